From an optimization exercise on the open Yosys and OpenROAD flow, aimed at small area and few clock cycles per item; shortcuts taken in it are not production practice. At most, simulation tests tie the RTL to the original design; equivalence was not proved. The runs stand in the order in which they began. Some may have run side by side, so a run need not build on the results above it, and the first need not be the original design. Not every run is shown, and edits may drop behaviour that the tests do not exercise. The RTL of runs 3 to 9 was laid out without a check of its function. Power and IR drop assume default switching activity.

## flow/run.sh

```bash
#!/bin/bash
# synth_recipe.tcl (not shown) runs the flow's synth.tcl, then flattens the netlist and writes it again
# the make line also repeats each setting of config.mk as NAME=value (left out here)
make -C /OpenROAD-flow-scripts/flow DESIGN_CONFIG=/design/flow/config.mk WORK_HOME=/design/flow/orfs CLKGATE_MAP_FILE= SYNTH_SCRIPT=/design/flow/synth_recipe.tcl finish
```

## flow/config.mk

```make
export PLATFORM = sky130hd
export DESIGN_NAME = scan_polar_to_cartesian_wall_filter_top
export DESIGN_NICKNAME = scan_polar_to_cartesian_wall_filter_top
export VERILOG_FILES = /design/flow/design.v
export SDC_FILE = /design/flow/constraint.sdc
export NUM_CORES = 4
export LEC_CHECK = 0
export CAP_MARGIN = 20
export CORE_MARGIN = 2
export CORE_UTILIZATION = 40
export SLEW_MARGIN = 20
```

## flow/constraint.sdc

```tcl
create_clock -name core_clock -period 8.0 [get_ports {clk}]
set_input_delay 1.6000 -clock core_clock [delete_from_list [all_inputs] [get_ports {clk}]]
set_output_delay 1.6000 -clock core_clock [all_outputs]
set_load 0.01 [all_outputs]
```

## flow/design.v

```verilog
package spcwf_pkg;
  localparam int RANGE_W = 16;
  localparam int COORD_W = 17;
  localparam int ANGLE_W = 9;
  localparam int THRESH_W = 18;
  localparam int QUARTER_STEPS = 90;
  localparam int REM_W = 7;
  localparam int CFG_INDEX_W = 2;
  localparam int CFG_DATA_W = 17;
  localparam int QUEUE_DEPTH = 2;
  typedef enum logic [CFG_INDEX_W-1:0] {
    REG_WALL_FILTER_ENABLE = 2'd0,
    REG_WALL_BOUNDARY      = 2'd1,
    REG_WALL_TOLERANCE     = 2'd2
  } reg_index_t;
  typedef enum logic [1:0] {
    QUAD_FIRST  = 2'd0,
    QUAD_SECOND = 2'd1,
    QUAD_THIRD  = 2'd2,
    QUAD_FOURTH = 2'd3
  } quad_t;
  typedef struct packed {
    logic [RANGE_W-1:0] range_sample;
    quad_t              quad;
    logic [REM_W-1:0]   rem;
    logic [ANGLE_W-1:0] angle_degrees;
  } spcwf_item_t;
  localparam int ITEM_W = RANGE_W + 2 + REM_W + ANGLE_W;
endpackage
import spcwf_pkg::*;
module spcwf_front #(
  parameter int ANGLE_STEPS = 360
) (
  input  logic                     clk,
  input  logic                     rst,
  input  logic                     sample_valid,
  output logic                     sample_ready,
  input  logic [15:0]              sample_range,
  input  logic                     sample_scan_start,
  output logic                     push_valid,
  input  logic                     push_ready,
  output logic [ITEM_W-1:0]        push_item
);
  localparam int CW = $clog2(ANGLE_STEPS);
  localparam logic [CW-1:0] LAST_ANGLE = CW'(ANGLE_STEPS - 1);
  localparam logic [REM_W-1:0] LAST_REM = REM_W'(QUARTER_STEPS - 1);
  logic [CW-1:0]    angle_counter;
  logic [CW-1:0]    angle_counter_next;
  spcwf_pkg::quad_t            quad;
  spcwf_pkg::quad_t            quad_next;
  logic [REM_W-1:0] rem;
  logic [REM_W-1:0] rem_next;
  logic [CW-1:0]    angle_cur;
  spcwf_pkg::quad_t            quad_cur;
  logic [REM_W-1:0] rem_cur;
  logic [CW+8:0]    angle_wide;
  logic             accept;
  spcwf_pkg::spcwf_item_t push_fields;
  assign sample_ready = push_ready;
  assign push_valid = sample_valid;
  assign accept = sample_valid && push_ready;
  always_comb begin
    angle_cur = sample_scan_start ? '0 : angle_counter;
    quad_cur = sample_scan_start ? QUAD_FIRST : quad;
    rem_cur = sample_scan_start ? '0 : rem;
  end
  always_comb begin
    if (angle_cur == LAST_ANGLE) begin
      angle_counter_next = '0;
      quad_next = QUAD_FIRST;
      rem_next = '0;
    end else if (rem_cur == LAST_REM) begin
      angle_counter_next = angle_cur + 1'b1;
      quad_next = spcwf_pkg::quad_t'(2'(quad_cur + 2'd1));
      rem_next = '0;
    end else begin
      angle_counter_next = angle_cur + 1'b1;
      quad_next = quad_cur;
      rem_next = rem_cur + 1'b1;
    end
  end
  always_ff @(posedge clk) begin
    if (rst) begin
      angle_counter <= '0;
      quad <= QUAD_FIRST;
      rem <= '0;
    end else if (accept) begin
      angle_counter <= angle_counter_next;
      quad <= quad_next;
      rem <= rem_next;
    end
  end
  assign angle_wide = {9'd0, angle_cur};
  always_comb begin
    push_fields.range_sample = sample_range;
    push_fields.quad = quad_cur;
    push_fields.rem = rem_cur;
    push_fields.angle_degrees = angle_wide[ANGLE_W-1:0];
  end
  assign push_item = push_fields;
endmodule
import spcwf_pkg::*;
module spcwf_queue (
  input  logic                   clk,
  input  logic                   rst,
  input  logic                   in_valid,
  output logic                   in_ready,
  input  logic [ITEM_W-1:0]      in_item,
  output logic                   out_valid,
  input  logic                   out_ready,
  output logic [ITEM_W-1:0]      out_item
);
  localparam int PW = $clog2(QUEUE_DEPTH);
  localparam int CNT_W = $clog2(QUEUE_DEPTH + 1);
  logic [ITEM_W-1:0] entries [QUEUE_DEPTH];
  logic [PW-1:0]    wr_ptr;
  logic [PW-1:0]    rd_ptr;
  logic [CNT_W-1:0] count;
  logic             push;
  logic             pop;
  assign in_ready = (count != CNT_W'(QUEUE_DEPTH));
  assign out_valid = (count != '0);
  assign push = in_valid && in_ready;
  assign pop = out_valid && out_ready;
  assign out_item = entries[rd_ptr];
  always_ff @(posedge clk) begin
    if (rst) begin
      wr_ptr <= '0;
      rd_ptr <= '0;
      count <= '0;
    end else begin
      if (push) begin
        wr_ptr <= (wr_ptr == PW'(QUEUE_DEPTH - 1)) ? '0 : wr_ptr + 1'b1;
      end
      if (pop) begin
        rd_ptr <= (rd_ptr == PW'(QUEUE_DEPTH - 1)) ? '0 : rd_ptr + 1'b1;
      end
      if (push && !pop) begin
        count <= count + 1'b1;
      end else if (pop && !push) begin
        count <= count - 1'b1;
      end
    end
  end
  always_ff @(posedge clk) begin
    if (push) begin
      entries[wr_ptr] <= in_item;
    end
  end
endmodule
import spcwf_pkg::*;
module spcwf_back (
  input  logic                   clk,
  input  logic                   rst,
  input  logic                   item_valid,
  output logic                   item_ready,
  input  logic [ITEM_W-1:0]      item_bits,
  input  logic                   filter_enable,
  input  logic signed [17:0]     wall_threshold,
  output logic                   point_valid,
  input  logic                   point_ready,
  output logic signed [16:0]     point_x,
  output logic signed [16:0]     point_y,
  output logic [8:0]             point_angle
);
  localparam int TRIG_FRACTION_BITS = 15;
  localparam int MW = TRIG_FRACTION_BITS + 1;
  localparam int PW = RANGE_W + MW;
  function automatic logic [MW-1:0] sine_rom(input logic [REM_W-1:0] d);
    case (d)
      7'd0: sine_rom = 16'd0;
      7'd1: sine_rom = 16'd572;
      7'd2: sine_rom = 16'd1144;
      7'd3: sine_rom = 16'd1715;
      7'd4: sine_rom = 16'd2286;
      7'd5: sine_rom = 16'd2856;
      7'd6: sine_rom = 16'd3425;
      7'd7: sine_rom = 16'd3993;
      7'd8: sine_rom = 16'd4560;
      7'd9: sine_rom = 16'd5126;
      7'd10: sine_rom = 16'd5690;
      7'd11: sine_rom = 16'd6252;
      7'd12: sine_rom = 16'd6813;
      7'd13: sine_rom = 16'd7371;
      7'd14: sine_rom = 16'd7927;
      7'd15: sine_rom = 16'd8481;
      7'd16: sine_rom = 16'd9032;
      7'd17: sine_rom = 16'd9580;
      7'd18: sine_rom = 16'd10126;
      7'd19: sine_rom = 16'd10668;
      7'd20: sine_rom = 16'd11207;
      7'd21: sine_rom = 16'd11743;
      7'd22: sine_rom = 16'd12275;
      7'd23: sine_rom = 16'd12803;
      7'd24: sine_rom = 16'd13328;
      7'd25: sine_rom = 16'd13848;
      7'd26: sine_rom = 16'd14365;
      7'd27: sine_rom = 16'd14876;
      7'd28: sine_rom = 16'd15384;
      7'd29: sine_rom = 16'd15886;
      7'd30: sine_rom = 16'd16384;
      7'd31: sine_rom = 16'd16877;
      7'd32: sine_rom = 16'd17364;
      7'd33: sine_rom = 16'd17847;
      7'd34: sine_rom = 16'd18324;
      7'd35: sine_rom = 16'd18795;
      7'd36: sine_rom = 16'd19261;
      7'd37: sine_rom = 16'd19720;
      7'd38: sine_rom = 16'd20174;
      7'd39: sine_rom = 16'd20622;
      7'd40: sine_rom = 16'd21063;
      7'd41: sine_rom = 16'd21498;
      7'd42: sine_rom = 16'd21926;
      7'd43: sine_rom = 16'd22348;
      7'd44: sine_rom = 16'd22763;
      7'd45: sine_rom = 16'd23170;
      7'd46: sine_rom = 16'd23571;
      7'd47: sine_rom = 16'd23965;
      7'd48: sine_rom = 16'd24351;
      7'd49: sine_rom = 16'd24730;
      7'd50: sine_rom = 16'd25102;
      7'd51: sine_rom = 16'd25466;
      7'd52: sine_rom = 16'd25822;
      7'd53: sine_rom = 16'd26170;
      7'd54: sine_rom = 16'd26510;
      7'd55: sine_rom = 16'd26842;
      7'd56: sine_rom = 16'd27166;
      7'd57: sine_rom = 16'd27482;
      7'd58: sine_rom = 16'd27789;
      7'd59: sine_rom = 16'd28088;
      7'd60: sine_rom = 16'd28378;
      7'd61: sine_rom = 16'd28660;
      7'd62: sine_rom = 16'd28932;
      7'd63: sine_rom = 16'd29197;
      7'd64: sine_rom = 16'd29452;
      7'd65: sine_rom = 16'd29698;
      7'd66: sine_rom = 16'd29935;
      7'd67: sine_rom = 16'd30163;
      7'd68: sine_rom = 16'd30382;
      7'd69: sine_rom = 16'd30592;
      7'd70: sine_rom = 16'd30792;
      7'd71: sine_rom = 16'd30983;
      7'd72: sine_rom = 16'd31164;
      7'd73: sine_rom = 16'd31336;
      7'd74: sine_rom = 16'd31499;
      7'd75: sine_rom = 16'd31651;
      7'd76: sine_rom = 16'd31795;
      7'd77: sine_rom = 16'd31928;
      7'd78: sine_rom = 16'd32052;
      7'd79: sine_rom = 16'd32166;
      7'd80: sine_rom = 16'd32270;
      7'd81: sine_rom = 16'd32365;
      7'd82: sine_rom = 16'd32449;
      7'd83: sine_rom = 16'd32524;
      7'd84: sine_rom = 16'd32588;
      7'd85: sine_rom = 16'd32643;
      7'd86: sine_rom = 16'd32688;
      7'd87: sine_rom = 16'd32723;
      7'd88: sine_rom = 16'd32748;
      7'd89: sine_rom = 16'd32763;
      7'd90: sine_rom = 16'd32768;
      default: sine_rom = 16'd0;
    endcase
  endfunction
  spcwf_pkg::spcwf_item_t item;
  logic               adv;
  logic [REM_W-1:0]   rem_c;
  logic [MW-1:0]      s_r;
  logic [MW-1:0]      s_c;
  logic [MW-1:0]      smag;
  logic [MW-1:0]      cmag;
  logic               sneg;
  logic               cneg;
  logic               s1_valid;
  logic [RANGE_W-1:0] s1_range;
  logic [MW-1:0]      s1_smag;
  logic [MW-1:0]      s1_cmag;
  logic               s1_sneg;
  logic               s1_cneg;
  logic [ANGLE_W-1:0] s1_angle;
  logic [PW-1:0]      prod_x;
  logic [PW-1:0]      prod_y;
  logic               s2_valid;
  logic [RANGE_W-1:0] s2_px;
  logic [RANGE_W-1:0] s2_py;
  logic               s2_sneg;
  logic               s2_cneg;
  logic [ANGLE_W-1:0] s2_angle;
  logic [COORD_W-1:0] x_val;
  logic [COORD_W-1:0] y_val;
  logic               keep;
  assign item = item_bits;
  assign adv = !point_valid || point_ready;
  assign item_ready = adv;
  assign rem_c = REM_W'(QUARTER_STEPS) - item.rem;
  assign s_r = sine_rom(item.rem);
  assign s_c = sine_rom(rem_c);
  always_comb begin
    case (item.quad)
      QUAD_FIRST: begin
        smag = s_r; sneg = 1'b0; cmag = s_c; cneg = 1'b0;
      end
      QUAD_SECOND: begin
        smag = s_c; sneg = 1'b0; cmag = s_r; cneg = 1'b1;
      end
      QUAD_THIRD: begin
        smag = s_r; sneg = 1'b1; cmag = s_c; cneg = 1'b1;
      end
      default: begin
        smag = s_c; sneg = 1'b1; cmag = s_r; cneg = 1'b0;
      end
    endcase
  end
  assign prod_x = PW'(s1_range) * PW'(s1_cmag);
  assign prod_y = PW'(s1_range) * PW'(s1_smag);
  always_comb begin
    x_val = s2_cneg ? -{1'b0, s2_px} : {1'b0, s2_px};
    y_val = s2_sneg ? -{1'b0, s2_py} : {1'b0, s2_py};
    keep = !filter_enable || ($signed({y_val[COORD_W-1], y_val}) > wall_threshold);
  end
  always_ff @(posedge clk) begin
    if (rst) begin
      s1_valid <= 1'b0;
      s2_valid <= 1'b0;
      point_valid <= 1'b0;
    end else if (adv) begin
      s1_valid <= item_valid;
      s2_valid <= s1_valid;
      point_valid <= s2_valid && keep;
    end
  end
  always_ff @(posedge clk) begin
    if (adv) begin
      s1_range <= item.range_sample;
      s1_smag <= smag;
      s1_cmag <= cmag;
      s1_sneg <= sneg;
      s1_cneg <= cneg;
      s1_angle <= item.angle_degrees;
      s2_px <= prod_x[TRIG_FRACTION_BITS +: RANGE_W];
      s2_py <= prod_y[TRIG_FRACTION_BITS +: RANGE_W];
      s2_sneg <= s1_sneg;
      s2_cneg <= s1_cneg;
      s2_angle <= s1_angle;
      point_x <= $signed(x_val);
      point_y <= $signed(y_val);
      point_angle <= s2_angle;
    end
  end
endmodule
import spcwf_pkg::*;
module scan_polar_to_cartesian_wall_filter_top #(
  parameter int ANGLE_STEPS = 360
) (
  input  logic                               clk,
  input  logic                               rst,
  input  logic                               sample_valid,
  output logic                               sample_ready,
  input  logic [15:0]                        sample_range,
  input  logic                               sample_scan_start,
  output logic                               point_valid,
  input  logic                               point_ready,
  output logic signed [16:0]                 point_x,
  output logic signed [16:0]                 point_y,
  output logic [8:0]                         point_angle,
  input  logic                               cfg_we,
  input  logic [spcwf_pkg::CFG_INDEX_W-1:0]  cfg_index,
  input  logic [spcwf_pkg::CFG_DATA_W-1:0]   cfg_data
);
  logic                       wall_filter_enable;
  logic signed [COORD_W-1:0]  wall_boundary;
  logic [RANGE_W-1:0]         wall_tolerance;
  logic signed [THRESH_W-1:0] wall_threshold;
  logic        push_valid;
  logic        push_ready;
  logic [ITEM_W-1:0] push_item;
  logic        q_valid;
  logic        q_ready;
  logic [ITEM_W-1:0] q_item;
  always_ff @(posedge clk) begin
    if (rst) begin
      wall_filter_enable <= 1'b0;
      wall_boundary <= '0;
      wall_tolerance <= '0;
    end else if (cfg_we) begin
      case (cfg_index)
        REG_WALL_FILTER_ENABLE: wall_filter_enable <= cfg_data[0];
        REG_WALL_BOUNDARY:      wall_boundary <= $signed(cfg_data[COORD_W-1:0]);
        REG_WALL_TOLERANCE:     wall_tolerance <= cfg_data[RANGE_W-1:0];
        default: begin
        end
      endcase
    end
  end
  assign wall_threshold = $signed({wall_boundary[COORD_W-1], wall_boundary})
                        - $signed({2'b00, wall_tolerance});
  spcwf_front #(
    .ANGLE_STEPS(ANGLE_STEPS)
  ) u_front (
    .clk        (clk),
    .rst        (rst),
    .sample_valid      (sample_valid),
    .sample_ready      (sample_ready),
    .sample_range      (sample_range),
    .sample_scan_start (sample_scan_start),
    .push_valid (push_valid),
    .push_ready (push_ready),
    .push_item  (push_item)
  );
  spcwf_queue u_queue (
    .clk       (clk),
    .rst       (rst),
    .in_valid  (push_valid),
    .in_ready  (push_ready),
    .in_item   (push_item),
    .out_valid (q_valid),
    .out_ready (q_ready),
    .out_item  (q_item)
  );
  spcwf_back u_back (
    .clk            (clk),
    .rst            (rst),
    .item_valid     (q_valid),
    .item_ready     (q_ready),
    .item_bits      (q_item),
    .filter_enable  (wall_filter_enable),
    .wall_threshold (wall_threshold),
    .point_valid    (point_valid),
    .point_ready    (point_ready),
    .point_x        (point_x),
    .point_y        (point_y),
    .point_angle    (point_angle)
  );
endmodule
```

==> results by group, run 1 <==
Critical path
  • Startpoint types: flip-flop
  • CP Capture Type: flip-flop
  • Worst path required time: 8.33 ns
  • Kind of critical path: reg -> reg
  • Max Fanout on Critical Path: 26
  • CP arrival: 7.33 ns

Placed design
  • Placed Instances: 4292
  • DP Wirelength: 57900 µm
  • DP Area: 33000 µm²
  • Setup WS pre-CTS: 0.967 ns
  • Routability cong.: 0.942
  • Port Buffers: 85

Yosys
  • Most frequent cell after synthesis: nand2_1
  • Yosys reg bits: 273
  • Top cell type's share of synthesized area: 24.8%
  • Post-synth top flop: edfxtp_1
  • Syn nets: 3985
  • Synth top area cells: fa_1, edfxtp_1, ha_1, nand2_1, inv_1
  • Yosys warnings: 4
  • Register area share after synthesis: 24.4%
  • Post-synth top area cell: fa_1
  • Mapped Area: 31100 µm²
  • Synth cell count leaders: nand2_1, inv_1, fa_1
  • Number of synthesized flops with an enable pin: 213
  • Gate Count Post-Synth: 3302
  • Asr flop ratio synth: 0%
  • Syn Area/Cell: 9.42 µm²
  • Post-synthesis cell type count: 91

Die
  • # rows: 102
  • I/O pins: 86
  • Core area: 77200 µm²
  • Die Area: 80000 µm²
  • Starting density of the core: 40.3%
  • Die X: 283 µm
  • Chip height: 283 µm

Detailed routing
  • Via count: 23.4k
  • Antenna Violating Nets Remaining: 0
  • Starting DRT DRC Count: 1811
  • Drt wl/cell: 18.2 µm
  • DR pass1 iterations: 7
  • Drc violations: 0
  • Vias per cell: 5.38
  • Routed wire length: 79200 µm

Global route
  • All-Layer GR Usage: 19.7%
  • Largest net degree at the start of global routing: 148
  • GRT Residual Overflow: 0
  • First-pass GRT wire length: 128000 µm
  • Vias in the first global route: 23.8k
  • Initial antenna violation count: 2

CTS
  • Clock tree buffer depth: 3
  • Clock transition at the registers of the reported paths: 0.06 ns
  • CTS buffer count: 30
  • TritonCTS clock tree: done
  • Hold-fix buffers at CTS: 0
  • Postcts setup bufs: 0
  • Root Buffer: clkbuf_16
  • Worst-Skew Late Latency: 0.61 ns
  • CTS Sinks: 273
  • CTS H-tree depth: 1
  • CTS resizes: 0

STA
  • Slew Limit Headroom: 25.3%
  • Final hold vios: 0
  • Period minus WS final: 7.01 ns
  • FMAX: 143 MHz
  • Worst-margin pin slew: 1.12 ns
  • Fin Clk Skew: 0.0404 ns
  • RSZ-0062 raised after global routing: false
  • Setup ws final: 0.994 ns
  • Final slew viol count: 0
  • Fin crit share: 87.6%
  • Setup TNS: 0 ns
  • Final setup vio count: 0

Worst hold path
  • Hold WC Path Type: reg -> reg

Finish
  • Nets@finish: 3967
  • Fillcell total: 7555
  • Layout cell share with drive strength beyond 1: 5.65%
  • Register area: 7600 µm²
  • ANT cells: 0
  • Area growth, synth to finish: 9.31%
  • Final std cells w/o fill: 4347
  • Area of the multi-input gates: 21000 µm²
  • Post-route design area: 34000 µm²

Job
  • Max-cap violations: 0

Run status
  • Outcome: finished clean
per-stage QoR:
stage	hold slack (ns)	util (%)
after floorplan	0.400	-
after global placement	0.403	42.7
after detailed placement	0.406	42.7
after CTS	0.417	44.1
after global routing	0.423	44.1
final	0.417	44.1
layer usage:
layer / track usage [%] / up-vias / share of wire [%]
met2: 33.7 / 692 / 49
met3: 2.59 / 138 / 6.5
met1: 26.3 / 11700 / 42
met4: 5.43 / 0 / 2.6
li1: - / 10800 / -
met5: 0 / - / 0
worst max-delay path, stage by stage, from the launching register on:
cell      delay (ns)
edfxtp_1        1.09
nand2_1         0.19
fa_1            0.59
inv_1           0.05
fa_1            0.47
fa_1            0.59
fa_1            0.43
fa_1            0.48
inv_1           0.05
fa_1            0.47
inv_1           0.04
ha_1            0.32
a21o_1          0.21
a21o_1          0.18
a21o_1          0.18
and2_1          0.16
a211oi_1        0.59
o21ai_0         0.20
o41ai_1         0.35
xnor2_1         0.10
sequential cells by signal, summed over array words and instances (netlist names), 9 cells and up, named ones only:
signal                 cells
wall_tolerance            16
u_back.point_angle         9
u_front.angle_counter      9
u_back.s2_py              16
wall_boundary             17
u_back.s1_range           16
u_back.s2_angle            9
u_back.s1_smag            16
u_back.s2_px              16
u_back.point_y            17
u_queue.entries           68
u_back.point_x            17
u_back.s1_angle            9
u_back.s1_cmag            16
layout by cell type (no fill, tap or decap), types with 35 or more instances in the layout:
cell	synthesis	routed
nor2_1	116	115
mux2_2	41	41
clkdlybuf4s50_1	0	84
o21ai_0	112	112
fa_1	385	385
buf_4	2	48
and2_1	227	227
ha_1	257	257
dfxtp_1	60	59
xnor2_1	74	73
inv_1	488	487
nand3_1	35	35
edfxtp_1	213	213
a21oi_1	151	151
nand2_1	489	489
cell type report:
| cell class | count | area share, % |
|---|---|---|
| clock buffers | 35 | 2.32 |
| flip-flops and latches | 273 | 22.3 |
| repair buffers | 134 | 3.60 |
| clock inverters | 20 | 0.791 |
| multi-input cells | 2355 | 61.7 |
| inverters | 490 | 5.41 |
| well taps | 1040 | 3.83 |
final timing paths:
kind | startpoint | end | slack, ns | cells after the start
setup / recovery | u_back.s1_range[8] | u_back.s2_px[10] | 0.99 | 19
setup reg to reg | u_back.s1_range[8] | u_back.s2_px[10] | 0.99 | 19
hold / removal | u_back.s2_angle[3] | u_back.point_angle[3] | 0.42 | 0
hold reg to reg | u_back.s2_angle[3] | u_back.point_angle[3] | 0.42 | 0
cells by family (layout without fill, tap and decap cells):
| kind of cell | after synthesis | in the layout | share of synthesized area [%] |
|---|---|---|---|
| AO/OA/AOI/OAI | 529 | 529 | 11.1 |
| XOR/XNOR | 96 | 96 | 2.73 |
| adder cells (fa/ha/maj) | 642 | 642 | 35.1 |
| buffers and inverters | 674 | 679 | 8.31 |
| flip-flops | 273 | 273 | 24.4 |
| multiplexers | 75 | 75 | 2.98 |
| AND/OR/NAND/NOR | 1013 | 1013 | 15.3 |
Testbench counts, summed over its fixed seeds: cycles 23,158, items 23,040.
Power of run 1 is left out: the tool's default activity adds up to more than one toggle a clock period on the data nets, which glitch-free logic cannot reach.
==> run 2: changes to the inputs <==
==> flow/design.v (replaced) <==
package spcwf_pkg;
  localparam int RANGE_W = 16;
  localparam int COORD_W = 17;
  localparam int ANGLE_W = 9;
  localparam int CFG_INDEX_W = 2;
  localparam int CFG_DATA_W = 17;
endpackage
module spcwf_rom (
  input  logic [6:0]  d,
  output logic [14:0] t
);
  always_comb begin
    case (d)
      7'd0: t = 15'd0;
      7'd1: t = 15'd572;
      7'd2: t = 15'd1144;
      7'd3: t = 15'd1715;
      7'd4: t = 15'd2286;
      7'd5: t = 15'd2856;
      7'd6: t = 15'd3425;
      7'd7: t = 15'd3993;
      7'd8: t = 15'd4560;
      7'd9: t = 15'd5126;
      7'd10: t = 15'd5690;
      7'd11: t = 15'd6252;
      7'd12: t = 15'd6813;
      7'd13: t = 15'd7371;
      7'd14: t = 15'd7927;
      7'd15: t = 15'd8481;
      7'd16: t = 15'd9032;
      7'd17: t = 15'd9580;
      7'd18: t = 15'd10126;
      7'd19: t = 15'd10668;
      7'd20: t = 15'd11207;
      7'd21: t = 15'd11743;
      7'd22: t = 15'd12275;
      7'd23: t = 15'd12803;
      7'd24: t = 15'd13328;
      7'd25: t = 15'd13848;
      7'd26: t = 15'd14365;
      7'd27: t = 15'd14876;
      7'd28: t = 15'd15384;
      7'd29: t = 15'd15886;
      7'd30: t = 15'd16384;
      7'd31: t = 15'd16877;
      7'd32: t = 15'd17364;
      7'd33: t = 15'd17847;
      7'd34: t = 15'd18324;
      7'd35: t = 15'd18795;
      7'd36: t = 15'd19261;
      7'd37: t = 15'd19720;
      7'd38: t = 15'd20174;
      7'd39: t = 15'd20622;
      7'd40: t = 15'd21063;
      7'd41: t = 15'd21498;
      7'd42: t = 15'd21926;
      7'd43: t = 15'd22348;
      7'd44: t = 15'd22763;
      7'd45: t = 15'd23170;
      7'd46: t = 15'd23571;
      7'd47: t = 15'd23965;
      7'd48: t = 15'd24351;
      7'd49: t = 15'd24730;
      7'd50: t = 15'd25102;
      7'd51: t = 15'd25466;
      7'd52: t = 15'd25822;
      7'd53: t = 15'd26170;
      7'd54: t = 15'd26510;
      7'd55: t = 15'd26842;
      7'd56: t = 15'd27166;
      7'd57: t = 15'd27482;
      7'd58: t = 15'd27789;
      7'd59: t = 15'd28088;
      7'd60: t = 15'd28378;
      7'd61: t = 15'd28660;
      7'd62: t = 15'd28932;
      7'd63: t = 15'd29197;
      7'd64: t = 15'd29452;
      7'd65: t = 15'd29698;
      7'd66: t = 15'd29935;
      7'd67: t = 15'd30163;
      7'd68: t = 15'd30382;
      7'd69: t = 15'd30592;
      7'd70: t = 15'd30792;
      7'd71: t = 15'd30983;
      7'd72: t = 15'd31164;
      7'd73: t = 15'd31336;
      7'd74: t = 15'd31499;
      7'd75: t = 15'd31651;
      7'd76: t = 15'd31795;
      7'd77: t = 15'd31928;
      7'd78: t = 15'd32052;
      7'd79: t = 15'd32166;
      7'd80: t = 15'd32270;
      7'd81: t = 15'd32365;
      7'd82: t = 15'd32449;
      7'd83: t = 15'd32524;
      7'd84: t = 15'd32588;
      7'd85: t = 15'd32643;
      7'd86: t = 15'd32688;
      7'd87: t = 15'd32723;
      7'd88: t = 15'd32748;
      7'd89: t = 15'd32763;
      7'd90: t = 15'd0;
      default: t = 15'd0;
    endcase
  end
endmodule
module spcwf_mul (
  input  logic [7:0]  one,
  input  logic [7:0]  two,
  input  logic [7:0]  neg,
  input  logic        r15,
  input  logic [14:0] t,
  output logic [15:0] p
);
  wire pp0_0 = (one[0] & t[0]) ^ neg[0];
  wire pp0_1 = ((one[0] & t[1]) | (two[0] & t[0])) ^ neg[0];
  wire pp0_2 = ((one[0] & t[2]) | (two[0] & t[1])) ^ neg[0];
  wire pp0_3 = ((one[0] & t[3]) | (two[0] & t[2])) ^ neg[0];
  wire pp0_4 = ((one[0] & t[4]) | (two[0] & t[3])) ^ neg[0];
  wire pp0_5 = ((one[0] & t[5]) | (two[0] & t[4])) ^ neg[0];
  wire pp0_6 = ((one[0] & t[6]) | (two[0] & t[5])) ^ neg[0];
  wire pp0_7 = ((one[0] & t[7]) | (two[0] & t[6])) ^ neg[0];
  wire pp0_8 = ((one[0] & t[8]) | (two[0] & t[7])) ^ neg[0];
  wire pp0_9 = ((one[0] & t[9]) | (two[0] & t[8])) ^ neg[0];
  wire pp0_10 = ((one[0] & t[10]) | (two[0] & t[9])) ^ neg[0];
  wire pp0_11 = ((one[0] & t[11]) | (two[0] & t[10])) ^ neg[0];
  wire pp0_12 = ((one[0] & t[12]) | (two[0] & t[11])) ^ neg[0];
  wire pp0_13 = ((one[0] & t[13]) | (two[0] & t[12])) ^ neg[0];
  wire pp0_14 = ((one[0] & t[14]) | (two[0] & t[13])) ^ neg[0];
  wire pp0_15 = (two[0] & t[14]) ^ neg[0];
  wire ns0 = ~neg[0];
  wire pp1_0 = (one[1] & t[0]) ^ neg[1];
  wire pp1_1 = ((one[1] & t[1]) | (two[1] & t[0])) ^ neg[1];
  wire pp1_2 = ((one[1] & t[2]) | (two[1] & t[1])) ^ neg[1];
  wire pp1_3 = ((one[1] & t[3]) | (two[1] & t[2])) ^ neg[1];
  wire pp1_4 = ((one[1] & t[4]) | (two[1] & t[3])) ^ neg[1];
  wire pp1_5 = ((one[1] & t[5]) | (two[1] & t[4])) ^ neg[1];
  wire pp1_6 = ((one[1] & t[6]) | (two[1] & t[5])) ^ neg[1];
  wire pp1_7 = ((one[1] & t[7]) | (two[1] & t[6])) ^ neg[1];
  wire pp1_8 = ((one[1] & t[8]) | (two[1] & t[7])) ^ neg[1];
  wire pp1_9 = ((one[1] & t[9]) | (two[1] & t[8])) ^ neg[1];
  wire pp1_10 = ((one[1] & t[10]) | (two[1] & t[9])) ^ neg[1];
  wire pp1_11 = ((one[1] & t[11]) | (two[1] & t[10])) ^ neg[1];
  wire pp1_12 = ((one[1] & t[12]) | (two[1] & t[11])) ^ neg[1];
  wire pp1_13 = ((one[1] & t[13]) | (two[1] & t[12])) ^ neg[1];
  wire pp1_14 = ((one[1] & t[14]) | (two[1] & t[13])) ^ neg[1];
  wire pp1_15 = (two[1] & t[14]) ^ neg[1];
  wire ns1 = ~neg[1];
  wire pp2_0 = (one[2] & t[0]) ^ neg[2];
  wire pp2_1 = ((one[2] & t[1]) | (two[2] & t[0])) ^ neg[2];
  wire pp2_2 = ((one[2] & t[2]) | (two[2] & t[1])) ^ neg[2];
  wire pp2_3 = ((one[2] & t[3]) | (two[2] & t[2])) ^ neg[2];
  wire pp2_4 = ((one[2] & t[4]) | (two[2] & t[3])) ^ neg[2];
  wire pp2_5 = ((one[2] & t[5]) | (two[2] & t[4])) ^ neg[2];
  wire pp2_6 = ((one[2] & t[6]) | (two[2] & t[5])) ^ neg[2];
  wire pp2_7 = ((one[2] & t[7]) | (two[2] & t[6])) ^ neg[2];
  wire pp2_8 = ((one[2] & t[8]) | (two[2] & t[7])) ^ neg[2];
  wire pp2_9 = ((one[2] & t[9]) | (two[2] & t[8])) ^ neg[2];
  wire pp2_10 = ((one[2] & t[10]) | (two[2] & t[9])) ^ neg[2];
  wire pp2_11 = ((one[2] & t[11]) | (two[2] & t[10])) ^ neg[2];
  wire pp2_12 = ((one[2] & t[12]) | (two[2] & t[11])) ^ neg[2];
  wire pp2_13 = ((one[2] & t[13]) | (two[2] & t[12])) ^ neg[2];
  wire pp2_14 = ((one[2] & t[14]) | (two[2] & t[13])) ^ neg[2];
  wire pp2_15 = (two[2] & t[14]) ^ neg[2];
  wire ns2 = ~neg[2];
  wire pp3_0 = (one[3] & t[0]) ^ neg[3];
  wire pp3_1 = ((one[3] & t[1]) | (two[3] & t[0])) ^ neg[3];
  wire pp3_2 = ((one[3] & t[2]) | (two[3] & t[1])) ^ neg[3];
  wire pp3_3 = ((one[3] & t[3]) | (two[3] & t[2])) ^ neg[3];
  wire pp3_4 = ((one[3] & t[4]) | (two[3] & t[3])) ^ neg[3];
  wire pp3_5 = ((one[3] & t[5]) | (two[3] & t[4])) ^ neg[3];
  wire pp3_6 = ((one[3] & t[6]) | (two[3] & t[5])) ^ neg[3];
  wire pp3_7 = ((one[3] & t[7]) | (two[3] & t[6])) ^ neg[3];
  wire pp3_8 = ((one[3] & t[8]) | (two[3] & t[7])) ^ neg[3];
  wire pp3_9 = ((one[3] & t[9]) | (two[3] & t[8])) ^ neg[3];
  wire pp3_10 = ((one[3] & t[10]) | (two[3] & t[9])) ^ neg[3];
  wire pp3_11 = ((one[3] & t[11]) | (two[3] & t[10])) ^ neg[3];
  wire pp3_12 = ((one[3] & t[12]) | (two[3] & t[11])) ^ neg[3];
  wire pp3_13 = ((one[3] & t[13]) | (two[3] & t[12])) ^ neg[3];
  wire pp3_14 = ((one[3] & t[14]) | (two[3] & t[13])) ^ neg[3];
  wire pp3_15 = (two[3] & t[14]) ^ neg[3];
  wire ns3 = ~neg[3];
  wire pp4_0 = (one[4] & t[0]) ^ neg[4];
  wire pp4_1 = ((one[4] & t[1]) | (two[4] & t[0])) ^ neg[4];
  wire pp4_2 = ((one[4] & t[2]) | (two[4] & t[1])) ^ neg[4];
  wire pp4_3 = ((one[4] & t[3]) | (two[4] & t[2])) ^ neg[4];
  wire pp4_4 = ((one[4] & t[4]) | (two[4] & t[3])) ^ neg[4];
  wire pp4_5 = ((one[4] & t[5]) | (two[4] & t[4])) ^ neg[4];
  wire pp4_6 = ((one[4] & t[6]) | (two[4] & t[5])) ^ neg[4];
  wire pp4_7 = ((one[4] & t[7]) | (two[4] & t[6])) ^ neg[4];
  wire pp4_8 = ((one[4] & t[8]) | (two[4] & t[7])) ^ neg[4];
  wire pp4_9 = ((one[4] & t[9]) | (two[4] & t[8])) ^ neg[4];
  wire pp4_10 = ((one[4] & t[10]) | (two[4] & t[9])) ^ neg[4];
  wire pp4_11 = ((one[4] & t[11]) | (two[4] & t[10])) ^ neg[4];
  wire pp4_12 = ((one[4] & t[12]) | (two[4] & t[11])) ^ neg[4];
  wire pp4_13 = ((one[4] & t[13]) | (two[4] & t[12])) ^ neg[4];
  wire pp4_14 = ((one[4] & t[14]) | (two[4] & t[13])) ^ neg[4];
  wire pp4_15 = (two[4] & t[14]) ^ neg[4];
  wire ns4 = ~neg[4];
  wire pp5_0 = (one[5] & t[0]) ^ neg[5];
  wire pp5_1 = ((one[5] & t[1]) | (two[5] & t[0])) ^ neg[5];
  wire pp5_2 = ((one[5] & t[2]) | (two[5] & t[1])) ^ neg[5];
  wire pp5_3 = ((one[5] & t[3]) | (two[5] & t[2])) ^ neg[5];
  wire pp5_4 = ((one[5] & t[4]) | (two[5] & t[3])) ^ neg[5];
  wire pp5_5 = ((one[5] & t[5]) | (two[5] & t[4])) ^ neg[5];
  wire pp5_6 = ((one[5] & t[6]) | (two[5] & t[5])) ^ neg[5];
  wire pp5_7 = ((one[5] & t[7]) | (two[5] & t[6])) ^ neg[5];
  wire pp5_8 = ((one[5] & t[8]) | (two[5] & t[7])) ^ neg[5];
  wire pp5_9 = ((one[5] & t[9]) | (two[5] & t[8])) ^ neg[5];
  wire pp5_10 = ((one[5] & t[10]) | (two[5] & t[9])) ^ neg[5];
  wire pp5_11 = ((one[5] & t[11]) | (two[5] & t[10])) ^ neg[5];
  wire pp5_12 = ((one[5] & t[12]) | (two[5] & t[11])) ^ neg[5];
  wire pp5_13 = ((one[5] & t[13]) | (two[5] & t[12])) ^ neg[5];
  wire pp5_14 = ((one[5] & t[14]) | (two[5] & t[13])) ^ neg[5];
  wire pp5_15 = (two[5] & t[14]) ^ neg[5];
  wire ns5 = ~neg[5];
  wire pp6_0 = (one[6] & t[0]) ^ neg[6];
  wire pp6_1 = ((one[6] & t[1]) | (two[6] & t[0])) ^ neg[6];
  wire pp6_2 = ((one[6] & t[2]) | (two[6] & t[1])) ^ neg[6];
  wire pp6_3 = ((one[6] & t[3]) | (two[6] & t[2])) ^ neg[6];
  wire pp6_4 = ((one[6] & t[4]) | (two[6] & t[3])) ^ neg[6];
  wire pp6_5 = ((one[6] & t[5]) | (two[6] & t[4])) ^ neg[6];
  wire pp6_6 = ((one[6] & t[6]) | (two[6] & t[5])) ^ neg[6];
  wire pp6_7 = ((one[6] & t[7]) | (two[6] & t[6])) ^ neg[6];
  wire pp6_8 = ((one[6] & t[8]) | (two[6] & t[7])) ^ neg[6];
  wire pp6_9 = ((one[6] & t[9]) | (two[6] & t[8])) ^ neg[6];
  wire pp6_10 = ((one[6] & t[10]) | (two[6] & t[9])) ^ neg[6];
  wire pp6_11 = ((one[6] & t[11]) | (two[6] & t[10])) ^ neg[6];
  wire pp6_12 = ((one[6] & t[12]) | (two[6] & t[11])) ^ neg[6];
  wire pp6_13 = ((one[6] & t[13]) | (two[6] & t[12])) ^ neg[6];
  wire pp6_14 = ((one[6] & t[14]) | (two[6] & t[13])) ^ neg[6];
  wire pp6_15 = (two[6] & t[14]) ^ neg[6];
  wire ns6 = ~neg[6];
  wire pp7_0 = (one[7] & t[0]) ^ neg[7];
  wire pp7_1 = ((one[7] & t[1]) | (two[7] & t[0])) ^ neg[7];
  wire pp7_2 = ((one[7] & t[2]) | (two[7] & t[1])) ^ neg[7];
  wire pp7_3 = ((one[7] & t[3]) | (two[7] & t[2])) ^ neg[7];
  wire pp7_4 = ((one[7] & t[4]) | (two[7] & t[3])) ^ neg[7];
  wire pp7_5 = ((one[7] & t[5]) | (two[7] & t[4])) ^ neg[7];
  wire pp7_6 = ((one[7] & t[6]) | (two[7] & t[5])) ^ neg[7];
  wire pp7_7 = ((one[7] & t[7]) | (two[7] & t[6])) ^ neg[7];
  wire pp7_8 = ((one[7] & t[8]) | (two[7] & t[7])) ^ neg[7];
  wire pp7_9 = ((one[7] & t[9]) | (two[7] & t[8])) ^ neg[7];
  wire pp7_10 = ((one[7] & t[10]) | (two[7] & t[9])) ^ neg[7];
  wire pp7_11 = ((one[7] & t[11]) | (two[7] & t[10])) ^ neg[7];
  wire pp7_12 = ((one[7] & t[12]) | (two[7] & t[11])) ^ neg[7];
  wire pp7_13 = ((one[7] & t[13]) | (two[7] & t[12])) ^ neg[7];
  wire pp7_14 = ((one[7] & t[14]) | (two[7] & t[13])) ^ neg[7];
  wire pp7_15 = (two[7] & t[14]) ^ neg[7];
  wire ns7 = ~neg[7];
  wire pr8_0 = r15 & t[0];
  wire pr8_1 = r15 & t[1];
  wire pr8_2 = r15 & t[2];
  wire pr8_3 = r15 & t[3];
  wire pr8_4 = r15 & t[4];
  wire pr8_5 = r15 & t[5];
  wire pr8_6 = r15 & t[6];
  wire pr8_7 = r15 & t[7];
  wire pr8_8 = r15 & t[8];
  wire pr8_9 = r15 & t[9];
  wire pr8_10 = r15 & t[10];
  wire pr8_11 = r15 & t[11];
  wire pr8_12 = r15 & t[12];
  wire pr8_13 = r15 & t[13];
  wire pr8_14 = r15 & t[14];
  wire s1 = ns0 ^ pp1_14;
  wire c2 = ns0 & pp1_14;
  wire s3 = pp1_15 ^ pp2_13;
  wire c4 = pp1_15 & pp2_13;
  wire s5 = pp0_10 ^ pp1_8;
  wire c6 = pp0_10 & pp1_8;
  wire s7 = pp0_11 ^ pp1_9;
  wire c8 = pp0_11 & pp1_9;
  wire s9 = pp0_12 ^ pp1_10 ^ pp2_8;
  wire c10 = (pp0_12 & pp1_10) | (pp0_12 & pp2_8) | (pp1_10 & pp2_8);
  wire s11 = pp3_6 ^ pp4_4;
  wire c12 = pp3_6 & pp4_4;
  wire s13 = pp0_13 ^ pp1_11 ^ pp2_9;
  wire c14 = (pp0_13 & pp1_11) | (pp0_13 & pp2_9) | (pp1_11 & pp2_9);
  wire s15 = pp3_7 ^ pp4_5;
  wire c16 = pp3_7 & pp4_5;
  wire s17 = pp0_14 ^ pp1_12 ^ pp2_10;
  wire c18 = (pp0_14 & pp1_12) | (pp0_14 & pp2_10) | (pp1_12 & pp2_10);
  wire s19 = pp3_8 ^ pp4_6 ^ pp5_4;
  wire c20 = (pp3_8 & pp4_6) | (pp3_8 & pp5_4) | (pp4_6 & pp5_4);
  wire s21 = pp6_2 ^ pp7_0;
  wire c22 = pp6_2 & pp7_0;
  wire s23 = pp0_15 ^ pp1_13 ^ pp2_11;
  wire c24 = (pp0_15 & pp1_13) | (pp0_15 & pp2_11) | (pp1_13 & pp2_11);
  wire s25 = pp3_9 ^ pp4_7 ^ pp5_5;
  wire c26 = (pp3_9 & pp4_7) | (pp3_9 & pp5_5) | (pp4_7 & pp5_5);
  wire s27 = pp6_3 ^ pp7_1;
  wire c28 = pp6_3 & pp7_1;
  wire s29 = pp2_12 ^ pp3_10 ^ pp4_8;
  wire c30 = (pp2_12 & pp3_10) | (pp2_12 & pp4_8) | (pp3_10 & pp4_8);
  wire s31 = pp5_6 ^ pp6_4 ^ pp7_2;
  wire c32 = (pp5_6 & pp6_4) | (pp5_6 & pp7_2) | (pp6_4 & pp7_2);
  wire s33 = pr8_0 ^ 1'b1 ^ s1;
  wire c34 = (pr8_0 & 1'b1) | (pr8_0 & s1) | (1'b1 & s1);
  wire s35 = pp3_11 ^ pp4_9 ^ pp5_7;
  wire c36 = (pp3_11 & pp4_9) | (pp3_11 & pp5_7) | (pp4_9 & pp5_7);
  wire s37 = pp6_5 ^ pp7_3 ^ pr8_1;
  wire c38 = (pp6_5 & pp7_3) | (pp6_5 & pr8_1) | (pp7_3 & pr8_1);
  wire s39 = 1'b1 ^ s3 ^ c2;
  wire c40 = (1'b1 & s3) | (1'b1 & c2) | (s3 & c2);
  wire s41 = ns1 ^ pp2_14 ^ pp3_12;
  wire c42 = (ns1 & pp2_14) | (ns1 & pp3_12) | (pp2_14 & pp3_12);
  wire s43 = pp4_10 ^ pp5_8 ^ pp6_6;
  wire c44 = (pp4_10 & pp5_8) | (pp4_10 & pp6_6) | (pp5_8 & pp6_6);
  wire s45 = pp7_4 ^ pr8_2 ^ c4;
  wire c46 = (pp7_4 & pr8_2) | (pp7_4 & c4) | (pr8_2 & c4);
  wire s47 = pp2_15 ^ pp3_13 ^ pp4_11;
  wire c48 = (pp2_15 & pp3_13) | (pp2_15 & pp4_11) | (pp3_13 & pp4_11);
  wire s49 = pp5_9 ^ pp6_7 ^ pp7_5;
  wire c50 = (pp5_9 & pp6_7) | (pp5_9 & pp7_5) | (pp6_7 & pp7_5);
  wire s51 = pr8_3 ^ 1'b1;
  wire c52 = pr8_3 & 1'b1;
  wire s53 = ns2 ^ pp3_14 ^ pp4_12;
  wire c54 = (ns2 & pp3_14) | (ns2 & pp4_12) | (pp3_14 & pp4_12);
  wire s55 = pp5_10 ^ pp6_8 ^ pp7_6;
  wire c56 = (pp5_10 & pp6_8) | (pp5_10 & pp7_6) | (pp6_8 & pp7_6);
  wire s57 = pp3_15 ^ pp4_13 ^ pp5_11;
  wire c58 = (pp3_15 & pp4_13) | (pp3_15 & pp5_11) | (pp4_13 & pp5_11);
  wire s59 = pp6_9 ^ pp7_7;
  wire c60 = pp6_9 & pp7_7;
  wire s61 = ns3 ^ pp4_14 ^ pp5_12;
  wire c62 = (ns3 & pp4_14) | (ns3 & pp5_12) | (pp4_14 & pp5_12);
  wire s63 = pp4_15 ^ pp5_13;
  wire c64 = pp4_15 & pp5_13;
  wire s65 = pp0_6 ^ pp1_4;
  wire c66 = pp0_6 & pp1_4;
  wire s67 = pp0_7 ^ pp1_5;
  wire c68 = pp0_7 & pp1_5;
  wire s69 = pp0_8 ^ pp1_6 ^ pp2_4;
  wire c70 = (pp0_8 & pp1_6) | (pp0_8 & pp2_4) | (pp1_6 & pp2_4);
  wire s71 = pp3_2 ^ pp4_0;
  wire c72 = pp3_2 & pp4_0;
  wire s73 = pp0_9 ^ pp1_7 ^ pp2_5;
  wire c74 = (pp0_9 & pp1_7) | (pp0_9 & pp2_5) | (pp1_7 & pp2_5);
  wire s75 = pp3_3 ^ pp4_1;
  wire c76 = pp3_3 & pp4_1;
  wire s77 = pp2_6 ^ pp3_4 ^ pp4_2;
  wire c78 = (pp2_6 & pp3_4) | (pp2_6 & pp4_2) | (pp3_4 & pp4_2);
  wire s79 = pp5_0 ^ neg[5] ^ s5;
  wire c80 = (pp5_0 & neg[5]) | (pp5_0 & s5) | (neg[5] & s5);
  wire s81 = pp2_7 ^ pp3_5 ^ pp4_3;
  wire c82 = (pp2_7 & pp3_5) | (pp2_7 & pp4_3) | (pp3_5 & pp4_3);
  wire s83 = pp5_1 ^ s7 ^ c6;
  wire c84 = (pp5_1 & s7) | (pp5_1 & c6) | (s7 & c6);
  wire s85 = pp5_2 ^ pp6_0 ^ neg[6];
  wire c86 = (pp5_2 & pp6_0) | (pp5_2 & neg[6]) | (pp6_0 & neg[6]);
  wire s87 = s9 ^ s11 ^ c8;
  wire c88 = (s9 & s11) | (s9 & c8) | (s11 & c8);
  wire s89 = pp5_3 ^ pp6_1 ^ s13;
  wire c90 = (pp5_3 & pp6_1) | (pp5_3 & s13) | (pp6_1 & s13);
  wire s91 = s15 ^ c10 ^ c12;
  wire c92 = (s15 & c10) | (s15 & c12) | (c10 & c12);
  wire s93 = neg[7] ^ s17 ^ s19;
  wire c94 = (neg[7] & s17) | (neg[7] & s19) | (s17 & s19);
  wire s95 = s21 ^ c14 ^ c16;
  wire c96 = (s21 & c14) | (s21 & c16) | (c14 & c16);
  wire s97 = s23 ^ s25 ^ s27;
  wire c98 = (s23 & s25) | (s23 & s27) | (s25 & s27);
  wire s99 = c18 ^ c20 ^ c22;
  wire c100 = (c18 & c20) | (c18 & c22) | (c20 & c22);
  wire s101 = s29 ^ s31 ^ s33;
  wire c102 = (s29 & s31) | (s29 & s33) | (s31 & s33);
  wire s103 = c24 ^ c26 ^ c28;
  wire c104 = (c24 & c26) | (c24 & c28) | (c26 & c28);
  wire s105 = s35 ^ s37 ^ s39;
  wire c106 = (s35 & s37) | (s35 & s39) | (s37 & s39);
  wire s107 = c30 ^ c32 ^ c34;
  wire c108 = (c30 & c32) | (c30 & c34) | (c32 & c34);
  wire s109 = s41 ^ s43 ^ s45;
  wire c110 = (s41 & s43) | (s41 & s45) | (s43 & s45);
  wire s111 = c36 ^ c38 ^ c40;
  wire c112 = (c36 & c38) | (c36 & c40) | (c38 & c40);
  wire s113 = s47 ^ s49 ^ s51;
  wire c114 = (s47 & s49) | (s47 & s51) | (s49 & s51);
  wire s115 = c42 ^ c44 ^ c46;
  wire c116 = (c42 & c44) | (c42 & c46) | (c44 & c46);
  wire s117 = pr8_4 ^ s53 ^ s55;
  wire c118 = (pr8_4 & s53) | (pr8_4 & s55) | (s53 & s55);
  wire s119 = c48 ^ c50 ^ c52;
  wire c120 = (c48 & c50) | (c48 & c52) | (c50 & c52);
  wire s121 = pr8_5 ^ 1'b1 ^ s57;
  wire c122 = (pr8_5 & 1'b1) | (pr8_5 & s57) | (1'b1 & s57);
  wire s123 = s59 ^ c54 ^ c56;
  wire c124 = (s59 & c54) | (s59 & c56) | (c54 & c56);
  wire s125 = pp6_10 ^ pp7_8 ^ pr8_6;
  wire c126 = (pp6_10 & pp7_8) | (pp6_10 & pr8_6) | (pp7_8 & pr8_6);
  wire s127 = s61 ^ c58 ^ c60;
  wire c128 = (s61 & c58) | (s61 & c60) | (c58 & c60);
  wire s129 = pp6_11 ^ pp7_9 ^ pr8_7;
  wire c130 = (pp6_11 & pp7_9) | (pp6_11 & pr8_7) | (pp7_9 & pr8_7);
  wire s131 = 1'b1 ^ s63 ^ c62;
  wire c132 = (1'b1 & s63) | (1'b1 & c62) | (s63 & c62);
  wire s133 = ns4 ^ pp5_14 ^ pp6_12;
  wire c134 = (ns4 & pp5_14) | (ns4 & pp6_12) | (pp5_14 & pp6_12);
  wire s135 = pp7_10 ^ pr8_8 ^ c64;
  wire c136 = (pp7_10 & pr8_8) | (pp7_10 & c64) | (pr8_8 & c64);
  wire s137 = pp5_15 ^ pp6_13 ^ pp7_11;
  wire c138 = (pp5_15 & pp6_13) | (pp5_15 & pp7_11) | (pp6_13 & pp7_11);
  wire s139 = pr8_9 ^ 1'b1;
  wire c140 = pr8_9 & 1'b1;
  wire s141 = ns5 ^ pp6_14 ^ pp7_12;
  wire c142 = (ns5 & pp6_14) | (ns5 & pp7_12) | (pp6_14 & pp7_12);
  wire s143 = pp6_15 ^ pp7_13;
  wire c144 = pp6_15 & pp7_13;
  wire s145 = pp0_4 ^ pp1_2;
  wire c146 = pp0_4 & pp1_2;
  wire s147 = pp0_5 ^ pp1_3;
  wire c148 = pp0_5 & pp1_3;
  wire s149 = pp2_2 ^ pp3_0 ^ neg[3];
  wire c150 = (pp2_2 & pp3_0) | (pp2_2 & neg[3]) | (pp3_0 & neg[3]);
  wire s151 = pp2_3 ^ pp3_1 ^ s67;
  wire c152 = (pp2_3 & pp3_1) | (pp2_3 & s67) | (pp3_1 & s67);
  wire s153 = neg[4] ^ s69 ^ s71;
  wire c154 = (neg[4] & s69) | (neg[4] & s71) | (s69 & s71);
  wire s155 = s73 ^ s75 ^ c70;
  wire c156 = (s73 & s75) | (s73 & c70) | (s75 & c70);
  wire s157 = s77 ^ s79 ^ c74;
  wire c158 = (s77 & s79) | (s77 & c74) | (s79 & c74);
  wire s159 = s81 ^ s83 ^ c78;
  wire c160 = (s81 & s83) | (s81 & c78) | (s83 & c78);
  wire s161 = s85 ^ s87 ^ c82;
  wire c162 = (s85 & s87) | (s85 & c82) | (s87 & c82);
  wire s163 = s89 ^ s91 ^ c86;
  wire c164 = (s89 & s91) | (s89 & c86) | (s91 & c86);
  wire s165 = s93 ^ s95 ^ c90;
  wire c166 = (s93 & s95) | (s93 & c90) | (s95 & c90);
  wire s167 = s97 ^ s99 ^ c94;
  wire c168 = (s97 & s99) | (s97 & c94) | (s99 & c94);
  wire s169 = s101 ^ s103 ^ c98;
  wire c170 = (s101 & s103) | (s101 & c98) | (s103 & c98);
  wire s171 = s105 ^ s107 ^ c102;
  wire c172 = (s105 & s107) | (s105 & c102) | (s107 & c102);
  wire s173 = s109 ^ s111 ^ c106;
  wire c174 = (s109 & s111) | (s109 & c106) | (s111 & c106);
  wire s175 = s113 ^ s115 ^ c110;
  wire c176 = (s113 & s115) | (s113 & c110) | (s115 & c110);
  wire s177 = s117 ^ s119 ^ c114;
  wire c178 = (s117 & s119) | (s117 & c114) | (s119 & c114);
  wire s179 = s121 ^ s123 ^ c118;
  wire c180 = (s121 & s123) | (s121 & c118) | (s123 & c118);
  wire s181 = s125 ^ s127 ^ c122;
  wire c182 = (s125 & s127) | (s125 & c122) | (s127 & c122);
  wire s183 = s129 ^ s131 ^ c126;
  wire c184 = (s129 & s131) | (s129 & c126) | (s131 & c126);
  wire s185 = s133 ^ s135 ^ c130;
  wire c186 = (s133 & s135) | (s133 & c130) | (s135 & c130);
  wire s187 = s137 ^ s139 ^ c134;
  wire c188 = (s137 & s139) | (s137 & c134) | (s139 & c134);
  wire s189 = pr8_10 ^ s141 ^ c138;
  wire c190 = (pr8_10 & s141) | (pr8_10 & c138) | (s141 & c138);
  wire s191 = pr8_11 ^ 1'b1 ^ s143;
  wire c192 = (pr8_11 & 1'b1) | (pr8_11 & s143) | (1'b1 & s143);
  wire s193 = ns6 ^ pp7_14 ^ pr8_12;
  wire c194 = (ns6 & pp7_14) | (ns6 & pr8_12) | (pp7_14 & pr8_12);
  wire s195 = pp7_15 ^ pr8_13;
  wire c196 = pp7_15 & pr8_13;
  wire s197 = pp0_2 ^ pp1_0;
  wire c198 = pp0_2 & pp1_0;
  wire s199 = pp0_3 ^ pp1_1;
  wire c200 = pp0_3 & pp1_1;
  wire s201 = pp2_0 ^ neg[2] ^ s145;
  wire c202 = (pp2_0 & neg[2]) | (pp2_0 & s145) | (neg[2] & s145);
  wire s203 = pp2_1 ^ s147 ^ c146;
  wire c204 = (pp2_1 & s147) | (pp2_1 & c146) | (s147 & c146);
  wire s205 = s65 ^ s149 ^ c148;
  wire c206 = (s65 & s149) | (s65 & c148) | (s149 & c148);
  wire s207 = c66 ^ s151 ^ c150;
  wire c208 = (c66 & s151) | (c66 & c150) | (s151 & c150);
  wire s209 = c68 ^ s153 ^ c152;
  wire c210 = (c68 & s153) | (c68 & c152) | (s153 & c152);
  wire s211 = c72 ^ s155 ^ c154;
  wire c212 = (c72 & s155) | (c72 & c154) | (s155 & c154);
  wire s213 = c76 ^ s157 ^ c156;
  wire c214 = (c76 & s157) | (c76 & c156) | (s157 & c156);
  wire s215 = c80 ^ s159 ^ c158;
  wire c216 = (c80 & s159) | (c80 & c158) | (s159 & c158);
  wire s217 = c84 ^ s161 ^ c160;
  wire c218 = (c84 & s161) | (c84 & c160) | (s161 & c160);
  wire s219 = c88 ^ s163 ^ c162;
  wire c220 = (c88 & s163) | (c88 & c162) | (s163 & c162);
  wire s221 = c92 ^ s165 ^ c164;
  wire c222 = (c92 & s165) | (c92 & c164) | (s165 & c164);
  wire s223 = c96 ^ s167 ^ c166;
  wire c224 = (c96 & s167) | (c96 & c166) | (s167 & c166);
  wire s225 = c100 ^ s169 ^ c168;
  wire c226 = (c100 & s169) | (c100 & c168) | (s169 & c168);
  wire s227 = c104 ^ s171 ^ c170;
  wire c228 = (c104 & s171) | (c104 & c170) | (s171 & c170);
  wire s229 = c108 ^ s173 ^ c172;
  wire c230 = (c108 & s173) | (c108 & c172) | (s173 & c172);
  wire s231 = c112 ^ s175 ^ c174;
  wire c232 = (c112 & s175) | (c112 & c174) | (s175 & c174);
  wire s233 = c116 ^ s177 ^ c176;
  wire c234 = (c116 & s177) | (c116 & c176) | (s177 & c176);
  wire s235 = c120 ^ s179 ^ c178;
  wire c236 = (c120 & s179) | (c120 & c178) | (s179 & c178);
  wire s237 = c124 ^ s181 ^ c180;
  wire c238 = (c124 & s181) | (c124 & c180) | (s181 & c180);
  wire s239 = c128 ^ s183 ^ c182;
  wire c240 = (c128 & s183) | (c128 & c182) | (s183 & c182);
  wire s241 = c132 ^ s185 ^ c184;
  wire c242 = (c132 & s185) | (c132 & c184) | (s185 & c184);
  wire s243 = c136 ^ s187 ^ c186;
  wire c244 = (c136 & s187) | (c136 & c186) | (s187 & c186);
  wire s245 = c140 ^ s189 ^ c188;
  wire c246 = (c140 & s189) | (c140 & c188) | (s189 & c188);
  wire s247 = c142 ^ s191 ^ c190;
  wire c248 = (c142 & s191) | (c142 & c190) | (s191 & c190);
  wire s249 = c144 ^ s193 ^ c192;
  wire c250 = (c144 & s193) | (c144 & c192) | (s193 & c192);
  wire s251 = 1'b1 ^ s195 ^ c194;
  wire c252 = (1'b1 & s195) | (1'b1 & c194) | (s195 & c194);
  wire s253 = ns7 ^ pr8_14 ^ c196;
  wire c254 = (ns7 & pr8_14) | (ns7 & c196) | (pr8_14 & c196);
  wire [30:0] va = {s253, s251, s249, s247, s245, s243, s241, s239, s237, s235, s233, s231, s229, s227, s225, s223, s221, s219, s217, s215, s213, s211, s209, s207, s205, s203, s201, s199, neg[1], pp0_1, pp0_0};
  wire [30:0] vb = {c252, c250, c248, c246, c244, c242, c240, c238, c236, c234, c232, c230, c228, c226, c224, c222, c220, c218, c216, c214, c212, c210, c208, c206, c204, c202, c200, c198, s197, 1'b0, neg[0]};
  wire [30:0] sum = va + vb;
  assign p = sum[30:15];
endmodule
module scan_polar_to_cartesian_wall_filter_top (
  input  logic                clk,
  input  logic                rst,
  input  logic                sample_valid,
  output logic                sample_ready,
  input  logic [15:0]         sample_range,
  input  logic                sample_scan_start,
  output logic                point_valid,
  input  logic                point_ready,
  output logic signed [16:0]  point_x,
  output logic signed [16:0]  point_y,
  output logic [8:0]          point_angle,
  input  logic                cfg_we,
  input  logic [1:0]          cfg_index,
  input  logic [16:0]         cfg_data
);
  logic        en;
  logic [16:0] bnd;
  logic [15:0] tol;
  logic [1:0]  q;
  logic [6:0]  r;
  logic [15:0] px, py;
  logic        v;
  logic        accept;
  logic        start;
  logic        r0;
  logic [1:0]  qo;
  logic [6:0]  r90, sidx, cidx;
  logic [14:0] ts, tc, rs, rc;
  logic        fs, fc;
  logic [7:0]  one, two, neg;
  logic [15:0] mx, my;
  logic        xn, yn, keep;
  logic [18:0] z;
  logic [8:0]  abase;
  assign sample_ready = !v || point_ready;
  assign accept = sample_valid && sample_ready;
  assign start = sample_scan_start;
  assign r90 = 7'd90 - r;
  assign sidx = q[0] ? r90 : r;
  assign cidx = q[0] ? r : r90;
  spcwf_rom u_rs (.d(sidx), .t(rs));
  spcwf_rom u_rc (.d(cidx), .t(rc));
  assign ts = start ? 15'd0 : rs;
  assign tc = start ? 15'd0 : rc;
  assign fs = !start && (sidx == 7'd90);
  assign fc = start || (cidx == 7'd90);
  always_comb begin
    for (int k = 0; k < 8; k++) begin
      logic b2, b1, b0;
      b2 = sample_range[2*k+1];
      b1 = sample_range[2*k];
      b0 = (k == 0) ? 1'b0 : sample_range[2*k-1];
      one[k] = b1 ^ b0;
      two[k] = b2 ? (!b1 && !b0) : (b1 && b0);
      neg[k] = b2;
    end
  end
  spcwf_mul u_mx (.one(one), .two(two), .neg(neg), .r15(sample_range[15]), .t(tc), .p(mx));
  spcwf_mul u_my (.one(one), .two(two), .neg(neg), .r15(sample_range[15]), .t(ts), .p(my));
  always_ff @(posedge clk) begin
    if (rst) begin
      en <= 1'b0;
      bnd <= '0;
      tol <= '0;
      q <= 2'd0;
      r <= 7'd0;
      v <= 1'b0;
    end else begin
      if (cfg_we) begin
        case (cfg_index)
          2'd0: en <= cfg_data[0];
          2'd1: bnd <= cfg_data;
          2'd2: tol <= cfg_data[15:0];
          default: ;
        endcase
      end
      if (sample_ready) v <= sample_valid;
      if (accept) begin
        if (start) begin
          q <= 2'd0;
          r <= 7'd1;
        end else if (r == 7'd89) begin
          q <= q + 2'd1;
          r <= 7'd0;
        end else begin
          r <= r + 7'd1;
        end
      end
    end
  end
  always_ff @(posedge clk) begin
    if (sample_ready) begin
      px <= mx | (sample_range & {16{fc}});
      py <= my | (sample_range & {16{fs}});
    end
  end
  assign r0 = (r == 7'd0);
  assign qo = q - {1'b0, r0};
  assign xn = qo[0] ^ qo[1];
  assign yn = qo[1];
  assign point_x = ({1'b0, px} ^ {17{xn}}) + {16'd0, xn};
  assign point_y = ({1'b0, py} ^ {17{yn}}) + {16'd0, yn};
  always_comb begin
    case (q)
      2'd0: abase = r0 ? 9'd359 : 9'd511;
      2'd1: abase = 9'd89;
      2'd2: abase = 9'd179;
      default: abase = 9'd269;
    endcase
  end
  assign point_angle = abase + {2'b00, r};
  assign z = {{3{yn}}, py ^ {16{yn}}} + {3'b000, tol} + ~{bnd[16], bnd[16], bnd}
           + {18'd0, yn};
  assign keep = !en || !z[18];
  assign point_valid = v && keep;
endmodule
==> run 2 against run 1 <==
Net effect:
- still clean on timing, DRC and antenna
- critical path type is now in -> reg
- critical path depth increased by 11
- synthesized cell count decreased by 12%
- clock-buffer cell count decreased by 22
==> results by group, run 2 <==
Run status
  • Outcome: finished clean (unchanged)

Die
  • Starting density of the core: 40.4% (was 40.3%)
  • Die X: 240 µm (was 283 µm)
  • # rows: 86 (was 102)
  • Chip height: 240 µm (was 283 µm)
  • I/O pins: 86 (unchanged)
  • Die Area: 57400 µm² (was 80000 µm²)
  • Core area: 55000 µm² (was 77200 µm²)

CTS
  • Hold-fix buffers at CTS: 0 (unchanged)
  • CTS buffer count: 9 (was 30)
  • Root Buffer: clkbuf_16 (unchanged)
  • Clock transition at the registers of the reported paths: 0.06 ns (about the same)
  • TritonCTS clock tree: done (unchanged)
  • CTS Sinks: 76 (was 273)
  • CTS H-tree depth: 3 (was 1)
  • Clock tree buffer depth: 2 (was 3)
  • Worst-Skew Late Latency: 0.36 ns (was 0.61 ns)

Placed design
  • DP Wirelength: 64900 µm (was 57900 µm)
  • Placed Instances: 3831 (was 4292)
  • Routability cong.: 0.981 (was 0.942)
  • Port Buffers: 85 (unchanged)

Job
  • Max-cap violations: 0 (unchanged)

STA
  • Period minus WS final: 7.74 ns (was 7.01 ns)
  • Setup TNS: 0 ns (unchanged)
  • RSZ-0062 raised after global routing: true (was false)
  • FMAX: 129 MHz (was 143 MHz)
  • Fin crit share: 96.7% (was 87.6%)
  • Final Hold Slack: 0.454 ns (was 0.417 ns)
  • Slew Limit Headroom: 31.9% (was 25.3%)
  • Final hold vios: 0 (unchanged)
  • Final setup vio count: 0 (unchanged)
  • Fin Clk Skew: 0.0146 ns (was 0.0404 ns)
  • Worst-margin pin slew: 1.01 ns (was 1.12 ns)
  • Final slew viol count: 0 (unchanged)

Worst hold path
  • Hold WC Path Type: reg -> reg (unchanged)
  • Hold depth: 2 (was 0)

Power
  • Leakage: 11.4 nW
  • Maximum ir drop on the vdd rail: 553 µV
  • Power per Cell Area: 355 nW/µm²
  • Total Power: 9.60 mW

Critical path
  • CP max stage delay: 0.54 ns (was 1.09 ns)
  • Crit path top cell by count: buf_4 (was fa_1)
  • Worst path required time: 8.11 ns (was 8.33 ns)
  • WP depth: 30 (was 19)
  • FF-to-FF path depth: 39 (was 19)
  • CP arrival: 7.84 ns (was 7.33 ns)
  • Top Family by Delay on Critical Path: adder cells (unchanged)
  • Startpoint types: input port (was flip-flop)
  • Crit path buffers/inverters: 10 (was 3)
  • Slowest cell on crit path: clkdlybuf4s50_1 (was edfxtp_1)
  • CP Capture Type: flip-flop (unchanged)
  • Max Fanout on Critical Path: 7 (was 26)
  • Kind of critical path: in -> reg (was reg -> reg)

Yosys
  • XOR/XNOR Fraction of Synth Area: 13.1% (was 2.73%)
  • Most frequent cell after synthesis: nand2_1 (unchanged)
  • Post-synthesis cell type count: 86 (was 91)
  • Syn nets: 3323 (was 3985)
  • Asr flop ratio synth: 0% (unchanged)
  • Syn Area/Cell: 7.67 µm² (was 9.42 µm²)
  • Synth top area cells: fa_1, xnor2_1, ha_1, a22oi_1, nand2_1 (was fa_1, edfxtp_1, ha_1, nand2_1, inv_1)
  • Post-synth top area cell: fa_1 (unchanged)
  • Yosys reg bits: 76 (was 273)
  • Top cell type's share of synthesized area: 17.1% (was 24.8%)
  • Post-synth top flop: dfxtp_1 (was edfxtp_1)
  • Gate Count Post-Synth: 2896 (was 3302)
  • Adder-cell share of the synthesized area: 28.2% (was 35.1%)
  • Synth cell count leaders: nand2_1, inv_1, xnor2_1 (was nand2_1, inv_1, fa_1)
  • Mapped Area: 22200 µm² (was 31100 µm²)
  • Post-synthesis mux area share: 1.76% (was 2.98%)
  • Yosys warnings: 2 (was 4)
  • Number of synthesized flops with an enable pin: 32 (was 213)
  • Register area share after synthesis: 8.29% (was 24.4%)
  • Compound-cell area share of the yosys netlist: 25.4% (was 11.1%)
  • Simple-gate share of the synthesized area: 14.1% (was 15.3%)
  • Largest family of logic cells by synthesized area: adder cells (unchanged)

Global route
  • First-pass GRT wire length: 130000 µm (was 128000 µm)
  • Initial antenna violation count: 1 (was 2)
  • Largest net degree at the start of global routing: 50 (was 148)
  • GRT Residual Overflow: 0 (unchanged)
  • Vias in the first global route: 22.5k (was 23.8k)
  • All-Layer GR Usage: 29.0% (was 19.7%)

Finish
  • Most common cell after layout, fill and taps aside: nand2_1 (unchanged)
  • Final std cells w/o fill: 3873 (was 4347)
  • Most frequent cells in the layout: nand2_1, buf_4, inv_1 (was nand2_1, inv_1, fa_1)
  • Fillcell total: 5314 (was 7555)
  • Area growth, synth to finish: 21.8% (was 9.31%)
  • Layout cell share with drive strength beyond 1: 16.8% (was 5.65%)
  • ANT cells: 0 (unchanged)
  • Max reg flops: 17 (was 68)
  • Register with the most flip-flops: bnd (was u_queue.entries)
  • Register area: 1850 µm² (was 7600 µm²)
  • Area of the multi-input gates: 19000 µm² (was 21000 µm²)
  • Nets@finish: 3547 (was 3967)

Detailed routing
  • Antenna Violating Nets Remaining: 0 (unchanged)
  • Via count: 22.8k (was 23.4k)
  • DR pass1 iterations: 5 (was 7)
  • Vias per cell: 5.89 (was 5.38)
  • Starting DRT DRC Count: 2286 (was 1811)
  • Routed wire length: 83500 µm (was 79200 µm)
  • Drc violations: 0 (unchanged)
  • Drt wl/cell: 21.6 µm (was 18.2 µm)
==> run 2: cell types whose count changed in the layout (fill, tap and decap cells not counted), moves of 26 or more <==
cell / previous run / this run
inv_1: 487 / 293
buf_4: 48 / 316
nand2_1: 489 / 328
and2_1: 227 / 18
xnor2_1: 73 / 286
mux2_2: 41 / 15
fa_1: 385 / 190
a22oi_1: 8 / 201
edfxtp_1: 213 / 32
ha_1: 257 / 181
==> run 2: final cells by class <==
| type | count | share of cell area [%] |
|---|---|---|
| Tap cell | 748 | 3.46 |
| Clock inverter | 3 | 0.0786 |
| Timing Repair Buffer | 436 | 14.2 |
| Multi-Input combinational cell | 2294 | 70.1 |
| Inverter | 303 | 4.22 |
| Clock buffer | 13 | 1.08 |
| Sequential cell | 76 | 6.83 |
==> run 2: path summary, 6_finish.rpt <==
path | start | to | slack (ns)
setup reg to reg | r[0] | py[14] | 0.32
hold reg to reg | bnd[3] | bnd[3] | 0.45
setup / recovery | sample_scan_start | py[14] | 0.26
hold / removal | bnd[3] | bnd[3] | 0.45
==> run 2: per-stage QoR <==
stage          area [µm²]  util [%]  setup WS (ns)
5_1_grt             27100      49.2        -0.0851
2_1_floorplan       22300         -        0.00645
3_3_place_gp        26000      47.2         -0.173
4_1_cts             26400      47.9        0.00552
6_report            27100      49.2          0.263
3_5_place_dp        26000      47.2         -0.201
==> run 2: repair_timing <==
| action | 4_1_cts | 5_1_grt |
|---|---|---|
| gates cloned | 0 | 3 |
| setup buffers | 2 | 21 |
| gates resized for setup | 18 | 120 |
| setup endpoints to repair | 11 | 28 |
| pin swaps | 2 | 35 |
==> run 2: layer usage <==
layer / up-vias / routed length (µm) / GRT usage, %
li1: 10500 / - / -
met1: 11200 / 36300 / 39.7
met2: 962 / 38300 / 47.1
met3: 158 / 6050 / 3.85
met4: 2 / 2780 / 9.26
met5: - / 19 / 0
==> run 2: worst register-to-register path: cells and delay by family, from the launching register on <==
kind / cells / cell delay [ns]
adder cells (fa/ha/maj): 7 / 2.81
AO/OA/AOI/OAI: 13 / 2.14
buffers and inverters: 12 / 1.37
AND/OR/NAND/NOR: 5 / 0.39
flip-flops: 1 / 0.38
XOR/XNOR: 2 / 0.31
==> run 2: cell families after synthesis <==
kind of cell / count (synthesis)
compound gates: 839
xor+xnor: 331
fa+ha+maj: 386
buf+inv: 526
flops: 76
mux: 36
simple gates: 702
==> run 2: power breakdown <==
part	switching (mW)	internal (mW)
Clock	0.178	0.258
Sequential	0.0780	0.694
Combinational	4.62	3.78
Testbench counts for the RTL of run 2, summed over its fixed seeds: cycles 23,072, items 23,040.
==> run 3: changes to the inputs <==
--- a/flow/design.v
+++ b/flow/design.v
@@ -544,53 +544,53 @@
   logic [16:0] bnd;
   logic [15:0] tol;
   logic [1:0]  q;
-  logic [6:0]  r;
+  logic [6:0]  s, c;
   logic [15:0] px, py;
   logic        v;
   logic        accept;
   logic        start;
+  logic        last;
+  logic [6:0]  r;
   logic        r0;
   logic [1:0]  qo;
-  logic [6:0]  r90, sidx, cidx;
-  logic [14:0] ts, tc, rs, rc;
+  logic [14:0] ts, tc;
   logic        fs, fc;
   logic [7:0]  one, two, neg;
+  logic        r15;
   logic [15:0] mx, my;
   logic        xn, yn, keep;
   logic [18:0] z;
   logic [8:0]  abase;
   assign sample_ready = !v || point_ready;
   assign accept = sample_valid && sample_ready;
+  assign last = (q[0] ? c : s) == 7'd89;
   assign start = sample_scan_start;
-  assign r90 = 7'd90 - r;
-  assign sidx = q[0] ? r90 : r;
-  assign cidx = q[0] ? r : r90;
-  spcwf_rom u_rs (.d(sidx), .t(rs));
-  spcwf_rom u_rc (.d(cidx), .t(rc));
-  assign ts = start ? 15'd0 : rs;
-  assign tc = start ? 15'd0 : rc;
-  assign fs = !start && (sidx == 7'd90);
-  assign fc = start || (cidx == 7'd90);
+  spcwf_rom u_rs (.d(s), .t(ts));
+  spcwf_rom u_rc (.d(c), .t(tc));
+  assign fs = !start && (s == 7'd90);
+  assign fc = start || (c == 7'd90);
   always_comb begin
     for (int k = 0; k < 8; k++) begin
       logic b2, b1, b0;
       b2 = sample_range[2*k+1];
       b1 = sample_range[2*k];
       b0 = (k == 0) ? 1'b0 : sample_range[2*k-1];
-      one[k] = b1 ^ b0;
-      two[k] = b2 ? (!b1 && !b0) : (b1 && b0);
-      neg[k] = b2;
+      one[k] = !start && (b1 ^ b0);
+      two[k] = !start && (b2 ? (!b1 && !b0) : (b1 && b0));
+      neg[k] = !start && b2 && !(b1 && b0);
     end
+    r15 = !start && sample_range[15];
   end
-  spcwf_mul u_mx (.one(one), .two(two), .neg(neg), .r15(sample_range[15]), .t(tc), .p(mx));
-  spcwf_mul u_my (.one(one), .two(two), .neg(neg), .r15(sample_range[15]), .t(ts), .p(my));
+  spcwf_mul u_mx (.one(one), .two(two), .neg(neg), .r15(r15), .t(tc), .p(mx));
+  spcwf_mul u_my (.one(one), .two(two), .neg(neg), .r15(r15), .t(ts), .p(my));
   always_ff @(posedge clk) begin
     if (rst) begin
       en <= 1'b0;
       bnd <= '0;
       tol <= '0;
       q <= 2'd0;
-      r <= 7'd0;
+      s <= 7'd0;
+      c <= 7'd90;
       v <= 1'b0;
     end else begin
       if (cfg_we) begin
@@ -605,12 +605,12 @@
       if (accept) begin
         if (start) begin
           q <= 2'd0;
-          r <= 7'd1;
-        end else if (r == 7'd89) begin
-          q <= q + 2'd1;
-          r <= 7'd0;
+          s <= 7'd1;
+          c <= 7'd89;
         end else begin
-          r <= r + 7'd1;
+          if (last) q <= q + 2'd1;
+          s <= q[0] ? s - 7'd1 : s + 7'd1;
+          c <= q[0] ? c + 7'd1 : c - 7'd1;
         end
       end
     end
@@ -621,6 +621,7 @@
       py <= my | (sample_range & {16{fs}});
     end
   end
+  assign r = q[0] ? c : s;
   assign r0 = (r == 7'd0);
   assign qo = q - {1'b0, r0};
   assign xn = qo[0] ^ qo[1];
--- a/flow/config.mk
+++ b/flow/config.mk
@@ -8,4 +8,5 @@
 export CAP_MARGIN = 20
 export CORE_MARGIN = 2
 export CORE_UTILIZATION = 40
+export GPL_TIMING_DRIVEN = 0
 export SLEW_MARGIN = 20
==> run 3 against run 2 <==
Net effect:
- setup slack got worse by 0.027 ns
- critical path depth decreased by 6
- hold slack improved by 0.0061 ns
- clock power increased by 81%
- sequential share of layout area increased by 3.2 points
- routed wire length increased by 7.5%
- critical endpoint is now px[15]
- largest power group unchanged
==> results by group, run 3 <==
CTS
  • Clock transition at the registers of the reported paths: 0.07 ns (was 0.06 ns)
  • CTS Sinks: 113 (was 76)
  • CTS H-tree depth: 4 (was 3)
  • TritonCTS clock tree: done (unchanged)
  • Root Buffer: clkbuf_16 (unchanged)
  • CTS buffer count: 17 (was 9)
  • Clock tree buffer depth: 2 (unchanged)
  • Hold-fix buffers at CTS: 0 (unchanged)
  • Worst-Skew Late Latency: 0.48 ns (was 0.36 ns)

STA
  • Setup TNS: 0 ns (unchanged)
  • Final slew viol count: 0 (unchanged)
  • Fin Clk Skew: 0.0125 ns (was 0.0146 ns)
  • FMAX: 129 MHz (about the same)
  • Period minus WS final: 7.76 ns (was 7.74 ns)
  • Setup ws final: 0.236 ns (was 0.263 ns)
  • Final setup vio count: 0 (unchanged)
  • Fin crit share: 97.1% (was 96.7%)
  • Final hold vios: 0 (unchanged)
  • Slew Limit Headroom: 35.3% (was 31.9%)
  • Worst-margin pin slew: 0.971 ns (was 1.01 ns)

Critical path
  • CP cell instances: clkbuf_2, buf_6, buf_6, clkbuf_8, buf_4, nor2_1, clkbuf_1, a22oi_1, xnor2_1, ha_1, fa_1, inv_1, fa_1, inv_1, fa_1, ha_1, a2111oi_4, nand4b_1, o2111ai_4, o22ai_4, a41oi_2, o2111ai_1, xnor2_1, nand2_1
  • Worst path required time: 8.23 ns (was 8.11 ns)
  • CP Capture Type: flip-flop (unchanged)
  • CP max stage delay: 0.61 ns (was 0.54 ns)
  • Kind of critical path: in -> reg (unchanged)
  • Slowest cell on crit path: clkbuf_1 (was clkdlybuf4s50_1)
  • CP arrival: 7.99 ns (was 7.84 ns)
  • Max Fanout on Critical Path: 10 (was 7)
  • Crit path top cell by count: fa_1 (was buf_4)
  • FF-to-FF path depth: 21 (was 39)
  • Startpoint types: input port (unchanged)

Run status
  • Outcome: finished clean (unchanged)

Yosys
  • Largest family of logic cells by synthesized area: adder cells (unchanged)
  • Yosys reg bits: 113 (was 76)
  • XOR/XNOR Fraction of Synth Area: 13.5% (was 13.1%)
  • Post-synthesis mux area share: 2.53% (was 1.76%)
  • Asr flop ratio synth: 0% (unchanged)
  • Mapped Area: 22900 µm² (was 22200 µm²)
  • Most frequent cell after synthesis: xnor2_1 (was nand2_1)
  • Adder-cell share of the synthesized area: 28.0% (was 28.2%)
  • Synth cell count leaders: xnor2_1, nand2_1, inv_1 (was nand2_1, inv_1, xnor2_1)
  • Syn nets: 3290 (was 3323)
  • Post-synthesis cell type count: 88 (was 86)
  • Simple-gate share of the synthesized area: 13.6% (was 14.1%)
  • Register area share after synthesis: 11.3% (was 8.29%)
  • Syn Area/Cell: 8.03 µm² (was 7.67 µm²)
  • Gate Count Post-Synth: 2852 (was 2896)
  • Post-synth top area cell: fa_1 (unchanged)
  • Number of synthesized flops with an enable pin: 32 (unchanged)
  • Yosys warnings: 2 (unchanged)
  • Compound-cell area share of the yosys netlist: 22.3% (was 25.4%)
  • Top cell type's share of synthesized area: 16.8% (was 17.1%)
  • Post-synth top flop: dfxtp_1 (unchanged)
  • Synth top area cells: fa_1, xnor2_1, ha_1, dfxtp_1, a22oi_1 (was fa_1, xnor2_1, ha_1, a22oi_1, nand2_1)

Power
  • Power per Cell Area: 275 nW/µm² (was 355 nW/µm²)
  • Maximum ir drop on the vdd rail: 285 µV (was 553 µV)
  • Leakage: 10.5 nW (was 11.4 nW)

Detailed routing
  • Met2 routed WL: 40600 µm (was 38300 µm)
  • WL met3: 7970 µm (was 6050 µm)
  • Via count: 22.7k (was 22.8k)
  • Drc violations: 0 (unchanged)
  • DR pass1 iterations: 6 (was 5)
  • Top routing layer used: met5 (unchanged)
  • Vias per cell: 6.07 (was 5.89)
  • Starting DRT DRC Count: 2623 (was 2286)
  • Routed wire length: 89700 µm (was 83500 µm)
  • Drt wl/cell: 24.0 µm (was 21.6 µm)
  • Antenna Violating Nets Remaining: 0 (unchanged)
  • Wl on met1: 37000 µm (was 36300 µm)

Placed design
  • DP Wirelength: 68900 µm (was 64900 µm)
  • Setup WS pre-CTS: -2.62 ns (was -0.201 ns)
  • Routability cong.: 0.985 (was 0.981)
  • Port Buffers: 83 (was 85)

Global route
  • All-Layer GR Usage: 29.9% (was 29.0%)
  • Initial antenna violation count: 3 (was 1)
  • Largest net degree at the start of global routing: 39 (was 50)
  • First-pass GRT wire length: 136000 µm (was 130000 µm)
  • GRT Residual Overflow: 0 (unchanged)
  • Vias in the first global route: 22.7k (was 22.5k)

Finish
  • Max reg flops: 17 (unchanged)
  • Most common cell after layout, fill and taps aside: xnor2_1 (was nand2_1)
  • Nets@finish: 3403 (was 3547)
  • Core Util, Final: 45.6% (was 49.2%)
  • Register with the most flip-flops: bnd (unchanged)
  • Most frequent cells in the layout: xnor2_1, nand2_1, inv_1 (was nand2_1, buf_4, inv_1)
  • Layout cell share with drive strength beyond 1: 7.02% (was 16.8%)
  • Area growth, synth to finish: 12.6% (was 21.8%)

Die
  • Chip height: 243 µm (was 240 µm)
  • Starting density of the core: 40.5% (was 40.4%)
  • I/O pins: 86 (unchanged)
  • Core area: 56500 µm² (was 55000 µm²)
  • Die Area: 59200 µm² (was 57400 µm²)
  • Die X: 243 µm (was 240 µm)
  • # rows: 87 (was 86)

Worst hold path
  • Hold depth: 2 (unchanged)
  • Hold WC Path Type: reg -> reg (unchanged)

Job
  • Max-cap violations: 0 (unchanged)
run 3: through the flow:
stage	cell area [µm²]	cells	hold WS, ns	power [mW]
final	25800	3735	0.460	7.08
after global routing	25800	3734	0.479	7.75
after CTS	25600	3730	0.461	6.95
after detailed placement	24700	3691	0.453	5.97
after global placement	24700	3691	0.448	5.88
after floorplan	22900	2852	0.436	4.59
run 3: repair_timing:
action	4_1_cts	5_1_grt
pin swaps	8	11
setup buffers	9	5
resized for setup	94	50
setup endpoints to repair	49	20
run 3: path summary, 6_finish.rpt:
path                          start       to  slack (ns)
setup / recovery  sample_scan_start   px[15]        0.24
hold / removal              bnd[15]  bnd[15]        0.46
setup reg to reg          u_my.t[6]   py[15]        1.59
hold reg to reg             bnd[15]  bnd[15]        0.46
run 3: where the power goes:
part	switching, mW	total (mW)	internal [mW]
sequential	0.0901	0.929	0.839
combinational	2.96	5.36	2.40
clock	0.336	0.791	0.456
total	3.39	7.08	3.69
run 3: final cells by class:
| cell class | count | area [µm²] |
|---|---|---|
| fillers | 5650 | 30700 |
| multi-input cells | 2226 | 18600 |
| flip-flops and latches | 113 | 2590 |
| plain buffers | 236 | 1090 |
| inverters | 274 | 1040 |
| well taps | 756 | 946 |
| repair buffers | 97 | 943 |
| clock buffers | 19 | 454 |
| clock inverters | 13 | 139 |
| diodes | 1 | 2.50 |
run 3: kinds of logic after synthesis:
| kind of cell | count (synthesis) |
|---|---|
| flip-flops | 113 |
| AO/OA/AOI/OAI | 757 |
| multiplexers | 51 |
| buffers and inverters | 513 |
| AND/OR/NAND/NOR | 668 |
| adder cells (fa/ha/maj) | 397 |
| XOR/XNOR | 353 |
run 3: critical path: cells and delay by family:
kind | cells | cell delay [ns]
AND/OR/NAND/NOR | 3 | 0.51
AO/OA/AOI/OAI | 6 | 1.63
adder cells (fa/ha/maj) | 5 | 2.12
XOR/XNOR | 2 | 0.38
buffers and inverters | 8 | 1.74
run 3: metal layers:
layer	global-route usage, %	vias to the layer above
met5	0	-
met1	38.8	11000
li1	-	10100
met2	47.6	1280
met4	13.8	4
met3	6.14	290
==> run 4: changes to the inputs <==
--- a/flow/config.mk
+++ b/flow/config.mk
@@ -7,6 +7,7 @@
 export LEC_CHECK = 0
 export CAP_MARGIN = 20
 export CORE_MARGIN = 2
-export CORE_UTILIZATION = 40
-export GPL_TIMING_DRIVEN = 0
+export CORE_UTILIZATION = 65
+export CTS_BUF_LIST = sky130_fd_sc_hd__clkbuf_8
+export GPL_TIMING_DRIVEN = 1
 export SLEW_MARGIN = 20
==> run 4 against run 3 <==
Net effect:
- clock skew increased by 0.022 ns
- synthesized cell count unchanged
- total power decreased by 6.6%
- critical endpoint is now py[11]
- die area decreased by 38%
- setup slack improved by 0.14 ns
- register-to-register slack improved by 0.20 ns
- routed wire length decreased by 20%
- area after synthesis unchanged
- sequential power increased by 7.3%
- clock power decreased by 28%
- largest cell class unchanged
==> results by group, run 4 <==
Run status
  • Outcome: finished clean (unchanged)

Yosys
  • Top cell type's share of synthesized area: 16.8% (unchanged)
  • Most frequent cell after synthesis: xnor2_1 (unchanged)
  • Register area share after synthesis: 11.3% (unchanged)
  • Synth top area cells: fa_1, xnor2_1, ha_1, dfxtp_1, a22oi_1 (unchanged)
  • Post-synth top area cell: fa_1 (unchanged)
  • Post-synth top flop: dfxtp_1 (unchanged)
  • Asr flop ratio synth: 0% (unchanged)
  • Yosys reg bits: 113 (unchanged)
  • Synth cell count leaders: xnor2_1, nand2_1, inv_1 (unchanged)
  • Mapped Area: 22900 µm² (unchanged)
  • Gate Count Post-Synth: 2852 (unchanged)
  • Syn Area/Cell: 8.03 µm² (unchanged)
  • Post-synthesis cell type count: 88 (unchanged)
  • Number of synthesized flops with an enable pin: 32 (unchanged)
  • Syn nets: 3290 (unchanged)
  • Yosys warnings: 2 (unchanged)

Die
  • Die X: 192 µm (was 243 µm)
  • # rows: 68 (was 87)
  • Die Area: 36700 µm² (was 59200 µm²)
  • I/O pins: 86 (unchanged)
  • Core area: 34600 µm² (was 56500 µm²)
  • Starting density of the core: 66.1% (was 40.5%)
  • Chip height: 192 µm (was 243 µm)

Placed design
  • Port Buffers: 85 (was 83)
  • Setup WS pre-CTS: -0.0749 ns (was -2.62 ns)
  • Placed Instances: 3262 (was 3691)
  • DP Wirelength: 53400 µm (was 68900 µm)
  • Routability cong.: 1.00 (was 0.985)

Global route
  • GRT Residual Overflow: 0 (unchanged)
  • Largest net degree at the start of global routing: 60 (was 39)
  • Initial antenna violation count: 0 (was 3)
  • All-Layer GR Usage: 39.7% (was 29.9%)
  • Vias in the first global route: 21.7k (was 22.7k)
  • First-pass GRT wire length: 116000 µm (was 136000 µm)

STA
  • Setup ws final: 0.379 ns (was 0.236 ns)
  • Final setup vio count: 0 (unchanged)
  • Worst-margin pin slew: 1.14 ns (was 0.971 ns)
  • Period minus WS final: 7.62 ns (was 7.76 ns)
  • Final Hold Slack: 0.460 ns (about the same)
  • FMAX: 131 MHz (was 129 MHz)
  • Final slew viol count: 0 (unchanged)
  • Final hold vios: 0 (unchanged)
  • Fin crit share: 95.3% (was 97.1%)
  • Fin Clk Skew: 0.0348 ns (was 0.0125 ns)
  • RSZ-0062 raised after global routing: false
  • Slew Limit Headroom: 23.7% (was 35.3%)

Critical path
  • Startpoint types: input port (unchanged)
  • Crit path from: sample_range[4] (was sample_scan_start)
  • FF-to-FF path depth: 18 (was 21)
  • Reg2reg end: px[13] (was py[15])
  • Max Fanout on Critical Path: 18 (was 10)
  • CP arrival: 7.98 ns (was 7.99 ns)
  • Worst path required time: 8.36 ns (was 8.23 ns)
  • Kind of critical path: in -> reg (unchanged)
  • End point of the critical path: py[11] (was px[15])
  • R2r startpoint: u_mx.t[8] (was u_my.t[6])
  • Worst reg2reg setup slack: 1.79 ns (was 1.59 ns)
  • CP Capture Type: flip-flop (unchanged)

Finish
  • Most frequent cells in the layout: xnor2_1, nand2_1, inv_1 (unchanged)
  • Layout cell share with drive strength beyond 1: 7.99% (was 7.02%)
  • Area growth, synth to finish: 8.64% (was 12.6%)
  • Nets@finish: 3266 (was 3403)
  • Register with the most flip-flops: bnd (unchanged)
  • Fillcell total: 2787 (was 5650)
  • Core Util, Final: 71.8% (was 45.6%)
  • Final std cells w/o fill: 3296 (was 3735)
  • Max reg flops: 17 (unchanged)
  • Most common cell after layout, fill and taps aside: xnor2_1 (unchanged)
  • ANT cells: 0 (was 1)

CTS
  • Root Buffer: clkbuf_8 (was clkbuf_16)
  • Hold-fix buffers at CTS: 0 (unchanged)
  • TritonCTS clock tree: done (unchanged)
  • Worst-Skew Late Latency: 0.54 ns (was 0.48 ns)
  • CTS H-tree depth: 4 (unchanged)
  • Clock tree buffer depth: 2 (unchanged)
  • CTS Sinks: 113 (unchanged)
  • Clock transition at the registers of the reported paths: 0.09 ns (was 0.07 ns)
  • CTS buffer count: 17 (unchanged)

Detailed routing
  • Starting DRT DRC Count: 2307 (was 2623)
  • Routed wire length: 71600 µm (was 89700 µm)
  • Vias per cell: 6.63 (was 6.07)
  • Drc violations: 0 (unchanged)
  • Antenna Violating Nets Remaining: 0 (unchanged)
  • Drt wl/cell: 21.7 µm (was 24.0 µm)
  • Via count: 21.9k (was 22.7k)
  • DR pass1 iterations: 6 (unchanged)

Power
  • Leakage: 10.3 nW (was 10.5 nW)
  • Total Power: 6.61 mW (was 7.08 mW)
  • Maximum ir drop on the vdd rail: 373 µV (was 285 µV)
  • Power per Cell Area: 266 nW/µm² (was 275 nW/µm²)

Job
  • Max-cap violations: 0 (unchanged)

Worst hold path
  • Hold WC Path Type: reg -> reg (unchanged)
[run 4: cell counts after synthesis]
Identical to the previous run, type by type.
[run 4: repair_timing]
action                                  in CTS  in global routing
setup buffers                                0                  2
pin swaps                                    0                  7
endpoints found under the setup margin       1                  3
endpoints found under the hold margin        0                  0
resized for setup                            8                 28
[run 4: how the worst min path moves through the flow]
stage / startpoint / end / cells past startpoint
detailed placement: bnd[3] / bnd[3] / 2
finish: bnd[15] / bnd[15] / 2
global route: bnd[3] / bnd[3] / 2
floorplan: bnd[0] / bnd[0] / 2
CTS: bnd[3] / bnd[3] / 2
global placement: bnd[16] / bnd[16] / 2
[run 4: stage by stage]
stage          setup TNS (ns)  cell area, µm²
2_1_floorplan               0           22900
3_3_place_gp                0           24300
3_5_place_dp           -0.206           24300
4_1_cts                     0           24700
5_1_grt                     0           24900
6_report                    0           24900
[run 4: cell families after synthesis]
kind of cell / after synthesis / synth area share [%]
mux: 51 / 2.53
flops: 113 / 11.3
fa+ha+maj: 397 / 28.0
simple gates: 668 / 13.6
xor+xnor: 353 / 13.5
compound gates: 757 / 22.3
buf+inv: 513 / 8.76
[run 4: cell type report]
cell class              count  area [µm²]  area share [%]
clock inverters            15         149           0.599
flip-flops and latches    113        2590            10.4
well taps                 455         569            2.29
inverters                 274        1030            4.14
repair buffers            196        1780            7.14
multi-input cells        2226       18500            74.5
clock buffers              17         234           0.941
[run 4: per-layer routing]
layer | track usage (%) | routed length (µm) | vias up
met5 | 0 | 0 | -
met3 | 6.41 | 6860 | 291
met2 | 63.8 | 32700 | 1308
li1 | - | - | 9820
met1 | 51.3 | 28000 | 10400
met4 | 21.7 | 4070 | 0
[run 4: critical path: stages]
cell and delay [ns]:
clkdlybuf4s50_1 0.70, inv_1 0.09, ha_1 0.29, nor2b_2 0.28, buf_4 0.30, a22oi_1 0.13
xnor2_1 0.21, fa_1 0.57, inv_1 0.06, fa_1 0.44, fa_1 0.55, inv_1 0.06
fa_1 0.49, inv_1 0.04, ha_1 0.30, a21o_1 0.18, a21o_1 0.17, a21o_1 0.19
a21oi_1 0.25, a21oi_1 0.22, o211a_1 0.29, o21a_1 0.22, o21a_1 0.17, o21ai_0 0.15
[run 4: report_power, final]
part           switching [mW]  internal, mW  leakage [nW]
Combinational            2.70          2.34          9.10
Clock                   0.319         0.254         0.186
Sequential              0.160         0.837         0.980
==> run 5: changes to the inputs <==
--- a/flow/design.v
+++ b/flow/design.v
@@ -559,7 +559,7 @@
   logic        r15;
   logic [15:0] mx, my;
   logic        xn, yn, keep;
-  logic [18:0] z;
+  logic [18:0] wa, wb, wc, ws, wcv;
   logic [8:0]  abase;
   assign sample_ready = !v || point_ready;
   assign accept = sample_valid && sample_ready;
@@ -626,8 +626,19 @@
   assign qo = q - {1'b0, r0};
   assign xn = qo[0] ^ qo[1];
   assign yn = qo[1];
-  assign point_x = ({1'b0, px} ^ {17{xn}}) + {16'd0, xn};
-  assign point_y = ({1'b0, py} ^ {17{yn}}) + {16'd0, yn};
+  always_comb begin
+    logic ox, oy;
+    ox = 1'b0;
+    oy = 1'b0;
+    for (int i = 0; i < 16; i++) begin
+      point_x[i] = px[i] ^ (xn && ox);
+      point_y[i] = py[i] ^ (yn && oy);
+      ox = ox || px[i];
+      oy = oy || py[i];
+    end
+    point_x[16] = xn && ox;
+    point_y[16] = yn && oy;
+  end
   always_comb begin
     case (q)
       2'd0: abase = r0 ? 9'd359 : 9'd511;
@@ -637,8 +648,19 @@
     endcase
   end
   assign point_angle = abase + {2'b00, r};
-  assign z = {{3{yn}}, py ^ {16{yn}}} + {3'b000, tol} + ~{bnd[16], bnd[16], bnd}
-           + {18'd0, yn};
-  assign keep = !en || !z[18];
+  assign wa = {{3{yn}}, py ^ {16{yn}}};
+  assign wb = {3'b000, tol};
+  assign wc = ~{bnd[16], bnd[16], bnd};
+  always_comb begin
+    logic cy;
+    wcv[0] = yn;
+    for (int i = 0; i < 19; i++) begin
+      ws[i] = wa[i] ^ wb[i] ^ wc[i];
+      if (i < 18) wcv[i+1] = (wa[i] && wb[i]) || (wa[i] && wc[i]) || (wb[i] && wc[i]);
+    end
+    cy = 1'b0;
+    for (int i = 0; i < 18; i++) cy = (ws[i] && wcv[i]) || ((ws[i] ^ wcv[i]) && cy);
+    keep = !en || !(ws[18] ^ wcv[18] ^ cy);
+  end
   assign point_valid = v && keep;
 endmodule
--- a/flow/config.mk
+++ b/flow/config.mk
@@ -9,5 +9,4 @@
 export CORE_MARGIN = 2
 export CORE_UTILIZATION = 65
 export CTS_BUF_LIST = sky130_fd_sc_hd__clkbuf_8
-export GPL_TIMING_DRIVEN = 1
 export SLEW_MARGIN = 20
==> run 5 against run 4 <==
Net effect:
- still clean on timing, DRC and antenna
- die area about the same
- area after synthesis about the same
- routed wire length increased by 7.8%
- critical endpoint is now py[15]
==> results by group, run 5 <==
Yosys
  • Register area share after synthesis: 11.3% (about the same)
  • Synth cell count leaders: nand2_1, inv_1, xnor2_1 (was xnor2_1, nand2_1, inv_1)
  • Asr flop ratio synth: 0% (unchanged)
  • Post-synth top area cell: fa_1 (unchanged)
  • Mapped Area: 22900 µm² (about the same)
  • Post-synth top flop: dfxtp_1 (unchanged)
  • Gate Count Post-Synth: 2873 (was 2852)
  • Synth top area cells: fa_1, ha_1, xnor2_1, dfxtp_1, a22oi_1 (was fa_1, xnor2_1, ha_1, dfxtp_1, a22oi_1)
  • Yosys warnings: 2 (unchanged)
  • Post-synthesis cell type count: 87 (was 88)
  • Number of synthesized flops with an enable pin: 32 (unchanged)
  • Most frequent cell after synthesis: nand2_1 (was xnor2_1)
  • Top cell type's share of synthesized area: 18.1% (was 16.8%)
  • Syn Area/Cell: 7.97 µm² (was 8.03 µm²)
  • Syn nets: 3307 (was 3290)
  • Yosys reg bits: 113 (unchanged)

STA
  • Worst-margin pin slew: 1.06 ns (was 1.14 ns)
  • Fin crit share: 96.4% (was 95.3%)
  • Final slew viol count: 0 (unchanged)
  • Period minus WS final: 7.71 ns (was 7.62 ns)
  • FMAX: 130 MHz (was 131 MHz)
  • Final hold vios: 0 (unchanged)
  • Fin Clk Skew: 0.0198 ns (was 0.0348 ns)
  • Setup ws final: 0.291 ns (was 0.379 ns)
  • Final setup vio count: 0 (unchanged)
  • RSZ-0062 raised after global routing: false (unchanged)
  • Slew Limit Headroom: 29.2% (was 23.7%)
  • Final Hold Slack: 0.462 ns (was 0.460 ns)

Die
  • Core area: 34600 µm² (unchanged)
  • Starting density of the core: 66.1% (about the same)
  • # rows: 68 (unchanged)
  • Chip height: 192 µm (about the same)
  • Die Area: 36700 µm² (about the same)
  • I/O pins: 86 (unchanged)
  • Die X: 192 µm (about the same)

CTS
  • TritonCTS clock tree: done (unchanged)
  • CTS Sinks: 113 (unchanged)
  • CTS buffer count: 17 (unchanged)
  • CTS H-tree depth: 4 (unchanged)
  • Worst-Skew Late Latency: 0.50 ns (was 0.54 ns)
  • Clock tree buffer depth: 2 (unchanged)
  • Clock transition at the registers of the reported paths: 0.08 ns (was 0.09 ns)
  • Root Buffer: clkbuf_8 (unchanged)

Placed design
  • DP Area: 24300 µm² (about the same)
  • Routability cong.: 0.996 (was 1.00)
  • Setup WS pre-CTS: -0.287 ns (was -0.0749 ns)
  • DP Wirelength: 55800 µm (was 53400 µm)
  • Port Buffers: 85 (unchanged)

Worst hold path
  • Hold path endpoint: bnd[6] (was bnd[15])
  • Hold_sp: bnd[6] (was bnd[15])
  • Hold depth: 2 (unchanged)
  • Hold WC Path Type: reg -> reg (unchanged)

Critical path
  • Max Fanout on Critical Path: 29 (was 18)
  • Top Family by Delay on Critical Path: adder cells (unchanged)
  • Crit path from: sample_range[1] (was sample_range[4])
  • Kind of critical path: in -> reg (unchanged)
  • Worst reg2reg setup slack: 2.06 ns (was 1.79 ns)
  • Slowest cell on crit path: fa_1 (was clkdlybuf4s50_1)
  • CP cell instances: clkdlybuf4s50_1, buf_4, ha_1, nand2b_1, nor2_2, inv_1, buf_4, xnor2_1, fa_1, fa_1, inv_1, fa_1, fa_1, ha_1, o21a_1, o21ai_0, a21o_1, nor4bb_2, nor2_1, a211o_1, a221oi_1, a31oi_1 (was clkdlybuf4s50_1, inv_1, ha_1, nor2b_2, buf_4, a22oi_1, xnor2_1, fa_1, inv_1, fa_1, fa_1, inv_1, fa_1, inv_1, ha_1, a21o_1, a21o_1, a21o_1, a21oi_1, a21oi_1, o211a_1, o21a_1, o21a_1, o21ai_0)
  • FF-to-FF path depth: 18 (unchanged)
  • CP Capture Type: flip-flop (unchanged)
  • Startpoint types: input port (unchanged)
  • Worst path required time: 8.25 ns (was 8.36 ns)
  • WP depth: 22 (was 24)
  • CP max stage delay: 0.56 ns (was 0.70 ns)
  • Reg2reg end: py[15] (was px[13])
  • Crit path buffers/inverters: 5 (was 6)
  • CP arrival: 7.96 ns (was 7.98 ns)
  • Crit path top cell by count: fa_1
  • R2r startpoint: u_my.t[12] (was u_mx.t[8])

Global route
  • All-Layer GR Usage: 42.0% (was 39.7%)
  • GRT met1 Usage: 52.3% (was 51.3%)
  • GRT Residual Overflow: 0 (unchanged)
  • Grt met2 use: 67.4% (was 63.8%)
  • Grt peak-use layer: met2 (unchanged)
  • First-pass GRT wire length: 121000 µm (was 116000 µm)
  • Largest net degree at the start of global routing: 50 (was 60)
  • Vias in the first global route: 22.3k (was 21.7k)
  • GRT met3 Usage: 9.15% (was 6.41%)
  • Initial antenna violation count: 1 (was 0)

Detailed routing
  • Via count: 22.5k (was 21.9k)
  • Starting DRT DRC Count: 2538 (was 2307)
  • Antenna Violating Nets Remaining: 0 (unchanged)
  • DR pass1 iterations: 6 (unchanged)
  • Drc violations: 0 (unchanged)
  • Drt wl/cell: 23.4 µm (was 21.7 µm)
  • Routed wire length: 77200 µm (was 71600 µm)
  • Vias per cell: 6.82 (was 6.63)

Finish
  • Layout cell share with drive strength beyond 1: 7.55% (was 7.99%)
  • Most common cell after layout, fill and taps aside: nand2_1 (was xnor2_1)
  • Area of the multi-input gates: 18400 µm² (was 18500 µm²)
  • Register area: 2580 µm² (was 2590 µm²)
  • Max reg flops: 17 (unchanged)
  • Register with the most flip-flops: bnd (unchanged)
  • Nets@finish: 3268 (was 3266)
  • Core Util, Final: 71.6% (was 71.8%)
  • Fillcell total: 2802 (was 2787)
  • Most frequent cells in the layout: nand2_1, inv_1, xnor2_1 (was xnor2_1, nand2_1, inv_1)
  • Post-route design area: 24800 µm² (was 24900 µm²)
  • Area growth, synth to finish: 8.37% (was 8.64%)

Power
  • Clock power share: 9.1% (was 8.7%)
  • Total Power: 6.92 mW (was 6.61 mW)
  • Sw Ratio: 49.7% (was 48.0%)
  • Int Pwr: 3.48 mW (was 3.44 mW)
  • Switching power total: 3.44 mW (was 3.17 mW)
  • Comb pwr share: 75.8% (was 76.3%)
  • Leakage: 10.2 nW (was 10.3 nW)
  • Maximum ir drop on the vdd rail: 599 µV (was 373 µV)
  • Sequential power share: 15.1% (about the same)
  • Power per Cell Area: 279 nW/µm² (was 266 nW/µm²)

Job
  • Max-cap violations: 0 (unchanged)

Run status
  • Outcome: finished clean (unchanged)
[run 5: cell count changes after synthesis, sizes merged, moves of 8 or more]
| cell | change |
|---|---|
| and2 | -10 |
| nor2 | +12 |
| inv | +20 |
| a31oi | +9 |
| fa | +15 |
| o21a | -8 |
| o21ai | +14 |
| xor2 | +35 |
| ha | -19 |
| clkbuf | +57 |
| xnor2 | -71 |
| buf | -47 |
| a21oi | -23 |
[run 5: power groups by stage]
stage / Clock (mW) / Sequential (mW) / Combinational, mW
5_1_grt: 0.658 / 1.05 / 5.87
2_1_floorplan: 0 / 0.921 / 3.80
4_1_cts: 0.632 / 1.03 / 5.18
3_3_place_gp: 0 / 1.03 / 4.96
3_5_place_dp: 0 / 1.04 / 5.14
6_report: 0.630 / 1.05 / 5.25
[run 5: worst register-to-register path: cells and delay by family (launching register included)]
family | cells | cell delay (ns)
fa+ha+maj | 6 | 2.56
compound gates | 5 | 1.21
flops | 1 | 0.93
simple gates | 4 | 0.68
xor+xnor | 1 | 0.21
buf+inv | 2 | 0.10
[run 5: how the worst max path moves through the flow]
stage                   to  slack (ns)
finish              py[15]        0.29
global route        py[15]        0.02
CTS                 py[15]        0.23
detailed placement  py[13]       -0.29
global placement    py[15]       -0.45
floorplan           py[15]        0.28
[run 5: routing by layer]
layer,share of wire (%),vias up
met3,11,392
met5,0,-
met1,37,10800
met2,46,1497
li1,-,9878
met4,6.1,0
[run 5: stage by stage]
step | setup TNS (ns) | std cells
after floorplan | 0 | 2873
after global placement | -3.47 | 3269
after detailed placement | -0.982 | 3269
final | 0 | 3303
after global routing | 0 | 3303
after CTS | 0 | 3301
[run 5: cell families (layout without fill, tap and decap cells)]
| group | after synthesis | count (layout) | synth area share, % |
|---|---|---|---|
| flops | 113 | 113 | 11.3 |
| xor+xnor | 317 | 317 | 12.1 |
| compound gates | 781 | 781 | 23.4 |
| other cells | 0 | 1 | 0 |
| mux | 49 | 49 | 2.28 |
| simple gates | 684 | 685 | 13.8 |
| fa+ha+maj | 393 | 393 | 28.3 |
| buf+inv | 536 | 509 | 8.87 |
[run 5: final cells by class]
cell class	count	area share, %
clock buffer	17	0.943
antenna	1	0.0101
tap	455	2.30
multi-input combinational	2225	74.3
timing repair buffer	190	6.90
inverter	287	4.34
clock inverter	15	0.822
sequential	113	10.4
[run 5: repair_timing]
action	in CTS	in global routing
setup endpoints to repair	0	3
gates resized for setup	0	1
setup buffers	0	0
hold buffers	0	0
==> run 6: changes to the inputs <==
==> flow/flow/run.sh (new file) <==
#!/bin/bash
# Own flow: the standard flow's layout (standard.sh) with one change in synthesis. ABC maps the
# logic for area (flow/abc_area.script) instead of ORFS's delay script; everything
# else in synthesis (passes, flattening, renaming, flip-flop mapping) is unchanged,
# so the registers are the standard synthesis's. Each tool's output goes to a log here.
set -euo pipefail
W=$PWD
F=$W/flow
# ORFS's synth.tcl with only the ABC script replaced.
sed "s|log_cmd abc {\*}\$abc_args|set abc_args [lreplace \$abc_args 1 1 $F/abc_area.script]; log_cmd abc {*}\$abc_args|" \
  "$FLOW_HOME/scripts/synth.tcl" > "$W/orfs_synth_area.tcl"
grep -q "abc_area.script" "$W/orfs_synth_area.tcl"
# The standard flow's synthesis script, sourcing that copy.
sed "s|source \$::env(SCRIPTS_DIR)/synth.tcl|source $W/orfs_synth_area.tcl|" "$W/synth_recipe.tcl" > "$W/own_synth.tcl"
grep -q "orfs_synth_area.tcl" "$W/own_synth.tcl"
# standard.sh with the synthesis script swapped.
sed "s|$W/synth_recipe.tcl|$W/own_synth.tcl|" "$W/standard.sh" > "$W/own_standard.sh"
grep -q "own_synth.tcl" "$W/own_standard.sh"
bash "$W/own_standard.sh" synth > "$W/synth.log" 2>&1
# The rest of the standard flow's layout from that netlist.
bash "$W/standard.sh" finish > "$W/layout.log" 2>&1
test -f "$W/out/final.def"
==> flow/flow/abc_area.script (new file) <==
strash
dch
map -a
topo
stime -c
==> flow/standard.sh (new file) <==
#!/bin/bash
# synth_recipe.tcl (not shown) runs the flow's synth.tcl, then flattens the netlist and writes it again
# the make line also repeats each setting of config.mk as NAME=value (left out here)
make -C /OpenROAD-flow-scripts/flow DESIGN_CONFIG=/design/flow/config.mk WORK_HOME=/design/flow/orfs CLKGATE_MAP_FILE= SYNTH_SCRIPT=/design/flow/synth_recipe.tcl "${@:-finish}"
removed: flow/run.sh
==> run 6 against run 5 <==
Net effect:
- final cell count rose by 1.1%
- sequential power down 8%
- die area decreased by 10%
- global-route usage up 3.0 points
- via count down 1.9%
- clock skew is 0.019 ns higher
- setup slack worse by 0.14 ns
- design area fell by 4.3%
- fmax decreased by 1.7%
- sequential cell count is the same
- largest cell class unchanged
==> results by group, run 6 <==
Run status
  • Outcome: finished clean (unchanged)

Critical path
  • Crit path top cell by count: o21a_1 (was fa_1)
  • Kind of critical path: reg -> out (was in -> reg)
  • Worst reg2reg setup slack: 1.47 ns (was 2.06 ns)
  • FF-to-FF path depth: 24 (was 18)
  • CP Capture Type: primary output (was flip-flop)
  • CP arrival: 6.24 ns (was 7.96 ns)
  • CP max stage delay: 0.37 ns (was 0.56 ns)
  • Slowest cell on crit path: dfxtp_4 (was fa_1)
  • Startpoint types: flip-flop (was input port)
  • Max Fanout on Critical Path: 15 (was 29)
  • Worst path required time: 6.40 ns (was 8.25 ns)

Yosys
  • Number of synthesized flops with an enable pin: 32 (unchanged)
  • Post-synthesis cell type count: 43 (was 87)
  • Syn Area/Cell: 7.68 µm² (was 7.97 µm²)
  • Post-synth top area cell: fa_1 (unchanged)
  • Mapped Area: 20500 µm² (was 22900 µm²)
  • Synth top area cells: fa_1, ha_1, xor2_1, clkinv_1, dfxtp_1 (was fa_1, ha_1, xnor2_1, dfxtp_1, a22oi_1)
  • Synth cell count leaders: clkinv_1, nor2_1, o21ai_0 (was nand2_1, inv_1, xnor2_1)
  • Top cell type's share of synthesized area: 20.2% (was 18.1%)
  • Yosys reg bits: 113 (unchanged)
  • Yosys warnings: 2 (unchanged)
  • Register area share after synthesis: 12.6% (was 11.3%)
  • Asr flop ratio synth: 0% (unchanged)
  • Gate Count Post-Synth: 2673 (was 2873)
  • Syn nets: 3107 (was 3307)
  • Most frequent cell after synthesis: clkinv_1 (was nand2_1)
  • Post-synth top flop: dfxtp_1 (unchanged)

Die
  • I/O pins: 86 (unchanged)
  • Chip height: 182 µm (was 192 µm)
  • Die X: 182 µm (was 192 µm)
  • # rows: 65 (was 68)
  • Core area: 31300 µm² (was 34600 µm²)
  • Starting density of the core: 65.6% (was 66.1%)
  • Die Area: 33000 µm² (was 36700 µm²)

CTS
  • Clock tree buffer depth: 2 (unchanged)
  • CTS buffer count: 17 (unchanged)
  • CTS Sinks: 113 (unchanged)
  • Clock transition at the registers of the reported paths: 0.09 ns (was 0.08 ns)
  • Root Buffer: clkbuf_8 (unchanged)
  • CTS H-tree depth: 4 (unchanged)
  • TritonCTS clock tree: done (unchanged)
  • Worst-Skew Late Latency: 0.52 ns (was 0.50 ns)

STA
  • FMAX: 127 MHz (was 130 MHz)
  • Worst-margin pin slew: 0.916 ns (was 1.06 ns)
  • Period minus WS final: 7.84 ns (was 7.71 ns)
  • Setup TNS: 0 ns (unchanged)
  • Fin crit share: 98.1% (was 96.4%)
  • Final slew viol count: 0 (unchanged)
  • Fin Clk Skew: 0.0390 ns (was 0.0198 ns)
  • Slew Limit Headroom: 38.6% (was 29.2%)
  • Final hold vios: 0 (unchanged)
  • Final setup vio count: 0 (unchanged)

Detailed routing
  • DR pass1 iterations: 10 (was 6)
  • Vias per cell: 6.62 (was 6.82)
  • Antenna Violating Nets Remaining: 0 (unchanged)
  • Starting DRT DRC Count: 2750 (was 2538)
  • Via count: 22.1k (was 22.5k)
  • Drt wl/cell: 22.2 µm (was 23.4 µm)
  • Drc violations: 0 (unchanged)
  • Routed wire length: 74100 µm (was 77200 µm)

Finish
  • Layout cell share with drive strength beyond 1: 8.55% (was 7.55%)
  • Area growth, synth to finish: 15.6% (was 8.37%)
  • Post-route design area: 23700 µm² (was 24800 µm²)
  • Nets@finish: 3357 (was 3268)
  • Register with the most flip-flops: bnd (unchanged)
  • Most common cell after layout, fill and taps aside: clkinv_1 (was nand2_1)
  • Max reg flops: 17 (unchanged)
  • Fillcell total: 2215 (was 2802)
  • Most frequent cells in the layout: clkinv_1, nor2_1, xor2_1 (was nand2_1, inv_1, xnor2_1)
  • ANT cells: 0 (was 1)

Global route
  • All-Layer GR Usage: 45.0% (was 42.0%)
  • Vias in the first global route: 22.5k (was 22.3k)
  • First-pass GRT wire length: 117000 µm (was 121000 µm)
  • Largest net degree at the start of global routing: 44 (was 50)
  • Initial antenna violation count: 1 (unchanged)
  • GRT Residual Overflow: 0 (unchanged)

Power
  • Leakage: 9.50 nW (was 10.2 nW)
  • Maximum ir drop on the vdd rail: 455 µV (was 599 µV)
  • Power per Cell Area: 339 nW/µm² (was 279 nW/µm²)

Worst hold path
  • Hold WC Path Type: reg -> reg (unchanged)
  • Hold depth: 2 (unchanged)

Placed design
  • Port Buffers: 85 (unchanged)
  • DP Area: 23200 µm² (was 24300 µm²)
  • DP Wirelength: 56100 µm (was 55800 µm)
  • Routability cong.: 1.02 (was 0.996)

Job
  • Max-cap violations: 0 (unchanged)
## run 6: metal layers
layer	global-route usage, %	vias up	part of all wire [%]
li1	-	9619	-
met1	52.9	10300	35
met3	10.5	520	11
met2	73.9	1645	46
met4	29.4	2	8.0
met5	0	-	0.016
## run 6: kinds of logic (layout without fill, tap and decap cells)
family          after synthesis  in the layout  synth area share (%)
fa+ha+maj                   393            393                  31.5
xor+xnor                    299            299                  12.8
flops                       113            113                  12.6
compound gates              767            767                  22.1
mux                           3              3                 0.158
simple gates                621            621                  12.1
buf+inv                     477            740                  8.76
## run 6: area by class of cell
class / instances / area (µm²) / share of cell area (%)
multi-input combinational: 2083 / 16300 / 68.9
sequential: 113 / 2590 / 10.9
timing repair buffer: 239 / 2130 / 8.97
inverter: 469 / 1770 / 7.47
tap: 402 / 503 / 2.12
clock buffer: 17 / 234 / 0.986
clock inverter: 15 / 164 / 0.691
## run 6: worst paths after layout
check / to / startpoint
worst max-delay path: point_valid / q[0]
worst min-delay path: bnd[1] / bnd[1]
worst min register to register: bnd[1] / bnd[1]
worst max register to register: py[15] / u_my.t[11]
## run 6: what timing repair did
action	4_1_cts	5_1_grt
cloned	0	0
setup endpoints to repair	1	12
pin swaps	1	7
hold buffers	0	0
setup buffers	1	5
gates resized for setup	19	31
## run 6: where the power goes
group	internal (mW)	switching, mW
registers	0.859	0.106
clock network	0.262	0.346
logic	2.61	3.87
total	3.73	4.32
## run 6: worst max-delay path: cells and delay by family, from the launching register on
kind / cells / cell delay, ns
buffers and inverters: 5 / 0.73
AND/OR/NAND/NOR: 6 / 0.61
AO/OA/AOI/OAI: 18 / 2.98
flip-flops: 1 / 0.37
adder cells (fa/ha/maj): 4 / 1.04
## run 6: per-stage QoR
| stage | util [%] | hold WS, ns | setup WS (ns) | std cells | power (mW) |
|---|---|---|---|---|---|
| floorplan | - | 0.443 | 0.0139 | 2673 | 5.16 |
| global placement | 74.0 | 0.452 | -0.0780 | 3301 | 6.81 |
| detailed placement | 74.0 | 0.463 | -0.360 | 3301 | 7.12 |
| CTS | 75.4 | 0.475 | 0.00830 | 3334 | 7.79 |
| global route | 75.8 | 0.500 | -0.220 | 3338 | 8.75 |
| finish | 75.8 | 0.466 | 0.155 | 3338 | 8.05 |
==> run 7: changes to the inputs <==
--- a/flow/design.v
+++ b/flow/design.v
@@ -575,11 +575,11 @@
       b2 = sample_range[2*k+1];
       b1 = sample_range[2*k];
       b0 = (k == 0) ? 1'b0 : sample_range[2*k-1];
-      one[k] = !start && (b1 ^ b0);
-      two[k] = !start && (b2 ? (!b1 && !b0) : (b1 && b0));
-      neg[k] = !start && b2 && !(b1 && b0);
+      one[k] = b1 ^ b0;
+      two[k] = b2 ? (!b1 && !b0) : (b1 && b0);
+      neg[k] = b2 && !(b1 && b0);
     end
-    r15 = !start && sample_range[15];
+    r15 = sample_range[15];
   end
   spcwf_mul u_mx (.one(one), .two(two), .neg(neg), .r15(r15), .t(tc), .p(mx));
   spcwf_mul u_my (.one(one), .two(two), .neg(neg), .r15(r15), .t(ts), .p(my));
@@ -617,8 +617,8 @@
   end
   always_ff @(posedge clk) begin
     if (sample_ready) begin
-      px <= mx | (sample_range & {16{fc}});
-      py <= my | (sample_range & {16{fs}});
+      px <= fc ? sample_range : mx;
+      py <= start ? 16'd0 : (fs ? sample_range : my);
     end
   end
   assign r = q[0] ? c : s;
==> flow/flow/abc_area.script (replaced) <==
strash
dc2
dch
amap
topo
stime -c
--- a/flow/config.mk
+++ b/flow/config.mk
@@ -7,6 +7,5 @@
 export LEC_CHECK = 0
 export CAP_MARGIN = 20
 export CORE_MARGIN = 2
-export CORE_UTILIZATION = 65
-export CTS_BUF_LIST = sky130_fd_sc_hd__clkbuf_8
+export CORE_UTILIZATION = 80
 export SLEW_MARGIN = 20
==> run 7 against run 6 <==
Net effect:
- the run now fails in clock tree synthesis (4_1_cts)
- area after synthesis decreased by 2.2%
- synthesized cell count increased by 2.1%
==> results by group, run 7 <==
Run status
  • Outcome: did not finish (was finished clean)
  • Exit stage: clock tree synthesis (4_1_cts)
  • Tool error: [ERROR DPL-0038] Utilization greater than 100%, impossible to legalize

CTS
  • Root Buffer: clkbuf_16 (was clkbuf_8)
  • Clock tree buffer depth: 2 (unchanged)
  • CTS H-tree depth: 4 (unchanged)
  • Hold-fix buffers at CTS: 0 (unchanged)
  • CTS Sinks: 113 (unchanged)
  • Postcts setup bufs: 38 (was 1)
  • CTS buffer count: 17 (unchanged)
  • CTS resizes: 254 (was 19)

Yosys
  • Adder-cell share of the synthesized area: 32.2% (was 31.5%)
  • Gate Count Post-Synth: 2729 (was 2673)
  • Synth top area cells: fa_1, ha_1, nor2_1, dfxtp_1, o22ai_1 (was fa_1, ha_1, xor2_1, clkinv_1, dfxtp_1)
  • Post-synthesis cell type count: 49 (was 43)
  • Asr flop ratio synth: 0% (unchanged)
  • Yosys reg bits: 113 (unchanged)
  • Top cell type's share of synthesized area: 20.6% (was 20.2%)
  • Post-synth top area cell: fa_1 (unchanged)
  • Most frequent cell after synthesis: nor2_1 (was clkinv_1)
  • Post-synth top flop: dfxtp_1 (unchanged)
  • Largest family of logic cells by synthesized area: adder cells (unchanged)
  • Post-synthesis mux area share: 0% (was 0.158%)
  • Syn Area/Cell: 7.35 µm² (was 7.68 µm²)
  • Simple-gate share of the synthesized area: 16.6% (was 12.1%)
  • Syn nets: 3163 (was 3107)
  • Mapped Area: 20100 µm² (was 20500 µm²)
  • Yosys warnings: 2 (unchanged)
  • Number of synthesized flops with an enable pin: 32 (unchanged)
  • Synth cell count leaders: nor2_1, clkinv_1, o21ai_0 (was clkinv_1, nor2_1, o21ai_0)
  • XOR/XNOR Fraction of Synth Area: 0% (was 12.8%)
  • Register area share after synthesis: 12.9% (was 12.6%)
  • Compound-cell area share of the yosys netlist: 30.8% (was 22.1%)

Die
  • I/O pins: 86 (unchanged)
  • Starting density of the core: 82.0% (was 65.6%)
  • # rows: 57 (was 65)
  • Die X: 162 µm (was 182 µm)
  • Chip height: 162 µm (was 182 µm)

Placed design
  • Placed Instances: 3342 (was 3301)
  • Routability cong.: 1.15 (was 1.02)
  • DP Wirelength: 62100 µm (was 56100 µm)
  • Port Buffers: 85 (unchanged)
==> run 7: cell types whose count changed after synthesis, moves of 13 or more <==
cell | previous run | this run
clkinv_1 | 469 | 392
nor2_1 | 323 | 518
o22ai_1 | 217 | 247
o221a_1 | 0 | 30
or2_0 | 0 | 13
a21oi_1 | 156 | 248
xor2_1 | 239 | 0
o211ai_1 | 33 | 3
nand3_1 | 39 | 12
a22oi_1 | 4 | 21
nor2b_1 | 0 | 25
xnor2_1 | 60 | 0
o32ai_1 | 6 | 33
==> run 7: cells by family after synthesis <==
kind of cell             Yosys count
flip-flops                       113
adder cells (fa/ha/maj)          393
buffers and inverters            400
AND/OR/NAND/NOR                  824
AO/OA/AOI/OAI                    999
==> run 7: worst max-delay path by stage <==
stage | end | slack [ns] | cells after the start
after floorplan | point_valid | -0.29 | 38
after detailed placement | px[15] | -1.47 | 35
after global placement | py[14] | -0.76 | 31
==> run 7: metrics by stage <==
stage / utilization, % / cell area, µm² / setup TNS (ns) / setup slack [ns]
3_5_place_dp: 94.4 / 23100 / -22.72 / -1.47
3_3_place_gp: 94.4 / 23100 / -7.65 / -0.762
2_1_floorplan: - / 20200 / -0.352 / -0.295
==> run 8: changes to the inputs <==
--- a/flow/design.v
+++ b/flow/design.v
@@ -7,102 +7,103 @@
 endpackage
 module spcwf_rom (
   input  logic [6:0]  d,
-  output logic [14:0] t
+  output logic [15:0] ts,
+  output logic [15:0] tc
 );
   always_comb begin
     case (d)
-      7'd0: t = 15'd0;
-      7'd1: t = 15'd572;
-      7'd2: t = 15'd1144;
-      7'd3: t = 15'd1715;
-      7'd4: t = 15'd2286;
-      7'd5: t = 15'd2856;
-      7'd6: t = 15'd3425;
-      7'd7: t = 15'd3993;
-      7'd8: t = 15'd4560;
-      7'd9: t = 15'd5126;
-      7'd10: t = 15'd5690;
-      7'd11: t = 15'd6252;
-      7'd12: t = 15'd6813;
-      7'd13: t = 15'd7371;
-      7'd14: t = 15'd7927;
-      7'd15: t = 15'd8481;
-      7'd16: t = 15'd9032;
-      7'd17: t = 15'd9580;
-      7'd18: t = 15'd10126;
-      7'd19: t = 15'd10668;
-      7'd20: t = 15'd11207;
-      7'd21: t = 15'd11743;
-      7'd22: t = 15'd12275;
-      7'd23: t = 15'd12803;
-      7'd24: t = 15'd13328;
-      7'd25: t = 15'd13848;
-      7'd26: t = 15'd14365;
-      7'd27: t = 15'd14876;
-      7'd28: t = 15'd15384;
-      7'd29: t = 15'd15886;
-      7'd30: t = 15'd16384;
-      7'd31: t = 15'd16877;
-      7'd32: t = 15'd17364;
-      7'd33: t = 15'd17847;
-      7'd34: t = 15'd18324;
-      7'd35: t = 15'd18795;
-      7'd36: t = 15'd19261;
-      7'd37: t = 15'd19720;
-      7'd38: t = 15'd20174;
-      7'd39: t = 15'd20622;
-      7'd40: t = 15'd21063;
-      7'd41: t = 15'd21498;
-      7'd42: t = 15'd21926;
-      7'd43: t = 15'd22348;
-      7'd44: t = 15'd22763;
-      7'd45: t = 15'd23170;
-      7'd46: t = 15'd23571;
-      7'd47: t = 15'd23965;
-      7'd48: t = 15'd24351;
-      7'd49: t = 15'd24730;
-      7'd50: t = 15'd25102;
-      7'd51: t = 15'd25466;
-      7'd52: t = 15'd25822;
-      7'd53: t = 15'd26170;
-      7'd54: t = 15'd26510;
-      7'd55: t = 15'd26842;
-      7'd56: t = 15'd27166;
-      7'd57: t = 15'd27482;
-      7'd58: t = 15'd27789;
-      7'd59: t = 15'd28088;
-      7'd60: t = 15'd28378;
-      7'd61: t = 15'd28660;
-      7'd62: t = 15'd28932;
-      7'd63: t = 15'd29197;
-      7'd64: t = 15'd29452;
-      7'd65: t = 15'd29698;
-      7'd66: t = 15'd29935;
-      7'd67: t = 15'd30163;
-      7'd68: t = 15'd30382;
-      7'd69: t = 15'd30592;
-      7'd70: t = 15'd30792;
-      7'd71: t = 15'd30983;
-      7'd72: t = 15'd31164;
-      7'd73: t = 15'd31336;
-      7'd74: t = 15'd31499;
-      7'd75: t = 15'd31651;
-      7'd76: t = 15'd31795;
-      7'd77: t = 15'd31928;
-      7'd78: t = 15'd32052;
-      7'd79: t = 15'd32166;
-      7'd80: t = 15'd32270;
-      7'd81: t = 15'd32365;
-      7'd82: t = 15'd32449;
-      7'd83: t = 15'd32524;
-      7'd84: t = 15'd32588;
-      7'd85: t = 15'd32643;
-      7'd86: t = 15'd32688;
-      7'd87: t = 15'd32723;
-      7'd88: t = 15'd32748;
-      7'd89: t = 15'd32763;
-      7'd90: t = 15'd0;
-      default: t = 15'd0;
+      7'd0: begin ts = 16'd0; tc = 16'd32768; end
+      7'd1: begin ts = 16'd572; tc = 16'd32763; end
+      7'd2: begin ts = 16'd1144; tc = 16'd32748; end
+      7'd3: begin ts = 16'd1715; tc = 16'd32723; end
+      7'd4: begin ts = 16'd2286; tc = 16'd32688; end
+      7'd5: begin ts = 16'd2856; tc = 16'd32643; end
+      7'd6: begin ts = 16'd3425; tc = 16'd32588; end
+      7'd7: begin ts = 16'd3993; tc = 16'd32524; end
+      7'd8: begin ts = 16'd4560; tc = 16'd32449; end
+      7'd9: begin ts = 16'd5126; tc = 16'd32365; end
+      7'd10: begin ts = 16'd5690; tc = 16'd32270; end
+      7'd11: begin ts = 16'd6252; tc = 16'd32166; end
+      7'd12: begin ts = 16'd6813; tc = 16'd32052; end
+      7'd13: begin ts = 16'd7371; tc = 16'd31928; end
+      7'd14: begin ts = 16'd7927; tc = 16'd31795; end
+      7'd15: begin ts = 16'd8481; tc = 16'd31651; end
+      7'd16: begin ts = 16'd9032; tc = 16'd31499; end
+      7'd17: begin ts = 16'd9580; tc = 16'd31336; end
+      7'd18: begin ts = 16'd10126; tc = 16'd31164; end
+      7'd19: begin ts = 16'd10668; tc = 16'd30983; end
+      7'd20: begin ts = 16'd11207; tc = 16'd30792; end
+      7'd21: begin ts = 16'd11743; tc = 16'd30592; end
+      7'd22: begin ts = 16'd12275; tc = 16'd30382; end
+      7'd23: begin ts = 16'd12803; tc = 16'd30163; end
+      7'd24: begin ts = 16'd13328; tc = 16'd29935; end
+      7'd25: begin ts = 16'd13848; tc = 16'd29698; end
+      7'd26: begin ts = 16'd14365; tc = 16'd29452; end
+      7'd27: begin ts = 16'd14876; tc = 16'd29197; end
+      7'd28: begin ts = 16'd15384; tc = 16'd28932; end
+      7'd29: begin ts = 16'd15886; tc = 16'd28660; end
+      7'd30: begin ts = 16'd16384; tc = 16'd28378; end
+      7'd31: begin ts = 16'd16877; tc = 16'd28088; end
+      7'd32: begin ts = 16'd17364; tc = 16'd27789; end
+      7'd33: begin ts = 16'd17847; tc = 16'd27482; end
+      7'd34: begin ts = 16'd18324; tc = 16'd27166; end
+      7'd35: begin ts = 16'd18795; tc = 16'd26842; end
+      7'd36: begin ts = 16'd19261; tc = 16'd26510; end
+      7'd37: begin ts = 16'd19720; tc = 16'd26170; end
+      7'd38: begin ts = 16'd20174; tc = 16'd25822; end
+      7'd39: begin ts = 16'd20622; tc = 16'd25466; end
+      7'd40: begin ts = 16'd21063; tc = 16'd25102; end
+      7'd41: begin ts = 16'd21498; tc = 16'd24730; end
+      7'd42: begin ts = 16'd21926; tc = 16'd24351; end
+      7'd43: begin ts = 16'd22348; tc = 16'd23965; end
+      7'd44: begin ts = 16'd22763; tc = 16'd23571; end
+      7'd45: begin ts = 16'd23170; tc = 16'd23170; end
+      7'd46: begin ts = 16'd23571; tc = 16'd22763; end
+      7'd47: begin ts = 16'd23965; tc = 16'd22348; end
+      7'd48: begin ts = 16'd24351; tc = 16'd21926; end
+      7'd49: begin ts = 16'd24730; tc = 16'd21498; end
+      7'd50: begin ts = 16'd25102; tc = 16'd21063; end
+      7'd51: begin ts = 16'd25466; tc = 16'd20622; end
+      7'd52: begin ts = 16'd25822; tc = 16'd20174; end
+      7'd53: begin ts = 16'd26170; tc = 16'd19720; end
+      7'd54: begin ts = 16'd26510; tc = 16'd19261; end
+      7'd55: begin ts = 16'd26842; tc = 16'd18795; end
+      7'd56: begin ts = 16'd27166; tc = 16'd18324; end
+      7'd57: begin ts = 16'd27482; tc = 16'd17847; end
+      7'd58: begin ts = 16'd27789; tc = 16'd17364; end
+      7'd59: begin ts = 16'd28088; tc = 16'd16877; end
+      7'd60: begin ts = 16'd28378; tc = 16'd16384; end
+      7'd61: begin ts = 16'd28660; tc = 16'd15886; end
+      7'd62: begin ts = 16'd28932; tc = 16'd15384; end
+      7'd63: begin ts = 16'd29197; tc = 16'd14876; end
+      7'd64: begin ts = 16'd29452; tc = 16'd14365; end
+      7'd65: begin ts = 16'd29698; tc = 16'd13848; end
+      7'd66: begin ts = 16'd29935; tc = 16'd13328; end
+      7'd67: begin ts = 16'd30163; tc = 16'd12803; end
+      7'd68: begin ts = 16'd30382; tc = 16'd12275; end
+      7'd69: begin ts = 16'd30592; tc = 16'd11743; end
+      7'd70: begin ts = 16'd30792; tc = 16'd11207; end
+      7'd71: begin ts = 16'd30983; tc = 16'd10668; end
+      7'd72: begin ts = 16'd31164; tc = 16'd10126; end
+      7'd73: begin ts = 16'd31336; tc = 16'd9580; end
+      7'd74: begin ts = 16'd31499; tc = 16'd9032; end
+      7'd75: begin ts = 16'd31651; tc = 16'd8481; end
+      7'd76: begin ts = 16'd31795; tc = 16'd7927; end
+      7'd77: begin ts = 16'd31928; tc = 16'd7371; end
+      7'd78: begin ts = 16'd32052; tc = 16'd6813; end
+      7'd79: begin ts = 16'd32166; tc = 16'd6252; end
+      7'd80: begin ts = 16'd32270; tc = 16'd5690; end
+      7'd81: begin ts = 16'd32365; tc = 16'd5126; end
+      7'd82: begin ts = 16'd32449; tc = 16'd4560; end
+      7'd83: begin ts = 16'd32524; tc = 16'd3993; end
+      7'd84: begin ts = 16'd32588; tc = 16'd3425; end
+      7'd85: begin ts = 16'd32643; tc = 16'd2856; end
+      7'd86: begin ts = 16'd32688; tc = 16'd2286; end
+      7'd87: begin ts = 16'd32723; tc = 16'd1715; end
+      7'd88: begin ts = 16'd32748; tc = 16'd1144; end
+      7'd89: begin ts = 16'd32763; tc = 16'd572; end
+      7'd90: begin ts = 16'd32768; tc = 16'd0; end
+      default: begin ts = 16'd0; tc = 16'd0; end
     endcase
   end
 endmodule
@@ -544,17 +545,17 @@
   logic [16:0] bnd;
   logic [15:0] tol;
   logic [1:0]  q;
-  logic [6:0]  s, c;
+  logic [6:0]  r;
+  logic [15:0] ts_r, tc_r;
   logic [15:0] px, py;
   logic        v;
   logic        accept;
   logic        start;
-  logic        last;
-  logic [6:0]  r;
+  logic [1:0]  qn;
+  logic [6:0]  rn, sn;
+  logic [15:0] ts_n, tc_n;
   logic        r0;
   logic [1:0]  qo;
-  logic [14:0] ts, tc;
-  logic        fs, fc;
   logic [7:0]  one, two, neg;
   logic        r15;
   logic [15:0] mx, my;
@@ -563,12 +564,33 @@
   logic [8:0]  abase;
   assign sample_ready = !v || point_ready;
   assign accept = sample_valid && sample_ready;
-  assign last = (q[0] ? c : s) == 7'd89;
   assign start = sample_scan_start;
-  spcwf_rom u_rs (.d(s), .t(ts));
-  spcwf_rom u_rc (.d(c), .t(tc));
-  assign fs = !start && (s == 7'd90);
-  assign fc = start || (c == 7'd90);
+  always_comb begin
+    qn = q;
+    rn = r;
+    if (rst) begin
+      qn = 2'd0;
+      rn = 7'd0;
+    end else if (accept) begin
+      if (start) begin
+        qn = 2'd0;
+        rn = 7'd1;
+      end else if (r == 7'd89) begin
+        qn = q + 2'd1;
+        rn = 7'd0;
+      end else begin
+        rn = r + 7'd1;
+      end
+    end
+  end
+  assign sn = qn[0] ? 7'd90 - rn : rn;
+  spcwf_rom u_rom (.d(sn), .ts(ts_n), .tc(tc_n));
+  always_ff @(posedge clk) begin
+    q <= qn;
+    r <= rn;
+    ts_r <= ts_n;
+    tc_r <= tc_n;
+  end
   always_comb begin
     for (int k = 0; k < 8; k++) begin
       logic b2, b1, b0;
@@ -581,16 +603,13 @@
     end
     r15 = sample_range[15];
   end
-  spcwf_mul u_mx (.one(one), .two(two), .neg(neg), .r15(r15), .t(tc), .p(mx));
-  spcwf_mul u_my (.one(one), .two(two), .neg(neg), .r15(r15), .t(ts), .p(my));
+  spcwf_mul u_mx (.one(one), .two(two), .neg(neg), .r15(r15), .t(tc_r[14:0]), .p(mx));
+  spcwf_mul u_my (.one(one), .two(two), .neg(neg), .r15(r15), .t(ts_r[14:0]), .p(my));
   always_ff @(posedge clk) begin
     if (rst) begin
       en <= 1'b0;
       bnd <= '0;
       tol <= '0;
-      q <= 2'd0;
-      s <= 7'd0;
-      c <= 7'd90;
       v <= 1'b0;
     end else begin
       if (cfg_we) begin
@@ -602,26 +621,14 @@
         endcase
       end
       if (sample_ready) v <= sample_valid;
-      if (accept) begin
-        if (start) begin
-          q <= 2'd0;
-          s <= 7'd1;
-          c <= 7'd89;
-        end else begin
-          if (last) q <= q + 2'd1;
-          s <= q[0] ? s - 7'd1 : s + 7'd1;
-          c <= q[0] ? c + 7'd1 : c - 7'd1;
-        end
-      end
     end
   end
   always_ff @(posedge clk) begin
     if (sample_ready) begin
-      px <= fc ? sample_range : mx;
-      py <= start ? 16'd0 : (fs ? sample_range : my);
+      px <= (start || tc_r[15]) ? sample_range : mx;
+      py <= start ? 16'd0 : (ts_r[15] ? sample_range : my);
     end
   end
-  assign r = q[0] ? c : s;
   assign r0 = (r == 7'd0);
   assign qo = q - {1'b0, r0};
   assign xn = qo[0] ^ qo[1];
==> flow/flow/abc_area.script (replaced) <==
strash
dch
map -a
topo
stime -c
--- a/flow/config.mk
+++ b/flow/config.mk
@@ -7,5 +7,5 @@
 export LEC_CHECK = 0
 export CAP_MARGIN = 20
 export CORE_MARGIN = 2
-export CORE_UTILIZATION = 80
+export CORE_UTILIZATION = 65
 export SLEW_MARGIN = 20
==> run 8 against run 7 <==
Net effect:
- now clean on timing, DRC and antenna
- area after synthesis fell by 3.0%
- synthesized cell count fell by 9.7%
==> results by group, run 8 <==
CTS
  • CTS buffer count: 9 (was 17)
  • Clock transition at the registers of the reported paths: 0.08 ns
  • Root Buffer: clkbuf_16 (unchanged)
  • Clock tree buffer depth: 2 (unchanged)
  • Postcts setup bufs: 0 (was 38)
  • TritonCTS clock tree: done
  • CTS H-tree depth: 3 (was 4)
  • CTS Sinks: 108 (was 113)
  • Worst-Skew Late Latency: 0.39 ns

Yosys
  • Most frequent cell after synthesis: clkinv_1 (was nor2_1)
  • Syn Area/Cell: 7.90 µm² (was 7.35 µm²)
  • Mapped Area: 19500 µm² (was 20100 µm²)
  • Gate Count Post-Synth: 2465 (was 2729)
  • Synth top area cells: fa_1, xor2_1, ha_1, clkinv_1, dfxtp_1 (was fa_1, ha_1, nor2_1, dfxtp_1, o22ai_1)
  • Synth cell count leaders: clkinv_1, xor2_1, nor2_1 (was nor2_1, clkinv_1, o21ai_0)
  • Yosys warnings: 2 (unchanged)
  • Post-synth top area cell: fa_1 (unchanged)
  • Syn nets: 2882 (was 3163)
  • Post-synth top flop: dfxtp_1 (unchanged)
  • Yosys reg bits: 108 (was 113)
  • Asr flop ratio synth: 0% (unchanged)
  • Register area share after synthesis: 12.8% (was 12.9%)
  • Top cell type's share of synthesized area: 21.1% (was 20.6%)
  • Number of synthesized flops with an enable pin: 32 (unchanged)
  • Post-synthesis cell type count: 39 (was 49)

Critical path
  • Crit path buffers/inverters: 7
  • Kind of critical path: in -> reg
  • CP Capture Type: flip-flop
  • Slowest cell on crit path: clkdlybuf4s50_1
  • Worst path required time: 8.13 ns
  • Top Family by Delay on Critical Path: adder cells
  • Startpoint types: input port
  • Max Fanout on Critical Path: 5
  • CP max stage delay: 0.61 ns
  • CP cell instances: clkdlybuf4s50_1, ha_1, buf_4, nor2_4, clkinv_1, xor2_1, fa_1, clkinv_1, fa_1, clkinv_1, fa_1, clkinv_1, fa_1, ha_1, a21oi_1, o21ai_0, a21oi_1, buf_4, nor3_1, nor2_1, nor4_1, a2111oi_1, xor2_1, a21oi_1
  • CP arrival: 7.92 ns

Finish
  • Post-route design area: 22300 µm²
  • Max reg flops: 17
  • Most common cell after layout, fill and taps aside: clkinv_1
  • Layout cell share with drive strength beyond 1: 7.00%
  • Core Util, Final: 75.5%
  • Nets@finish: 3111
  • Area growth, synth to finish: 14.6%
  • Fillcell total: 2031
  • Register with the most flip-flops: bnd
  • Most frequent cells in the layout: clkinv_1, xor2_1, nor2_1

Global route
  • GRT Residual Overflow: 0
  • Largest net degree at the start of global routing: 66
  • First-pass GRT wire length: 114000 µm
  • All-Layer GR Usage: 47.3%
  • Vias in the first global route: 21.0k
  • Initial antenna violation count: 4

Placed design
  • DP Area: 21900 µm² (was 23100 µm²)
  • Routability cong.: 1.05 (was 1.15)
  • Port Buffers: 85 (unchanged)
  • DP Wirelength: 54800 µm (was 62100 µm)

Detailed routing
  • Starting DRT DRC Count: 3277
  • Drc violations: 0
  • Via count: 21.1k
  • Antenna Violating Nets Remaining: 0
  • Vias per cell: 6.84
  • Routed wire length: 73900 µm
  • DR pass1 iterations: 7
  • Drt wl/cell: 23.9 µm

STA
  • FMAX: 128 MHz
  • Worst-margin pin slew: 0.881 ns
  • Final setup vio count: 0
  • Slew Limit Headroom: 40.9%
  • Fin Clk Skew: 0.00568 ns
  • Setup TNS: 0 ns
  • Fin crit share: 97.4%
  • Final slew viol count: 0
  • Final hold vios: 0
  • Period minus WS final: 7.79 ns

Die
  • Chip height: 177 µm (was 162 µm)
  • Starting density of the core: 65.9% (was 82.0%)
  • # rows: 63 (was 57)
  • Core area: 29600 µm²
  • Die Area: 31400 µm²
  • Die X: 177 µm (was 162 µm)
  • I/O pins: 86 (unchanged)

Run status
  • Outcome: finished clean (was did not finish)

Worst hold path
  • Hold WC Path Type: reg -> reg

Job
  • Max-cap violations: 0
==> run 8: cell count changes after synthesis, sizes merged, moves of 16 or more <==
cell    change
o221a      -30
xnor2      +53
nor2      -259
nand3      +34
xor2      +274
a21oi      -62
a22oi      -17
clkinv     +34
o22ai      -16
nor2b      -25
o21ai      -99
o32ai      -29
==> run 8: area by class of cell <==
type	instances	area [µm²]	area share (%)
tap	390	488	2.19
multi-input combinational	1929	15500	69.4
clock buffer	9	225	1.01
sequential	108	2490	11.2
antenna	2	5.00	0.0224
inverter	426	1610	7.20
timing repair buffer	220	1940	8.71
clock inverter	7	68.8	0.308
==> run 8: repair_timing <==
item / in CTS / in global routing
resized for setup: 5 / 34
setup endpoints to repair: 1 / 11
hold buffers: 0 / 0
pin swaps: 0 / 4
==> run 8: layer usage <==
| layer | vias up | wire [µm] | GRT usage (%) |
|---|---|---|---|
| li1 | 8873 | - | - |
| met1 | 9742 | 25700 | 58.2 |
| met2 | 2008 | 31900 | 72.0 |
| met3 | 519 | 10900 | 15.3 |
| met4 | 2 | 5350 | 29.0 |
| met5 | - | 13 | 0 |
==> run 8: path summary, 6_finish.rpt <==
path	from	to	slack [ns]	cells after the start
setup / recovery	sample_range[14]	px[14]	0.21	24
hold reg to reg	bnd[0]	bnd[0]	0.47	2
setup reg to reg	tc_r[5]	px[14]	1.51	21
hold / removal	bnd[0]	bnd[0]	0.47	2
==> run 8: metrics by stage <==
stage / hold slack [ns] / setup slack (ns) / instances
5_1_grt: 0.485 / -0.00373 / 3089
4_1_cts: 0.470 / 0.00158 / 3089
3_3_place_gp: 0.450 / 0.0677 / 3073
3_5_place_dp: 0.459 / -0.253 / 3073
6_report: 0.468 / 0.208 / 3091
2_1_floorplan: 0.443 / -0.113 / 2465
==> run 8: cells by family after synthesis <==
logic type,after synthesis,share of synthesized area [%]
AO/OA/AOI/OAI,684,20.7
flip-flops,108,12.8
XOR/XNOR,327,14.7
multiplexers,6,0.308
buffers and inverters,428,8.29
adder cells (fa/ha/maj),376,32.1
AND/OR/NAND/NOR,536,11.1
==> run 8: worst reg2reg max path: cells and delay by family, from the launching register on <==
family / cells / cell delay (ns)
compound gates: 6 / 1.53
xor+xnor: 2 / 0.34
fa+ha+maj: 5 / 2.49
buf+inv: 5 / 1.08
flops: 1 / 0.46
simple gates: 3 / 0.30
Power of run 8 is not shown: the default activity estimate is doubtful for this run.
==> run 9: changes to the inputs <==
==> flow/run.sh (new file) <==
#!/bin/bash
# synth_recipe.tcl (not shown) runs the flow's synth.tcl, then flattens the netlist and writes it again
# the make line also repeats each setting of config.mk as NAME=value (left out here)
make -C /OpenROAD-flow-scripts/flow DESIGN_CONFIG=/design/flow/config.mk WORK_HOME=/design/flow/orfs CLKGATE_MAP_FILE= SYNTH_SCRIPT=/design/flow/synth_recipe.tcl finish
removed: flow/flow/run.sh
removed: flow/flow/abc_area.script
removed: flow/standard.sh
==> run 9 against run 8 <==
Net effect:
- still clean on timing, DRC and antenna
- sequential share of layout area shrank 0.47 points
- first-iteration DRC count down 10%
- non-clock buffer count is 9 higher
- critical path depth rose by 1
- clock-buffer cell count up 1
- critical path type unchanged
- highest routed layer is now met4
==> results by group, run 9 <==
Power
  • Leakage: 9.48 nW
  • Maximum ir drop on the vdd rail: 754 µV
  • Power per Cell Area: 418 nW/µm²

Detailed routing
  • Wl on met1: 27200 µm (was 25700 µm)
  • Antenna Violating Nets Remaining: 0 (unchanged)
  • Via count: 20.8k (was 21.1k)
  • Drc violations: 0 (unchanged)
  • Routed wire length: 73000 µm (was 73900 µm)
  • Vias per cell: 6.80 (was 6.84)
  • WL met3: 8790 µm (was 10900 µm)
  • Met2 routed WL: 32600 µm (was 31900 µm)
  • Drt wl/cell: 23.8 µm (was 23.9 µm)
  • DR pass1 iterations: 7 (unchanged)
  • Top routing layer used: met4 (was met5)
  • Starting DRT DRC Count: 2936 (was 3277)

Finish
  • Nets@finish: 3030 (was 3111)
  • Layout cell share with drive strength beyond 1: 8.29% (was 7.00%)
  • Area growth, synth to finish: 9.26% (was 14.6%)
  • Most common cell after layout, fill and taps aside: nand2_1 (was clkinv_1)
  • Max reg flops: 17 (unchanged)
  • Most frequent cells in the layout: nand2_1, inv_1, xnor2_1 (was clkinv_1, xor2_1, nor2_1)
  • Core Util, Final: 71.8% (was 75.5%)
  • Final std cells w/o fill: 3062 (was 3091)
  • Register with the most flip-flops: bnd (unchanged)
  • Fillcell total: 2455 (was 2031)

Global route
  • First-pass GRT wire length: 113000 µm (was 114000 µm)
  • Initial antenna violation count: 0 (was 4)
  • Largest net degree at the start of global routing: 50 (was 66)
  • Vias in the first global route: 20.6k (was 21.0k)
  • GRT Residual Overflow: 0 (unchanged)
  • All-Layer GR Usage: 42.7% (was 47.3%)

CTS
  • Worst-Skew Late Latency: 0.38 ns (was 0.39 ns)
  • Postcts setup bufs: 0 (unchanged)
  • Root Buffer: clkbuf_16 (unchanged)
  • TritonCTS clock tree: done (unchanged)
  • CTS Sinks: 108 (unchanged)
  • CTS buffer count: 9 (unchanged)
  • CTS H-tree depth: 3 (unchanged)
  • Clock transition at the registers of the reported paths: 0.09 ns (was 0.08 ns)
  • Hold-fix buffers at CTS: 0 (unchanged)
  • Clock tree buffer depth: 2 (unchanged)

Die
  • I/O pins: 86 (unchanged)
  • Core area: 32400 µm² (was 29600 µm²)
  • Die Area: 34200 µm² (was 31400 µm²)
  • Die X: 185 µm (was 177 µm)
  • Starting density of the core: 65.7% (was 65.9%)
  • # rows: 66 (was 63)
  • Chip height: 185 µm (was 177 µm)

Critical path
  • Worst path required time: 8.10 ns (was 8.13 ns)
  • CP Capture Type: flip-flop (unchanged)
  • Crit path from: sample_range[3] (was sample_range[14])
  • Worst reg2reg setup slack: 1.65 ns (was 1.51 ns)
  • Kind of critical path: in -> reg (unchanged)
  • Max Fanout on Critical Path: 15 (was 5)
  • R2r startpoint: tc_r[9] (was tc_r[5])
  • CP arrival: 7.84 ns (was 7.92 ns)
  • FF-to-FF path depth: 19 (was 21)
  • Startpoint types: input port (unchanged)
  • Reg2reg end: px[15] (was px[14])

Yosys
  • Post-synth top flop: dfxtp_1 (unchanged)
  • Post-synth top area cell: fa_1 (unchanged)
  • Post-synthesis cell type count: 94 (was 39)
  • Synth top area cells: fa_1, ha_1, xnor2_1, a22oi_1, dfxtp_1 (was fa_1, xor2_1, ha_1, clkinv_1, dfxtp_1)
  • Most frequent cell after synthesis: nand2_1 (was clkinv_1)
  • Gate Count Post-Synth: 2605 (was 2465)
  • Syn nets: 3022 (was 2882)
  • Register area share after synthesis: 11.7% (was 12.8%)
  • Yosys reg bits: 108 (unchanged)
  • Synth cell count leaders: nand2_1, inv_1, xnor2_1 (was clkinv_1, xor2_1, nor2_1)
  • Mapped Area: 21300 µm² (was 19500 µm²)
  • Syn Area/Cell: 8.16 µm² (was 7.90 µm²)
  • Asr flop ratio synth: 0% (unchanged)
  • Top cell type's share of synthesized area: 19.3% (was 21.1%)
  • Yosys warnings: 2 (unchanged)
  • Number of synthesized flops with an enable pin: 32 (unchanged)

STA
  • Setup ws final: 0.265 ns (was 0.208 ns)
  • Final hold vios: 0 (unchanged)
  • RSZ-0062 raised after global routing: false
  • Setup TNS: 0 ns (unchanged)
  • Final setup vio count: 0 (unchanged)
  • Fin Clk Skew: 0.0189 ns (was 0.00568 ns)
  • Final slew viol count: 0 (unchanged)
  • Fin crit share: 96.7% (was 97.4%)
  • Period minus WS final: 7.74 ns (was 7.79 ns)
  • Worst-margin pin slew: 1.03 ns (was 0.881 ns)
  • Slew Limit Headroom: 30.9% (was 40.9%)
  • FMAX: 129 MHz (was 128 MHz)

Worst hold path
  • Hold WC Path Type: reg -> reg (unchanged)
  • Hold_sp: bnd[14] (was bnd[0])
  • Hold depth: 2 (unchanged)
  • Hold path endpoint: bnd[14] (was bnd[0])

Job
  • Max-cap violations: 0 (unchanged)

Placed design
  • DP Wirelength: 53800 µm (was 54800 µm)
  • Port Buffers: 85 (unchanged)
  • Placed Instances: 3044 (was 3073)
  • Setup WS pre-CTS: -0.102 ns (was -0.253 ns)
  • Routability cong.: 1.05 (about the same)

Run status
  • Outcome: finished clean (unchanged)
[run 9: cell types whose count changed after synthesis, sizes merged, moves of 173 or more]
cell,change
xor2,-175
xnor2,+173
a22oi,+200
clkinv,-426
o22ai,-206
inv,+245
[run 9: cell families after synthesis]
logic type | synth area share, %
AOI/OAI and AO/OA | 23.9
and+or+nand+nor | 11.9
buffers and inverters | 8.72
adders and majority gates | 29.4
xor gates and xnor gates | 13.4
DFF | 11.7
muxes | 1.05
[run 9: area by class of cell]
| type | instances | area [µm²] | area share [%] |
|---|---|---|---|
| repair buffers | 229 | 1980 | 8.51 |
| inverters | 245 | 922 | 3.97 |
| flip-flops and latches | 108 | 2480 | 10.7 |
| clock buffers | 10 | 250 | 1.08 |
| well taps | 442 | 553 | 2.38 |
| clock inverters | 6 | 72.6 | 0.312 |
| diodes | 2 | 5.00 | 0.0215 |
| multi-input cells | 2020 | 17000 | 73.0 |
[run 9: per-stage QoR]
step	instance area (µm²)	total power [mW]	hold slack [ns]
final	23200	9.70	0.461
after floorplan	21300	6.20	0.436
after global placement	22900	8.63	0.443
after detailed placement	22900	8.97	0.452
after global routing	23200	10.6	0.489
after CTS	23200	9.56	0.465
[run 9: where the power goes]
| part | switching, mW | total (mW) | leakage [nW] | internal (mW) |
|---|---|---|---|---|
| combinational | 4.65 | 8.30 | 8.36 | 3.65 |
| clock | 0.253 | 0.495 | 0.158 | 0.243 |
| sequential | 0.158 | 0.908 | 0.967 | 0.749 |
| total | 5.06 | 9.70 | 9.48 | 4.64 |
[run 9: metal layers]
| layer | vias to the layer above | track usage, % |
|---|---|---|
| met3 | 354 | 10.4 |
| met5 | - | 0 |
| met1 | 9884 | 54.7 |
| met2 | 1553 | 67.2 |
| met4 | 0 | 22.1 |
| li1 | 9043 | - |
[run 9: worst max path at each step]
stage / end / slack [ns] / depth (start not counted)
3_5_place_dp: px[15] / -0.10 / 25
5_1_grt: px[12] / 0.01 / 25
4_1_cts: px[12] / 0.27 / 25
3_3_place_gp: px[15] / 0.07 / 25
2_1_floorplan: px[15] / 0.40 / 25
6_report: px[12] / 0.26 / 25
[run 9: what timing repair did]
action,CTS,global route
hold endpoints to repair,0,0
setup endpoints to repair,0,3
gates resized for setup,0,2
[run 9: critical path, stage by stage]
cell and delay, ns:
clkdlybuf4s50_1 0.59, inv_1 0.11, ha_1 0.22, mux2_2 0.34, buf_4 0.20, buf_4 0.21, a22oi_1 0.23, xnor2_1 0.12
fa_1 0.50, inv_1 0.06, fa_1 0.57, fa_1 0.43, ha_1 0.31, a21o_1 0.18, a2111oi_1 0.46, buf_4 0.19
o21a_1 0.13, or3_1 0.14, a31oi_2 0.14, o31ai_1 0.32, buf_4 0.21, inv_1 0.04, a21oi_1 0.21, xor2_1 0.22
o21ai_0 0.10
==> run 10: changes to the inputs <==
==> flow/design.v (replaced) <==
package spcwf_pkg;
  localparam int RANGE_W = 16;
  localparam int COORD_W = 17;
  localparam int ANGLE_W = 9;
  localparam int CFG_INDEX_W = 2;
  localparam int CFG_DATA_W = 17;
endpackage
module spcwf_rom (
  input  logic [6:0]  d,
  output logic [15:0] ts,
  output logic [15:0] tc
);
  always_comb begin
    case (d)
      7'd0: begin ts = 16'd0; tc = 16'd32768; end
      7'd1: begin ts = 16'd572; tc = 16'd32763; end
      7'd2: begin ts = 16'd1144; tc = 16'd32748; end
      7'd3: begin ts = 16'd1715; tc = 16'd32723; end
      7'd4: begin ts = 16'd2286; tc = 16'd32688; end
      7'd5: begin ts = 16'd2856; tc = 16'd32643; end
      7'd6: begin ts = 16'd3425; tc = 16'd32588; end
      7'd7: begin ts = 16'd3993; tc = 16'd32524; end
      7'd8: begin ts = 16'd4560; tc = 16'd32449; end
      7'd9: begin ts = 16'd5126; tc = 16'd32365; end
      7'd10: begin ts = 16'd5690; tc = 16'd32270; end
      7'd11: begin ts = 16'd6252; tc = 16'd32166; end
      7'd12: begin ts = 16'd6813; tc = 16'd32052; end
      7'd13: begin ts = 16'd7371; tc = 16'd31928; end
      7'd14: begin ts = 16'd7927; tc = 16'd31795; end
      7'd15: begin ts = 16'd8481; tc = 16'd31651; end
      7'd16: begin ts = 16'd9032; tc = 16'd31499; end
      7'd17: begin ts = 16'd9580; tc = 16'd31336; end
      7'd18: begin ts = 16'd10126; tc = 16'd31164; end
      7'd19: begin ts = 16'd10668; tc = 16'd30983; end
      7'd20: begin ts = 16'd11207; tc = 16'd30792; end
      7'd21: begin ts = 16'd11743; tc = 16'd30592; end
      7'd22: begin ts = 16'd12275; tc = 16'd30382; end
      7'd23: begin ts = 16'd12803; tc = 16'd30163; end
      7'd24: begin ts = 16'd13328; tc = 16'd29935; end
      7'd25: begin ts = 16'd13848; tc = 16'd29698; end
      7'd26: begin ts = 16'd14365; tc = 16'd29452; end
      7'd27: begin ts = 16'd14876; tc = 16'd29197; end
      7'd28: begin ts = 16'd15384; tc = 16'd28932; end
      7'd29: begin ts = 16'd15886; tc = 16'd28660; end
      7'd30: begin ts = 16'd16384; tc = 16'd28378; end
      7'd31: begin ts = 16'd16877; tc = 16'd28088; end
      7'd32: begin ts = 16'd17364; tc = 16'd27789; end
      7'd33: begin ts = 16'd17847; tc = 16'd27482; end
      7'd34: begin ts = 16'd18324; tc = 16'd27166; end
      7'd35: begin ts = 16'd18795; tc = 16'd26842; end
      7'd36: begin ts = 16'd19261; tc = 16'd26510; end
      7'd37: begin ts = 16'd19720; tc = 16'd26170; end
      7'd38: begin ts = 16'd20174; tc = 16'd25822; end
      7'd39: begin ts = 16'd20622; tc = 16'd25466; end
      7'd40: begin ts = 16'd21063; tc = 16'd25102; end
      7'd41: begin ts = 16'd21498; tc = 16'd24730; end
      7'd42: begin ts = 16'd21926; tc = 16'd24351; end
      7'd43: begin ts = 16'd22348; tc = 16'd23965; end
      7'd44: begin ts = 16'd22763; tc = 16'd23571; end
      7'd45: begin ts = 16'd23170; tc = 16'd23170; end
      7'd46: begin ts = 16'd23571; tc = 16'd22763; end
      7'd47: begin ts = 16'd23965; tc = 16'd22348; end
      7'd48: begin ts = 16'd24351; tc = 16'd21926; end
      7'd49: begin ts = 16'd24730; tc = 16'd21498; end
      7'd50: begin ts = 16'd25102; tc = 16'd21063; end
      7'd51: begin ts = 16'd25466; tc = 16'd20622; end
      7'd52: begin ts = 16'd25822; tc = 16'd20174; end
      7'd53: begin ts = 16'd26170; tc = 16'd19720; end
      7'd54: begin ts = 16'd26510; tc = 16'd19261; end
      7'd55: begin ts = 16'd26842; tc = 16'd18795; end
      7'd56: begin ts = 16'd27166; tc = 16'd18324; end
      7'd57: begin ts = 16'd27482; tc = 16'd17847; end
      7'd58: begin ts = 16'd27789; tc = 16'd17364; end
      7'd59: begin ts = 16'd28088; tc = 16'd16877; end
      7'd60: begin ts = 16'd28378; tc = 16'd16384; end
      7'd61: begin ts = 16'd28660; tc = 16'd15886; end
      7'd62: begin ts = 16'd28932; tc = 16'd15384; end
      7'd63: begin ts = 16'd29197; tc = 16'd14876; end
      7'd64: begin ts = 16'd29452; tc = 16'd14365; end
      7'd65: begin ts = 16'd29698; tc = 16'd13848; end
      7'd66: begin ts = 16'd29935; tc = 16'd13328; end
      7'd67: begin ts = 16'd30163; tc = 16'd12803; end
      7'd68: begin ts = 16'd30382; tc = 16'd12275; end
      7'd69: begin ts = 16'd30592; tc = 16'd11743; end
      7'd70: begin ts = 16'd30792; tc = 16'd11207; end
      7'd71: begin ts = 16'd30983; tc = 16'd10668; end
      7'd72: begin ts = 16'd31164; tc = 16'd10126; end
      7'd73: begin ts = 16'd31336; tc = 16'd9580; end
      7'd74: begin ts = 16'd31499; tc = 16'd9032; end
      7'd75: begin ts = 16'd31651; tc = 16'd8481; end
      7'd76: begin ts = 16'd31795; tc = 16'd7927; end
      7'd77: begin ts = 16'd31928; tc = 16'd7371; end
      7'd78: begin ts = 16'd32052; tc = 16'd6813; end
      7'd79: begin ts = 16'd32166; tc = 16'd6252; end
      7'd80: begin ts = 16'd32270; tc = 16'd5690; end
      7'd81: begin ts = 16'd32365; tc = 16'd5126; end
      7'd82: begin ts = 16'd32449; tc = 16'd4560; end
      7'd83: begin ts = 16'd32524; tc = 16'd3993; end
      7'd84: begin ts = 16'd32588; tc = 16'd3425; end
      7'd85: begin ts = 16'd32643; tc = 16'd2856; end
      7'd86: begin ts = 16'd32688; tc = 16'd2286; end
      7'd87: begin ts = 16'd32723; tc = 16'd1715; end
      7'd88: begin ts = 16'd32748; tc = 16'd1144; end
      7'd89: begin ts = 16'd32763; tc = 16'd572; end
      7'd90: begin ts = 16'd32768; tc = 16'd0; end
      default: begin ts = 16'd0; tc = 16'd0; end
    endcase
  end
endmodule
module spcwf_mul (
  input  logic [7:0]  one,
  input  logic [7:0]  two,
  input  logic [7:0]  neg,
  input  logic [15:0] r,
  output logic [15:0] p
);
  wire pp0_0 = ((one[0] & r[0])) ^ neg[0];
  wire pp0_1 = ((one[0] & r[1]) | (two[0] & r[0])) ^ neg[0];
  wire pp0_2 = ((one[0] & r[2]) | (two[0] & r[1])) ^ neg[0];
  wire pp0_3 = ((one[0] & r[3]) | (two[0] & r[2])) ^ neg[0];
  wire pp0_4 = ((one[0] & r[4]) | (two[0] & r[3])) ^ neg[0];
  wire pp0_5 = ((one[0] & r[5]) | (two[0] & r[4])) ^ neg[0];
  wire pp0_6 = ((one[0] & r[6]) | (two[0] & r[5])) ^ neg[0];
  wire pp0_7 = ((one[0] & r[7]) | (two[0] & r[6])) ^ neg[0];
  wire pp0_8 = ((one[0] & r[8]) | (two[0] & r[7])) ^ neg[0];
  wire pp0_9 = ((one[0] & r[9]) | (two[0] & r[8])) ^ neg[0];
  wire pp0_10 = ((one[0] & r[10]) | (two[0] & r[9])) ^ neg[0];
  wire pp0_11 = ((one[0] & r[11]) | (two[0] & r[10])) ^ neg[0];
  wire pp0_12 = ((one[0] & r[12]) | (two[0] & r[11])) ^ neg[0];
  wire pp0_13 = ((one[0] & r[13]) | (two[0] & r[12])) ^ neg[0];
  wire pp0_14 = ((one[0] & r[14]) | (two[0] & r[13])) ^ neg[0];
  wire pp0_15 = ((one[0] & r[15]) | (two[0] & r[14])) ^ neg[0];
  wire pp0_16 = ((two[0] & r[15])) ^ neg[0];
  wire ns0 = ~neg[0];
  wire pp1_0 = ((one[1] & r[0])) ^ neg[1];
  wire pp1_1 = ((one[1] & r[1]) | (two[1] & r[0])) ^ neg[1];
  wire pp1_2 = ((one[1] & r[2]) | (two[1] & r[1])) ^ neg[1];
  wire pp1_3 = ((one[1] & r[3]) | (two[1] & r[2])) ^ neg[1];
  wire pp1_4 = ((one[1] & r[4]) | (two[1] & r[3])) ^ neg[1];
  wire pp1_5 = ((one[1] & r[5]) | (two[1] & r[4])) ^ neg[1];
  wire pp1_6 = ((one[1] & r[6]) | (two[1] & r[5])) ^ neg[1];
  wire pp1_7 = ((one[1] & r[7]) | (two[1] & r[6])) ^ neg[1];
  wire pp1_8 = ((one[1] & r[8]) | (two[1] & r[7])) ^ neg[1];
  wire pp1_9 = ((one[1] & r[9]) | (two[1] & r[8])) ^ neg[1];
  wire pp1_10 = ((one[1] & r[10]) | (two[1] & r[9])) ^ neg[1];
  wire pp1_11 = ((one[1] & r[11]) | (two[1] & r[10])) ^ neg[1];
  wire pp1_12 = ((one[1] & r[12]) | (two[1] & r[11])) ^ neg[1];
  wire pp1_13 = ((one[1] & r[13]) | (two[1] & r[12])) ^ neg[1];
  wire pp1_14 = ((one[1] & r[14]) | (two[1] & r[13])) ^ neg[1];
  wire pp1_15 = ((one[1] & r[15]) | (two[1] & r[14])) ^ neg[1];
  wire pp1_16 = ((two[1] & r[15])) ^ neg[1];
  wire ns1 = ~neg[1];
  wire pp2_0 = ((one[2] & r[0])) ^ neg[2];
  wire pp2_1 = ((one[2] & r[1]) | (two[2] & r[0])) ^ neg[2];
  wire pp2_2 = ((one[2] & r[2]) | (two[2] & r[1])) ^ neg[2];
  wire pp2_3 = ((one[2] & r[3]) | (two[2] & r[2])) ^ neg[2];
  wire pp2_4 = ((one[2] & r[4]) | (two[2] & r[3])) ^ neg[2];
  wire pp2_5 = ((one[2] & r[5]) | (two[2] & r[4])) ^ neg[2];
  wire pp2_6 = ((one[2] & r[6]) | (two[2] & r[5])) ^ neg[2];
  wire pp2_7 = ((one[2] & r[7]) | (two[2] & r[6])) ^ neg[2];
  wire pp2_8 = ((one[2] & r[8]) | (two[2] & r[7])) ^ neg[2];
  wire pp2_9 = ((one[2] & r[9]) | (two[2] & r[8])) ^ neg[2];
  wire pp2_10 = ((one[2] & r[10]) | (two[2] & r[9])) ^ neg[2];
  wire pp2_11 = ((one[2] & r[11]) | (two[2] & r[10])) ^ neg[2];
  wire pp2_12 = ((one[2] & r[12]) | (two[2] & r[11])) ^ neg[2];
  wire pp2_13 = ((one[2] & r[13]) | (two[2] & r[12])) ^ neg[2];
  wire pp2_14 = ((one[2] & r[14]) | (two[2] & r[13])) ^ neg[2];
  wire pp2_15 = ((one[2] & r[15]) | (two[2] & r[14])) ^ neg[2];
  wire pp2_16 = ((two[2] & r[15])) ^ neg[2];
  wire ns2 = ~neg[2];
  wire pp3_0 = ((one[3] & r[0])) ^ neg[3];
  wire pp3_1 = ((one[3] & r[1]) | (two[3] & r[0])) ^ neg[3];
  wire pp3_2 = ((one[3] & r[2]) | (two[3] & r[1])) ^ neg[3];
  wire pp3_3 = ((one[3] & r[3]) | (two[3] & r[2])) ^ neg[3];
  wire pp3_4 = ((one[3] & r[4]) | (two[3] & r[3])) ^ neg[3];
  wire pp3_5 = ((one[3] & r[5]) | (two[3] & r[4])) ^ neg[3];
  wire pp3_6 = ((one[3] & r[6]) | (two[3] & r[5])) ^ neg[3];
  wire pp3_7 = ((one[3] & r[7]) | (two[3] & r[6])) ^ neg[3];
  wire pp3_8 = ((one[3] & r[8]) | (two[3] & r[7])) ^ neg[3];
  wire pp3_9 = ((one[3] & r[9]) | (two[3] & r[8])) ^ neg[3];
  wire pp3_10 = ((one[3] & r[10]) | (two[3] & r[9])) ^ neg[3];
  wire pp3_11 = ((one[3] & r[11]) | (two[3] & r[10])) ^ neg[3];
  wire pp3_12 = ((one[3] & r[12]) | (two[3] & r[11])) ^ neg[3];
  wire pp3_13 = ((one[3] & r[13]) | (two[3] & r[12])) ^ neg[3];
  wire pp3_14 = ((one[3] & r[14]) | (two[3] & r[13])) ^ neg[3];
  wire pp3_15 = ((one[3] & r[15]) | (two[3] & r[14])) ^ neg[3];
  wire pp3_16 = ((two[3] & r[15])) ^ neg[3];
  wire ns3 = ~neg[3];
  wire pp4_0 = ((one[4] & r[0])) ^ neg[4];
  wire pp4_1 = ((one[4] & r[1]) | (two[4] & r[0])) ^ neg[4];
  wire pp4_2 = ((one[4] & r[2]) | (two[4] & r[1])) ^ neg[4];
  wire pp4_3 = ((one[4] & r[3]) | (two[4] & r[2])) ^ neg[4];
  wire pp4_4 = ((one[4] & r[4]) | (two[4] & r[3])) ^ neg[4];
  wire pp4_5 = ((one[4] & r[5]) | (two[4] & r[4])) ^ neg[4];
  wire pp4_6 = ((one[4] & r[6]) | (two[4] & r[5])) ^ neg[4];
  wire pp4_7 = ((one[4] & r[7]) | (two[4] & r[6])) ^ neg[4];
  wire pp4_8 = ((one[4] & r[8]) | (two[4] & r[7])) ^ neg[4];
  wire pp4_9 = ((one[4] & r[9]) | (two[4] & r[8])) ^ neg[4];
  wire pp4_10 = ((one[4] & r[10]) | (two[4] & r[9])) ^ neg[4];
  wire pp4_11 = ((one[4] & r[11]) | (two[4] & r[10])) ^ neg[4];
  wire pp4_12 = ((one[4] & r[12]) | (two[4] & r[11])) ^ neg[4];
  wire pp4_13 = ((one[4] & r[13]) | (two[4] & r[12])) ^ neg[4];
  wire pp4_14 = ((one[4] & r[14]) | (two[4] & r[13])) ^ neg[4];
  wire pp4_15 = ((one[4] & r[15]) | (two[4] & r[14])) ^ neg[4];
  wire pp4_16 = ((two[4] & r[15])) ^ neg[4];
  wire ns4 = ~neg[4];
  wire pp5_0 = ((one[5] & r[0])) ^ neg[5];
  wire pp5_1 = ((one[5] & r[1]) | (two[5] & r[0])) ^ neg[5];
  wire pp5_2 = ((one[5] & r[2]) | (two[5] & r[1])) ^ neg[5];
  wire pp5_3 = ((one[5] & r[3]) | (two[5] & r[2])) ^ neg[5];
  wire pp5_4 = ((one[5] & r[4]) | (two[5] & r[3])) ^ neg[5];
  wire pp5_5 = ((one[5] & r[5]) | (two[5] & r[4])) ^ neg[5];
  wire pp5_6 = ((one[5] & r[6]) | (two[5] & r[5])) ^ neg[5];
  wire pp5_7 = ((one[5] & r[7]) | (two[5] & r[6])) ^ neg[5];
  wire pp5_8 = ((one[5] & r[8]) | (two[5] & r[7])) ^ neg[5];
  wire pp5_9 = ((one[5] & r[9]) | (two[5] & r[8])) ^ neg[5];
  wire pp5_10 = ((one[5] & r[10]) | (two[5] & r[9])) ^ neg[5];
  wire pp5_11 = ((one[5] & r[11]) | (two[5] & r[10])) ^ neg[5];
  wire pp5_12 = ((one[5] & r[12]) | (two[5] & r[11])) ^ neg[5];
  wire pp5_13 = ((one[5] & r[13]) | (two[5] & r[12])) ^ neg[5];
  wire pp5_14 = ((one[5] & r[14]) | (two[5] & r[13])) ^ neg[5];
  wire pp5_15 = ((one[5] & r[15]) | (two[5] & r[14])) ^ neg[5];
  wire pp5_16 = ((two[5] & r[15])) ^ neg[5];
  wire ns5 = ~neg[5];
  wire pp6_0 = ((one[6] & r[0])) ^ neg[6];
  wire pp6_1 = ((one[6] & r[1]) | (two[6] & r[0])) ^ neg[6];
  wire pp6_2 = ((one[6] & r[2]) | (two[6] & r[1])) ^ neg[6];
  wire pp6_3 = ((one[6] & r[3]) | (two[6] & r[2])) ^ neg[6];
  wire pp6_4 = ((one[6] & r[4]) | (two[6] & r[3])) ^ neg[6];
  wire pp6_5 = ((one[6] & r[5]) | (two[6] & r[4])) ^ neg[6];
  wire pp6_6 = ((one[6] & r[6]) | (two[6] & r[5])) ^ neg[6];
  wire pp6_7 = ((one[6] & r[7]) | (two[6] & r[6])) ^ neg[6];
  wire pp6_8 = ((one[6] & r[8]) | (two[6] & r[7])) ^ neg[6];
  wire pp6_9 = ((one[6] & r[9]) | (two[6] & r[8])) ^ neg[6];
  wire pp6_10 = ((one[6] & r[10]) | (two[6] & r[9])) ^ neg[6];
  wire pp6_11 = ((one[6] & r[11]) | (two[6] & r[10])) ^ neg[6];
  wire pp6_12 = ((one[6] & r[12]) | (two[6] & r[11])) ^ neg[6];
  wire pp6_13 = ((one[6] & r[13]) | (two[6] & r[12])) ^ neg[6];
  wire pp6_14 = ((one[6] & r[14]) | (two[6] & r[13])) ^ neg[6];
  wire pp6_15 = ((one[6] & r[15]) | (two[6] & r[14])) ^ neg[6];
  wire pp6_16 = ((two[6] & r[15])) ^ neg[6];
  wire ns6 = ~neg[6];
  wire pp7_0 = ((one[7] & r[0])) ^ neg[7];
  wire pp7_1 = ((one[7] & r[1]) | (two[7] & r[0])) ^ neg[7];
  wire pp7_2 = ((one[7] & r[2]) | (two[7] & r[1])) ^ neg[7];
  wire pp7_3 = ((one[7] & r[3]) | (two[7] & r[2])) ^ neg[7];
  wire pp7_4 = ((one[7] & r[4]) | (two[7] & r[3])) ^ neg[7];
  wire pp7_5 = ((one[7] & r[5]) | (two[7] & r[4])) ^ neg[7];
  wire pp7_6 = ((one[7] & r[6]) | (two[7] & r[5])) ^ neg[7];
  wire pp7_7 = ((one[7] & r[7]) | (two[7] & r[6])) ^ neg[7];
  wire pp7_8 = ((one[7] & r[8]) | (two[7] & r[7])) ^ neg[7];
  wire pp7_9 = ((one[7] & r[9]) | (two[7] & r[8])) ^ neg[7];
  wire pp7_10 = ((one[7] & r[10]) | (two[7] & r[9])) ^ neg[7];
  wire pp7_11 = ((one[7] & r[11]) | (two[7] & r[10])) ^ neg[7];
  wire pp7_12 = ((one[7] & r[12]) | (two[7] & r[11])) ^ neg[7];
  wire pp7_13 = ((one[7] & r[13]) | (two[7] & r[12])) ^ neg[7];
  wire pp7_14 = ((one[7] & r[14]) | (two[7] & r[13])) ^ neg[7];
  wire pp7_15 = ((one[7] & r[15]) | (two[7] & r[14])) ^ neg[7];
  wire pp7_16 = ((two[7] & r[15])) ^ neg[7];
  wire s1 = pp0_10 ^ pp1_8;
  wire c2 = pp0_10 & pp1_8;
  wire s3 = pp0_11 ^ pp1_9;
  wire c4 = pp0_11 & pp1_9;
  wire s5 = pp0_12 ^ pp1_10 ^ pp2_8;
  wire c6 = (pp0_12 & pp1_10) | (pp0_12 & pp2_8) | (pp1_10 & pp2_8);
  wire s7 = pp3_6 ^ pp4_4;
  wire c8 = pp3_6 & pp4_4;
  wire s9 = pp0_13 ^ pp1_11 ^ pp2_9;
  wire c10 = (pp0_13 & pp1_11) | (pp0_13 & pp2_9) | (pp1_11 & pp2_9);
  wire s11 = pp3_7 ^ pp4_5;
  wire c12 = pp3_7 & pp4_5;
  wire s13 = pp0_14 ^ pp1_12 ^ pp2_10;
  wire c14 = (pp0_14 & pp1_12) | (pp0_14 & pp2_10) | (pp1_12 & pp2_10);
  wire s15 = pp3_8 ^ pp4_6 ^ pp5_4;
  wire c16 = (pp3_8 & pp4_6) | (pp3_8 & pp5_4) | (pp4_6 & pp5_4);
  wire s17 = pp6_2 ^ pp7_0;
  wire c18 = pp6_2 & pp7_0;
  wire s19 = pp0_15 ^ pp1_13 ^ pp2_11;
  wire c20 = (pp0_15 & pp1_13) | (pp0_15 & pp2_11) | (pp1_13 & pp2_11);
  wire s21 = pp3_9 ^ pp4_7 ^ pp5_5;
  wire c22 = (pp3_9 & pp4_7) | (pp3_9 & pp5_5) | (pp4_7 & pp5_5);
  wire s23 = pp6_3 ^ pp7_1;
  wire c24 = pp6_3 & pp7_1;
  wire s25 = pp0_16 ^ pp1_14 ^ pp2_12;
  wire c26 = (pp0_16 & pp1_14) | (pp0_16 & pp2_12) | (pp1_14 & pp2_12);
  wire s27 = pp3_10 ^ pp4_8 ^ pp5_6;
  wire c28 = (pp3_10 & pp4_8) | (pp3_10 & pp5_6) | (pp4_8 & pp5_6);
  wire s29 = pp6_4 ^ pp7_2;
  wire c30 = pp6_4 & pp7_2;
  wire s31 = ns0 ^ pp1_15 ^ pp2_13;
  wire c32 = (ns0 & pp1_15) | (ns0 & pp2_13) | (pp1_15 & pp2_13);
  wire s33 = pp3_11 ^ pp4_9 ^ pp5_7;
  wire c34 = (pp3_11 & pp4_9) | (pp3_11 & pp5_7) | (pp4_9 & pp5_7);
  wire s35 = pp6_5 ^ pp7_3 ^ 1'b1;
  wire c36 = (pp6_5 & pp7_3) | (pp6_5 & 1'b1) | (pp7_3 & 1'b1);
  wire s37 = pp1_16 ^ pp2_14 ^ pp3_12;
  wire c38 = (pp1_16 & pp2_14) | (pp1_16 & pp3_12) | (pp2_14 & pp3_12);
  wire s39 = pp4_10 ^ pp5_8 ^ pp6_6;
  wire c40 = (pp4_10 & pp5_8) | (pp4_10 & pp6_6) | (pp5_8 & pp6_6);
  wire s41 = pp7_4 ^ 1'b1;
  wire c42 = pp7_4 & 1'b1;
  wire s43 = ns1 ^ pp2_15 ^ pp3_13;
  wire c44 = (ns1 & pp2_15) | (ns1 & pp3_13) | (pp2_15 & pp3_13);
  wire s45 = pp4_11 ^ pp5_9 ^ pp6_7;
  wire c46 = (pp4_11 & pp5_9) | (pp4_11 & pp6_7) | (pp5_9 & pp6_7);
  wire s47 = pp2_16 ^ pp3_14 ^ pp4_12;
  wire c48 = (pp2_16 & pp3_14) | (pp2_16 & pp4_12) | (pp3_14 & pp4_12);
  wire s49 = pp5_10 ^ pp6_8;
  wire c50 = pp5_10 & pp6_8;
  wire s51 = ns2 ^ pp3_15 ^ pp4_13;
  wire c52 = (ns2 & pp3_15) | (ns2 & pp4_13) | (pp3_15 & pp4_13);
  wire s53 = pp3_16 ^ pp4_14;
  wire c54 = pp3_16 & pp4_14;
  wire s55 = pp0_6 ^ pp1_4;
  wire c56 = pp0_6 & pp1_4;
  wire s57 = pp0_7 ^ pp1_5;
  wire c58 = pp0_7 & pp1_5;
  wire s59 = pp0_8 ^ pp1_6 ^ pp2_4;
  wire c60 = (pp0_8 & pp1_6) | (pp0_8 & pp2_4) | (pp1_6 & pp2_4);
  wire s61 = pp3_2 ^ pp4_0;
  wire c62 = pp3_2 & pp4_0;
  wire s63 = pp0_9 ^ pp1_7 ^ pp2_5;
  wire c64 = (pp0_9 & pp1_7) | (pp0_9 & pp2_5) | (pp1_7 & pp2_5);
  wire s65 = pp3_3 ^ pp4_1;
  wire c66 = pp3_3 & pp4_1;
  wire s67 = pp2_6 ^ pp3_4 ^ pp4_2;
  wire c68 = (pp2_6 & pp3_4) | (pp2_6 & pp4_2) | (pp3_4 & pp4_2);
  wire s69 = pp5_0 ^ neg[5] ^ s1;
  wire c70 = (pp5_0 & neg[5]) | (pp5_0 & s1) | (neg[5] & s1);
  wire s71 = pp2_7 ^ pp3_5 ^ pp4_3;
  wire c72 = (pp2_7 & pp3_5) | (pp2_7 & pp4_3) | (pp3_5 & pp4_3);
  wire s73 = pp5_1 ^ s3 ^ c2;
  wire c74 = (pp5_1 & s3) | (pp5_1 & c2) | (s3 & c2);
  wire s75 = pp5_2 ^ pp6_0 ^ neg[6];
  wire c76 = (pp5_2 & pp6_0) | (pp5_2 & neg[6]) | (pp6_0 & neg[6]);
  wire s77 = s5 ^ s7 ^ c4;
  wire c78 = (s5 & s7) | (s5 & c4) | (s7 & c4);
  wire s79 = pp5_3 ^ pp6_1 ^ s9;
  wire c80 = (pp5_3 & pp6_1) | (pp5_3 & s9) | (pp6_1 & s9);
  wire s81 = s11 ^ c6 ^ c8;
  wire c82 = (s11 & c6) | (s11 & c8) | (c6 & c8);
  wire s83 = neg[7] ^ s13 ^ s15;
  wire c84 = (neg[7] & s13) | (neg[7] & s15) | (s13 & s15);
  wire s85 = s17 ^ c10 ^ c12;
  wire c86 = (s17 & c10) | (s17 & c12) | (c10 & c12);
  wire s87 = s19 ^ s21 ^ s23;
  wire c88 = (s19 & s21) | (s19 & s23) | (s21 & s23);
  wire s89 = c14 ^ c16 ^ c18;
  wire c90 = (c14 & c16) | (c14 & c18) | (c16 & c18);
  wire s91 = s25 ^ s27 ^ s29;
  wire c92 = (s25 & s27) | (s25 & s29) | (s27 & s29);
  wire s93 = c20 ^ c22 ^ c24;
  wire c94 = (c20 & c22) | (c20 & c24) | (c22 & c24);
  wire s95 = s31 ^ s33 ^ s35;
  wire c96 = (s31 & s33) | (s31 & s35) | (s33 & s35);
  wire s97 = c26 ^ c28 ^ c30;
  wire c98 = (c26 & c28) | (c26 & c30) | (c28 & c30);
  wire s99 = s37 ^ s39 ^ s41;
  wire c100 = (s37 & s39) | (s37 & s41) | (s39 & s41);
  wire s101 = c32 ^ c34 ^ c36;
  wire c102 = (c32 & c34) | (c32 & c36) | (c34 & c36);
  wire s103 = pp7_5 ^ s43 ^ s45;
  wire c104 = (pp7_5 & s43) | (pp7_5 & s45) | (s43 & s45);
  wire s105 = c38 ^ c40 ^ c42;
  wire c106 = (c38 & c40) | (c38 & c42) | (c40 & c42);
  wire s107 = pp7_6 ^ 1'b1 ^ s47;
  wire c108 = (pp7_6 & 1'b1) | (pp7_6 & s47) | (1'b1 & s47);
  wire s109 = s49 ^ c44 ^ c46;
  wire c110 = (s49 & c44) | (s49 & c46) | (c44 & c46);
  wire s111 = pp5_11 ^ pp6_9 ^ pp7_7;
  wire c112 = (pp5_11 & pp6_9) | (pp5_11 & pp7_7) | (pp6_9 & pp7_7);
  wire s113 = s51 ^ c48 ^ c50;
  wire c114 = (s51 & c48) | (s51 & c50) | (c48 & c50);
  wire s115 = pp5_12 ^ pp6_10 ^ pp7_8;
  wire c116 = (pp5_12 & pp6_10) | (pp5_12 & pp7_8) | (pp6_10 & pp7_8);
  wire s117 = 1'b1 ^ s53 ^ c52;
  wire c118 = (1'b1 & s53) | (1'b1 & c52) | (s53 & c52);
  wire s119 = ns3 ^ pp4_15 ^ pp5_13;
  wire c120 = (ns3 & pp4_15) | (ns3 & pp5_13) | (pp4_15 & pp5_13);
  wire s121 = pp6_11 ^ pp7_9 ^ c54;
  wire c122 = (pp6_11 & pp7_9) | (pp6_11 & c54) | (pp7_9 & c54);
  wire s123 = pp4_16 ^ pp5_14 ^ pp6_12;
  wire c124 = (pp4_16 & pp5_14) | (pp4_16 & pp6_12) | (pp5_14 & pp6_12);
  wire s125 = pp7_10 ^ 1'b1;
  wire c126 = pp7_10 & 1'b1;
  wire s127 = ns4 ^ pp5_15 ^ pp6_13;
  wire c128 = (ns4 & pp5_15) | (ns4 & pp6_13) | (pp5_15 & pp6_13);
  wire s129 = pp5_16 ^ pp6_14;
  wire c130 = pp5_16 & pp6_14;
  wire s131 = pp0_4 ^ pp1_2;
  wire c132 = pp0_4 & pp1_2;
  wire s133 = pp0_5 ^ pp1_3;
  wire c134 = pp0_5 & pp1_3;
  wire s135 = pp2_2 ^ pp3_0 ^ neg[3];
  wire c136 = (pp2_2 & pp3_0) | (pp2_2 & neg[3]) | (pp3_0 & neg[3]);
  wire s137 = pp2_3 ^ pp3_1 ^ s57;
  wire c138 = (pp2_3 & pp3_1) | (pp2_3 & s57) | (pp3_1 & s57);
  wire s139 = neg[4] ^ s59 ^ s61;
  wire c140 = (neg[4] & s59) | (neg[4] & s61) | (s59 & s61);
  wire s141 = s63 ^ s65 ^ c60;
  wire c142 = (s63 & s65) | (s63 & c60) | (s65 & c60);
  wire s143 = s67 ^ s69 ^ c64;
  wire c144 = (s67 & s69) | (s67 & c64) | (s69 & c64);
  wire s145 = s71 ^ s73 ^ c68;
  wire c146 = (s71 & s73) | (s71 & c68) | (s73 & c68);
  wire s147 = s75 ^ s77 ^ c72;
  wire c148 = (s75 & s77) | (s75 & c72) | (s77 & c72);
  wire s149 = s79 ^ s81 ^ c76;
  wire c150 = (s79 & s81) | (s79 & c76) | (s81 & c76);
  wire s151 = s83 ^ s85 ^ c80;
  wire c152 = (s83 & s85) | (s83 & c80) | (s85 & c80);
  wire s153 = s87 ^ s89 ^ c84;
  wire c154 = (s87 & s89) | (s87 & c84) | (s89 & c84);
  wire s155 = s91 ^ s93 ^ c88;
  wire c156 = (s91 & s93) | (s91 & c88) | (s93 & c88);
  wire s157 = s95 ^ s97 ^ c92;
  wire c158 = (s95 & s97) | (s95 & c92) | (s97 & c92);
  wire s159 = s99 ^ s101 ^ c96;
  wire c160 = (s99 & s101) | (s99 & c96) | (s101 & c96);
  wire s161 = s103 ^ s105 ^ c100;
  wire c162 = (s103 & s105) | (s103 & c100) | (s105 & c100);
  wire s163 = s107 ^ s109 ^ c104;
  wire c164 = (s107 & s109) | (s107 & c104) | (s109 & c104);
  wire s165 = s111 ^ s113 ^ c108;
  wire c166 = (s111 & s113) | (s111 & c108) | (s113 & c108);
  wire s167 = s115 ^ s117 ^ c112;
  wire c168 = (s115 & s117) | (s115 & c112) | (s117 & c112);
  wire s169 = s119 ^ s121 ^ c116;
  wire c170 = (s119 & s121) | (s119 & c116) | (s121 & c116);
  wire s171 = s123 ^ s125 ^ c120;
  wire c172 = (s123 & s125) | (s123 & c120) | (s125 & c120);
  wire s173 = pp7_11 ^ s127 ^ c124;
  wire c174 = (pp7_11 & s127) | (pp7_11 & c124) | (s127 & c124);
  wire s175 = pp7_12 ^ 1'b1 ^ s129;
  wire c176 = (pp7_12 & 1'b1) | (pp7_12 & s129) | (1'b1 & s129);
  wire s177 = ns5 ^ pp6_15 ^ pp7_13;
  wire c178 = (ns5 & pp6_15) | (ns5 & pp7_13) | (pp6_15 & pp7_13);
  wire s179 = pp6_16 ^ pp7_14;
  wire c180 = pp6_16 & pp7_14;
  wire s181 = pp0_2 ^ pp1_0;
  wire c182 = pp0_2 & pp1_0;
  wire s183 = pp0_3 ^ pp1_1;
  wire c184 = pp0_3 & pp1_1;
  wire s185 = pp2_0 ^ neg[2] ^ s131;
  wire c186 = (pp2_0 & neg[2]) | (pp2_0 & s131) | (neg[2] & s131);
  wire s187 = pp2_1 ^ s133 ^ c132;
  wire c188 = (pp2_1 & s133) | (pp2_1 & c132) | (s133 & c132);
  wire s189 = s55 ^ s135 ^ c134;
  wire c190 = (s55 & s135) | (s55 & c134) | (s135 & c134);
  wire s191 = c56 ^ s137 ^ c136;
  wire c192 = (c56 & s137) | (c56 & c136) | (s137 & c136);
  wire s193 = c58 ^ s139 ^ c138;
  wire c194 = (c58 & s139) | (c58 & c138) | (s139 & c138);
  wire s195 = c62 ^ s141 ^ c140;
  wire c196 = (c62 & s141) | (c62 & c140) | (s141 & c140);
  wire s197 = c66 ^ s143 ^ c142;
  wire c198 = (c66 & s143) | (c66 & c142) | (s143 & c142);
  wire s199 = c70 ^ s145 ^ c144;
  wire c200 = (c70 & s145) | (c70 & c144) | (s145 & c144);
  wire s201 = c74 ^ s147 ^ c146;
  wire c202 = (c74 & s147) | (c74 & c146) | (s147 & c146);
  wire s203 = c78 ^ s149 ^ c148;
  wire c204 = (c78 & s149) | (c78 & c148) | (s149 & c148);
  wire s205 = c82 ^ s151 ^ c150;
  wire c206 = (c82 & s151) | (c82 & c150) | (s151 & c150);
  wire s207 = c86 ^ s153 ^ c152;
  wire c208 = (c86 & s153) | (c86 & c152) | (s153 & c152);
  wire s209 = c90 ^ s155 ^ c154;
  wire c210 = (c90 & s155) | (c90 & c154) | (s155 & c154);
  wire s211 = c94 ^ s157 ^ c156;
  wire c212 = (c94 & s157) | (c94 & c156) | (s157 & c156);
  wire s213 = c98 ^ s159 ^ c158;
  wire c214 = (c98 & s159) | (c98 & c158) | (s159 & c158);
  wire s215 = c102 ^ s161 ^ c160;
  wire c216 = (c102 & s161) | (c102 & c160) | (s161 & c160);
  wire s217 = c106 ^ s163 ^ c162;
  wire c218 = (c106 & s163) | (c106 & c162) | (s163 & c162);
  wire s219 = c110 ^ s165 ^ c164;
  wire c220 = (c110 & s165) | (c110 & c164) | (s165 & c164);
  wire s221 = c114 ^ s167 ^ c166;
  wire c222 = (c114 & s167) | (c114 & c166) | (s167 & c166);
  wire s223 = c118 ^ s169 ^ c168;
  wire c224 = (c118 & s169) | (c118 & c168) | (s169 & c168);
  wire s225 = c122 ^ s171 ^ c170;
  wire c226 = (c122 & s171) | (c122 & c170) | (s171 & c170);
  wire s227 = c126 ^ s173 ^ c172;
  wire c228 = (c126 & s173) | (c126 & c172) | (s173 & c172);
  wire s229 = c128 ^ s175 ^ c174;
  wire c230 = (c128 & s175) | (c128 & c174) | (s175 & c174);
  wire s231 = c130 ^ s177 ^ c176;
  wire c232 = (c130 & s177) | (c130 & c176) | (s177 & c176);
  wire s233 = 1'b1 ^ s179 ^ c178;
  wire c234 = (1'b1 & s179) | (1'b1 & c178) | (s179 & c178);
  wire s235 = ns6 ^ pp7_15 ^ c180;
  wire c236 = (ns6 & pp7_15) | (ns6 & c180) | (pp7_15 & c180);
  wire s237 = pp7_16 ^ 1'b1;
  wire c238 = pp7_16 & 1'b1;
  wire [30:0] va = {s237, s235, s233, s231, s229, s227, s225, s223, s221, s219, s217, s215, s213, s211, s209, s207, s205, s203, s201, s199, s197, s195, s193, s191, s189, s187, s185, s183, neg[1], pp0_1, pp0_0};
  wire [30:0] vb = {c236, c234, c232, c230, c228, c226, c224, c222, c220, c218, c216, c214, c212, c210, c208, c206, c204, c202, c200, c198, c196, c194, c192, c190, c188, c186, c184, c182, s181, 1'b0, neg[0]};
  wire [30:0] sum = va + vb;
  assign p = sum[30:15];
endmodule
module scan_polar_to_cartesian_wall_filter_top (
  input  logic                clk,
  input  logic                rst,
  input  logic                sample_valid,
  output logic                sample_ready,
  input  logic [15:0]         sample_range,
  input  logic                sample_scan_start,
  output logic                point_valid,
  input  logic                point_ready,
  output logic signed [16:0]  point_x,
  output logic signed [16:0]  point_y,
  output logic [8:0]          point_angle,
  input  logic                cfg_we,
  input  logic [1:0]          cfg_index,
  input  logic [16:0]         cfg_data
);
  logic        en;
  logic [16:0] bnd;
  logic [15:0] tol;
  logic [1:0]  q;
  logic [6:0]  r;
  logic [15:0] ts_r, tc_r;
  logic [15:0] px, py;
  logic        v;
  logic        accept;
  logic        start;
  logic [1:0]  qn;
  logic [6:0]  rn, sn;
  logic [15:0] ts_n, tc_n;
  logic        r0;
  logic [1:0]  qo;
  logic [7:0]  onex, twox, negx, oney, twoy, negy;
  logic [15:0] mx, my;
  logic        xn, yn, keep;
  logic [18:0] wa, wb, wc, ws, wcv;
  logic [8:0]  abase;
  assign sample_ready = !v || point_ready;
  assign accept = sample_valid && sample_ready;
  assign start = sample_scan_start;
  always_comb begin
    qn = q;
    rn = r;
    if (rst) begin
      qn = 2'd0;
      rn = 7'd0;
    end else if (accept) begin
      if (start) begin
        qn = 2'd0;
        rn = 7'd1;
      end else if (r == 7'd89) begin
        qn = q + 2'd1;
        rn = 7'd0;
      end else begin
        rn = r + 7'd1;
      end
    end
  end
  assign sn = qn[0] ? 7'd90 - rn : rn;
  spcwf_rom u_rom (.d(sn), .ts(ts_n), .tc(tc_n));
  always_ff @(posedge clk) begin
    q <= qn;
    r <= rn;
    ts_r <= ts_n;
    tc_r <= tc_n;
  end
  always_comb begin
    for (int k = 0; k < 8; k++) begin
      logic b2, b1, b0;
      b2 = (k == 7) ? 1'b0 : tc_r[2*k+1];
      b1 = tc_r[2*k];
      b0 = (k == 0) ? 1'b0 : tc_r[2*k-1];
      onex[k] = b1 ^ b0;
      twox[k] = b2 ? (!b1 && !b0) : (b1 && b0);
      negx[k] = b2 && !(b1 && b0);
      b2 = (k == 7) ? 1'b0 : ts_r[2*k+1];
      b1 = ts_r[2*k];
      b0 = (k == 0) ? 1'b0 : ts_r[2*k-1];
      oney[k] = b1 ^ b0;
      twoy[k] = b2 ? (!b1 && !b0) : (b1 && b0);
      negy[k] = b2 && !(b1 && b0);
    end
  end
  spcwf_mul u_mx (.one(onex), .two(twox), .neg(negx), .r(sample_range), .p(mx));
  spcwf_mul u_my (.one(oney), .two(twoy), .neg(negy), .r(sample_range), .p(my));
  always_ff @(posedge clk) begin
    if (rst) begin
      en <= 1'b0;
      bnd <= '0;
      tol <= '0;
      v <= 1'b0;
    end else begin
      if (cfg_we) begin
        case (cfg_index)
          2'd0: en <= cfg_data[0];
          2'd1: bnd <= cfg_data;
          2'd2: tol <= cfg_data[15:0];
          default: ;
        endcase
      end
      if (sample_ready) v <= sample_valid;
    end
  end
  always_ff @(posedge clk) begin
    if (sample_ready) begin
      px <= (start || tc_r[15]) ? sample_range : mx;
      py <= start ? 16'd0 : (ts_r[15] ? sample_range : my);
    end
  end
  assign r0 = (r == 7'd0);
  assign qo = q - {1'b0, r0};
  assign xn = qo[0] ^ qo[1];
  assign yn = qo[1];
  always_comb begin
    logic ox, oy;
    ox = 1'b0;
    oy = 1'b0;
    for (int i = 0; i < 16; i++) begin
      point_x[i] = px[i] ^ (xn && ox);
      point_y[i] = py[i] ^ (yn && oy);
      ox = ox || px[i];
      oy = oy || py[i];
    end
    point_x[16] = xn && ox;
    point_y[16] = yn && oy;
  end
  always_comb begin
    case (q)
      2'd0: abase = r0 ? 9'd359 : 9'd511;
      2'd1: abase = 9'd89;
      2'd2: abase = 9'd179;
      default: abase = 9'd269;
    endcase
  end
  assign point_angle = abase + {2'b00, r};
  assign wa = {{3{yn}}, py ^ {16{yn}}};
  assign wb = {3'b000, tol};
  assign wc = ~{bnd[16], bnd[16], bnd};
  always_comb begin
    logic cy;
    wcv[0] = yn;
    for (int i = 0; i < 19; i++) begin
      ws[i] = wa[i] ^ wb[i] ^ wc[i];
      if (i < 18) wcv[i+1] = (wa[i] && wb[i]) || (wa[i] && wc[i]) || (wb[i] && wc[i]);
    end
    cy = 1'b0;
    for (int i = 0; i < 18; i++) cy = (ws[i] && wcv[i]) || ((ws[i] ^ wcv[i]) && cy);
    keep = !en || !(ws[18] ^ wcv[18] ^ cy);
  end
  assign point_valid = v && keep;
endmodule
==> flow/flow/run.sh (new file) <==
#!/bin/bash
# Own flow: the standard flow's layout (standard.sh) with its synthesis changed in two ways:
#  - Yosys's synth skips its quick ABC run (synth -noabc), so the adders are extracted
#    from the logic as written and the full adders of the multipliers keep their
#    polarity;
#  - the final ABC maps the logic for area (flow/abc_area.script) instead of ORFS's
#    delay script.
# Everything else in synthesis (passes, flattening, renaming, flip-flop mapping) is
# unchanged, so the registers are the standard synthesis's. Their instance names carry
# Yosys's cell-type suffix, which can differ in enable and reset polarity, so they are
# given the names the standard synthesis (run first) gave them. If the registers do not
# pair one to one, the standard synthesis's netlist is used as it is.
# Each tool's output goes to a log file here.
set -euo pipefail
W=$PWD
F=$W/flow
RES=$W/orfs/results/sky130hd/scan_polar_to_cartesian_wall_filter_top/base

# The standard synthesis, for its register names.
bash "$W/standard.sh" synth > "$W/std_synth.log" 2>&1
cp "$RES/1_2_yosys.v" "$W/std_1_2_yosys.v"
cp -r "$W/orfs" "$W/std_orfs"

# ORFS's synth.tcl with the two changes.
sed -e "s|log_cmd abc {\*}\$abc_args|set abc_args [lreplace \$abc_args 1 1 $F/abc_area.script]; log_cmd abc {*}\$abc_args|" \
  -e "s|synth -top \$::env(DESIGN_NAME) -run fine: {\*}\$synth_full_args|synth -top \$::env(DESIGN_NAME) -run fine: -noabc {*}\$synth_full_args|" \
  "$FLOW_HOME/scripts/synth.tcl" > "$W/orfs_synth_area.tcl"
grep -q "abc_area.script" "$W/orfs_synth_area.tcl"
grep -q "run fine: -noabc" "$W/orfs_synth_area.tcl"
# The standard flow's synthesis script, sourcing that copy.
sed "s|source \$::env(SCRIPTS_DIR)/synth.tcl|source $W/orfs_synth_area.tcl|" "$W/synth_recipe.tcl" > "$W/own_synth.tcl"
grep -q "orfs_synth_area.tcl" "$W/own_synth.tcl"
# standard.sh with the synthesis script swapped.
sed "s|$W/synth_recipe.tcl|$W/own_synth.tcl|" "$W/standard.sh" > "$W/own_standard.sh"
grep -q "own_synth.tcl" "$W/own_standard.sh"

rm -rf "$W/orfs"
if bash "$W/own_standard.sh" "$RES/1_2_yosys.v" > "$W/own_synth.log" 2>&1 &&
   python3 "$F/rename_regs.py" "$RES/1_2_yosys.v" "$W/std_1_2_yosys.v" "$W/renamed_1_2_yosys.v" > "$W/rename.log" 2>&1; then
  cp "$W/renamed_1_2_yosys.v" "$RES/1_2_yosys.v"
  bash "$W/own_standard.sh" synth >> "$W/own_synth.log" 2>&1
else
  echo "own synthesis not used" >> "$W/rename.log"
  rm -rf "$W/orfs"
  cp -r "$W/std_orfs" "$W/orfs"
fi
rm -rf "$W/std_orfs"

# The rest of the standard flow's layout from that netlist.
bash "$W/standard.sh" finish > "$W/layout.log" 2>&1
test -f "$W/out/final.def"
==> flow/flow/abc_area.script (new file) <==
strash
dch
map -a
topo
stime -c
==> flow/flow/rename_regs.py (new file) <==
# Gives the registers of the own netlist (argv[1]) the instance names the standard
# synthesis (argv[2]) gave them, matched by register name (the part before Yosys's
# cell-type suffix). Writes argv[3]. Exits 1 if the two netlists' registers do not
# pair one to one with the same cell types.
import re
import sys

FF = re.compile(r"^(\s*)(sky130_fd_sc_hd__\w*df\w*)\s+(\S+)(\s*\()", re.M)


def regs(text):
    out = {}
    for m in FF.finditer(text):
        cell, name = m.group(2), m.group(3)
        base = name.split("$")[0]
        if base in out:
            sys.exit(f"register {base} appears twice")
        out[base] = (cell, name)
    return out


own_text = open(sys.argv[1]).read()
own = regs(own_text)
std = regs(open(sys.argv[2]).read())
if set(own) != set(std):
    sys.exit("the register sets differ")
for base, (cell, name) in own.items():
    if std[base][0] != cell:
        sys.exit(f"register {base}: cell {cell} here, {std[base][0]} in the standard synthesis")


def sub(m):
    base = m.group(3).split("$")[0]
    return m.group(1) + m.group(2) + " " + std[base][1] + m.group(4)


new_text = FF.sub(sub, own_text)
if regs(new_text) != {b: std[b] for b in std}:
    sys.exit("renaming failed")
open(sys.argv[3], "w").write(new_text)
print(f"renamed {sum(1 for b in own if own[b][1] != std[b][1])} of {len(own)} registers")
==> flow/standard.sh (new file) <==
#!/bin/bash
# synth_recipe.tcl (not shown) runs the flow's synth.tcl, then flattens the netlist and writes it again
# the make line also repeats each setting of config.mk as NAME=value (left out here)
make -C /OpenROAD-flow-scripts/flow DESIGN_CONFIG=/design/flow/config.mk WORK_HOME=/design/flow/orfs CLKGATE_MAP_FILE= SYNTH_SCRIPT=/design/flow/synth_recipe.tcl "${@:-finish}"
removed: flow/run.sh
==> run 10 against run 9 <==
Net effect:
- still clean
- routed wire length fell by 5.6%
- non-clock buffer count shrank 40
- final cell count down 4.1%
- die area shrank 12%
- design area shrank 8.6%
- clock skew up 0.0051 ns
- critical path depth decreased by 4
- fmax is 2.2% higher
- synthesized cell count down 9.8%
- clock-buffer cell count fell by 1
- first-iteration DRC count grew 18%
- critical endpoint is now px[15]
- largest cell class unchanged
==> results by group, run 10 <==
STA
  • Slew Limit Headroom: 26.0% (was 30.9%)
  • Final setup vio count: 0 (unchanged)
  • Worst-margin pin slew: 1.10 ns (was 1.03 ns)
  • Final hold vios: 0 (unchanged)
  • Period minus WS final: 7.57 ns (was 7.74 ns)
  • Final slew viol count: 0 (unchanged)
  • Fin crit share: 94.6% (was 96.7%)
  • Setup TNS: 0 ns (unchanged)
  • FMAX: 132 MHz (was 129 MHz)
  • RSZ-0062 raised after global routing: false (unchanged)
  • Fin Clk Skew: 0.0240 ns (was 0.0189 ns)

Job
  • Max-cap violations: 0 (unchanged)

Finish
  • Nets@finish: 2965 (was 3030)
  • ANT cells: 0 (was 2)
  • Fillcell total: 1982 (was 2455)
  • Most common cell after layout, fill and taps aside: clkinv_1 (was nand2_1)
  • Layout cell share with drive strength beyond 1: 5.92% (was 8.29%)
  • Area growth, synth to finish: 13.5% (was 9.26%)
  • Most frequent cells in the layout: clkinv_1, nor2_1, xor2_1 (was nand2_1, inv_1, xnor2_1)
  • Register with the most flip-flops: bnd (unchanged)
  • Max reg flops: 17 (unchanged)

Yosys
  • Post-synth top area cell: fa_1 (unchanged)
  • Synth top area cells: fa_1, xor2_1, ha_1, dfxtp_1, o22ai_1 (was fa_1, ha_1, xnor2_1, a22oi_1, dfxtp_1)
  • Number of synthesized flops with an enable pin: 32 (unchanged)
  • Gate Count Post-Synth: 2349 (was 2605)
  • Post-synth top flop: dfxtp_1 (unchanged)
  • Top cell type's share of synthesized area: 21.3% (was 19.3%)
  • Synth cell count leaders: clkinv_1, nor2_1, xor2_1 (was nand2_1, inv_1, xnor2_1)
  • Syn Area/Cell: 7.97 µm² (was 8.16 µm²)
  • Asr flop ratio synth: 0% (unchanged)
  • Yosys warnings: 2 (unchanged)
  • Most frequent cell after synthesis: clkinv_1 (was nand2_1)
  • Syn nets: 2767 (was 3022)
  • Register area share after synthesis: 13.3% (was 11.7%)
  • Post-synthesis cell type count: 41 (was 94)
  • Yosys reg bits: 108 (unchanged)
  • Mapped Area: 18700 µm² (was 21300 µm²)

Placed design
  • Routability cong.: 1.09 (was 1.05)
  • DP Wirelength: 51600 µm (was 53800 µm)
  • Port Buffers: 85 (unchanged)

Critical path
  • End point of the critical path: px[15] (was px[12])
  • R2r startpoint: ts_r[1] (was tc_r[9])
  • Max Fanout on Critical Path: 29 (was 15)
  • FF-to-FF path depth: 31 (was 19)
  • CP arrival: 7.71 ns (was 7.84 ns)
  • Kind of critical path: in -> reg (unchanged)
  • Startpoint types: input port (unchanged)
  • Reg2reg end: py[14] (was px[15])
  • Crit path from: sample_range[10] (was sample_range[3])
  • Worst path required time: 8.14 ns (was 8.10 ns)
  • Worst reg2reg setup slack: 0.89 ns (was 1.65 ns)
  • CP Capture Type: flip-flop (unchanged)

CTS
  • TritonCTS clock tree: done (unchanged)
  • Clock transition at the registers of the reported paths: 0.10 ns (was 0.09 ns)
  • CTS H-tree depth: 3 (unchanged)
  • Hold-fix buffers at CTS: 0 (unchanged)
  • Root Buffer: clkbuf_16 (unchanged)
  • Clock tree buffer depth: 2 (unchanged)
  • CTS buffer count: 9 (unchanged)
  • Worst-Skew Late Latency: 0.39 ns (was 0.38 ns)
  • CTS Sinks: 108 (unchanged)

Detailed routing
  • Starting DRT DRC Count: 3454 (was 2936)
  • DR pass1 iterations: 10 (was 7)
  • Drt wl/cell: 23.4 µm (was 23.8 µm)
  • Drc violations: 0 (unchanged)
  • Antenna Violating Nets Remaining: 0 (unchanged)
  • Via count: 20.1k (was 20.8k)
  • Routed wire length: 68800 µm (was 73000 µm)
  • Vias per cell: 6.85 (was 6.80)

Worst hold path
  • Hold WC Path Type: reg -> reg (unchanged)

Die
  • Starting density of the core: 65.6% (was 65.7%)
  • Core area: 28500 µm² (was 32400 µm²)
  • # rows: 62 (was 66)
  • Chip height: 174 µm (was 185 µm)
  • Die Area: 30200 µm² (was 34200 µm²)
  • Die X: 174 µm (was 185 µm)
  • I/O pins: 86 (unchanged)

Global route
  • Initial antenna violation count: 1 (was 0)
  • All-Layer GR Usage: 44.9% (was 42.7%)
  • Vias in the first global route: 19.9k (was 20.6k)
  • GRT Residual Overflow: 0 (unchanged)
  • Largest net degree at the start of global routing: 53 (was 50)
  • First-pass GRT wire length: 107000 µm (was 113000 µm)

Run status
  • Outcome: finished clean (unchanged)
-- run 10: cell count changes in the layout (fill, tap and decap cells not counted), sizes merged, moves of 170 or more --
cell,delta
clkinv,+340
inv,-244
o22ai,+213
xnor2,-206
a22oi,-192
nor2,+177
xor2,+170
-- run 10: worst min-delay path by stage --
stage	from	to	slack (ns)	cells past startpoint
after floorplan	bnd[0]	bnd[0]	0.43	2
after global placement	bnd[4]	bnd[4]	0.44	2
after detailed placement	bnd[14]	bnd[14]	0.45	2
after CTS	bnd[14]	bnd[14]	0.46	2
after global routing	bnd[14]	bnd[14]	0.48	2
final	bnd[14]	bnd[14]	0.46	2
-- run 10: metal layers --
metal / share of wire (%) / up-vias / wire length [µm] / global-route usage [%]
li1: - / 8518 / - / -
met1: 34 / 9207 / 23600 / 54.4
met2: 44 / 1852 / 30100 / 70.7
met3: 14 / 535 / 9340 / 12.6
met4: 8.5 / 2 / 5820 / 28.3
met5: 0.017 / - / 12 / 0
-- run 10: layout make-up --
cell class / count / area (µm²) / area share, %
multi-input cells: 1899 / 15000 / 70.6
flip-flops and latches: 108 / 2490 / 11.7
repair buffers: 189 / 1680 / 7.89
inverters: 340 / 1280 / 6.01
well taps: 384 / 480 / 2.26
clock buffers: 9 / 225 / 1.06
clock inverters: 7 / 91.3 / 0.430
-- run 10: worst max-delay path, cell delays in order --
cell             delay [ns]
clkdlybuf4s50_1        0.52
clkinv_1               0.31
buf_4                  0.39
o22ai_1                0.22
xor2_1                 0.27
fa_1                   0.46
fa_1                   0.50
fa_1                   0.55
fa_1                   0.53
ha_1                   0.39
nand3_1                0.11
nand2_1                0.11
nand2_1                0.12
a31oi_1                0.36
clkinv_1               0.16
o21ai_0                0.29
nand4_1                0.17
and3_2                 0.23
a21oi_1                0.15
xor2_1                 0.16
a21oi_1                0.08
-- run 10: kinds of logic after synthesis --
logic type,synth area share (%)
DFF,13.3
xor gates and xnor gates,13.5
and+or+nand+nor,12.6
AOI/OAI and AO/OA,20.5
buffers and inverters,6.90
adders and majority gates,33.2
-- run 10: metrics by stage --
step | utilization [%] | setup WS (ns) | area [µm²] | hold slack [ns] | instances
3_5_place_dp | 73.2 | 0.229 | 20900 | 0.447 | 2920
6_report | 74.4 | 0.433 | 21200 | 0.460 | 2936
2_1_floorplan | - | 0.0780 | 18700 | 0.433 | 2349
4_1_cts | 74.3 | 0.0354 | 21200 | 0.461 | 2936
3_3_place_gp | 73.2 | 0.431 | 20900 | 0.439 | 2920
5_1_grt | 74.4 | 0.0189 | 21200 | 0.483 | 2936
-- run 10: repair_timing --
item	4_1_cts	5_1_grt
setup endpoints to repair	1	2
pin swaps	0	1
hold endpoints to repair	0	0
setup buffers	0	0
resized for setup	4	7
Testbench counts for the RTL of run 10, summed over its fixed seeds: cycles 23,072, items 23,040.
Power of run 10 is not shown: the default activity estimate is doubtful for this run.
==> run 11: changes to the inputs <==
==> flow/flow/run.sh (replaced) <==
#!/bin/bash
# Own flow: the standard flow's layout (standard.sh) with one change in synthesis. ABC maps the
# logic for area (flow/abc_area.script) instead of ORFS's delay script; everything
# else in synthesis (passes, flattening, renaming, flip-flop mapping) is unchanged,
# so the registers are the standard synthesis's. Each tool's output goes to a log here.
set -euo pipefail
W=$PWD
F=$W/flow
# ORFS's synth.tcl with only the ABC script replaced.
sed "s|log_cmd abc {\*}\$abc_args|set abc_args [lreplace \$abc_args 1 1 $F/abc_area.script]; log_cmd abc {*}\$abc_args|" \
  "$FLOW_HOME/scripts/synth.tcl" > "$W/orfs_synth_area.tcl"
grep -q "abc_area.script" "$W/orfs_synth_area.tcl"
# The standard flow's synthesis script, sourcing that copy.
sed "s|source \$::env(SCRIPTS_DIR)/synth.tcl|source $W/orfs_synth_area.tcl|" "$W/synth_recipe.tcl" > "$W/own_synth.tcl"
grep -q "orfs_synth_area.tcl" "$W/own_synth.tcl"
# standard.sh with the synthesis script swapped.
sed "s|$W/synth_recipe.tcl|$W/own_synth.tcl|" "$W/standard.sh" > "$W/own_standard.sh"
grep -q "own_synth.tcl" "$W/own_standard.sh"
bash "$W/own_standard.sh" synth > "$W/synth.log" 2>&1
# The rest of the standard flow's layout from that netlist.
bash "$W/standard.sh" finish > "$W/layout.log" 2>&1
test -f "$W/out/final.def"
removed: flow/flow/rename_regs.py
==> run 11 against run 10 <==
Net effect:
- setup slack got worse by 0.16 ns
- clock skew up 0.0076 ns
- utilization shrank 0.71 points
- die area rose by 3.1%
- area after synthesis increased by 3.2%
- sequential share of layout area is 0.23 points lower
- via count increased by 2.6%
- highest routed layer unchanged
==> results by group, run 11 <==
Run status
  • Outcome: finished clean (unchanged)

Critical path
  • CP arrival: 7.86 ns (was 7.71 ns)
  • WP depth: 30 (was 21)
  • Crit path from: sample_range[3] (was sample_range[10])
  • CP Capture Type: flip-flop (unchanged)
  • Worst path required time: 8.14 ns (about the same)
  • R2r startpoint: ts_r[9] (was ts_r[1])
  • FF-to-FF path depth: 22 (was 31)
  • Slowest cell on crit path: clkinv_1 (was fa_1)
  • Kind of critical path: in -> reg (unchanged)
  • Worst reg2reg setup slack: 1.06 ns (was 0.89 ns)
  • Reg2reg end: py[15] (was py[14])
  • End point of the critical path: py[15] (was px[15])
  • CP max stage delay: 0.57 ns (was 0.55 ns)
  • Startpoint types: input port (unchanged)
  • Crit path buffers/inverters: 8 (was 4)
  • Max Fanout on Critical Path: 16 (was 29)
  • Top Family by Delay on Critical Path: buffers and inverters (was adder cells)

Global route
  • GRT Residual Overflow: 0 (unchanged)
  • Vias in the first global route: 20.8k (was 19.9k)
  • First-pass GRT wire length: 114000 µm (was 107000 µm)
  • Largest net degree at the start of global routing: 56 (was 53)
  • Grt met2 use: 77.3% (was 70.7%)
  • Initial antenna violation count: 0 (was 1)
  • All-Layer GR Usage: 47.7% (was 44.9%)
  • Grt peak-use layer: met2 (unchanged)
  • GRT met3 Usage: 13.2% (was 12.6%)
  • GRT met1 Usage: 53.0% (was 54.4%)

Yosys
  • Post-synth top area cell: fa_1 (unchanged)
  • Mapped Area: 19300 µm² (was 18700 µm²)
  • Synth top area cells: fa_1, xor2_1, ha_1, clkinv_1, dfxtp_1 (was fa_1, xor2_1, ha_1, dfxtp_1, o22ai_1)
  • Yosys warnings: 2 (unchanged)
  • Register area share after synthesis: 12.9% (was 13.3%)
  • Post-synthesis cell type count: 41 (unchanged)
  • Number of synthesized flops with an enable pin: 32 (unchanged)
  • Syn nets: 2882 (was 2767)
  • Post-synth top flop: dfxtp_1 (unchanged)
  • Gate Count Post-Synth: 2469 (was 2349)
  • Synth cell count leaders: clkinv_1, nor2_1, xor2_1 (unchanged)
  • Syn Area/Cell: 7.82 µm² (was 7.97 µm²)
  • Most frequent cell after synthesis: clkinv_1 (unchanged)
  • Yosys reg bits: 108 (unchanged)
  • Asr flop ratio synth: 0% (unchanged)
  • Top cell type's share of synthesized area: 19.8% (was 21.3%)

Detailed routing
  • Drc violations: 0 (unchanged)
  • Vias per cell: 6.77 (was 6.85)
  • Drt wl/cell: 24.3 µm (was 23.4 µm)
  • Routed wire length: 74100 µm (was 68800 µm)
  • DR pass1 iterations: 9 (was 10)
  • Antenna Violating Nets Remaining: 0 (unchanged)
  • Via count: 20.6k (was 20.1k)
  • Starting DRT DRC Count: 2721 (was 3454)

STA
  • Fin Clk Skew: 0.0316 ns (was 0.0240 ns)
  • Slew Limit Headroom: 27.2% (was 26.0%)
  • Final setup vio count: 0 (unchanged)
  • RSZ-0062 raised after global routing: false (unchanged)
  • Final slew viol count: 0 (unchanged)
  • FMAX: 129 MHz (was 132 MHz)
  • Final hold vios: 0 (unchanged)
  • Final Hold Slack: 0.473 ns (was 0.460 ns)
  • Setup TNS: 0 ns (unchanged)
  • Period minus WS final: 7.72 ns (was 7.57 ns)
  • Fin crit share: 96.5% (was 94.6%)
  • Worst-margin pin slew: 1.09 ns (was 1.10 ns)

Die
  • Die X: 176 µm (was 174 µm)
  • I/O pins: 86 (unchanged)
  • Starting density of the core: 65.7% (was 65.6%)
  • # rows: 63 (was 62)
  • Core area: 29400 µm² (was 28500 µm²)
  • Die Area: 31100 µm² (was 30200 µm²)
  • Chip height: 176 µm (was 174 µm)

Worst hold path
  • Hold_sp: bnd[15] (was bnd[14])
  • Hold depth: 2 (unchanged)
  • Hold WC Path Type: reg -> reg (unchanged)

CTS
  • CTS buffer count: 9 (unchanged)
  • CTS Sinks: 108 (unchanged)
  • CTS H-tree depth: 3 (unchanged)
  • Clock transition at the registers of the reported paths: 0.09 ns (was 0.10 ns)
  • TritonCTS clock tree: done (unchanged)
  • Hold-fix buffers at CTS: 0 (unchanged)
  • Root Buffer: clkbuf_16 (unchanged)
  • Clock tree buffer depth: 2 (unchanged)
  • CTS resizes: 4 (unchanged)
  • Postcts setup bufs: 0 (unchanged)
  • Worst-Skew Late Latency: 0.41 ns (was 0.39 ns)

Placed design
  • Port Buffers: 85 (unchanged)
  • Routability cong.: 1.14 (was 1.09)
  • DP Area: 21300 µm² (was 20900 µm²)
  • DP Wirelength: 55400 µm (was 51600 µm)

Job
  • Max-cap violations: 0 (unchanged)

Finish
  • Core Util, Final: 73.7% (was 74.4%)
  • Register area: 2490 µm² (unchanged)
  • Post-route design area: 21700 µm² (was 21200 µm²)
  • Max reg flops: 17 (unchanged)
  • Area growth, synth to finish: 12.2% (was 13.5%)
  • Most frequent cells in the layout: clkinv_1, xor2_1, nor2_1 (was clkinv_1, nor2_1, xor2_1)
  • Most common cell after layout, fill and taps aside: clkinv_1 (unchanged)
  • Layout cell share with drive strength beyond 1: 4.51% (was 5.92%)
  • Fillcell total: 2105 (was 1982)
  • Nets@finish: 3067 (was 2965)
  • Area of the multi-input gates: 15200 µm² (was 15000 µm²)
  • Register with the most flip-flops: bnd (unchanged)
[run 11: worst min path at each step]
stage / endpoint / slack, ns
2_1_floorplan: bnd[16] / 0.44
3_3_place_gp: bnd[13] / 0.45
3_5_place_dp: bnd[2] / 0.46
4_1_cts: bnd[2] / 0.47
5_1_grt: bnd[2] / 0.49
6_report: bnd[15] / 0.47
[run 11: worst register-to-register path, delay by kind of cell (launching register included)]
| kind | cells | cell delay [ns] |
|---|---|---|
| compound gates | 3 | 0.57 |
| xor+xnor | 2 | 0.57 |
| fa+ha+maj | 6 | 2.64 |
| buf+inv | 6 | 1.32 |
| flops | 1 | 0.35 |
| simple gates | 5 | 1.22 |
[run 11: cell type report]
cell class	instances	area share (%)
antenna	1	0.0116
clock buffer	9	1.04
clock inverter	7	0.410
inverter	435	7.56
multi-input combinational	1924	70.1
sequential	108	11.5
tap	390	2.25
timing repair buffer	176	7.10
[run 11: cells by family (layout without fill, tap and decap cells)]
family,after synthesis,after routing,share of synthesized area (%)
AND/OR/NAND/NOR,539,539,11.1
other,0,1,0
adder cells (fa/ha/maj),372,372,31.5
flip-flops,108,108,12.9
multiplexers,2,2,0.104
XOR/XNOR,312,312,14.2
buffers and inverters,437,627,8.54
AO/OA/AOI/OAI,699,699,21.7
[run 11: per-layer routing]
| layer | wire length, µm | vias to the layer above |
|---|---|---|
| li1 | - | 8816 |
| met1 | 24400 | 9548 |
| met2 | 34100 | 1724 |
| met3 | 8820 | 544 |
| met4 | 6750 | 2 |
| met5 | 17 | - |
[run 11: per-stage QoR]
step | worst slack (ns) | instances
after floorplan | -0.00554 | 2469
after global placement | 0.467 | 3032
after detailed placement | 0.175 | 3032
after CTS | 0.0377 | 3048
after global routing | 0.0434 | 3049
final | 0.277 | 3050
Power of run 11 is not shown: default switching activity piles up to over one toggle a cycle in this logic, so the estimate is an artifact.
==> run 12: changes to the inputs <==
==> flow/flow/run.sh (replaced) <==
#!/bin/bash
# Own flow: the standard flow's layout (standard.sh) with its synthesis changed in three ways:
#  - Yosys's synth skips its quick ABC run (synth -noabc), so the adders are extracted
#    from the logic as written and the full adders of the multipliers keep their
#    polarity;
#  - adders use Yosys's own carry lookahead (Brent-Kung) instead of ORFS's Kogge-Stone
#    extra map;
#  - the final ABC maps the logic for area (flow/abc_area.script) instead of ORFS's
#    delay script.
# The layout then buffers each port with the smallest buffer, buf_1, instead of the
# delay cell buffer_ports picks by itself.
# Everything else in synthesis (passes, flattening, renaming, flip-flop mapping) is
# unchanged, so the registers are the standard synthesis's. Their instance names carry
# Yosys's cell-type suffix, which can differ in enable and reset polarity, so they are
# given the names the standard synthesis (run first) gave them. If the registers do not
# pair one to one, the standard synthesis's netlist is used as it is.
# Each tool's output goes to a log file here.
set -euo pipefail
W=$PWD
F=$W/flow
RES=$W/orfs/results/sky130hd/scan_polar_to_cartesian_wall_filter_top/base

# The standard synthesis, for its register names.
bash "$W/standard.sh" synth > "$W/std_synth.log" 2>&1
cp "$RES/1_2_yosys.v" "$W/std_1_2_yosys.v"
cp -r "$W/orfs" "$W/std_orfs"

# ORFS's synth.tcl with the three changes.
sed -e "s|log_cmd abc {\*}\$abc_args|set abc_args [lreplace \$abc_args 1 1 $F/abc_area.script]; log_cmd abc {*}\$abc_args|" \
  -e "s|synth -top \$::env(DESIGN_NAME) -run fine: {\*}\$synth_full_args|synth -top \$::env(DESIGN_NAME) -run fine: -noabc {*}\$synth_full_args|" \
  -e "s|\"-extra-map \$::env(FLOW_HOME)/platforms/common/lcu_kogge_stone.v\"|\"\"|" \
  "$FLOW_HOME/scripts/synth.tcl" > "$W/orfs_synth_area.tcl"
grep -q "abc_area.script" "$W/orfs_synth_area.tcl"
grep -q "run fine: -noabc" "$W/orfs_synth_area.tcl"
if grep -q "lcu_kogge_stone" "$W/orfs_synth_area.tcl"; then exit 1; fi
# The standard flow's synthesis script, sourcing that copy.
sed "s|source \$::env(SCRIPTS_DIR)/synth.tcl|source $W/orfs_synth_area.tcl|" "$W/synth_recipe.tcl" > "$W/own_synth.tcl"
grep -q "orfs_synth_area.tcl" "$W/own_synth.tcl"
# standard.sh with the synthesis script swapped.
sed "s|$W/synth_recipe.tcl|$W/own_synth.tcl|" "$W/standard.sh" > "$W/own_standard.sh"
grep -q "own_synth.tcl" "$W/own_standard.sh"

rm -rf "$W/orfs"
if bash "$W/own_standard.sh" "$RES/1_2_yosys.v" > "$W/own_synth.log" 2>&1 &&
   python3 "$F/rename_regs.py" "$RES/1_2_yosys.v" "$W/std_1_2_yosys.v" "$W/renamed_1_2_yosys.v" > "$W/rename.log" 2>&1; then
  cp "$W/renamed_1_2_yosys.v" "$RES/1_2_yosys.v"
  bash "$W/own_standard.sh" synth >> "$W/own_synth.log" 2>&1
else
  echo "own synthesis not used" >> "$W/rename.log"
  rm -rf "$W/orfs"
  cp -r "$W/std_orfs" "$W/orfs"
fi
rm -rf "$W/std_orfs"

# The rest of the standard flow's layout from that netlist.
bash "$W/standard.sh" "BUFFER_PORTS_ARGS=-buffer_cell sky130_fd_sc_hd__buf_1" finish > "$W/layout.log" 2>&1
test -f "$W/out/final.def"
==> flow/flow/rename_regs.py (new file) <==
# Gives the registers of the own netlist (argv[1]) the instance names the standard
# synthesis (argv[2]) gave them, matched by register name (the part before Yosys's
# cell-type suffix). Writes argv[3]. Exits 1 if the two netlists' registers do not
# pair one to one with the same cell types.
import re
import sys

FF = re.compile(r"^(\s*)(sky130_fd_sc_hd__\w*df\w*)\s+(\S+)(\s*\()", re.M)


def regs(text):
    out = {}
    for m in FF.finditer(text):
        cell, name = m.group(2), m.group(3)
        base = name.split("$")[0]
        if base in out:
            sys.exit(f"register {base} appears twice")
        out[base] = (cell, name)
    return out


own_text = open(sys.argv[1]).read()
own = regs(own_text)
std = regs(open(sys.argv[2]).read())
if set(own) != set(std):
    sys.exit("the register sets differ")
for base, (cell, name) in own.items():
    if std[base][0] != cell:
        sys.exit(f"register {base}: cell {cell} here, {std[base][0]} in the standard synthesis")


def sub(m):
    base = m.group(3).split("$")[0]
    return m.group(1) + m.group(2) + " " + std[base][1] + m.group(4)


new_text = FF.sub(sub, own_text)
if regs(new_text) != {b: std[b] for b in std}:
    sys.exit("renaming failed")
open(sys.argv[3], "w").write(new_text)
print(f"renamed {sum(1 for b in own if own[b][1] != std[b][1])} of {len(own)} registers")
==> run 12 against run 11 <==
Net effect:
- global-route usage shrank 0.75 points
- final cell count shrank 8.4%
- first-iteration DRC count rose by 29%
- sequential share of layout area grew 0.67 points
- sequential cell count did not move
- routed wire length is 5.5% lower
- area after synthesis down 4.7%
==> results by group, run 12 <==
Run status
  • Outcome: finished clean (unchanged)

CTS
  • Clock transition at the registers of the reported paths: 0.09 ns (about the same)
  • Root Buffer: clkbuf_16 (unchanged)
  • TritonCTS clock tree: done (unchanged)
  • CTS Sinks: 108 (unchanged)
  • Hold-fix buffers at CTS: 0 (unchanged)
  • Clock tree buffer depth: 2 (unchanged)
  • CTS H-tree depth: 3 (unchanged)
  • CTS buffer count: 9 (unchanged)
  • Worst-Skew Late Latency: 0.37 ns (was 0.41 ns)

Yosys
  • Post-synth top flop: dfxtp_1 (unchanged)
  • Syn Area/Cell: 8.31 µm² (was 7.82 µm²)
  • Synth cell count leaders: clkinv_1, nor2_1, xor2_1 (unchanged)
  • Post-synth top area cell: fa_1 (unchanged)
  • Mapped Area: 18400 µm² (was 19300 µm²)
  • Yosys warnings: 2 (unchanged)
  • Number of synthesized flops with an enable pin: 32 (unchanged)
  • Gate Count Post-Synth: 2213 (was 2469)
  • Post-synthesis cell type count: 40 (was 41)
  • Synth top area cells: fa_1, ha_1, xor2_1, dfxtp_1, o22ai_1 (was fa_1, xor2_1, ha_1, clkinv_1, dfxtp_1)
  • Register area share after synthesis: 13.5% (was 12.9%)
  • Most frequent cell after synthesis: clkinv_1 (unchanged)
  • Top cell type's share of synthesized area: 23.5% (was 19.8%)
  • Yosys reg bits: 108 (unchanged)
  • Asr flop ratio synth: 0% (unchanged)
  • Syn nets: 2651 (was 2882)

Detailed routing
  • Antenna Violating Nets Remaining: 0 (unchanged)
  • Via count: 19.6k (was 20.6k)
  • DR pass1 iterations: 10 (was 9)
  • Starting DRT DRC Count: 3519 (was 2721)
  • Drt wl/cell: 25.1 µm (was 24.3 µm)
  • Routed wire length: 70100 µm (was 74100 µm)
  • Drc violations: 0 (unchanged)
  • Vias per cell: 7.02 (was 6.77)

Placed design
  • Setup WS pre-CTS: -0.444 ns (was 0.175 ns)
  • DP Wirelength: 52000 µm (was 55400 µm)
  • Routability cong.: 1.09 (was 1.14)
  • Port Buffers: 85 (unchanged)

Worst hold path
  • Hold WC Path Type: reg -> reg (unchanged)

STA
  • Final setup vio count: 0 (unchanged)
  • Fin crit share: 97.4% (was 96.5%)
  • Fin Clk Skew: 0.0193 ns (was 0.0316 ns)
  • Slew Limit Headroom: 32.8% (was 27.2%)
  • Setup ws final: 0.211 ns (was 0.277 ns)
  • Final hold vios: 0 (unchanged)
  • Final slew viol count: 0 (unchanged)
  • FMAX: 128 MHz (was 129 MHz)
  • Period minus WS final: 7.79 ns (was 7.72 ns)
  • Worst-margin pin slew: 1.01 ns (was 1.09 ns)

Critical path
  • Kind of critical path: in -> reg (unchanged)
  • Max Fanout on Critical Path: 7 (was 16)
  • Worst path required time: 8.10 ns (was 8.14 ns)
  • CP arrival: 7.89 ns (was 7.86 ns)
  • CP max stage delay: 0.54 ns (was 0.57 ns)
  • Crit path top cell by count: fa_1
  • Startpoint types: input port (unchanged)
  • CP Capture Type: flip-flop (unchanged)
  • Slowest cell on crit path: fa_1 (was clkinv_1)

Global route
  • Initial antenna violation count: 2 (was 0)
  • Largest net degree at the start of global routing: 45 (was 56)
  • All-Layer GR Usage: 46.9% (was 47.7%)
  • Vias in the first global route: 19.2k (was 20.8k)
  • GRT Residual Overflow: 0 (unchanged)
  • First-pass GRT wire length: 106000 µm (was 114000 µm)

Job
  • Max-cap violations: 0 (unchanged)

Finish
  • Most common cell after layout, fill and taps aside: clkinv_1 (unchanged)
  • Max reg flops: 17 (unchanged)
  • Most frequent cells in the layout: clkinv_1, nor2_1, xor2_1 (was clkinv_1, xor2_1, nor2_1)
  • Layout cell share with drive strength beyond 1: 6.66% (was 4.51%)
  • Nets@finish: 2849 (was 3067)
  • Register with the most flip-flops: bnd (unchanged)
  • Area growth, synth to finish: 11.1% (was 12.2%)

Die
  • Die X: 172 µm (was 176 µm)
  • # rows: 61 (was 63)
  • I/O pins: 86 (unchanged)
  • Starting density of the core: 66.0% (was 65.7%)
  • Die Area: 29700 µm² (was 31100 µm²)
  • Chip height: 172 µm (was 176 µm)
  • Core area: 27900 µm² (was 29400 µm²)
## run 12: changes by cell type after synthesis, moves of 17 or more
cell      delta
a21oi_1     -57
clkinv_1   -130
fa_1        +25
nand2_1     -28
o21ai_0     -17
xor2_1      -29
## run 12: worst paths after layout
path | startpoint | endpoint | slack [ns] | depth (start not counted)
min reg2reg | bnd[5] | bnd[5] | 0.46 | 2
max reg2reg | ts_r[2] | py[13] | 0.42 | 36
max | sample_range[12] | py[13] | 0.21 | 30
min | bnd[5] | bnd[5] | 0.46 | 2
## run 12: routing by layer
layer	vias up	part of all wire [%]	wire length, µm	global-route usage, %
met5	-	0.039	27	0
met4	4	7.6	5320	26.4
met3	570	14	10000	16.2
met2	1867	44	30800	73.6
met1	9119	34	23900	56.5
li1	8061	-	-	-
## run 12: cell families (layout without fill, tap and decap cells)
| kind of cell | after synthesis | in the layout | synth area share, % |
|---|---|---|---|
| flops | 108 | 108 | 13.5 |
| simple gates | 515 | 515 | 11.3 |
| xor+xnor | 283 | 283 | 13.5 |
| buf+inv | 307 | 510 | 6.31 |
| compound gates | 603 | 603 | 19.6 |
| fa+ha+maj | 397 | 397 | 35.8 |
| other cells | 0 | 1 | 0 |
## run 12: metrics by stage
stage | hold slack [ns] | setup TNS (ns) | cells | area [µm²] | utilization [%]
finish | 0.459 | 0 | 2795 | 20400 | 73.3
global route | 0.483 | -0.0750 | 2794 | 20400 | 73.3
CTS | 0.461 | 0 | 2788 | 20300 | 72.8
detailed placement | 0.447 | -1.19 | 2772 | 20000 | 71.7
global placement | 0.437 | -0.0619 | 2772 | 20000 | 71.7
floorplan | 0.433 | 0 | 2213 | 18400 | -
## run 12: worst max-delay path: cells and delay by family
family / cells / cell delay [ns]
adders and majority gates: 6 / 2.77
xor gates and xnor gates: 1 / 0.22
and+or+nand+nor: 11 / 1.38
buffers and inverters: 4 / 0.60
AOI/OAI and AO/OA: 8 / 1.30
## run 12: cell type report
| type | instances | area, µm² |
|---|---|---|
| repair buffers | 189 | 1160 |
| inverters | 305 | 1160 |
| clock buffers | 9 | 225 |
| fillers | 1945 | 7430 |
| well taps | 378 | 473 |
| clock inverters | 7 | 88.8 |
| diodes | 1 | 2.50 |
| flip-flops and latches | 108 | 2480 |
| multi-input cells | 1798 | 14800 |
## run 12: repair_timing
action | CTS | global route
setup buffers | 0 | 5
cloned | 0 | 1
resized for setup | 2 | 24
setup endpoints to repair | 1 | 15
pin swaps | 0 | 2
Power of run 12 is not shown: the default activity estimate is doubtful for this run.
==> run 13: changes to the inputs <==
--- a/flow/config.mk
+++ b/flow/config.mk
@@ -7,5 +7,6 @@
 export LEC_CHECK = 0
 export CAP_MARGIN = 20
 export CORE_MARGIN = 2
-export CORE_UTILIZATION = 65
+export CORE_UTILIZATION = 75
+export CTS_CLUSTER_SIZE = 10
 export SLEW_MARGIN = 20
==> run 13 against run 12 <==
Net effect:
- the run now fails in global routing (5_1_grt)
- synthesized cell count did not move
- area after synthesis did not move
==> results by group, run 13 <==
CTS
  • Root Buffer: clkbuf_16 (unchanged)
  • CTS Sinks: 108 (unchanged)
  • Clock tree buffer depth: 2 (unchanged)
  • CTS buffer count: 9 (unchanged)
  • Postcts setup bufs: 0 (unchanged)
  • CTS H-tree depth: 3 (unchanged)

Yosys
  • Mapped Area: 18400 µm² (unchanged)
  • Post-synth top area cell: fa_1 (unchanged)
  • Top cell type's share of synthesized area: 23.5% (unchanged)
  • Yosys reg bits: 108 (unchanged)
  • Most frequent cell after synthesis: clkinv_1 (unchanged)
  • Syn nets: 2651 (unchanged)
  • Synth cell count leaders: clkinv_1, nor2_1, xor2_1 (unchanged)
  • Register area share after synthesis: 13.5% (unchanged)
  • Syn Area/Cell: 8.31 µm² (unchanged)
  • Asr flop ratio synth: 0% (unchanged)
  • Gate Count Post-Synth: 2213 (unchanged)
  • Post-synthesis cell type count: 40 (unchanged)
  • Synth top area cells: fa_1, ha_1, xor2_1, dfxtp_1, o22ai_1 (unchanged)
  • Yosys warnings: 2 (unchanged)
  • Number of synthesized flops with an enable pin: 32 (unchanged)
  • Post-synth top flop: dfxtp_1 (unchanged)

Run status
  • Outcome: did not finish (was finished clean)
  • Tool error: [ERROR GRT-0232] Routing congestion too high. Check the congestion heatmap in the GUI.
  • Exit stage: global routing (5_1_grt)

Placed design
  • Setup WS pre-CTS: -0.821 ns (was -0.444 ns)
  • DP Wirelength: 53200 µm (was 52000 µm)
  • Routability cong.: 1.20 (was 1.09)
  • DP Area: 19900 µm² (was 20000 µm²)
  • Port Buffers: 85 (unchanged)
  • Placed Instances: 2715 (was 2772)

Die
  • Starting density of the core: 76.1% (was 66.0%)
  • I/O pins: 86 (unchanged)
  • Die X: 161 µm (was 172 µm)
  • # rows: 57 (was 61)
  • Chip height: 161 µm (was 172 µm)

STA
  • Worst Endpoint after GRT Repair: py[13]$_SDFFCE_PP0N_/D
  • WEP type: register data pin

Global route
  • All-Layer GR Usage: 79.1%
  • GRT Residual Overflow: 45
  • Largest net degree at the start of global routing: 46
[run 13: cell counts after synthesis]
Identical to the previous run, type by type.
[run 13: stage by stage]
stage,util [%],TNS (ns),hold WS [ns]
global placement,82.3,-0.0121,0.438
floorplan,-,0,0.433
detailed placement,82.3,-3.77,0.456
CTS,83.8,0,0.470
[run 13: repair_timing]
action                                  4_1_cts
gates cloned                                  0
resized for setup                            14
hold buffers                                  0
pin swaps                                     2
endpoints found under the setup margin        7
[run 13: logic make-up after synthesis]
group	count (synthesis)	synth area share [%]
XOR/XNOR	283	13.5
flip-flops	108	13.5
adder cells (fa/ha/maj)	397	35.8
AND/OR/NAND/NOR	515	11.3
buffers and inverters	307	6.31
AO/OA/AOI/OAI	603	19.6
[run 13: metal layers]
| layer | global-route usage, % | overflow |
|---|---|---|
| met1 | 76.7 | 0 |
| met2 | 92.9 | 27 |
| met3 | 71.4 | 1 |
| met4 | 75.6 | 17 |
| met5 | 45.5 | 0 |
[run 13: worst min-delay path by stage]
stage	start	to	slack (ns)	cells after the start
detailed placement	bnd[11]	bnd[11]	0.46	2
floorplan	bnd[0]	bnd[0]	0.43	2
global placement	bnd[0]	bnd[0]	0.44	2
CTS	bnd[10]	bnd[10]	0.47	2
==> run 14: changes to the inputs <==
--- a/flow/config.mk
+++ b/flow/config.mk
@@ -7,6 +7,6 @@
 export LEC_CHECK = 0
 export CAP_MARGIN = 20
 export CORE_MARGIN = 2
-export CORE_UTILIZATION = 75
-export CTS_CLUSTER_SIZE = 10
+export CORE_UTILIZATION = 70
+export GPL_TIMING_DRIVEN = 0
 export SLEW_MARGIN = 20
==> run 14 against run 13 <==
Net effect:
- the run again fails in global routing (5_1_grt)
- synthesized cell count is the same
- area after synthesis unchanged
==> results by group, run 14 <==
STA
  • WEP type: primary output (was register data pin)
  • Worst Endpoint after GRT Repair: point_valid (was py[13]$_SDFFCE_PP0N_/D)

CTS
  • Postcts setup bufs: 0 (unchanged)
  • CTS Sinks: 108 (unchanged)
  • CTS buffer count: 9 (unchanged)
  • Root Buffer: clkbuf_16 (unchanged)
  • Hold-fix buffers at CTS: 0 (unchanged)
  • CTS H-tree depth: 3 (unchanged)
  • Clock tree buffer depth: 2 (unchanged)

Yosys
  • Post-synthesis cell type count: 40 (unchanged)
  • Register area share after synthesis: 13.5% (unchanged)
  • Gate Count Post-Synth: 2213 (unchanged)
  • Top cell type's share of synthesized area: 23.5% (unchanged)
  • Syn nets: 2651 (unchanged)
  • Synth top area cells: fa_1, ha_1, xor2_1, dfxtp_1, o22ai_1 (unchanged)
  • Number of synthesized flops with an enable pin: 32 (unchanged)
  • Most frequent cell after synthesis: clkinv_1 (unchanged)
  • Synth cell count leaders: clkinv_1, nor2_1, xor2_1 (unchanged)
  • Yosys reg bits: 108 (unchanged)
  • Asr flop ratio synth: 0% (unchanged)
  • Yosys warnings: 2 (unchanged)
  • Post-synth top flop: dfxtp_1 (unchanged)
  • Syn Area/Cell: 8.31 µm² (unchanged)
  • Mapped Area: 18400 µm² (unchanged)
  • Post-synth top area cell: fa_1 (unchanged)

Die
  • Die X: 166 µm (was 161 µm)
  • # rows: 59 (was 57)
  • Chip height: 166 µm (was 161 µm)
  • Starting density of the core: 71.0% (was 76.1%)
  • I/O pins: 86 (unchanged)

Placed design
  • Port Buffers: 85 (unchanged)
  • DP Wirelength: 52500 µm (was 53200 µm)
  • DP Area: 19500 µm² (was 19900 µm²)
  • Routability cong.: 1.04 (was 1.20)

Run status
  • Tool error: [ERROR GRT-0232] Routing congestion too high. Check the congestion heatmap in the GUI. (unchanged)
  • Exit stage: global routing (5_1_grt) (unchanged)
  • Outcome: did not finish (unchanged)

Global route
  • Largest net degree at the start of global routing: 47
  • GRT Residual Overflow: 325
  • All-Layer GR Usage: 88.0%
## run 14: cell counts after synthesis
No cell type changed its count.
## run 14: metal layers
layer  global-route usage, %  overflow
met2                    97.6       176
met5                    61.6         6
met3                    80.5        26
met4                    86.7        84
met1                    87.7        33
## run 14: what timing repair did
item	in CTS
gates cloned	7
gates resized for setup	60
endpoints found under the setup margin	27
## run 14: worst min path at each step
stage | startpoint | end | slack, ns | depth (start not counted)
after floorplan | bnd[0] | bnd[0] | 0.43 | 2
after global placement | bnd[13] | bnd[13] | 0.44 | 2
after detailed placement | bnd[2] | bnd[2] | 0.46 | 2
after CTS | bnd[2] | bnd[2] | 0.47 | 2
## run 14: logic make-up after synthesis
group,after synthesis,share of synthesized area [%]
AO/OA/AOI/OAI,603,19.6
XOR/XNOR,283,13.5
adder cells (fa/ha/maj),397,35.8
buffers and inverters,307,6.31
flip-flops,108,13.5
AND/OR/NAND/NOR,515,11.3
## run 14: stage by stage
stage                     worst slack (ns)  setup TNS (ns)  utilization [%]  instances
after CTS                           0.0270               0             76.9       2673
after detailed placement             -1.64          -24.74             75.1       2650
after global placement               -3.75          -94.27             73.8       2633
after floorplan                      0.209               0                -       2213
==> run 15: changes to the inputs <==
--- a/flow/config.mk
+++ b/flow/config.mk
@@ -7,6 +7,7 @@
 export LEC_CHECK = 0
 export CAP_MARGIN = 20
 export CORE_MARGIN = 2
-export CORE_UTILIZATION = 70
+export CORE_UTILIZATION = 65
 export GPL_TIMING_DRIVEN = 0
+export SETUP_SLACK_MARGIN = 0.4
 export SLEW_MARGIN = 20
==> run 15 against run 14 <==
Net effect:
- area after synthesis did not move
- now clean on timing, DRC and antenna
- synthesized cell count unchanged
==> results by group, run 15 <==
Detailed routing
  • Drt wl/cell: 25.9 µm
  • Via count: 19.6k
  • Starting DRT DRC Count: 3118
  • Routed wire length: 70600 µm
  • Antenna Violating Nets Remaining: 0
  • DR pass1 iterations: 7
  • Vias per cell: 7.18
  • Drc violations: 0

Critical path
  • Worst reg2reg setup slack: 0.44 ns
  • Slowest cell on crit path: fa_1
  • Crit path top cell by count: fa_1
  • CP Capture Type: flip-flop
  • FF-to-FF path depth: 31
  • Startpoint types: input port
  • Worst path required time: 8.12 ns
  • Reg2reg end: px[13]
  • Crit path from: sample_range[11]
  • End point of the critical path: px[13]
  • CP arrival: 7.76 ns
  • Kind of critical path: in -> reg
  • Max Fanout on Critical Path: 12
  • R2r startpoint: tc_r[1]
  • CP max stage delay: 0.59 ns

CTS
  • CTS buffer count: 9 (unchanged)
  • TritonCTS clock tree: done
  • CTS Sinks: 108 (unchanged)
  • Root Buffer: clkbuf_16 (unchanged)
  • Worst-Skew Late Latency: 0.37 ns
  • Clock transition at the registers of the reported paths: 0.09 ns
  • CTS H-tree depth: 3 (unchanged)
  • Clock tree buffer depth: 2 (unchanged)
  • Hold-fix buffers at CTS: 0 (unchanged)

Yosys
  • Post-synth top flop: dfxtp_1 (unchanged)
  • Register area share after synthesis: 13.5% (unchanged)
  • Yosys warnings: 2 (unchanged)
  • Asr flop ratio synth: 0% (unchanged)
  • Gate Count Post-Synth: 2213 (unchanged)
  • Synth cell count leaders: clkinv_1, nor2_1, xor2_1 (unchanged)
  • Mapped Area: 18400 µm² (unchanged)
  • Most frequent cell after synthesis: clkinv_1 (unchanged)
  • Top cell type's share of synthesized area: 23.5% (unchanged)
  • Post-synth top area cell: fa_1 (unchanged)
  • Post-synthesis cell type count: 40 (unchanged)
  • Yosys reg bits: 108 (unchanged)
  • Syn nets: 2651 (unchanged)
  • Synth top area cells: fa_1, ha_1, xor2_1, dfxtp_1, o22ai_1 (unchanged)
  • Number of synthesized flops with an enable pin: 32 (unchanged)
  • Syn Area/Cell: 8.31 µm² (unchanged)

Finish
  • Most frequent cells in the layout: clkinv_1, nor2_1, xor2_1
  • Area growth, synth to finish: 10.6%
  • Register with the most flip-flops: bnd
  • Fillcell total: 1811
  • Register area: 2500 µm²
  • Nets@finish: 2780
  • Layout cell share with drive strength beyond 1: 6.90%
  • Most common cell after layout, fill and taps aside: clkinv_1
  • Core Util, Final: 73.0%
  • Post-route design area: 20300 µm²
  • Area of the multi-input gates: 15000 µm²
  • Max reg flops: 17

STA
  • Setup TNS: 0 ns
  • FMAX: 131 MHz
  • Worst-margin pin slew: 0.965 ns
  • Final Hold Slack: 0.461 ns
  • Final setup vio count: 0
  • Final hold vios: 0
  • Slew Limit Headroom: 35.2%
  • RSZ-0062 raised after global routing: true
  • Final slew viol count: 0
  • Fin Clk Skew: 0.0170 ns
  • Fin crit share: 95.4%
  • Period minus WS final: 7.63 ns

Placed design
  • Port Buffers: 85 (unchanged)
  • DP Wirelength: 48200 µm (was 52500 µm)
  • Routability cong.: 1.04 (about the same)
  • DP Area: 19500 µm² (about the same)

Die
  • I/O pins: 86 (unchanged)
  • Die Area: 29700 µm²
  • # rows: 61 (was 59)
  • Chip height: 172 µm (was 166 µm)
  • Core area: 27900 µm²
  • Starting density of the core: 66.0% (was 71.0%)
  • Die X: 172 µm (was 166 µm)

Run status
  • Outcome: finished clean (was did not finish)

Job
  • Max-cap violations: 0

Global route
  • GRT Residual Overflow: 0
  • Initial antenna violation count: 0
  • First-pass GRT wire length: 104000 µm
  • All-Layer GR Usage: 46.2%
  • Largest net degree at the start of global routing: 47
  • Vias in the first global route: 19.2k

Worst hold path
  • Hold_sp: bnd[8]
  • Hold WC Path Type: reg -> reg
run 15: area by class of cell:
type / count / area share [%]
Timing Repair Buffer: 107 / 3.08
Antenna cell: 1 / 0.0123
Multi-Input combinational cell: 1799 / 73.9
Clock buffer: 9 / 1.11
Buffer: 2 / 0.0738
Timing Repair inverter: 10 / 0.289
Inverter: 305 / 6.53
Sequential cell: 108 / 12.3
Tap cell: 378 / 2.32
Clock inverter: 7 / 0.424
run 15: kinds of logic after synthesis:
kind of cell / Yosys count / share of synthesized area (%)
AO/OA/AOI/OAI: 603 / 19.6
XOR/XNOR: 283 / 13.5
adder cells (fa/ha/maj): 397 / 35.8
buffers and inverters: 307 / 6.31
flip-flops: 108 / 13.5
AND/OR/NAND/NOR: 515 / 11.3
run 15: worst max-delay path, delay by kind of cell:
kind                     cells  cell delay, ns
buffers and inverters        4            0.49
XOR/XNOR                     1            0.21
adder cells (fa/ha/maj)      6            2.81
AO/OA/AOI/OAI                7            1.17
AND/OR/NAND/NOR             12            1.44
run 15: repair_timing:
action | CTS | global route
resized for setup | 63 | 71
setup buffers | 2 | 7
gates cloned | 8 | 3
endpoints found under the setup margin | 29 | 28
pin swaps | 0 | 15
run 15: how the worst min path moves through the flow:
| stage | to | slack (ns) | depth (start not counted) |
|---|---|---|---|
| 2_1_floorplan | bnd[0] | 0.43 | 2 |
| 3_3_place_gp | bnd[5] | 0.44 | 2 |
| 3_5_place_dp | bnd[0] | 0.45 | 2 |
| 4_1_cts | bnd[1] | 0.46 | 2 |
| 5_1_grt | bnd[1] | 0.49 | 2 |
| 6_report | bnd[8] | 0.46 | 2 |
run 15: metrics by stage:
stage	setup WS, ns	cells
2_1_floorplan	0.451	2213
3_3_place_gp	-3.81	2676
3_5_place_dp	-1.57	2689
4_1_cts	0.390	2715
5_1_grt	0.197	2725
6_report	0.365	2726
run 15: per-layer routing:
layer,track usage (%),routed length (µm),vias to the layer above
li1,-,-,7931
met1,54.4,23500,9120
met2,73.0,31400,1869
met3,14.8,9500,649
met4,29.6,6190,0
met5,0,0,-
Power of run 15 is not shown: the default activity estimate is doubtful for this run.
==> run 16: changes to the inputs <==
--- a/flow/config.mk
+++ b/flow/config.mk
@@ -9,5 +9,5 @@
 export CORE_MARGIN = 2
 export CORE_UTILIZATION = 65
 export GPL_TIMING_DRIVEN = 0
-export SETUP_SLACK_MARGIN = 0.4
+export SETUP_SLACK_MARGIN = 0.3
 export SLEW_MARGIN = 20
==> run 16 against run 15 <==
Net effect:
- largest cell class unchanged
- clock skew grew 0.0015 ns
- area after synthesis is the same
- clock-buffer cell count is the same
- design area shrank 0.25%
- synthesized cell count is the same
- final cell count grew 0.11%
- first-iteration DRC count grew 6.2%
- critical path depth grew 1
- critical path type unchanged
- via count grew 1.3%
- sequential share of layout area is essentially flat
- global-route usage grew 0.085 points
- sequential cell count is the same
==> results by group, run 16 <==
Die
  • I/O pins: 86 (unchanged)
  • Chip height: 172 µm (unchanged)
  • Starting density of the core: 66.0% (unchanged)
  • Die X: 172 µm (unchanged)
  • Core area: 27900 µm² (unchanged)
  • # rows: 61 (unchanged)
  • Die Area: 29700 µm² (unchanged)

Critical path
  • Crit path buffers/inverters: 5 (was 4)
  • CP Capture Type: flip-flop (unchanged)
  • Startpoint types: input port (unchanged)
  • Top Family by Delay on Critical Path: adder cells (unchanged)
  • Kind of critical path: in -> reg (unchanged)
  • Worst path required time: 8.09 ns (was 8.12 ns)
  • CP arrival: 7.96 ns (was 7.76 ns)
  • Max Fanout on Critical Path: 15 (was 12)
  • CP max stage delay: 0.58 ns (was 0.59 ns)
  • Slowest cell on crit path: fa_1 (unchanged)

Detailed routing
  • Vias per cell: 7.27 (was 7.18)
  • Drc violations: 0 (unchanged)
  • Routed wire length: 71700 µm (was 70600 µm)
  • Via count: 19.8k (was 19.6k)
  • Drt wl/cell: 26.3 µm (was 25.9 µm)
  • Starting DRT DRC Count: 3312 (was 3118)
  • Antenna Violating Nets Remaining: 0 (unchanged)
  • DR pass1 iterations: 10 (was 7)

CTS
  • Hold-fix buffers at CTS: 0 (unchanged)
  • Root Buffer: clkbuf_16 (unchanged)
  • CTS Sinks: 108 (unchanged)
  • Clock tree buffer depth: 2 (unchanged)
  • Clock transition at the registers of the reported paths: 0.09 ns (about the same)
  • CTS H-tree depth: 3 (unchanged)
  • CTS buffer count: 9 (unchanged)
  • Worst-Skew Late Latency: 0.38 ns (was 0.37 ns)
  • TritonCTS clock tree: done (unchanged)

Yosys
  • Top cell type's share of synthesized area: 23.5% (unchanged)
  • Yosys reg bits: 108 (unchanged)
  • Post-synth top area cell: fa_1 (unchanged)
  • Most frequent cell after synthesis: clkinv_1 (unchanged)
  • Synth cell count leaders: clkinv_1, nor2_1, xor2_1 (unchanged)
  • Syn Area/Cell: 8.31 µm² (unchanged)
  • Gate Count Post-Synth: 2213 (unchanged)
  • Register area share after synthesis: 13.5% (unchanged)
  • Mapped Area: 18400 µm² (unchanged)
  • Asr flop ratio synth: 0% (unchanged)
  • Post-synthesis cell type count: 40 (unchanged)
  • Number of synthesized flops with an enable pin: 32 (unchanged)
  • Synth top area cells: fa_1, ha_1, xor2_1, dfxtp_1, o22ai_1 (unchanged)
  • Post-synth top flop: dfxtp_1 (unchanged)
  • Yosys warnings: 2 (unchanged)
  • Syn nets: 2651 (unchanged)

STA
  • Slew Limit Headroom: 36.3% (was 35.2%)
  • RSZ-0062 raised after global routing: true (unchanged)
  • Fin Clk Skew: 0.0186 ns (was 0.0170 ns)
  • Fin crit share: 98.4% (was 95.4%)
  • Period minus WS final: 7.87 ns (was 7.63 ns)
  • Final slew viol count: 0 (unchanged)
  • Final hold vios: 0 (unchanged)
  • Setup ws final: 0.128 ns (was 0.365 ns)
  • Worst-margin pin slew: 0.950 ns (was 0.965 ns)
  • FMAX: 127 MHz (was 131 MHz)
  • Final setup vio count: 0 (unchanged)

Finish
  • Max reg flops: 17 (unchanged)
  • Nets@finish: 2783 (was 2780)
  • Most common cell after layout, fill and taps aside: clkinv_1 (unchanged)
  • Layout cell share with drive strength beyond 1: 6.38% (was 6.90%)
  • Most frequent cells in the layout: clkinv_1, nor2_1, xor2_1 (unchanged)
  • Area growth, synth to finish: 10.3% (was 10.6%)
  • Register with the most flip-flops: bnd (unchanged)

Job
  • Max-cap violations: 0 (unchanged)

Placed design
  • Routability cong.: 1.03 (was 1.04)
  • Setup WS pre-CTS: -1.55 ns (was -1.57 ns)
  • Port Buffers: 85 (unchanged)
  • DP Wirelength: 48100 µm (was 48200 µm)

Global route
  • All-Layer GR Usage: 46.2% (about the same)
  • Vias in the first global route: 19.6k (was 19.2k)
  • First-pass GRT wire length: 105000 µm (was 104000 µm)
  • Initial antenna violation count: 2 (was 0)
  • GRT Residual Overflow: 0 (unchanged)
  • Largest net degree at the start of global routing: 47 (unchanged)

Run status
  • Outcome: finished clean (unchanged)

Worst hold path
  • Hold WC Path Type: reg -> reg (unchanged)
-- run 16: changes by cell type in the layout (fill, tap and decap cells not counted), moves of 4 or more --
cell / change
o22ai_2: -6
nor2_2: -4
o21ai_2: +4
o22ai_1: +5
buf_4: +4
nor2_1: +6
-- run 16: path summary, 6_finish.rpt --
check                  start       to  slack, ns  cells past startpoint
max          sample_range[5]   px[13]       0.13                     31
min                  bnd[10]  bnd[10]       0.46                      2
max reg2reg          tc_r[1]   px[13]       0.31                     33
min reg2reg          bnd[10]  bnd[10]       0.46                      2
-- run 16: through the flow --
step | hold slack (ns) | area, µm² | std cells | utilization [%] | setup TNS, ns
after global placement | 0.441 | 19200 | 2676 | 68.9 | -93.74
after CTS | 0.463 | 20000 | 2717 | 71.8 | 0
after global routing | 0.483 | 20300 | 2728 | 72.8 | -0.377
after floorplan | 0.433 | 18400 | 2213 | - | 0
final | 0.460 | 20300 | 2729 | 72.9 | 0
after detailed placement | 0.451 | 19500 | 2690 | 70.0 | -20.86
-- run 16: final cells by class --
type	count	area, µm²
buffer	2	15.0
multi-input combinational	1799	15000
timing repair buffer	113	673
inverter	305	1310
tap	378	473
fill	1878	7560
clock inverter	7	91.3
antenna	1	2.50
clock buffer	9	225
sequential	108	2490
timing repair inverter	7	40.0
-- run 16: layer usage --
layer | GRT usage, % | vias to the layer above | share of wire (%)
met5 | 0.696 | - | 0.13
met4 | 32.8 | 4 | 9.5
met3 | 14.4 | 747 | 13
met2 | 73.1 | 1942 | 44
met1 | 53.3 | 9207 | 34
li1 | - | 7927 | -
-- run 16: tightest hold or removal path, cell delays in order (launching register included) --
cell and delay, ns:
dfxtp_1 0.31, clkinv_1 0.05, a21oi_1 0.05
-- run 16: what timing repair did --
action,in CTS,in global routing
gates cloned,6,2
resized for setup,55,55
setup buffers,5,9
pin swaps,1,11
endpoints found under the setup margin,28,22
-- run 16: cells by family (layout without fill, tap and decap cells) --
logic type / after synthesis / after routing / share of synthesized area [%]
other: 0 / 1 / 0
buffers and inverters: 307 / 443 / 6.31
XOR/XNOR: 283 / 283 / 13.5
flip-flops: 108 / 108 / 13.5
adder cells (fa/ha/maj): 397 / 397 / 35.8
AND/OR/NAND/NOR: 515 / 516 / 11.3
AO/OA/AOI/OAI: 603 / 603 / 19.6
Power of run 16 is not shown: the default activity estimate is doubtful for this run.

==> separate check: timing with driven ports <==
The results above use ideal ports. As a check the final layouts listed here were re-extracted and re-timed, cells and wires unchanged. Step 1 (the two cells are an assumption about what drives the block):
set clk [get_ports {clk}]
set_driving_cell -lib_cell sky130_fd_sc_hd__clkbuf_16 $clk
set_driving_cell -lib_cell sky130_fd_sc_hd__buf_2 [delete_from_list [all_inputs] $clk]
Step 2 times the ports against the registers' clock, not the clock port: input delays grow and output delays shrink by t, the midpoint of the rising clock arrivals with the driver on. Slacks: ideal / step 1 / step 2; pairs: ideal / step 1.
run | t, ns | slack for setup (ns) | worst hold slack (ns) | worst register clock-pin slew, ns
run 1 | 0.649 | 0.994 / 0.994 / 0.994 | 0.417 / 0.417 / 0.417 | 0.07 / 0.07
run 2 | 0.403 | 0.263 / 0.288 / -0.115 | 0.454 / 0.454 / 0.454 | 0.07 / 0.07
run 3 | 0.538 | 0.236 / 0.234 / -0.304 | 0.460 / 0.460 / 0.460 | 0.07 / 0.07
run 4 | 0.574 | 0.379 / 0.407 / -0.166 | 0.460 / 0.460 / 0.460 | 0.12 / 0.12
run 5 | 0.536 | 0.291 / 0.314 / -0.222 | 0.462 / 0.462 / 0.462 | 0.09 / 0.09
run 6 | 0.543 | 0.155 / 0.109 / -0.295 | 0.466 / 0.466 / 0.466 | 0.13 / 0.13
run 8 | 0.442 | 0.208 / 0.242 / -0.200 | 0.468 / 0.468 / 0.468 | 0.08 / 0.08
run 9 | 0.419 | 0.265 / 0.271 / -0.148 | 0.461 / 0.461 / 0.461 | 0.09 / 0.09
run 10 | 0.438 | 0.433 / 0.395 / 0.018 | 0.460 / 0.460 / 0.460 | 0.10 / 0.10
run 11 | 0.454 | 0.277 / 0.295 / -0.159 | 0.473 / 0.473 / 0.473 | 0.12 / 0.12
run 12 | 0.405 | 0.211 / 0.160 / -0.245 | 0.459 / 0.459 / 0.459 | 0.09 / 0.09
run 15 | 0.417 | 0.365 / 0.353 / -0.064 | 0.461 / 0.461 / 0.461 | 0.09 / 0.09
run 16 | 0.425 | 0.128 / 0.148 / -0.277 | 0.460 / 0.460 / 0.460 | 0.10 / 0.10
With both steps, setup timing fails in 11 of these runs, where it was met with ideal ports. For run 4, which loses most, drivers alone change the setup slack by +0.028 ns; drivers and shift together by -0.545 ns.
